This is an optimization exercise on Yosys and OpenROAD, whose aim is small area, a short achievable clock period and few clock cycles per item, not a production implementation.
RTL that was checked went through simulation tests only; none was proved equivalent to the original.
Order is by start time. A run may have started before the one above it ended, and the first run may already hold edits.
Not every run is shown, and edits may drop behaviour that the tests do not exercise.
The RTL of runs 2 to 4, 7, 8, 13 and 14 was laid out without a check of its function.

==> flow/design.v <==
module mult_iter #(
  parameter int WIDTH = 32,
  parameter int DIGIT = 8
) (
  input  logic             clk,
  input  logic             rst_n,
  input  logic             valid_in,
  output logic             ready_out,
  input  logic             sign,
  input  logic [WIDTH-1:0] src_a,
  input  logic [WIDTH-1:0] src_b,
  input  logic             flush,
  output logic             valid_out,
  input  logic             ready_in,
  output logic [WIDTH-1:0] hi,
  output logic [WIDTH-1:0] lo
);
  localparam int N  = WIDTH / DIGIT;
  localparam int CW = $clog2(N + 1);
  localparam int PW = 2 * WIDTH;
  localparam logic [WIDTH-1:0] ONE_W = WIDTH'(1);
  localparam logic [PW-1:0]    ONE_P = PW'(1);
  typedef enum logic [1:0] {IDLE, RUN, DONE} state_t;
  state_t            state_q, state_d;
  logic [WIDTH-1:0]  mp_q, mp_d;
  logic [PW-1:0]     mc_q, mc_d;
  logic [PW-1:0]     acc_q, acc_d;
  logic [CW-1:0]     count_q, count_d;
  logic              neg_q, neg_d;
  logic [WIDTH-1:0]  hi_q, hi_d;
  logic [WIDTH-1:0]  lo_q, lo_d;
  logic [PW-1:0]     dig_ext;
  logic [PW-1:0]     prod;
  logic [PW-1:0]     acc_nx;
  logic [PW-1:0]     res;
  logic [WIDTH-1:0]  mp_sh;
  logic [CW-1:0]     cnt_nx;
  function automatic logic [WIDTH-1:0] mag(input logic [WIDTH-1:0] x, input logic s);
    mag = (s && x[WIDTH-1]) ? (~x + ONE_W) : x;
  endfunction
  assign dig_ext = PW'(mp_q[DIGIT-1:0]);
  assign prod    = dig_ext * mc_q;
  assign acc_nx  = acc_q + prod;
  assign res     = neg_q ? (~acc_nx + ONE_P) : acc_nx;
  assign mp_sh   = mp_q >> DIGIT;
  assign cnt_nx  = count_q + CW'(1);
  always_comb begin
    state_d = state_q;
    mp_d    = mp_q;
    mc_d    = mc_q;
    acc_d   = acc_q;
    count_d = count_q;
    neg_d   = neg_q;
    hi_d    = hi_q;
    lo_d    = lo_q;
    if (flush) begin
      state_d = IDLE;
    end else begin
      case (state_q)
        IDLE: begin
          if (valid_in) begin
            state_d = RUN;
            mp_d    = mag(src_a, sign);
            mc_d    = PW'(mag(src_b, sign));
            acc_d   = '0;
            count_d = '0;
            neg_d   = sign & (src_a[WIDTH-1] ^ src_b[WIDTH-1]);
          end
        end
        RUN: begin
          acc_d   = acc_nx;
          mp_d    = mp_sh;
          mc_d    = mc_q << DIGIT;
          count_d = cnt_nx;
          if (mp_sh == '0 || cnt_nx == CW'(N)) begin
            state_d = DONE;
            hi_d    = res[PW-1:WIDTH];
            lo_d    = res[WIDTH-1:0];
          end
        end
        DONE: begin
          if (ready_in) state_d = IDLE;
        end
        default: state_d = IDLE;
      endcase
    end
  end
  always_ff @(posedge clk or negedge rst_n) begin
    if (!rst_n) begin
      state_q <= IDLE;
      mp_q    <= '0;
      mc_q    <= '0;
      acc_q   <= '0;
      count_q <= '0;
      neg_q   <= 1'b0;
      hi_q    <= '0;
      lo_q    <= '0;
    end else begin
      state_q <= state_d;
      mp_q    <= mp_d;
      mc_q    <= mc_d;
      acc_q   <= acc_d;
      count_q <= count_d;
      neg_q   <= neg_d;
      hi_q    <= hi_d;
      lo_q    <= lo_d;
    end
  end
  assign ready_out = (state_q == IDLE);
  assign valid_out = (state_q == DONE);
  assign hi        = hi_q;
  assign lo        = lo_q;
endmodule
==> flow/run.sh <==
#!/bin/bash
# synth_recipe.tcl (not shown) runs the flow's synth.tcl, then flattens the netlist and writes it again
# the make line also repeats each setting of config.mk as NAME=value (left out here)
make -C /OpenROAD-flow-scripts/flow DESIGN_CONFIG=/design/flow/config.mk WORK_HOME=/design/flow/orfs CLKGATE_MAP_FILE= SYNTH_SCRIPT=/design/flow/synth_recipe.tcl finish
==> flow/config.mk <==
export PLATFORM = sky130hd
export DESIGN_NAME = mult_iter
export DESIGN_NICKNAME = mult_iter
export VERILOG_FILES = /design/flow/design.v
export SDC_FILE = /design/flow/constraint.sdc
export NUM_CORES = 4
export LEC_CHECK = 0
export CAP_MARGIN = 20
export CORE_MARGIN = 2
export CORE_UTILIZATION = 40
export SLEW_MARGIN = 20
==> flow/constraint.sdc <==
create_clock -name core_clock -period 10.0 [get_ports {clk}]
set_input_delay 2.0000 -clock core_clock [delete_from_list [all_inputs] [get_ports {clk}]]
set_output_delay 2.0000 -clock core_clock [all_outputs]
set_load 0.01 [all_outputs]
==> results of run 1 <==
==> flip-flops by register name, summed over array words and instances, names as in the netlist <==
register and count:
mc_q 64, count_q 3, acc_q 64, hi_q 32
neg_q 1, lo_q 32, state_q 2, mp_q 32
==> metal layers <==
| layer | routed length, µm | part of all wire [%] |
|---|---|---|
| met1 | 42930 | 48 |
| met2 | 39560 | 44 |
| met3 | 5696 | 6.3 |
| met4 | 1624 | 1.8 |
| met5 | 34 | 0.038 |
==> layout by cell type (no fill, tap or decap), drive strengths merged, types with 17 or more instances in the layout <==
cell type	count
ha	78
clkbuf	40
a21o	27
nand4	36
nand2	423
nor3	55
dfrtp	230
and2	343
clkdlybuf4s50	134
o21ai	238
xor2	74
o21a	17
inv	507
o41ai	17
nor4	31
nor2	105
a21oi	122
o22ai	48
xnor2	91
nand3	36
buf	30
o31ai	19
fa	410
a22o	79
==> stage by stage <==
stage	instances	util, %
after floorplan	3450	-
after global placement	4347	43.17
after detailed placement	4347	43.17
after CTS	4403	44.59
after global routing	4403	44.59
final	4403	44.59
==> layout make-up <==
type	count	area, µm²
fill	7091	40570
multi-input combinational	2489	21160
sequential	230	5759
inverter	505	1896
timing repair buffer	164	1587
tap	959	1200
clock buffer	40	849.6
clock inverter	16	187.7
==> how the worst min path moves through the flow <==
| stage | start | end | slack, ns | depth (start not counted) |
|---|---|---|---|---|
| floorplan | acc_q[11] | acc_q[11] | 0.45 | 2 |
| global placement | acc_q[1] | acc_q[1] | 0.47 | 2 |
| detailed placement | acc_q[1] | acc_q[1] | 0.47 | 2 |
| CTS | acc_q[21] | acc_q[21] | 0.48 | 2 |
| global route | acc_q[35] | acc_q[35] | 0.51 | 2 |
| finish | acc_q[35] | acc_q[35] | 0.48 | 2 |
==> critical path, stage by stage, from the launching register on <==
cell and delay [ns]:
sky130_fd_sc_hd__dfrtp_2 1.00, sky130_fd_sc_hd__nand2_1 0.18, sky130_fd_sc_hd__fa_1 0.55, sky130_fd_sc_hd__fa_1 0.55
sky130_fd_sc_hd__inv_1 0.05, sky130_fd_sc_hd__fa_1 0.55, sky130_fd_sc_hd__inv_1 0.06, sky130_fd_sc_hd__fa_1 0.53
sky130_fd_sc_hd__inv_1 0.04, sky130_fd_sc_hd__ha_1 0.37, sky130_fd_sc_hd__a21o_1 0.25, sky130_fd_sc_hd__a31oi_1 0.48
sky130_fd_sc_hd__a21oi_1 0.28, sky130_fd_sc_hd__a21boi_2 0.53, sky130_fd_sc_hd__a21oi_1 0.13, sky130_fd_sc_hd__o41ai_1 0.50
sky130_fd_sc_hd__o221ai_1 0.36, sky130_fd_sc_hd__or4_1 0.72, sky130_fd_sc_hd__nor3_2 0.26, sky130_fd_sc_hd__a311oi_1 0.13
sky130_fd_sc_hd__a211o_1 0.31
==> kinds of logic after synthesis <==
family | share of synthesized area [%]
multiplexers | 0.4938
buffers and inverters | 9.285
AND/OR/NAND/NOR | 19.48
XOR/XNOR | 4.900
AO/OA/AOI/OAI | 15.45
adder cells (fa/ha/maj) | 30.98
flip-flops | 19.42
==> impl_results.md, run 1 <==
- Max transition margin: 21.44%
- Number of DRC markers in iteration 0: roughly 1800
- Final Cell Area: 32640 µm²
- Biggest fanout along the worst timing path: between 50 and 60
- Vias per cell: approximately 5.6
- Final Slew Violations: 0
- Max Cap Violations: 0
- Post-CTS clock slew at the launch and capture registers of the worst setup and hold paths: about 0.060 ns
- Clock skew: 0.02923 ns
- Final routed wire length divided by cell count: just over 20 µm
- Share of final-layout standard cells stronger than drive strength 1: under 10%
- Clock buffer count from CTS: 30
- Post-synthesis async set-or-reset flop share: 100.0%
- Count of buffers from port buffering: between 100 and 150
- Minimum setup slack in the final design: about 2 ns
- CTS tree: done
- Antenna violations before repair: 3
- Number of buffers inserted for hold repair after clock tree synthesis: 0
- Standard-cell rows: a little under 100
- Unrepaired setup endpoints after global routing: no
- Ranking of synthesized cells by area: sky130_fd_sc_hd__fa_1 28%, sky130_fd_sc_hd__dfrtp_1 19%, sky130_fd_sc_hd__and2_1 7.2%, sky130_fd_sc_hd__inv_1 6.4%, sky130_fd_sc_hd__nand2_1 5.4%
- Type of the worst setup path: reg2reg
- Final wirelength: 89.85 mm
- # Post-CTS Setup Buffers: 0
- CP startpoint: mp_q[7]
- Critical path endpoint category: flop
- Post-cts sizing count: 0
- FF+latch count, synth: between 200 and 250
- Top-area cell type share of the netlist area: 27.69%
- Number of synthesis warnings: 1
- DRT antenna net count: 0
- Deepest level of the CTS H-tree: 1
- Place WS: around 2.2 ns
- Clock latency (worst-skew pair): between 0.6 and 0.7 ns
- Mapped Avg Cell Area: 8.593 µm²
- Number of enable flip-flop cells after synthesis: 0
- Minimum period implied by the final worst setup slack: between 7 and 8 ns
- Pin count of the biggest net entering global routing: 210
- Post-Synthesis Cells: 3450
- Crit path required time: between 10 and 15 ns
- Fraction of the yosys area taken by sequential cells: between 10% and 20%
- Final critical-path share of the clock period: 79.49%
- Detailed-routing iteration count for the pre-antenna-repair pass: 6
- # diodes: 0
- Half-perimeter wire length after placement: just under 70 mm
- Transition time of the tightest slew-check pin: roughly 1.2 ns
- Data arrival time of the critical path: roughly 8.5 ns
- Kind of path behind the tightest hold check: reg2reg
- Area of the placeable core: 73210 µm²
- Layer with the highest usage after global routing: met2
- Clock net sink count: 230
- Setup violation total in the final timing report: 0
- Final sum of negative setup slack: 0 ns
- Synth cell count leaders: 504 x sky130_fd_sc_hd__inv_1, 423 x sky130_fd_sc_hd__nand2_1, 410 x sky130_fd_sc_hd__fa_1
- Primary flip-flop cell chosen by synthesis mapping: sky130_fd_sc_hd__dfrtp_1
- Via count: roughly 25000
- Last element of the critical path: hi_q[31]
- Most used standard cell by instance count after synthesis: sky130_fd_sc_hd__inv_1
- Register-to-Register Path Depth: 20
- RePlAce Congestion: between 0.9 and 1
- Met2 demand-to-capacity share in global routing: 36.66%
- Met1 routing resource usage after global routing: a little over a third
- Final Net Count: about 4000
- Total GRT Usage: 23.90%
- Startpoint of the most critical register-to-register path: mp_q[7]
- DIE WIDTH: about 280 µm
- Global-route wire length before repair: about 150 mm
- Synthesized area: roughly 30000 µm²
- Worst reg-to-reg setup slack: between 2 and 2.5 ns
- Met3 track utilization from global routing: about 3.3%
- Buffer levels on the longest clock path: 3
- Reg-to-Reg End: hi_q[31]
- CTS root buffer: sky130_fd_sc_hd__clkbuf_16
- DR DRC count: 0
- Vertical die dimension: 276.2 µm
- Area growth syn-to-layout: 10.11%
- Largest area contributor in the synthesized netlist: sky130_fd_sc_hd__fa_1
- Run status: timing/DRC/antenna clean
- # IOs: about 140
- Hold slack final: approximately 0.48 ns
- Vias in the first global route: around 25000
- F_max: roughly 130 MHz
- Area of the die: between 70000 and 80000 µm²
- Total grt overflow: 0
- Effective utilization at floorplan: roughly two fifths
- Instance area after placement: around 32000 µm²
- Final count of hold timing violations: 0
- Critical path startpoint category: flop
- Count of unique library cells instantiated by Yosys: a little under 90
Testbench counts, summed over its fixed seeds: cycles 9,567, items 1,920.
Power of run 1 is not shown: default switching activity piles up to over one toggle a cycle in this logic, so the estimate is an artifact.
==> run 2: too many edits to list; what changed since run 1 <==
flow/design.v: 113 -> 3355 lines; modules unchanged: 0
  mult_iter: edited, 113 -> 3355 lines, shown in part
==> module mult_iter as of run 2, first 100 of 3355 lines <==
module mult_iter #(
  parameter int WIDTH = 32,
  parameter int DIGIT = 8
) (
  input  logic             clk,
  input  logic             rst_n,
  input  logic             valid_in,
  output logic             ready_out,
  input  logic             sign,
  input  logic [WIDTH-1:0] src_a,
  input  logic [WIDTH-1:0] src_b,
  input  logic             flush,
  output logic             valid_out,
  input  logic             ready_in,
  output logic [WIDTH-1:0] hi,
  output logic [WIDTH-1:0] lo
);
  logic rdy_q, sk_v, v1_q, v2_q, v3_q;
  logic acc, adv;
  logic sk_s;
  logic [31:0] sk_a, sk_b;
  logic [16:0] e1_q, e2_q, en_q;
  logic [32:0] b1_q;
  logic [16:0] e1_d, e2_d, en_d;
  logic [32:0] b1_d;
  logic s1_s;
  logic [31:0] s1_a, s1_b;
  logic [34:0] xa;
  logic [241:0] m_q, m_d;
  logic [63:0] p_q;
  logic [63:0] fx, fy, prod;
  logic pp1;
  logic pp2;
  logic pp3;
  logic pp4;
  logic pp5;
  logic pp6;
  logic pp7;
  logic pp8;
  logic pp9;
  logic pp10;
  logic pp11;
  logic pp12;
  logic pp13;
  logic pp14;
  logic pp15;
  logic pp16;
  logic pp17;
  logic pp18;
  logic pp19;
  logic pp20;
  logic pp21;
  logic pp22;
  logic pp23;
  logic pp24;
  logic pp25;
  logic pp26;
  logic pp27;
  logic pp28;
  logic pp29;
  logic pp30;
  logic pp31;
  logic pp32;
  logic pp33;
  logic pp34;
  logic pp35;
  logic pp36;
  logic pp37;
  logic pp38;
  logic pp39;
  logic pp40;
  logic pp41;
  logic pp42;
  logic pp43;
  logic pp44;
  logic pp45;
  logic pp46;
  logic pp47;
  logic pp48;
  logic pp49;
  logic pp50;
  logic pp51;
  logic pp52;
  logic pp53;
  logic pp54;
  logic pp55;
  logic pp56;
  logic pp57;
  logic pp58;
  logic pp59;
  logic pp60;
  logic pp61;
  logic pp62;
  logic pp63;
  logic pp64;
  logic pp65;
  logic pp66;
  logic pp67;
  logic pp68;
  logic pp69;
==> run 2 against run 1 <==
  * First-iteration DRC count increased by 74%
  * Routed wire length increased by 41%
  * Still clean on timing, DRC and antenna
  * Sequential cell count increased by 229
  * Cell area increased by 39%
  * Largest cell class unchanged
  * Global-route usage decreased by 0.087 points
==> impl_results.md, run 2 <==
- Pin count of the biggest net entering global routing: 169 (-20%)
- Number of enable flip-flop cells after synthesis: 454 (+454)
- Leading registers by flop count: m_q (242), p_q (64), b1_q (33)
- Final critical-path share of the clock period: 47.52% (-32 points)
- Area growth syn-to-layout: 9.933%
- Post-Synthesis Cells: 3786 (+9.7%)
- Slowest CP cell: sky130_fd_sc_hd__o31ai_2
- Most used standard cell by instance count after synthesis: sky130_fd_sc_hd__inv_1
- Effective utilization at floorplan: 40.17% (-0.33 points)
- Number of synthesis warnings: 1 (unchanged)
- F_max: 210.4 MHz (+67%)
- Run status: timing/DRC/antenna clean
- RePlAce Congestion: 0.8439 (-11%)
- Max Cap Violations: 0 (unchanged)
- Global-route wire length before repair: 192.0 mm (+31%)
- Clock net sink count: 459 (+100%)
- Final count of hold timing violations: 0 (unchanged)
- Clock skew: 0.02684 ns (-0.002392 ns)
- Transition time of the tightest slew-check pin: 0.9684 ns (-0.2010 ns)
- Standard-cell rows: 118 (+19%)
- Vertical die dimension: 325.7 µm (+18%)
- Critical path endpoint category: flop
- Clock buffer count from CTS: 53 (+77%)
- Data arrival time of the critical path: 5.13 ns (-3.33 ns)
- Max transition margin: 35.44% (+14 points)
- Deepest level of the CTS H-tree: 2 (+1)
- Post-cts sizing count: 0 (unchanged)
- Crit path cell chain: inv_1 -> fa_1 -> fa_1 -> inv_1 -> ha_1 -> nand2_1 -> a221oi_2 -> o41ai_1 -> o311ai_1 -> nand4_1 -> o31ai_2 -> a211oi_1 -> o21ai_0 -> xor2_1
- DIE WIDTH: 325.7 µm (+18%)
- Number of DRC markers in iteration 0: 3157 (+74%)
- Most frequent cells in the layout: 647 x sky130_fd_sc_hd__inv_1, 513 x sky130_fd_sc_hd__a22oi_1, 458 x sky130_fd_sc_hd__fa_1, 454 x sky130_fd_sc_hd__edfxtp_1, 385 x sky130_fd_sc_hd__xnor2_1
- FF+latch count, synth: 459 (+100%)
- # Post-CTS Setup Buffers: 0 (unchanged)
- Count of unique library cells instantiated by Yosys: 72 (-19%)
- Via count: 28710 (+17%)
- Primary flip-flop cell chosen by synthesis mapping: sky130_fd_sc_hd__edfxtp_1
- Top-area cell type share of the netlist area: 32.94% (+5.2 points)
- Fraction of the yosys area taken by sequential cells: 33.24% (+14 points)
- Vias in the first global route: 29880 (+20%)
- Kind of path behind the tightest hold check: reg2reg
- Vias per cell: 5.597 (+0.52%)
- Crit path required time: 10.38 ns (-0.13 ns)
- Share of final-layout standard cells stronger than drive strength 1: 6.325% (+2.2 points)
- Register ranked first by flip-flop count: m_q
- Synth cell count leaders: 647 x sky130_fd_sc_hd__inv_1, 513 x sky130_fd_sc_hd__a22oi_1, 458 x sky130_fd_sc_hd__fa_1
- Synthesized area: 41390 µm² (+40%)
- Antenna violations before repair: 4 (+1)
- Ranking of synthesized cells by area: sky130_fd_sc_hd__edfxtp_1 33%, sky130_fd_sc_hd__fa_1 22%, sky130_fd_sc_hd__a22oi_1 9.3%, sky130_fd_sc_hd__xnor2_1 8.1%, sky130_fd_sc_hd__inv_1 5.9%
- Minimum period implied by the final worst setup slack: 4.752 ns (-3.197 ns)
- Detailed-routing iteration count for the pre-antenna-repair pass: 6 (unchanged)
- Final sum of negative setup slack: 0 ns (unchanged)
- Largest register FFs: ~240
- Maximum single-stage delay on the critical path: 0.86 ns (-0.14 ns)
- Biggest fanout along the worst timing path: 5 (-91%)
- Largest area contributor in the synthesized netlist: sky130_fd_sc_hd__edfxtp_1
- Half-perimeter wire length after placement: 81.08 mm (+17%)
- Final routed wire length divided by cell count: 24.73 µm (+21%)
- Count of buffers from port buffering: 135 (unchanged)
- Setup violation total in the final timing report: 0 (unchanged)
- Area of the die: 106100 µm² (+39%)
- Post-CTS clock slew at the launch and capture registers of the worst setup and hold paths: 0.06 ns (about the same)
- Number of buffers inserted for hold repair after clock tree synthesis: 0 (unchanged)
- CTS tree: done
- Total grt overflow: 0 (unchanged)
- Type of the worst setup path: reg2reg
- Final Slew Violations: 0 (unchanged)
- Post-synthesis async set-or-reset flop share: 1.089% (-99 points)
- Clock latency (worst-skew pair): 0.63 ns (about the same)
- DR DRC count: 0 (unchanged)
- CTS root buffer: sky130_fd_sc_hd__clkbuf_16
- Total GRT Usage: 23.82% (-0.087 points)
- # IOs: 136 (unchanged)
- Final wirelength: 126.8 mm (+41%)
- Critical path startpoint category: flop
- Mapped Avg Cell Area: 10.93 µm² (+27%)
- Unrepaired setup endpoints after global routing: no
- Buffer levels on the longest clock path: 3 (unchanged)
- Area of the placeable core: 103100 µm² (+41%)
- DRT antenna net count: 0 (unchanged)
- Most common cell after layout, fill and taps aside: sky130_fd_sc_hd__inv_1
- Final Net Count: 4352 (+9.4%)
==> run 2: worst paths after layout <==
kind	from	endpoint	slack [ns]	cells after the start
min in group asynchronous	rst_n	v3_q	1.59	1
worst min register to register	v2_q	v3_q	0.52	2
worst max register to register	m_q[17]	p_q[61]	5.25	14
worst min-delay path	v2_q	v3_q	0.52	2
max in group asynchronous	rst_n	rdy_q	8.16	1
worst max-delay path	m_q[17]	p_q[61]	5.25	14
==> run 2: cell families (layout without fill, tap and decap cells) <==
group / count (synthesis) / after routing / synth area share (%)
buffers and inverters: 1012 / 973 / 9.204
adder cells (fa/ha/maj): 579 / 579 / 25.81
AO/OA/AOI/OAI: 770 / 770 / 13.30
AND/OR/NAND/NOR: 240 / 240 / 2.754
XOR/XNOR: 655 / 655 / 13.86
multiplexers: 71 / 71 / 1.835
flip-flops: 459 / 459 / 33.24
other: 0 / 2 / 0
==> run 2: routing by layer <==
layer | vias up | global-route usage [%] | part of all wire [%]
li1 | 12390 | - | -
met3 | 315 | 7.727 | 13
met2 | 1825 | 33.25 | 41
met4 | 2 | 8.315 | 3.4
met1 | 14180 | 34.51 | 43
met5 | - | 0 | 0.0095
==> run 2: worst max-delay path, delay by kind of cell, from the launching register on <==
kind	cells	cell delay [ns]
and+or+nand+nor	2	0.37
DFF	1	0.37
xor gates and xnor gates	1	0.09
buffers and inverters	2	0.13
AOI/OAI and AO/OA	6	2.23
adders and majority gates	3	1.30
==> run 2: through the flow <==
| step | instances | worst slack (ns) | cell area [µm²] | utilization [%] | hold slack (ns) |
|---|---|---|---|---|---|
| after floorplan | 3786 | 2.376 | 41390 | - | 0.4244 |
| after global placement | 5028 | 5.193 | 43810 | 42.51 | 0.4988 |
| after detailed placement | 5028 | 5.179 | 43810 | 42.51 | 0.5164 |
| after CTS | 5127 | 5.166 | 45500 | 44.15 | 0.5288 |
| after global routing | 5129 | 4.947 | 45500 | 44.16 | 0.5593 |
| final | 5129 | 5.248 | 45500 | 44.16 | 0.5223 |
==> run 2: final cells by class <==
| class | instances | area [µm²] |
|---|---|---|
| Fill cell | 9747 | 57550 |
| Multi-Input combinational cell | 2315 | 23830 |
| Sequential cell | 459 | 13760 |
| Inverter | 648 | 2432 |
| Timing Repair Buffer | 226 | 2059 |
| Tap cell | 1380 | 1727 |
| Clock buffer | 62 | 1403 |
| Clock inverter | 37 | 284.0 |
| Antenna cell | 2 | 5.005 |
Power of run 2 is left out for the same reason.
--- run 3: outline of the changes from run 2 ---
flow/design.v: 3355 -> 2858 lines; modules unchanged: 0
  mult_iter: edited, 3355 -> 2839 lines, shown in part
  mult_iter_fa: new, 10 lines
  mult_iter_ha: new, 9 lines
==> module mult_iter, changes in run 3, first 70 of 1719 lines <==
@@ -16,17 +16,16 @@
   output logic [WIDTH-1:0] lo
 );
-  logic rdy_q, sk_v, v1_q, v2_q, v3_q;
-  logic acc, adv;
-  logic sk_s;
-  logic [31:0] sk_a, sk_b;
+  logic adv_q;                  
+  logic rdy_q;                  
+  logic v1_q, v2_q;             
+  logic vo_q, n2_q;             
+  logic en1, acc, pop, inc;
+  logic v1_d, v2_d, vo_d, n2_d;
   logic [16:0] e1_q, e2_q, en_q;
   logic [32:0] b1_q;
   logic [16:0] e1_d, e2_d, en_d;
-  logic [32:0] b1_d;
-  logic s1_s;
-  logic [31:0] s1_a, s1_b;
   logic [34:0] xa;
-  logic [241:0] m_q, m_d;
-  logic [63:0] p_q;
+  logic [226:0] m_q, m_d;
+  logic [63:0] p_q, px_q;
   logic [63:0] fx, fy, prod;
   logic pp1;
@@ -1660,42 +1659,47 @@
   logic s1629;
   logic c1630;
+  assign en1 = adv_q | ~v1_q;
   assign acc = valid_in & rdy_q & ~flush;
-  assign adv = ~v3_q | ready_in;
+  assign pop = vo_q & ready_in & ~flush;
+  assign inc = adv_q & v2_q;
+  always_comb begin
+    v1_d = en1 ? acc : v1_q;
+    v2_d = adv_q ? v1_q : v2_q;
+    vo_d = vo_q;
+    n2_d = n2_q;
+    if (n2_q) begin
+      if (pop) n2_d = 1'b0;
+    end else if (vo_q) begin
+      if (inc && !pop) n2_d = 1'b1;
+      else if (!inc && pop) vo_d = 1'b0;
+    end else begin
+      vo_d = inc;
+    end
+  end
   always_ff @(posedge clk or negedge rst_n) begin
     if (!rst_n) begin
+      adv_q <= 1'b1;
       rdy_q <= 1'b1;
-      sk_v  <= 1'b0;
       v1_q  <= 1'b0;
       v2_q  <= 1'b0;
-      v3_q  <= 1'b0;
+      vo_q  <= 1'b0;
+      n2_q  <= 1'b0;
     end else if (flush) begin
+      adv_q <= 1'b1;
       rdy_q <= 1'b1;
-      sk_v  <= 1'b0;
       v1_q  <= 1'b0;
       v2_q  <= 1'b0;
-      v3_q  <= 1'b0;
-    end else if (adv) begin
-      rdy_q <= 1'b1;
-      sk_v  <= 1'b0;
-      v1_q  <= sk_v | acc;
-      v2_q  <= v1_q;
==> module mult_iter_fa as of run 3 <==
module mult_iter_fa (
  input  logic a,
  input  logic b,
  input  logic c,
  output logic s,
  output logic co
);
  assign s  = a ^ b ^ c;
  assign co = (a & b) | (a & c) | (b & c);
endmodule
==> module mult_iter_ha as of run 3 <==
module mult_iter_ha (
  input  logic a,
  input  logic b,
  output logic s,
  output logic co
);
  assign s  = a ^ b;
  assign co = a & b;
endmodule
--- a/flow/config.mk
+++ b/flow/config.mk
@@ -10,2 +10,3 @@
 export CORE_UTILIZATION = 40
 export SLEW_MARGIN = 20
+export SYNTH_HIERARCHICAL = 1
==> run 3 against run 2 <==
  * Sequential share of layout area is 0.48 points higher
  * Core utilization increased by 0.060 points
  * Cell area fell by 4.8%
  * Maximum frequency decreased by 4.5%
==> impl_results.md, run 3 <==
- Final Cell Area: 43330 µm² (-4.8%)
- Antenna violations before repair: 5 (+1)
- Top-area cell type share of the netlist area: 33.40% (+0.46 points)
- Post-CTS clock slew at the launch and capture registers of the worst setup and hold paths: 0.06 ns (about the same)
- Setup violation total in the final timing report: 0 (unchanged)
- Area of the die: 101000 µm² (-4.8%)
- Primary flip-flop cell chosen by synthesis mapping: sky130_fd_sc_hd__edfxtp_1
- Total GRT Usage: 25.89% (+2.1 points)
- FF+latch count, synth: 444 (-3.3%)
- Synth cell count leaders: 593 x sky130_fd_sc_hd__xnor2_1, 513 x sky130_fd_sc_hd__a22oi_1, 484 x sky130_fd_sc_hd__fa_1
- Most used standard cell by instance count after synthesis: sky130_fd_sc_hd__xnor2_1
- Critical path endpoint category: flop
- Post-cts sizing count: 0 (unchanged)
- Critical path startpoint category: flop
- Final wirelength: 131.9 mm (+4.0%)
- Synthesized area: 39380 µm² (-4.9%)
- # Post-CTS Setup Buffers: 0 (unchanged)
- Share of final-layout standard cells stronger than drive strength 1: 7.035% (+0.71 points)
- # diodes: 0 (-2)
- Count of unique library cells instantiated by Yosys: 74 (+2.8%)
- Biggest fanout along the worst timing path: 7 (+2)
- Kind of path behind the tightest hold check: reg2reg
- Global-route wire length before repair: 196.1 mm (+2.2%)
- Post-synthesis async set-or-reset flop share: 1.351% (+0.26 points)
- Mapped Avg Cell Area: 11.95 µm² (+9.3%)
- Area growth syn-to-layout: 10.01% (about the same)
- Pin count of the biggest net entering global routing: 72 (-57%)
- Max Cap Violations: 0 (unchanged)
- Leading registers by flop count: m_q (227), p_q (64), px_q (64)
- Area of the placeable core: 97990 µm² (-4.9%)
- Vias in the first global route: 29470 (-1.4%)
- DIE WIDTH: 317.8 µm (-2.4%)
- Final Net Count: 3876 (-11%)
- Via count: 28170 (-1.9%)
- Standard-cell rows: 115 (-2.5%)
- Largest register FFs: 227 (-6.2%)
- Number of DRC markers in iteration 0: 3576 (+13%)
- Register ranked first by flip-flop count: m_q
- Number of synthesis warnings: 7 (+6)
- Final critical-path share of the clock period: 49.74% (+2.2 points)
- DRT antenna net count: 0 (unchanged)
- RePlAce Congestion: 0.9112 (+8.0%)
- Clock latency (worst-skew pair): 0.64 ns (about the same)
- Fraction of the yosys area taken by sequential cells: 33.78% (+0.54 points)
- CTS root buffer: sky130_fd_sc_hd__clkbuf_16
- Transition time of the tightest slew-check pin: 1.005 ns (+0.03691 ns)
- Clock net sink count: 444 (-3.3%)
- Post-Synthesis Cells: 3297 (-13%)
- Data arrival time of the critical path: 5.34 ns (+0.21 ns)
- Number of enable flip-flop cells after synthesis: 438 (-3.5%)
- Vertical die dimension: 317.8 µm (-2.4%)
- F_max: 201.0 MHz (-4.5%)
- Unrepaired setup endpoints after global routing: no
- Clock skew: 0.03420 ns (+0.007366 ns)
- Half-perimeter wire length after placement: 78.55 mm (-3.1%)
- Crit path required time: 10.37 ns (about the same)
- # IOs: 136 (unchanged)
- Detailed-routing iteration count for the pre-antenna-repair pass: 8 (+2)
- Effective utilization at floorplan: 40.19% (about the same)
- Count of buffers from port buffering: 135 (unchanged)
- Final sum of negative setup slack: 0 ns (unchanged)
- Buffer levels on the longest clock path: 3 (unchanged)
- Ranking of synthesized cells by area: sky130_fd_sc_hd__edfxtp_1 33%, sky130_fd_sc_hd__fa_1 25%, sky130_fd_sc_hd__xnor2_1 13%, sky130_fd_sc_hd__a22oi_1 9.8%, sky130_fd_sc_hd__ha_1 3.3%
- Clock buffer count from CTS: 51 (-3.8%)
- Total grt overflow: 0 (unchanged)
- DR DRC count: 0 (unchanged)
- # fillers: 9004 (-7.6%)
- Type of the worst setup path: reg2reg
- Instance area after placement: 41690 µm² (-4.8%)
- Largest area contributor in the synthesized netlist: sky130_fd_sc_hd__edfxtp_1
- Final routed wire length divided by cell count: 29.04 µm (+17%)
- Minimum period implied by the final worst setup slack: 4.974 ns (+0.2224 ns)
- Number of buffers inserted for hold repair after clock tree synthesis: 0 (unchanged)
- Most common cell after layout, fill and taps aside: sky130_fd_sc_hd__xnor2_1
- Vias per cell: 6.201 (+11%)
- Max transition margin: 32.98% (-2.5 points)
- Deepest level of the CTS H-tree: 2 (unchanged)
- Final Slew Violations: 0 (unchanged)
- Run status: timing/DRC/antenna clean
- CTS tree: done
- Most frequent cells in the layout: 593 x sky130_fd_sc_hd__xnor2_1, 513 x sky130_fd_sc_hd__a22oi_1, 484 x sky130_fd_sc_hd__fa_1, 438 x sky130_fd_sc_hd__edfxtp_1, 193 x sky130_fd_sc_hd__nand2_1
- Final count of hold timing violations: 0 (unchanged)
## run 3: cell count changes after synthesis, sizes merged, moves of 15 or more
cell,before,now
buf,36,62
nand3b,0,15
clkbuf,328,312
inv,648,20
nor2,34,52
fa,458,484
ha,121,103
edfxtp,454,438
xnor2,385,593
nand2,110,194
xor2,270,56
mux2i,32,2
## run 3: worst paths after layout
path	start	to	slack, ns	depth (start not counted)
min	px_q[11]	p_q[11]	0.51	2
max	m_q[92]	p_q[56]	5.03	13
min reg2reg	px_q[11]	p_q[11]	0.51	2
max reg2reg	m_q[92]	p_q[56]	5.03	13
max in group asynchronous	rst_n	rdy_q	8.13	1
min in group asynchronous	rst_n	vo_q	1.60	1
## run 3: kinds of logic (layout without fill, tap and decap cells)
| logic type | count (synthesis) | in the layout | share of synthesized area, % |
|---|---|---|---|
| AO/OA/AOI/OAI | 803 | 803 | 14.59 |
| XOR/XNOR | 649 | 649 | 14.45 |
| adder cells (fa/ha/maj) | 587 | 587 | 27.88 |
| buffers and inverters | 394 | 337 | 3.809 |
| flip-flops | 444 | 444 | 33.78 |
| multiplexers | 33 | 33 | 0.9467 |
| other | 1 | 16 | 0.009522 |
| AND/OR/NAND/NOR | 386 | 386 | 4.537 |
## run 3: modules after synthesis, one instance, submodules excluded
module        copies in the design  flip-flops and latches
mult_iter_fa                   484                       0
mult_iter                        1                     444
mult_iter_ha                    43                       0
## run 3: per-stage QoR
stage | instances | setup slack [ns] | utilization [%] | hold WS (ns)
2_1_floorplan | 3312 | 3.455 | - | 0.4244
6_report | 4542 | 5.026 | 44.22 | 0.5114
3_3_place_gp | 4453 | 5.087 | 42.54 | 0.4958
5_1_grt | 4542 | 4.784 | 44.22 | 0.5312
4_1_cts | 4542 | 5.029 | 44.22 | 0.5124
3_5_place_dp | 4453 | 5.056 | 42.54 | 0.4980
## run 3: layout make-up
type / count / area, µm² / share of cell area (%)
inverters: 20 / 75.07 / 0.1733
repair buffers: 228 / 2049 / 4.730
clock buffers: 59 / 1328 / 3.064
flip-flops and latches: 444 / 13310 / 30.72
clock inverters: 30 / 310.3 / 0.7162
multi-input cells: 2474 / 24640 / 56.88
well taps: 1287 / 1610 / 3.717
## run 3: critical path: stages (launching register included)
cell and delay (ns):
sky130_fd_sc_hd__edfxtp_1 0.41, sky130_fd_sc_hd__fa_1 0.46, sky130_fd_sc_hd__fa_1 0.52, sky130_fd_sc_hd__fa_1 0.42, sky130_fd_sc_hd__ha_1 0.29, sky130_fd_sc_hd__ha_1 0.38, sky130_fd_sc_hd__a21oi_1 0.27, sky130_fd_sc_hd__o21ai_0 0.14
sky130_fd_sc_hd__a31oi_1 0.16, sky130_fd_sc_hd__a31oi_1 0.14, sky130_fd_sc_hd__o31ai_1 0.74, sky130_fd_sc_hd__nand2_1 0.24, sky130_fd_sc_hd__a2111oi_0 0.44, sky130_fd_sc_hd__nor3_1 0.10
## run 3: layer usage
layer  vias up  share of wire [%]  global-route usage, %  wire length (µm)
li1      11550                  -                      -                 -
met1     14080                 40                  35.50             52540
met5         -              0.046                      0                61
met3       444                 13                  8.572             17660
met4        10                4.3                  10.24              5721
met2      2075                 42                  37.86             55900
Power of run 3 is left out for the same reason.
==> run 4, diff against run 3 <==
==> flow/flow/run.sh (new file) <==
#!/bin/bash
# The standard layout, with timing repair aiming at a setup slack margin so
# that the resizer works on the paths that set the achieved period.
set -euo pipefail
bash standard.sh SETUP_SLACK_MARGIN=${MARGIN:-6.5} finish > standard_flow.log 2>&1
==> flow/standard.sh (new file) <==
#!/bin/bash
# synth_recipe.tcl (not shown) runs the flow's synth.tcl, then flattens the netlist and writes it again
# the make line also repeats each setting of config.mk as NAME=value (left out here)
make -C /OpenROAD-flow-scripts/flow DESIGN_CONFIG=/design/flow/config.mk WORK_HOME=/design/flow/orfs CLKGATE_MAP_FILE= SYNTH_SCRIPT=/design/flow/synth_recipe.tcl "${@:-finish}"
removed: flow/run.sh
==> run 4 against run 3 <==
  * Via count is 0.71% higher
  * First-iteration DRC count shrank 0.22%
  * Sequential cell count did not move
  * Die area is the same
  * Clock skew fell by 0.018 ns
  * Routed wire length rose by 0.48%
  * Largest cell class unchanged
  * Highest routed layer unchanged
==> impl_results.md, run 4 <==
- Area of the placeable core: 97990 µm² (unchanged)
- DIE WIDTH: 317.8 µm (unchanged)
- Most common cell after layout, fill and taps aside: sky130_fd_sc_hd__xnor2_1
- Count of unique library cells instantiated by Yosys: 74 (unchanged)
- Basic-gate share of the synthesized area counting and, or, nand and nor cells: 4.537% (unchanged)
- Vertical die dimension: 317.8 µm (unchanged)
- Max Cap Violations: 0 (unchanged)
- Buffer levels on the longest clock path: 3 (unchanged)
- Total grt overflow: 0 (unchanged)
- Final wirelength: 132.5 mm (+0.48%)
- Area of the die: 101000 µm² (unchanged)
- Top-area cell type share of the netlist area: 33.40% (unchanged)
- Ranking of synthesized cells by area: sky130_fd_sc_hd__edfxtp_1 33%, sky130_fd_sc_hd__fa_1 25%, sky130_fd_sc_hd__xnor2_1 13%, sky130_fd_sc_hd__a22oi_1 9.8%, sky130_fd_sc_hd__ha_1 3.3%
- Via count: 28370 (+0.71%)
- Mapped Avg Cell Area: 11.95 µm² (unchanged)
- Pin count of the biggest net entering global routing: 82 (+14%)
- Vias per cell: 6.165 (-0.58%)
- Standard-cell rows: 115 (unchanged)
- Unrepaired setup endpoints after global routing: yes
- RePlAce Congestion: 0.8867 (-2.7%)
- Kind of path behind the tightest hold check: reg2reg
- # IOs: 136 (unchanged)
- Post-Synthesis Cells: 3297 (unchanged)
- Final critical-path share of the clock period: 46.19% (-3.6 points)
- Number of DRC markers in iteration 0: 3568 (-0.22%)
- Biggest fanout along the worst timing path: 4 (-3)
- Critical path startpoint category: flop
- Share of final-layout standard cells stronger than drive strength 1: 13.98% (+6.9 points)
- Adder-Cell Fraction of Synth Area: 27.88% (unchanged)
- CTS root buffer: sky130_fd_sc_hd__clkbuf_16
- DRT antenna net count: 0 (unchanged)
- Minimum period implied by the final worst setup slack: 4.619 ns (-0.3553 ns)
- Primary flip-flop cell chosen by synthesis mapping: sky130_fd_sc_hd__edfxtp_1
- Run status: timing/DRC/antenna clean
- Transition time of the tightest slew-check pin: 0.9772 ns (-0.02808 ns)
- Clock latency (worst-skew pair): 0.63 ns (about the same)
- Number of buffers inserted for hold repair after clock tree synthesis: 0 (unchanged)
- Global-route wire length before repair: 196.0 mm (about the same)
- Post-CTS clock slew at the launch and capture registers of the worst setup and hold paths: 0.06 ns (about the same)
- Data arrival time of the critical path: 5.00 ns (-0.34 ns)
- Register ranked first by flip-flop count: m_q
- Largest family of logic cells by synthesized area: adder cells
- Clock skew: 0.01612 ns (-0.01808 ns)
- Final Slew Violations: 0 (unchanged)
- Area growth syn-to-layout: 14.33%
- Fraction of the yosys area taken by sequential cells: 33.78% (unchanged)
- Effective utilization at floorplan: 40.19% (unchanged)
- Synth cell count leaders: 593 x sky130_fd_sc_hd__xnor2_1, 513 x sky130_fd_sc_hd__a22oi_1, 484 x sky130_fd_sc_hd__fa_1
- Mux contribution to synthesized area: 0.9468% (unchanged)
- Most used standard cell by instance count after synthesis: sky130_fd_sc_hd__xnor2_1
- Antenna violations before repair: 5 (unchanged)
- Count of buffers from port buffering: 135 (unchanged)
- Deepest level of the CTS H-tree: 2 (unchanged)
- Final Net Count: 3935 (+1.5%)
- Largest register FFs: 227 (unchanged)
- F_max: 216.5 MHz (+7.7%)
- FF+latch count, synth: 444 (unchanged)
- Type of the worst setup path: reg2reg
- Total GRT Usage: 25.82% (-0.079 points)
- Most frequent cells in the layout: 585 x sky130_fd_sc_hd__xnor2_1, 513 x sky130_fd_sc_hd__a22oi_1, 468 x sky130_fd_sc_hd__fa_1, 438 x sky130_fd_sc_hd__edfxtp_1, 182 x sky130_fd_sc_hd__nand2_1
- Max transition margin: 34.85% (+1.9 points)
- Number of enable flip-flop cells after synthesis: 438 (unchanged)
- Largest area contributor in the synthesized netlist: sky130_fd_sc_hd__edfxtp_1
- Number of synthesis warnings: 7 (unchanged)
- Leading registers by flop count: m_q (227), p_q (64), px_q (64)
- CTS tree: done
- Clock net sink count: 444 (unchanged)
- DR DRC count: 0 (unchanged)
- Vias in the first global route: 29910 (+1.5%)
- Final sum of negative setup slack: 0 ns (unchanged)
- Crit path required time: 10.38 ns (about the same)
- Final routed wire length divided by cell count: 28.80 µm (-0.81%)
- Setup violation total in the final timing report: 0 (unchanged)
- Complex-gate fraction of the synthesized area: 14.59% (unchanged)
- Clock buffer count from CTS: 51 (unchanged)
- Synthesized area: 39380 µm² (unchanged)
- Post-synthesis async set-or-reset flop share: 1.351% (unchanged)
- Area share of xor/xnor cells in the synthesized design: 14.45% (unchanged)
- Detailed-routing iteration count for the pre-antenna-repair pass: 6 (-2)
- Final count of hold timing violations: 0 (unchanged)
- Critical path endpoint category: flop
- Half-perimeter wire length after placement: 78.35 mm (-0.26%)
run 4: cell types whose count changed in the layout (fill, tap and decap cells not counted), sizes merged:
| cell | before | now |
|---|---|---|
| buf | 93 | 152 |
| bufinv | 4 | 5 |
| clkbuf | 59 | 57 |
| clkdlybuf4s50 | 135 | 69 |
| clkinv | 17 | 23 |
| clkinvlp | 5 | 3 |
| diode | 0 | 1 |
| dlygate4sd2 | 0 | 65 |
| dlymetal6s2s | 0 | 1 |
| inv | 24 | 20 |
run 4: modules after synthesis (local to each module, per instance):
module | cells inside | cell area [µm²] | copies in the design
mult_iter_fa | 1 | 20.02 | 484
mult_iter | 2770 | 29160 | 1
mult_iter_ha | 1 | 12.51 | 43
run 4: cell type report:
type,instances,area [µm²]
antenna,1,2.502
clock buffer,57,1299
clock inverter,31,306.5
fill,8851,52960
inverter,20,75.07
multi-input combinational,2474,25930
sequential,444,13310
tap,1287,1610
timing repair buffer,287,2492
run 4: what timing repair did:
action	4_1_cts	5_1_grt
gates cloned	0	0
pin swaps	59	45
endpoints found under the setup margin	143	81
resized for setup	212	63
setup buffers	47	14
run 4: final timing paths:
kind | startpoint | to | slack [ns] | cells past startpoint
max in group asynchronous | rst_n | rdy_q | 8.10 | 1
worst max register to register | m_q[102] | p_q[54] | 5.38 | 13
worst min-delay path | px_q[12] | p_q[12] | 0.50 | 2
min in group asynchronous | rst_n | v2_q | 1.62 | 1
worst min register to register | px_q[12] | p_q[12] | 0.50 | 2
worst max-delay path | m_q[102] | p_q[54] | 5.38 | 13
run 4: kinds of logic after synthesis:
| logic type | count (synthesis) |
|---|---|
| xor+xnor | 649 |
| buf+inv | 394 |
| mux | 33 |
| flops | 444 |
| other cells | 1 |
| simple gates | 386 |
| fa+ha+maj | 587 |
| compound gates | 803 |
run 4: stage by stage:
step	cells	utilization [%]	hold WS, ns	setup slack, ns	cell area (µm²)
2_1_floorplan	3312	-	0.4244	5.676	39880
3_3_place_gp	4451	42.89	0.4938	5.005	42030
3_5_place_dp	4451	42.89	0.4983	4.977	42030
4_1_cts	4586	45.57	0.5043	5.366	44650
5_1_grt	4600	45.95	0.5225	5.228	45020
6_report	4601	45.95	0.5025	5.381	45030
run 4: metal layers:
metal	GRT usage, %	part of all wire, %
met4	10.07	4.2
met3	9.368	14
met1	34.81	40
met2	37.83	42
met5	0.1418	0.052
run 4: critical path, stage by stage (launching register included):
cell and delay, ns:
sky130_fd_sc_hd__edfxtp_1 0.39, sky130_fd_sc_hd__fa_1 0.59, sky130_fd_sc_hd__fa_2 0.45, sky130_fd_sc_hd__fa_2 0.36, sky130_fd_sc_hd__fa_2 0.57, sky130_fd_sc_hd__ha_4 0.22, sky130_fd_sc_hd__a21oi_2 0.13, sky130_fd_sc_hd__o21a_1 0.20
sky130_fd_sc_hd__nor3_2 0.06, sky130_fd_sc_hd__o31a_1 0.27, sky130_fd_sc_hd__a311o_2 0.38, sky130_fd_sc_hd__or2_4 0.26, sky130_fd_sc_hd__a2111o_1 0.37, sky130_fd_sc_hd__o221a_2 0.12
Power of run 4 is left out for the same reason.
==> run 5: too many edits to list; what changed since run 4 <==
flow/design.v: 2858 -> 4153 lines; modules unchanged: 2
  mult_iter: edited, 2839 -> 4120 lines, shown in part
  mult_iter_bcp: new, 4 lines
  mult_iter_bcn: new, 4 lines
  mult_iter_gcp: new, 3 lines
  mult_iter_gcn: new, 3 lines
==> module mult_iter, changes in run 5, first 107 of 2349 lines <==
@@ -26,5 +26,5 @@
   logic [16:0] e1_d, e2_d, en_d;
   logic [34:0] xa;
-  logic [226:0] m_q, m_d;
+  logic [146:0] m_q, m_d;
   logic [63:0] p_q, px_q;
   logic [63:0] fx, fy, prod;
@@ -1659,4 +1659,774 @@
   logic s1629;
   logic c1630;
+  logic g1631;
+  logic p1632;
+  logic g1633;
+  logic p1634;
+  logic g1635;
+  logic p1636;
+  logic g1637;
+  logic p1638;
+  logic g1639;
+  logic p1640;
+  logic g1641;
+  logic p1642;
+  logic g1643;
+  logic p1644;
+  logic g1645;
+  logic p1646;
+  logic g1647;
+  logic p1648;
+  logic g1649;
+  logic p1650;
+  logic g1651;
+  logic p1652;
+  logic g1653;
+  logic p1654;
+  logic g1655;
+  logic p1656;
+  logic g1657;
+  logic p1658;
+  logic g1659;
+  logic p1660;
+  logic g1661;
+  logic p1662;
+  logic g1663;
+  logic p1664;
+  logic g1665;
+  logic p1666;
+  logic g1667;
+  logic p1668;
+  logic g1669;
+  logic p1670;
+  logic g1671;
+  logic p1672;
+  logic g1673;
+  logic p1674;
+  logic g1675;
+  logic p1676;
+  logic g1677;
+  logic p1678;
+  logic g1679;
+  logic p1680;
+  logic g1681;
+  logic p1682;
+  logic g1683;
+  logic p1684;
+  logic g1685;
+  logic p1686;
+  logic g1687;
+  logic p1688;
+  logic g1689;
+  logic p1690;
+  logic g1691;
+  logic p1692;
+  logic g1693;
+  logic p1694;
+  logic g1695;
+  logic p1696;
+  logic g1697;
+  logic p1698;
+  logic g1699;
+  logic p1700;
+  logic g1701;
+  logic p1702;
+  logic g1703;
+  logic p1704;
+  logic g1705;
+  logic p1706;
+  logic g1707;
+  logic p1708;
+  logic g1709;
+  logic p1710;
+  logic g1711;
+  logic p1712;
+  logic g1713;
+  logic p1714;
+  logic g1715;
+  logic p1716;
+  logic g1717;
+  logic p1718;
+  logic g1719;
+  logic p1720;
+  logic g1721;
+  logic p1722;
+  logic g1723;
+  logic p1724;
+  logic g1725;
+  logic p1726;
+  logic g1727;
==> module mult_iter_bcp as of run 5 <==
module mult_iter_bcp (input logic gh, ph, gl, pl, output logic g, p);
  assign g = ~(gh | (ph & gl));
  assign p = ~(ph & pl);
endmodule
==> module mult_iter_bcn as of run 5 <==
module mult_iter_bcn (input logic gh, ph, gl, pl, output logic g, p);
  assign g = ~(gh & (ph | gl));
  assign p = ~(ph | pl);
endmodule
==> module mult_iter_gcp as of run 5 <==
module mult_iter_gcp (input logic gh, ph, gl, output logic g);
  assign g = ~(gh | (ph & gl));
endmodule
==> module mult_iter_gcn as of run 5 <==
module mult_iter_gcn (input logic gh, ph, gl, output logic g);
  assign g = ~(gh & (ph | gl));
endmodule
==> flow/flow/run.sh (replaced) <==
#!/bin/bash
# The standard layout with two changes: the port buffers are plain buffers
# (buf_2) instead of the default choice, and timing repair aims at a setup
# slack margin so that the resizer works on the paths that set the period.
set -euo pipefail
bash standard.sh SETUP_SLACK_MARGIN=6.5 "BUFFER_PORTS_ARGS=-buffer_cell sky130_fd_sc_hd__buf_2" finish > standard_flow.log 2>&1
==> run 5 against run 4 <==
  * Still clean on timing, DRC and antenna
  * Sequential share of layout area is 6.1 points lower
  * Non-clock buffer count is 72 higher
  * Routed wire length is 10% higher
  * Critical path type unchanged
==> impl_results.md, run 5 <==
- Vertical die dimension: 315.1 µm (-0.83%)
- Setup violation total in the final timing report: 0 (unchanged)
- # fillers: 8627 (-2.5%)
- Half-perimeter wire length after placement: 82.11 mm (+4.8%)
- Area of the placeable core: 96280 µm² (-1.7%)
- RePlAce Congestion: 0.9971 (+12%)
- Final sum of negative setup slack: 0 ns (unchanged)
- Detailed-routing iteration count for the pre-antenna-repair pass: 6 (unchanged)
- Largest register FFs: 147 (-35%)
- Synth cell count leaders: 581 x sky130_fd_sc_hd__xnor2_1, 490 x sky130_fd_sc_hd__fa_1, 438 x sky130_fd_sc_hd__a22oi_1
- CTS tree: done
- Maximum single-stage delay on the critical path: 0.54 ns (-0.05 ns)
- Combined area of the multi-input logic cells: 28210 µm² (+8.8%)
- Critical path's top delay family: adder cells
- CP bufs+invs: 1 (+1)
- Total grt overflow: 0 (unchanged)
- Place WS: 6.070 ns (+1.092 ns)
- Slowest CP cell: sky130_fd_sc_hd__fa_2
- Number of synthesis warnings: 7 (unchanged)
- Data arrival time of the critical path: 4.04 ns (-0.96 ns)
- Clock net sink count: 364 (-18%)
- Standard-cell rows: 114 (-0.87%)
- Share of final-layout standard cells stronger than drive strength 1: 40.34% (+26 points)
- DRT antenna net count: 0 (unchanged)
- Deepest level of the CTS H-tree: 2 (unchanged)
- Pin count of the biggest net entering global routing: 76 (-7.3%)
- Area growth syn-to-layout: 20.04%
- Final critical-path share of the clock period: 37.02% (-9.2 points)
- # IOs: 136 (unchanged)
- Final count of hold timing violations: 0 (unchanged)
- Clock skew: 0.01806 ns (+0.001933 ns)
- Unrepaired setup endpoints after global routing: yes
- DIE WIDTH: 315.1 µm (-0.83%)
- Clock latency (worst-skew pair): 0.62 ns (about the same)
- Final routed wire length divided by cell count: 31.52 µm (+9.4%)
- Max Cap Violations: 0 (unchanged)
- Critical path's most frequent cell: sky130_fd_sc_hd__fa_2
- Final wirelength: 146.3 mm (+10%)
- Final Net Count: 3991 (+1.4%)
- Effective utilization at floorplan: 40.22% (about the same)
- Hold slack final: 0.5434 ns (+0.04092 ns)
- Vias in the first global route: 28750 (-3.9%)
- Via count: 28920 (+1.9%)
- Post-CTS clock slew at the launch and capture registers of the worst setup and hold paths: 0.07 ns (about the same)
- Vias per cell: 6.229 (+1.0%)
- Global-route wire length before repair: 194.3 mm (-0.88%)
- Largest area contributor in the synthesized netlist: sky130_fd_sc_hd__edfxtp_1
- Number of enable flip-flop cells after synthesis: 358 (-18%)
- Minimum setup slack in the final design: 6.298 ns (+0.9166 ns)
- Kind of path behind the tightest hold check: reg2reg
- Type of the worst setup path: reg2reg
- Top-area cell type share of the netlist area: 27.76% (-5.6 points)
- Fraction of the yosys area taken by sequential cells: 28.16% (-5.6 points)
- Transition time of the tightest slew-check pin: 0.9686 ns (-0.008607 ns)
- Leading registers by flop count: m_q (147), p_q (64), px_q (64)
- Area taken by flip-flops and latches: 10910 µm² (-18%)
- Most used standard cell by instance count after synthesis: sky130_fd_sc_hd__xnor2_1
- Mapped Avg Cell Area: 11.96 µm² (+0.15%)
- Post-synthesis async set-or-reset flop share: 1.648% (+0.30 points)
- Number of DRC markers in iteration 0: 3822 (+7.1%)
- DR DRC count: 0 (unchanged)
- Most common cell after layout, fill and taps aside: sky130_fd_sc_hd__xnor2_1
- Final Util: 48.28% (+2.3 points)
- Area of the die: 99320 µm² (-1.7%)
- Post-Synthesis Cells: 3237 (-1.8%)
- Count of unique library cells instantiated by Yosys: 31 (-58%)
- Crit path cell chain: buf_12 -> a22oi_1 -> xnor2_1 -> fa_1 -> fa_1 -> fa_2 -> fa_2 -> fa_2
- Final Slew Violations: 0 (unchanged)
- Buffer levels on the longest clock path: 3 (unchanged)
- Register ranked first by flip-flop count: m_q
- Critical path startpoint category: flop
- Antenna violations before repair: 3 (-2)
- FF+latch count, synth: 364 (-18%)
- CTS root buffer: sky130_fd_sc_hd__clkbuf_16
- Crit path required time: 10.34 ns (-0.04 ns)
- Biggest fanout along the worst timing path: 33 (+29)
- Ranking of synthesized cells by area: sky130_fd_sc_hd__edfxtp_1 28%, sky130_fd_sc_hd__fa_1 25%, sky130_fd_sc_hd__xnor2_1 13%, sky130_fd_sc_hd__a22oi_1 8.5%, sky130_fd_sc_hd__a21oi_2 3.8%
- Critical path endpoint category: flop
- Run status: timing/DRC/antenna clean
- Clock buffer count from CTS: 45 (-12%)
- Count of buffers from port buffering: 135 (unchanged)
- Most frequent cells in the layout: 544 x sky130_fd_sc_hd__xnor2_1, 358 x sky130_fd_sc_hd__edfxtp_1, 298 x sky130_fd_sc_hd__a22oi_1, 273 x sky130_fd_sc_hd__fa_1, 217 x sky130_fd_sc_hd__fa_2
- Total GRT Usage: 26.68% (+0.86 points)
- Minimum period implied by the final worst setup slack: 3.702 ns (-0.9166 ns)
- Primary flip-flop cell chosen by synthesis mapping: sky130_fd_sc_hd__edfxtp_1
- Max transition margin: 35.43% (+0.57 points)
- Synthesized area: 38720 µm² (-1.7%)
- F_max: 270.1 MHz (+25%)
[run 5: cell types whose count changed in the layout (fill, tap and decap cells not counted), sizes merged, moves of 65 or more]
cell           previous run  this run
buf                     152       326
o21ai                    82       179
a21oi                    86       170
edfxtp                  438       358
clkdlybuf4s50            69         0
dlygate4sd2              65         0
[run 5: layout make-up]
| cell class | instances | share of cell area, % |
|---|---|---|
| clock buffer | 51 | 2.471 |
| sequential | 364 | 23.47 |
| multi-input combinational | 2542 | 60.69 |
| clock inverter | 30 | 0.6837 |
| tap | 1276 | 3.434 |
| inverter | 18 | 0.1453 |
| timing repair buffer | 359 | 9.100 |
| antenna | 2 | 0.01077 |
[run 5: worst register-to-register path, stage by stage (launching register included)]
cell	delay, ns
sky130_fd_sc_hd__edfxtp_1	0.42
sky130_fd_sc_hd__buf_12	0.21
sky130_fd_sc_hd__a22oi_1	0.30
sky130_fd_sc_hd__xnor2_1	0.19
sky130_fd_sc_hd__fa_1	0.51
sky130_fd_sc_hd__fa_1	0.50
sky130_fd_sc_hd__fa_2	0.35
sky130_fd_sc_hd__fa_2	0.38
sky130_fd_sc_hd__fa_2	0.54
[run 5: per-stage QoR]
step	area (µm²)	std cells
after global placement	39950	4423
after global routing	46480	4640
final	46490	4642
after detailed placement	39950	4423
after CTS	43490	4534
after floorplan	38830	3261
[run 5: path summary, 6_finish.rpt]
| kind | from | endpoint | slack, ns | depth (start not counted) |
|---|---|---|---|---|
| min | px_q[55] | p_q[55] | 0.54 | 1 |
| max reg2reg | e2_q[3] | m_q[69] | 6.30 | 8 |
| max | e2_q[3] | m_q[69] | 6.30 | 8 |
| max in group asynchronous | rst_n | rdy_q | 8.58 | 1 |
| min reg2reg | px_q[55] | p_q[55] | 0.54 | 1 |
| min in group asynchronous | rst_n | vo_q | 1.20 | 1 |
[run 5: cell families after synthesis]
logic type               after synthesis  share of synthesized area, %
buffers and inverters                355                         4.863
other                                  2                       0.01939
XOR/XNOR                             654                         14.79
flip-flops                           364                         28.16
multiplexers                          65                         1.887
AND/OR/NAND/NOR                      343                         3.593
adder cells (fa/ha/maj)              591                         28.59
AO/OA/AOI/OAI                        863                         18.10
[run 5: Yosys stat by module, one instance, submodules excluded]
module,cell area [µm²],times used,cells,flip-flops and latches
mult_iter_ha,12.51,101,1,0
mult_iter_bcn,12.51,106,2,0
mult_iter_gcn,5.005,41,1,0
mult_iter,24100,1,2078,364
mult_iter_fa,20.02,490,1,0
mult_iter_gcp,8.758,21,1,0
mult_iter_bcp,12.51,147,2,0
[run 5: layer usage]
metal / GRT usage, % / wire length, µm / vias up
met1: 34.97 / 54820 / 14430
met2: 39.93 / 60560 / 2299
met4: 11.23 / 9467 / 7
met3: 9.466 / 21280 / 630
met5: 0 / 190 / -
li1: - / - / 11550
[run 5: timing repair]
action / CTS / global route
setup endpoints to repair: 123 / 103
gates resized for setup: 422 / 415
gates cloned: 11 / 32
pin swaps: 60 / 158
setup buffers: 19 / 74
hold buffers: 0 / 0
Testbench counts for the RTL of run 5, summed over its fixed seeds: cycles 1,944, items 1,920.
Power of run 5 is not shown: the default activity estimate is doubtful for this run.
==> run 6, diff against run 5 <==
==> flow/run.sh (new file) <==
#!/bin/bash
# synth_recipe.tcl (not shown) runs the flow's synth.tcl, then flattens the netlist and writes it again
# the make line also repeats each setting of config.mk as NAME=value (left out here)
make -C /OpenROAD-flow-scripts/flow DESIGN_CONFIG=/design/flow/config.mk WORK_HOME=/design/flow/orfs CLKGATE_MAP_FILE= SYNTH_SCRIPT=/design/flow/synth_recipe.tcl finish
removed: flow/flow/run.sh
removed: flow/standard.sh
==> run 6 against run 5 <==
  * Sequential share of layout area increased by 2.5 points
  * Critical endpoint is now m_q[76]
  * Worst hold slack about the same
  * Global-route usage decreased by 0.88 points
==> impl_results.md, run 6 <==
- Global-route wire length before repair: 190.4 mm (-2.0%)
- CTS tree: done
- Number of DRC markers in iteration 0: 3265 (-15%)
- Number of synthesis warnings: 7 (unchanged)
- Max Cap Violations: 0 (unchanged)
- Unrepaired setup endpoints after global routing: no
- Clock buffer count from CTS: 44 (-2.2%)
- Largest area contributor in the synthesized netlist: sky130_fd_sc_hd__edfxtp_1
- Maximum single-stage delay on the critical path: 0.57 ns (+0.03 ns)
- Critical path endpoint category: flop
- Final routed wire length divided by cell count: 28.46 µm (-9.7%)
- Data arrival time of the critical path: 4.37 ns (+0.33 ns)
- Synth cell count leaders: 581 x sky130_fd_sc_hd__xnor2_1, 490 x sky130_fd_sc_hd__fa_1, 438 x sky130_fd_sc_hd__a22oi_1
- RePlAce Congestion: 0.9541 (-4.3%)
- Most used standard cell by instance count after synthesis: sky130_fd_sc_hd__xnor2_1
- Clock skew: 0.02646 ns (+0.008407 ns)
- Run status: timing/DRC/antenna clean
- Kind of path behind the tightest hold check: reg2reg
- Buffer levels on the longest clock path: 3 (unchanged)
- Final Net Count: 3854 (-3.4%)
- Final count of hold timing violations: 0 (unchanged)
- Fraction of the yosys area taken by sequential cells: 28.16% (unchanged)
- Final Slew Violations: 0 (unchanged)
- Post-Synthesis Cells: 3237 (unchanged)
- # Post-CTS Setup Buffers: 0 (-19)
- Via count: 27290 (-5.6%)
- Synthesized area: 38720 µm² (unchanged)
- DIE WIDTH: 315.1 µm (unchanged)
- Primary flip-flop cell chosen by synthesis mapping: sky130_fd_sc_hd__edfxtp_1
- Slowest CP cell: sky130_fd_sc_hd__fa_1
- Most frequent cells in the layout: 581 x sky130_fd_sc_hd__xnor2_1, 490 x sky130_fd_sc_hd__fa_1, 438 x sky130_fd_sc_hd__a22oi_1, 358 x sky130_fd_sc_hd__edfxtp_1, 200 x sky130_fd_sc_hd__nand2_1
- Register ranked first by flip-flop count: m_q
- Vertical die dimension: 315.1 µm (unchanged)
- F_max: 249.4 MHz (-7.7%)
- Count of unique library cells instantiated by Yosys: 31 (unchanged)
- Setup violation total in the final timing report: 0 (unchanged)
- Count of buffers from port buffering: 135 (unchanged)
- Area of the placeable core: 96280 µm² (unchanged)
- DR DRC count: 0 (unchanged)
- Detailed-routing iteration count for the pre-antenna-repair pass: 7 (+1)
- Final wirelength: 128.2 mm (-12%)
- Largest register FFs: 147 (unchanged)
- Minimum period implied by the final worst setup slack: 4.010 ns (+0.3079 ns)
- Deepest level of the CTS H-tree: 2 (unchanged)
- Antenna violations before repair: 5 (+2)
- FF+latch count, synth: 364 (unchanged)
- Post-cts sizing count: 0 (-100%)
- # IOs: 136 (unchanged)
- Most common cell after layout, fill and taps aside: sky130_fd_sc_hd__xnor2_1
- Biggest fanout along the worst timing path: 33 (unchanged)
- CTS root buffer: sky130_fd_sc_hd__clkbuf_16
- Post-synthesis async set-or-reset flop share: 1.648% (unchanged)
- # fillers: 8952 (+3.8%)
- Effective utilization at floorplan: 40.22% (unchanged)
- Ranking of synthesized cells by area: sky130_fd_sc_hd__edfxtp_1 28%, sky130_fd_sc_hd__fa_1 25%, sky130_fd_sc_hd__xnor2_1 13%, sky130_fd_sc_hd__a22oi_1 8.5%, sky130_fd_sc_hd__a21oi_2 3.8%
- Standard-cell rows: 114 (unchanged)
- Number of buffers inserted for hold repair after clock tree synthesis: 0 (unchanged)
- Area of the die: 99320 µm² (unchanged)
- Total GRT Usage: 25.80% (-0.88 points)
- Crit path cell chain: buf_4 -> a22oi_1 -> xnor2_1 -> fa_1 -> fa_1 -> fa_1 -> fa_1 -> fa_1
- Clock latency (worst-skew pair): 0.63 ns (about the same)
- Top-area cell type share of the netlist area: 27.76% (unchanged)
- Post-CTS clock slew at the launch and capture registers of the worst setup and hold paths: 0.07 ns (about the same)
- DRT antenna net count: 0 (unchanged)
- Pin count of the biggest net entering global routing: 84 (+11%)
- Critical path's most frequent cell: sky130_fd_sc_hd__fa_1
- Half-perimeter wire length after placement: 81.21 mm (-1.1%)
- Vias per cell: 6.060 (-2.7%)
- Transition time of the tightest slew-check pin: 1.089 ns (+0.1203 ns)
- Crit path required time: 10.36 ns (+0.02 ns)
- Total grt overflow: 0 (unchanged)
- Area growth syn-to-layout: 8.672%
- Number of enable flip-flop cells after synthesis: 358 (unchanged)
- Final critical-path share of the clock period: 40.10% (+3.1 points)
- Max transition margin: 27.40% (-8.0 points)
- Mapped Avg Cell Area: 11.96 µm² (unchanged)
- Share of final-layout standard cells stronger than drive strength 1: 17.64% (-23 points)
- Vias in the first global route: 29320 (+2.0%)
- Critical path startpoint category: flop
- Type of the worst setup path: reg2reg
- Final sum of negative setup slack: 0 ns (unchanged)
- Clock net sink count: 364 (unchanged)
- Leading registers by flop count: m_q (147), p_q (64), px_q (64)
[run 6: final timing paths]
kind                       startpoint       to  slack [ns]  depth (start not counted)
max                          b1_q[13]  m_q[76]        5.99                          8
min                          px_q[45]  p_q[45]        0.54                          1
max reg2reg                  b1_q[13]  m_q[76]        5.99                          8
min reg2reg                  px_q[45]  p_q[45]        0.54                          1
max in group asynchronous       rst_n    rdy_q        8.11                          1
min in group asynchronous       rst_n     vo_q        1.62                          1
[run 6: Yosys stat by module (local to each module, per instance)]
module / cell area (µm²) / cells / times used
mult_iter_fa: 20.02 / 1 / 490
mult_iter_gcn: 5.005 / 1 / 41
mult_iter: 24100 / 2078 / 1
mult_iter_gcp: 8.758 / 1 / 21
mult_iter_ha: 12.51 / 1 / 101
mult_iter_bcp: 12.51 / 2 / 147
mult_iter_bcn: 12.51 / 2 / 106
[run 6: metal layers]
metal | GRT usage [%] | part of all wire [%] | vias to the layer above
li1 | - | - | 11270
met2 | 38.75 | 43 | 1945
met3 | 8.894 | 14 | 357
met1 | 34.47 | 40 | 13710
met4 | 9.318 | 3.6 | 2
met5 | 0 | 0.013 | -
[run 6: worst max-delay path: cells and delay by family (launching register included)]
family          cells  cell delay (ns)
fa+ha+maj           5             2.42
buf+inv             1             0.56
xor+xnor            1             0.20
flops               1             0.33
compound gates      1             0.21
[run 6: kinds of logic after synthesis]
kind of cell               count (synthesis)  synth area share, %
DFF                                      364                28.16
and+or+nand+nor                          343                3.593
xor gates and xnor gates                 654                14.79
muxes                                     65                1.887
adders and majority gates                591                28.59
AOI/OAI and AO/OA                        863                18.10
other                                      2              0.01939
buffers and inverters                    355                4.863
[run 6: metrics by stage]
step | setup slack, ns | hold slack, ns | utilization [%] | cells | instance area, µm²
6_report | 5.990 | 0.5437 | 43.71 | 4503 | 42080
5_1_grt | 5.929 | 0.5617 | 43.71 | 4502 | 42080
4_1_cts | 6.090 | 0.5431 | 43.71 | 4502 | 42080
3_5_place_dp | 6.102 | 0.5305 | 42.19 | 4423 | 40620
3_3_place_gp | 6.127 | 0.5281 | 42.19 | 4423 | 40620
2_1_floorplan | 4.389 | 0.4206 | - | 3261 | 38810
[run 6: cell type report]
class | instances | area [µm²] | area share, %
tap | 1276 | 1597 | 3.794
clock inverter | 29 | 312.8 | 0.7433
sequential | 364 | 10910 | 25.92
multi-input combinational | 2542 | 26040 | 61.87
antenna | 1 | 2.502 | 0.005946
timing repair buffer | 223 | 2012 | 4.781
clock buffer | 50 | 1145 | 2.720
inverter | 18 | 67.56 | 0.1606
Power of run 6 is not shown: the default activity estimate is doubtful for this run.
==> run 7, diff against run 6 <==
--- a/flow/design.v
+++ b/flow/design.v
@@ -27,6 +27,7 @@
   logic [34:0] xa;
   logic [146:0] m_q, m_d;
-  logic [63:0] p_q, px_q;
+  logic [63:0] p_q;
   logic [63:0] fx, fy, prod;
+  logic [63:0] px_q;
   logic pp1;
   logic pp2;
@@ -2429,4 +2430,130 @@
   logic g2399;
   logic g2400;
+  logic xa2401;
+  logic xc2402;
+  logic xa2403;
+  logic xc2404;
+  logic xa2405;
+  logic xc2406;
+  logic xa2407;
+  logic xc2408;
+  logic xa2409;
+  logic xc2410;
+  logic xa2411;
+  logic xc2412;
+  logic xa2413;
+  logic xc2414;
+  logic xa2415;
+  logic xc2416;
+  logic xa2417;
+  logic xc2418;
+  logic xa2419;
+  logic xc2420;
+  logic xa2421;
+  logic xc2422;
+  logic xa2423;
+  logic xc2424;
+  logic xa2425;
+  logic xc2426;
+  logic xa2427;
+  logic xc2428;
+  logic xa2429;
+  logic xc2430;
+  logic xa2431;
+  logic xc2432;
+  logic xa2433;
+  logic xc2434;
+  logic xa2435;
+  logic xc2436;
+  logic xa2437;
+  logic xc2438;
+  logic xa2439;
+  logic xc2440;
+  logic xa2441;
+  logic xc2442;
+  logic xa2443;
+  logic xc2444;
+  logic xa2445;
+  logic xc2446;
+  logic xa2447;
+  logic xc2448;
+  logic xa2449;
+  logic xc2450;
+  logic xa2451;
+  logic xc2452;
+  logic xa2453;
+  logic xc2454;
+  logic xa2455;
+  logic xc2456;
+  logic xa2457;
+  logic xc2458;
+  logic xa2459;
+  logic xc2460;
+  logic xa2461;
+  logic xc2462;
+  logic xa2463;
+  logic xc2464;
+  logic xa2465;
+  logic xc2466;
+  logic xa2467;
+  logic xc2468;
+  logic xa2469;
+  logic xc2470;
+  logic xa2471;
+  logic xc2472;
+  logic xa2473;
+  logic xc2474;
+  logic xa2475;
+  logic xc2476;
+  logic xa2477;
+  logic xc2478;
+  logic xa2479;
+  logic xc2480;
+  logic xa2481;
+  logic xc2482;
+  logic xa2483;
+  logic xc2484;
+  logic xa2485;
+  logic xc2486;
+  logic xa2487;
+  logic xc2488;
+  logic xa2489;
+  logic xc2490;
+  logic xa2491;
+  logic xc2492;
+  logic xa2493;
+  logic xc2494;
+  logic xa2495;
+  logic xc2496;
+  logic xa2497;
+  logic xc2498;
+  logic xa2499;
+  logic xc2500;
+  logic xa2501;
+  logic xc2502;
+  logic xa2503;
+  logic xc2504;
+  logic xa2505;
+  logic xc2506;
+  logic xa2507;
+  logic xc2508;
+  logic xa2509;
+  logic xc2510;
+  logic xa2511;
+  logic xc2512;
+  logic xa2513;
+  logic xc2514;
+  logic xa2515;
+  logic xc2516;
+  logic xa2517;
+  logic xc2518;
+  logic xa2519;
+  logic xc2520;
+  logic xa2521;
+  logic xc2522;
+  logic xa2523;
+  logic xc2524;
+  logic xa2525;
+  logic xc2526;
   assign en1 = adv_q | ~v1_q;
   assign acc = valid_in & rdy_q & ~flush;
@@ -2494,5 +2621,5 @@
   end
   always_ff @(posedge clk) begin
-    if (!vo_q || ready_in) p_q <= n2_q ? px_q : prod;
+    if (!vo_q || ready_in) p_q <= prod;
   end
   assign pp1 = (e1_q[0] & b1_q[0]) ^ en_q[0];
@@ -4050,68 +4177,194 @@
   mult_iter_gcn u_g2399 (.gh(g2333), .ph(p2334), .gl(g2271), .g(g2399));
   mult_iter_gcn u_g2400 (.gh(g2335), .ph(p2336), .gl(g2272), .g(g2400));
-  assign prod[0] = p1632;
-  assign prod[1] = p1634 ^ g2337;
-  assign prod[2] = p1636 ^ g2338;
-  assign prod[3] = p1638 ^ g2339;
-  assign prod[4] = p1640 ^ g2340;
-  assign prod[5] = p1642 ^ g2341;
-  assign prod[6] = p1644 ^ g2342;
-  assign prod[7] = p1646 ^ g2343;
-  assign prod[8] = p1648 ^ g2344;
-  assign prod[9] = p1650 ^ g2345;
-  assign prod[10] = p1652 ^ g2346;
-  assign prod[11] = p1654 ^ g2347;
-  assign prod[12] = p1656 ^ g2348;
-  assign prod[13] = p1658 ^ g2349;
-  assign prod[14] = p1660 ^ g2350;
-  assign prod[15] = p1662 ^ g2351;
-  assign prod[16] = p1664 ^ g2352;
-  assign prod[17] = p1666 ^ g2353;
-  assign prod[18] = p1668 ^ g2354;
-  assign prod[19] = p1670 ^ g2355;
-  assign prod[20] = p1672 ^ g2356;
-  assign prod[21] = p1674 ^ g2357;
-  assign prod[22] = p1676 ^ g2358;
-  assign prod[23] = p1678 ^ g2359;
-  assign prod[24] = p1680 ^ g2360;
-  assign prod[25] = p1682 ^ g2361;
-  assign prod[26] = p1684 ^ g2362;
-  assign prod[27] = p1686 ^ g2363;
-  assign prod[28] = p1688 ^ g2364;
-  assign prod[29] = p1690 ^ g2365;
-  assign prod[30] = p1692 ^ g2366;
-  assign prod[31] = p1694 ^ g2367;
-  assign prod[32] = p1696 ^ g2368;
-  assign prod[33] = p1698 ^ g2369;
-  assign prod[34] = p1700 ^ g2370;
-  assign prod[35] = p1702 ^ g2371;
-  assign prod[36] = p1704 ^ g2372;
-  assign prod[37] = p1706 ^ g2373;
-  assign prod[38] = p1708 ^ g2374;
-  assign prod[39] = p1710 ^ g2375;
-  assign prod[40] = p1712 ^ g2376;
-  assign prod[41] = p1714 ^ g2377;
-  assign prod[42] = p1716 ^ g2378;
-  assign prod[43] = p1718 ^ g2379;
-  assign prod[44] = p1720 ^ g2380;
-  assign prod[45] = p1722 ^ g2381;
-  assign prod[46] = p1724 ^ g2382;
-  assign prod[47] = p1726 ^ g2383;
-  assign prod[48] = p1728 ^ g2384;
-  assign prod[49] = p1730 ^ g2385;
-  assign prod[50] = p1732 ^ g2386;
-  assign prod[51] = p1734 ^ g2387;
-  assign prod[52] = p1736 ^ g2388;
-  assign prod[53] = p1738 ^ g2389;
-  assign prod[54] = p1740 ^ g2390;
-  assign prod[55] = p1742 ^ g2391;
-  assign prod[56] = p1744 ^ g2392;
-  assign prod[57] = p1746 ^ g2393;
-  assign prod[58] = p1748 ^ g2394;
-  assign prod[59] = p1750 ^ g2395;
-  assign prod[60] = p1752 ^ g2396;
-  assign prod[61] = p1754 ^ g2397;
-  assign prod[62] = p1756 ^ g2398;
-  assign prod[63] = p1758 ^ g2399;
+  assign prod[0] = n2_q ? px_q[0] : p1632;
+  assign xa2401 = n2_q ? px_q[1] : p1634;
+  assign xc2402 = g2337 & ~n2_q;
+  mult_iter_xor u_xa2401 (.a(xa2401), .b(xc2402), .y(prod[1]));
+  assign xa2403 = n2_q ? px_q[2] : p1636;
+  assign xc2404 = g2338 & ~n2_q;
+  mult_iter_xor u_xa2403 (.a(xa2403), .b(xc2404), .y(prod[2]));
+  assign xa2405 = n2_q ? px_q[3] : p1638;
+  assign xc2406 = g2339 & ~n2_q;
+  mult_iter_xor u_xa2405 (.a(xa2405), .b(xc2406), .y(prod[3]));
+  assign xa2407 = n2_q ? px_q[4] : p1640;
+  assign xc2408 = g2340 & ~n2_q;
+  mult_iter_xor u_xa2407 (.a(xa2407), .b(xc2408), .y(prod[4]));
+  assign xa2409 = n2_q ? px_q[5] : p1642;
+  assign xc2410 = g2341 & ~n2_q;
+  mult_iter_xor u_xa2409 (.a(xa2409), .b(xc2410), .y(prod[5]));
+  assign xa2411 = n2_q ? px_q[6] : p1644;
+  assign xc2412 = g2342 & ~n2_q;
+  mult_iter_xor u_xa2411 (.a(xa2411), .b(xc2412), .y(prod[6]));
+  assign xa2413 = n2_q ? px_q[7] : p1646;
+  assign xc2414 = g2343 & ~n2_q;
+  mult_iter_xor u_xa2413 (.a(xa2413), .b(xc2414), .y(prod[7]));
+  assign xa2415 = n2_q ? px_q[8] : p1648;
+  assign xc2416 = g2344 & ~n2_q;
+  mult_iter_xor u_xa2415 (.a(xa2415), .b(xc2416), .y(prod[8]));
+  assign xa2417 = n2_q ? px_q[9] : p1650;
+  assign xc2418 = g2345 & ~n2_q;
+  mult_iter_xor u_xa2417 (.a(xa2417), .b(xc2418), .y(prod[9]));
+  assign xa2419 = n2_q ? px_q[10] : p1652;
+  assign xc2420 = g2346 & ~n2_q;
+  mult_iter_xor u_xa2419 (.a(xa2419), .b(xc2420), .y(prod[10]));
+  assign xa2421 = n2_q ? px_q[11] : p1654;
+  assign xc2422 = g2347 & ~n2_q;
+  mult_iter_xor u_xa2421 (.a(xa2421), .b(xc2422), .y(prod[11]));
+  assign xa2423 = n2_q ? px_q[12] : p1656;
+  assign xc2424 = g2348 & ~n2_q;
+  mult_iter_xor u_xa2423 (.a(xa2423), .b(xc2424), .y(prod[12]));
+  assign xa2425 = n2_q ? px_q[13] : p1658;
+  assign xc2426 = g2349 & ~n2_q;
+  mult_iter_xor u_xa2425 (.a(xa2425), .b(xc2426), .y(prod[13]));
+  assign xa2427 = n2_q ? px_q[14] : p1660;
+  assign xc2428 = g2350 & ~n2_q;
+  mult_iter_xor u_xa2427 (.a(xa2427), .b(xc2428), .y(prod[14]));
+  assign xa2429 = n2_q ? px_q[15] : p1662;
+  assign xc2430 = g2351 & ~n2_q;
+  mult_iter_xor u_xa2429 (.a(xa2429), .b(xc2430), .y(prod[15]));
+  assign xa2431 = n2_q ? px_q[16] : p1664;
+  assign xc2432 = g2352 & ~n2_q;
+  mult_iter_xor u_xa2431 (.a(xa2431), .b(xc2432), .y(prod[16]));
+  assign xa2433 = n2_q ? px_q[17] : p1666;
+  assign xc2434 = g2353 & ~n2_q;
+  mult_iter_xor u_xa2433 (.a(xa2433), .b(xc2434), .y(prod[17]));
+  assign xa2435 = n2_q ? px_q[18] : p1668;
+  assign xc2436 = g2354 & ~n2_q;
+  mult_iter_xor u_xa2435 (.a(xa2435), .b(xc2436), .y(prod[18]));
+  assign xa2437 = n2_q ? px_q[19] : p1670;
+  assign xc2438 = g2355 & ~n2_q;
+  mult_iter_xor u_xa2437 (.a(xa2437), .b(xc2438), .y(prod[19]));
+  assign xa2439 = n2_q ? px_q[20] : p1672;
+  assign xc2440 = g2356 & ~n2_q;
+  mult_iter_xor u_xa2439 (.a(xa2439), .b(xc2440), .y(prod[20]));
+  assign xa2441 = n2_q ? px_q[21] : p1674;
+  assign xc2442 = g2357 & ~n2_q;
+  mult_iter_xor u_xa2441 (.a(xa2441), .b(xc2442), .y(prod[21]));
+  assign xa2443 = n2_q ? px_q[22] : p1676;
+  assign xc2444 = g2358 & ~n2_q;
+  mult_iter_xor u_xa2443 (.a(xa2443), .b(xc2444), .y(prod[22]));
+  assign xa2445 = n2_q ? px_q[23] : p1678;
+  assign xc2446 = g2359 & ~n2_q;
+  mult_iter_xor u_xa2445 (.a(xa2445), .b(xc2446), .y(prod[23]));
+  assign xa2447 = n2_q ? px_q[24] : p1680;
+  assign xc2448 = g2360 & ~n2_q;
+  mult_iter_xor u_xa2447 (.a(xa2447), .b(xc2448), .y(prod[24]));
+  assign xa2449 = n2_q ? px_q[25] : p1682;
+  assign xc2450 = g2361 & ~n2_q;
+  mult_iter_xor u_xa2449 (.a(xa2449), .b(xc2450), .y(prod[25]));
+  assign xa2451 = n2_q ? px_q[26] : p1684;
+  assign xc2452 = g2362 & ~n2_q;
+  mult_iter_xor u_xa2451 (.a(xa2451), .b(xc2452), .y(prod[26]));
+  assign xa2453 = n2_q ? px_q[27] : p1686;
+  assign xc2454 = g2363 & ~n2_q;
+  mult_iter_xor u_xa2453 (.a(xa2453), .b(xc2454), .y(prod[27]));
+  assign xa2455 = n2_q ? px_q[28] : p1688;
+  assign xc2456 = g2364 & ~n2_q;
+  mult_iter_xor u_xa2455 (.a(xa2455), .b(xc2456), .y(prod[28]));
+  assign xa2457 = n2_q ? px_q[29] : p1690;
+  assign xc2458 = g2365 & ~n2_q;
+  mult_iter_xor u_xa2457 (.a(xa2457), .b(xc2458), .y(prod[29]));
+  assign xa2459 = n2_q ? px_q[30] : p1692;
+  assign xc2460 = g2366 & ~n2_q;
+  mult_iter_xor u_xa2459 (.a(xa2459), .b(xc2460), .y(prod[30]));
+  assign xa2461 = n2_q ? px_q[31] : p1694;
+  assign xc2462 = g2367 & ~n2_q;
+  mult_iter_xor u_xa2461 (.a(xa2461), .b(xc2462), .y(prod[31]));
+  assign xa2463 = n2_q ? px_q[32] : p1696;
+  assign xc2464 = g2368 & ~n2_q;
+  mult_iter_xor u_xa2463 (.a(xa2463), .b(xc2464), .y(prod[32]));
+  assign xa2465 = n2_q ? px_q[33] : p1698;
+  assign xc2466 = g2369 & ~n2_q;
+  mult_iter_xor u_xa2465 (.a(xa2465), .b(xc2466), .y(prod[33]));
+  assign xa2467 = n2_q ? px_q[34] : p1700;
+  assign xc2468 = g2370 & ~n2_q;
+  mult_iter_xor u_xa2467 (.a(xa2467), .b(xc2468), .y(prod[34]));
+  assign xa2469 = n2_q ? px_q[35] : p1702;
+  assign xc2470 = g2371 & ~n2_q;
+  mult_iter_xor u_xa2469 (.a(xa2469), .b(xc2470), .y(prod[35]));
+  assign xa2471 = n2_q ? px_q[36] : p1704;
+  assign xc2472 = g2372 & ~n2_q;
+  mult_iter_xor u_xa2471 (.a(xa2471), .b(xc2472), .y(prod[36]));
+  assign xa2473 = n2_q ? px_q[37] : p1706;
+  assign xc2474 = g2373 & ~n2_q;
+  mult_iter_xor u_xa2473 (.a(xa2473), .b(xc2474), .y(prod[37]));
+  assign xa2475 = n2_q ? px_q[38] : p1708;
+  assign xc2476 = g2374 & ~n2_q;
+  mult_iter_xor u_xa2475 (.a(xa2475), .b(xc2476), .y(prod[38]));
+  assign xa2477 = n2_q ? px_q[39] : p1710;
+  assign xc2478 = g2375 & ~n2_q;
+  mult_iter_xor u_xa2477 (.a(xa2477), .b(xc2478), .y(prod[39]));
+  assign xa2479 = n2_q ? px_q[40] : p1712;
+  assign xc2480 = g2376 & ~n2_q;
+  mult_iter_xor u_xa2479 (.a(xa2479), .b(xc2480), .y(prod[40]));
+  assign xa2481 = n2_q ? px_q[41] : p1714;
+  assign xc2482 = g2377 & ~n2_q;
+  mult_iter_xor u_xa2481 (.a(xa2481), .b(xc2482), .y(prod[41]));
+  assign xa2483 = n2_q ? px_q[42] : p1716;
+  assign xc2484 = g2378 & ~n2_q;
+  mult_iter_xor u_xa2483 (.a(xa2483), .b(xc2484), .y(prod[42]));
+  assign xa2485 = n2_q ? px_q[43] : p1718;
+  assign xc2486 = g2379 & ~n2_q;
+  mult_iter_xor u_xa2485 (.a(xa2485), .b(xc2486), .y(prod[43]));
+  assign xa2487 = n2_q ? px_q[44] : p1720;
+  assign xc2488 = g2380 & ~n2_q;
+  mult_iter_xor u_xa2487 (.a(xa2487), .b(xc2488), .y(prod[44]));
+  assign xa2489 = n2_q ? px_q[45] : p1722;
+  assign xc2490 = g2381 & ~n2_q;
+  mult_iter_xor u_xa2489 (.a(xa2489), .b(xc2490), .y(prod[45]));
+  assign xa2491 = n2_q ? px_q[46] : p1724;
+  assign xc2492 = g2382 & ~n2_q;
+  mult_iter_xor u_xa2491 (.a(xa2491), .b(xc2492), .y(prod[46]));
+  assign xa2493 = n2_q ? px_q[47] : p1726;
+  assign xc2494 = g2383 & ~n2_q;
+  mult_iter_xor u_xa2493 (.a(xa2493), .b(xc2494), .y(prod[47]));
+  assign xa2495 = n2_q ? px_q[48] : p1728;
+  assign xc2496 = g2384 & ~n2_q;
+  mult_iter_xor u_xa2495 (.a(xa2495), .b(xc2496), .y(prod[48]));
+  assign xa2497 = n2_q ? px_q[49] : p1730;
+  assign xc2498 = g2385 & ~n2_q;
+  mult_iter_xor u_xa2497 (.a(xa2497), .b(xc2498), .y(prod[49]));
+  assign xa2499 = n2_q ? px_q[50] : p1732;
+  assign xc2500 = g2386 & ~n2_q;
+  mult_iter_xor u_xa2499 (.a(xa2499), .b(xc2500), .y(prod[50]));
+  assign xa2501 = n2_q ? px_q[51] : p1734;
+  assign xc2502 = g2387 & ~n2_q;
+  mult_iter_xor u_xa2501 (.a(xa2501), .b(xc2502), .y(prod[51]));
+  assign xa2503 = n2_q ? px_q[52] : p1736;
+  assign xc2504 = g2388 & ~n2_q;
+  mult_iter_xor u_xa2503 (.a(xa2503), .b(xc2504), .y(prod[52]));
+  assign xa2505 = n2_q ? px_q[53] : p1738;
+  assign xc2506 = g2389 & ~n2_q;
+  mult_iter_xor u_xa2505 (.a(xa2505), .b(xc2506), .y(prod[53]));
+  assign xa2507 = n2_q ? px_q[54] : p1740;
+  assign xc2508 = g2390 & ~n2_q;
+  mult_iter_xor u_xa2507 (.a(xa2507), .b(xc2508), .y(prod[54]));
+  assign xa2509 = n2_q ? px_q[55] : p1742;
+  assign xc2510 = g2391 & ~n2_q;
+  mult_iter_xor u_xa2509 (.a(xa2509), .b(xc2510), .y(prod[55]));
+  assign xa2511 = n2_q ? px_q[56] : p1744;
+  assign xc2512 = g2392 & ~n2_q;
+  mult_iter_xor u_xa2511 (.a(xa2511), .b(xc2512), .y(prod[56]));
+  assign xa2513 = n2_q ? px_q[57] : p1746;
+  assign xc2514 = g2393 & ~n2_q;
+  mult_iter_xor u_xa2513 (.a(xa2513), .b(xc2514), .y(prod[57]));
+  assign xa2515 = n2_q ? px_q[58] : p1748;
+  assign xc2516 = g2394 & ~n2_q;
+  mult_iter_xor u_xa2515 (.a(xa2515), .b(xc2516), .y(prod[58]));
+  assign xa2517 = n2_q ? px_q[59] : p1750;
+  assign xc2518 = g2395 & ~n2_q;
+  mult_iter_xor u_xa2517 (.a(xa2517), .b(xc2518), .y(prod[59]));
+  assign xa2519 = n2_q ? px_q[60] : p1752;
+  assign xc2520 = g2396 & ~n2_q;
+  mult_iter_xor u_xa2519 (.a(xa2519), .b(xc2520), .y(prod[60]));
+  assign xa2521 = n2_q ? px_q[61] : p1754;
+  assign xc2522 = g2397 & ~n2_q;
+  mult_iter_xor u_xa2521 (.a(xa2521), .b(xc2522), .y(prod[61]));
+  assign xa2523 = n2_q ? px_q[62] : p1756;
+  assign xc2524 = g2398 & ~n2_q;
+  mult_iter_xor u_xa2523 (.a(xa2523), .b(xc2524), .y(prod[62]));
+  assign xa2525 = n2_q ? px_q[63] : p1758;
+  assign xc2526 = g2399 & ~n2_q;
+  mult_iter_xor u_xa2525 (.a(xa2525), .b(xc2526), .y(prod[63]));
   assign ready_out = rdy_q;
   assign valid_out = vo_q;
@@ -4143,4 +4396,7 @@
   assign g = ~(gh & (ph | gl));
 endmodule
+module mult_iter_xor (input logic a, b, output logic y);
+  assign y = a ^ b;
+endmodule
 module mult_iter_ha (
   input  logic a,
==> flow/flow/run.sh (new file) <==
#!/bin/bash
# The standard layout, with plain buffers (buf_1) as the port buffers instead
# of the default choice.
set -euo pipefail
bash standard.sh "BUFFER_PORTS_ARGS=-buffer_cell sky130_fd_sc_hd__buf_1" finish > standard_flow.log 2>&1
==> flow/standard.sh (new file) <==
#!/bin/bash
# synth_recipe.tcl (not shown) runs the flow's synth.tcl, then flattens the netlist and writes it again
# the make line also repeats each setting of config.mk as NAME=value (left out here)
make -C /OpenROAD-flow-scripts/flow DESIGN_CONFIG=/design/flow/config.mk WORK_HOME=/design/flow/orfs CLKGATE_MAP_FILE= SYNTH_SCRIPT=/design/flow/synth_recipe.tcl "${@:-finish}"
--- a/flow/config.mk
+++ b/flow/config.mk
@@ -8,5 +8,5 @@
 export CAP_MARGIN = 20
 export CORE_MARGIN = 2
-export CORE_UTILIZATION = 40
+export CORE_UTILIZATION = 60
 export SLEW_MARGIN = 20
 export SYNTH_HIERARCHICAL = 1
removed: flow/run.sh
==> run 7 against run 6 <==
  * Sequential cell count is the same
  * Critical path depth is the same
  * Clock-buffer cell count shrank 2
  * Area after synthesis grew 1.4%
  * Cell area shrank 2.6%
  * First-iteration DRC count grew 24%
  * Worst hold slack lost 0.010 ns
  * Synthesized cell count grew 2.2%
  * Critical path type unchanged
  * Largest cell class unchanged
  * Highest routed layer unchanged
==> impl_results.md, run 7 <==
- Run status: timing/DRC/antenna clean
- Data arrival time of the critical path: 4.38 ns (about the same)
- Met1 routing resource usage after global routing: 49.62% (+15 points)
- Synth cell count leaders: 560 x sky130_fd_sc_hd__xnor2_1, 490 x sky130_fd_sc_hd__fa_1, 455 x sky130_fd_sc_hd__a22oi_1
- # fillers: 5143 (-43%)
- Share of final-layout standard cells stronger than drive strength 1: 17.11% (-0.53 points)
- Crit path required time: 10.33 ns (-0.03 ns)
- Number of synthesis warnings: 7 (unchanged)
- Final critical-path share of the clock period: 40.42% (+0.32 points)
- Biggest fanout along the worst timing path: 33 (unchanged)
- Effective utilization at floorplan: 60.81% (+21 points)
- Minimum period implied by the final worst setup slack: 4.042 ns (+0.03155 ns)
- Most frequent cells in the layout: 560 x sky130_fd_sc_hd__xnor2_1, 490 x sky130_fd_sc_hd__fa_1, 455 x sky130_fd_sc_hd__a22oi_1, 358 x sky130_fd_sc_hd__edfxtp_1, 200 x sky130_fd_sc_hd__nand2_1
- Met2 demand-to-capacity share in global routing: 57.87% (+19 points)
- Max Cap Violations: 0 (unchanged)
- Most common cell after layout, fill and taps aside: sky130_fd_sc_hd__xnor2_1
- Clock skew: 0.03267 ns (+0.006211 ns)
- Vertical die dimension: 259.8 µm (-18%)
- Final routed wire length divided by cell count: 30.98 µm (+8.9%)
- Post-CTS clock slew at the launch and capture registers of the worst setup and hold paths: 0.06 ns (about the same)
- F_max: 247.4 MHz (-0.78%)
- Worst hold path cell count: 2 (+1)
- Met3 track utilization from global routing: 13.87% (+5.0 points)
- Deepest level of the CTS H-tree: 2 (unchanged)
- Transition time of the tightest slew-check pin: 0.9061 ns (-0.1829 ns)
- Global-route wire length before repair: 191.8 mm (+0.73%)
- Largest area contributor in the synthesized netlist: sky130_fd_sc_hd__edfxtp_1
- CTS tree: done
- Register-to-Register Path Depth: 8 (unchanged)
- Number of enable flip-flop cells after synthesis: 358 (unchanged)
- Area growth syn-to-layout: 4.356%
- Final Slew Violations: 0 (unchanged)
- Setup violation total in the final timing report: 0 (unchanged)
- Final Net Count: 3917 (+1.6%)
- Startpoint of the most critical register-to-register path: b1_q[16]
- Layer with the highest usage after global routing: met2
- Mapped Avg Cell Area: 11.87 µm² (-0.74%)
- Via count: 28490 (+4.4%)
- Total GRT Usage: 38.54% (+13 points)
- Detailed-routing iteration count for the pre-antenna-repair pass: 7 (unchanged)
- Total grt overflow: 0 (unchanged)
- CP bufs+invs: 1 (unchanged)
- # Post-CTS Setup Buffers: 0 (unchanged)
- Reg-to-Reg End: m_q[69]
- DRT antenna net count: 0 (unchanged)
- Final wirelength: 128.6 mm (+0.30%)
- Vias in the first global route: 30660 (+4.6%)
- Post-cts sizing count: 0 (unchanged)
- Buffer levels on the longest clock path: 3 (unchanged)
- Slowest CP cell: sky130_fd_sc_hd__fa_1
- CTS root buffer: sky130_fd_sc_hd__clkbuf_16
- Final count of hold timing violations: 0 (unchanged)
- Leading registers by flop count: m_q (147), p_q (64), px_q (64)
- Number of DRC markers in iteration 0: 4059 (+24%)
- Antenna violations before repair: 8 (+3)
- Clock net sink count: 364 (unchanged)
- Crit path cell chain: buf_4 -> a22oi_1 -> xnor2_1 -> fa_1 -> fa_1 -> fa_1 -> fa_1 -> fa_1
- Type of the worst setup path: reg2reg
- DR DRC count: 0 (unchanged)
- Post-Synthesis Cells: 3307 (+2.2%)
- FF+latch count, synth: 364 (unchanged)
- Count of buffers from port buffering: 135 (unchanged)
- Largest register FFs: 147 (unchanged)
- Fraction of the yosys area taken by sequential cells: 27.76% (-0.39 points)
- Clock buffer count from CTS: 43 (-2.3%)
- Critical path's most frequent cell: sky130_fd_sc_hd__fa_1
- Final sum of negative setup slack: 0 ns (unchanged)
- DIE WIDTH: 259.8 µm (-18%)
- Critical path startpoint category: flop
- Max transition margin: 39.60% (+12 points)
- RePlAce Congestion: 1.059 (+11%)
- Kind of path behind the tightest hold check: reg2reg
- Worst hold path endpoint: v1_q
- Synthesized area: 39270 µm² (+1.4%)
- Worst hold path startpoint: rdy_q
- Top-area cell type share of the netlist area: 27.38% (-0.39 points)
- Half-perimeter wire length after placement: 81.83 mm (+0.76%)
- Register ranked first by flip-flop count: m_q
- CP startpoint: b1_q[16]
- Pin count of the biggest net entering global routing: 75 (-11%)
- Clock latency (worst-skew pair): 0.62 ns (about the same)
- Worst reg-to-reg setup slack: 5.96 ns (-0.03 ns)
- Number of buffers inserted for hold repair after clock tree synthesis: 0 (unchanged)
- Area of the die: 67510 µm² (-32%)
- Count of unique library cells instantiated by Yosys: 31 (unchanged)
- # IOs: 136 (unchanged)
- Primary flip-flop cell chosen by synthesis mapping: sky130_fd_sc_hd__edfxtp_1
- Unrepaired setup endpoints after global routing: no
- Vias per cell: 6.867 (+13%)
- Post-synthesis async set-or-reset flop share: 1.648% (unchanged)
- Most used standard cell by instance count after synthesis: sky130_fd_sc_hd__xnor2_1
- Ranking of synthesized cells by area: sky130_fd_sc_hd__edfxtp_1 27%, sky130_fd_sc_hd__fa_1 25%, sky130_fd_sc_hd__xnor2_1 12%, sky130_fd_sc_hd__a22oi_1 8.7%, sky130_fd_sc_hd__a21oi_2 3.7%
- Critical path's top delay family: adder cells
- Standard-cell rows: 93 (-18%)
- Critical path endpoint category: flop
- Maximum single-stage delay on the critical path: 0.56 ns (about the same)
- Area of the placeable core: 64580 µm² (-33%)
==> run 7: final cells by class <==
cell class              count  area, µm²  area share (%)
diodes                      3      7.507         0.01832
clock buffers              48       1095           2.672
clock inverters            32      387.9          0.9465
inverters                  18      67.56          0.1649
multi-input cells        2605      26270           64.10
flip-flops and latches    364      10910           26.62
well taps                 855       1070           2.610
repair buffers            224       1175           2.867
==> run 7: per-module statistics from Yosys (local to each module, per instance), a selection <==
module	cells	copies in the design	flip-flops and latches
mult_iter	2085	1	364
mult_iter_fa	1	490	0
mult_iter_bcp	2	147	0
mult_iter_ha	1	101	0
mult_iter_xor	1	63	0
mult_iter_gcp	1	21	0
==> run 7: worst max-delay path by stage <==
stage / to / slack (ns) / cells past startpoint
after floorplan: b1_q[0] / 4.39 / 1
after global placement: m_q[113] / 6.12 / 8
after detailed placement: m_q[113] / 6.09 / 8
after CTS: m_q[113] / 6.08 / 8
after global routing: m_q[69] / 5.93 / 8
final: m_q[69] / 5.96 / 8
==> run 7: per-layer routing <==
layer	routed length (µm)	up-vias	share of wire, %
met5	75	-	0.058
met4	6920	10	5.4
met3	17510	557	14
met2	56380	2227	44
met1	47660	14230	37
li1	-	11460	-
==> run 7: logic make-up after synthesis <==
group / after synthesis / share of synthesized area (%)
XOR/XNOR: 654 / 14.59
flip-flops: 364 / 27.76
AND/OR/NAND/NOR: 406 / 4.343
multiplexers: 65 / 1.861
adder cells (fa/ha/maj): 591 / 28.20
AO/OA/AOI/OAI: 863 / 17.63
other: 2 / 0.01912
buffers and inverters: 362 / 5.601
==> run 7: tightest hold or removal path: cells and delay by family, from the launching register on <==
kind / cells / cell delay [ns]
flip-flops: 1 / 0.36
AND/OR/NAND/NOR: 1 / 0.07
AO/OA/AOI/OAI: 1 / 0.06
==> run 7: metrics by stage <==
step	hold slack [ns]	util, %	setup slack (ns)	cell area (µm²)	cells
after global placement	0.5247	61.15	6.121	39490	4066
after CTS	0.5364	63.44	6.078	40970	4146
after global routing	0.5874	63.44	5.934	40970	4146
after detailed placement	0.5284	61.15	6.085	39490	4066
final	0.5332	63.46	5.958	40980	4149
after floorplan	0.4206	-	4.389	39360	3331
Power of run 7 is not shown: the default activity estimate is doubtful for this run.
==> run 8, diff against run 7 <==
--- a/flow/config.mk
+++ b/flow/config.mk
@@ -9,4 +9,5 @@
 export CORE_MARGIN = 2
 export CORE_UTILIZATION = 60
+export GPL_TIMING_DRIVEN = 1
 export SLEW_MARGIN = 20
 export SYNTH_HIERARCHICAL = 1
==> run 8 against run 7 <==
  * Still clean on timing, DRC and antenna
  * Register-to-register slack about the same
  * Sequential share of layout area unchanged
  * Clock skew is the same
  * Critical endpoint unchanged
==> impl_results.md, run 8 <==
- Share of final-layout standard cells stronger than drive strength 1: 17.11% (unchanged)
- Primary flip-flop cell chosen by synthesis mapping: sky130_fd_sc_hd__edfxtp_1
- Kind of path behind the tightest hold check: reg2reg
- Number of synthesis warnings: 7 (unchanged)
- Global-route wire length before repair: 191.8 mm (unchanged)
- Count of buffers from port buffering: 135 (unchanged)
- Synth cell count leaders: 560 x sky130_fd_sc_hd__xnor2_1, 490 x sky130_fd_sc_hd__fa_1, 455 x sky130_fd_sc_hd__a22oi_1
- Unrepaired setup endpoints after global routing: no
- FF+latch count, synth: 364 (unchanged)
- Vias in the first global route: 30660 (unchanged)
- Post-cts sizing count: 0 (unchanged)
- Most common cell after layout, fill and taps aside: sky130_fd_sc_hd__xnor2_1
- Cell count after placement: 4066 (unchanged)
- Final Slew Violations: 0 (unchanged)
- Minimum period implied by the final worst setup slack: 4.042 ns (unchanged)
- Critical path endpoint category: flop
- Transition time of the tightest slew-check pin: 0.9061 ns (unchanged)
- # Post-CTS Setup Buffers: 0 (unchanged)
- Total GRT Usage: 38.54% (unchanged)
- Final Net Count: 3917 (unchanged)
- Final routed wire length divided by cell count: 30.98 µm (unchanged)
- Area of the die: 67510 µm² (unchanged)
- Most frequent cells in the layout: 560 x sky130_fd_sc_hd__xnor2_1, 490 x sky130_fd_sc_hd__fa_1, 455 x sky130_fd_sc_hd__a22oi_1, 358 x sky130_fd_sc_hd__edfxtp_1, 200 x sky130_fd_sc_hd__nand2_1
- Number of buffers inserted for hold repair after clock tree synthesis: 0 (unchanged)
- Clock net sink count: 364 (unchanged)
- Number of DRC markers in iteration 0: 4059 (unchanged)
- Register ranked first by flip-flop count: m_q
- Final wirelength: 128.6 mm (unchanged)
- Biggest fanout along the worst timing path: 33 (unchanged)
- Final critical-path share of the clock period: 40.42% (unchanged)
- Post-synthesis async set-or-reset flop share: 1.648% (unchanged)
- Type of the worst setup path: reg2reg
- DRT antenna net count: 0 (unchanged)
- Final count of hold timing violations: 0 (unchanged)
- CTS tree: done
- Number of enable flip-flop cells after synthesis: 358 (unchanged)
- Buffer levels on the longest clock path: 3 (unchanged)
- RePlAce Congestion: 1.059 (unchanged)
- Leading registers by flop count: m_q (147), p_q (64), px_q (64)
- Critical path startpoint category: flop
- Most used standard cell by instance count after synthesis: sky130_fd_sc_hd__xnor2_1
- Standard-cell rows: 93 (unchanged)
- Fraction of the yosys area taken by sequential cells: 27.76% (unchanged)
- Clock skew: 0.03267 ns (unchanged)
- Vertical die dimension: 259.8 µm (unchanged)
- Setup violation total in the final timing report: 0 (unchanged)
- Crit path required time: 10.33 ns (about the same)
- Area growth syn-to-layout: 4.356% (unchanged)
- Ranking of synthesized cells by area: sky130_fd_sc_hd__edfxtp_1 27%, sky130_fd_sc_hd__fa_1 25%, sky130_fd_sc_hd__xnor2_1 12%, sky130_fd_sc_hd__a22oi_1 8.7%, sky130_fd_sc_hd__a21oi_2 3.7%
- Via count: 28490 (unchanged)
- DIE WIDTH: 259.8 µm (unchanged)
- Minimum setup slack in the final design: 5.958 ns (unchanged)
- Clock buffer count from CTS: 43 (unchanged)
- Largest register FFs: 147 (unchanged)
- Top-area cell type share of the netlist area: 27.38% (unchanged)
- DR DRC count: 0 (unchanged)
- Vias per cell: 6.867 (unchanged)
- Count of unique library cells instantiated by Yosys: 31 (unchanged)
- # IOs: 136 (unchanged)
- Detailed-routing iteration count for the pre-antenna-repair pass: 7 (unchanged)
- CTS root buffer: sky130_fd_sc_hd__clkbuf_16
- Total grt overflow: 0 (unchanged)
- Deepest level of the CTS H-tree: 2 (unchanged)
- Final Non-Filler Cells: 4149 (unchanged)
- Max Cap Violations: 0 (unchanged)
- Final sum of negative setup slack: 0 ns (unchanged)
- Pin count of the biggest net entering global routing: 75 (unchanged)
- Half-perimeter wire length after placement: 81.83 mm (unchanged)
- Antenna violations before repair: 8 (unchanged)
- Mapped Avg Cell Area: 11.87 µm² (unchanged)
- Post-Synthesis Cells: 3307 (unchanged)
- Place WS: 6.085 ns (unchanged)
- Effective utilization at floorplan: 60.81% (unchanged)
- Largest area contributor in the synthesized netlist: sky130_fd_sc_hd__edfxtp_1
- Max transition margin: 39.60% (unchanged)
- Clock latency (worst-skew pair): 0.62 ns (about the same)
- Synthesized area: 39270 µm² (unchanged)
- Area of the placeable core: 64580 µm² (unchanged)
- Post-CTS clock slew at the launch and capture registers of the worst setup and hold paths: 0.06 ns (about the same)
- Run status: timing/DRC/antenna clean
- F_max: 247.4 MHz (unchanged)
- Data arrival time of the critical path: 4.38 ns (about the same)
## run 8: cell counts after synthesis
No cell type changed its count.
## run 8: cells by family after synthesis
logic type	Yosys count	share of synthesized area (%)
buffers and inverters	362	5.601
DFF	364	27.76
and+or+nand+nor	406	4.343
adders and majority gates	591	28.20
other	2	0.01912
xor gates and xnor gates	654	14.59
AOI/OAI and AO/OA	863	17.63
muxes	65	1.861
## run 8: critical path, cell delays in order (launching register included)
cell                       delay, ns
sky130_fd_sc_hd__edfxtp_1       0.33
sky130_fd_sc_hd__buf_4          0.48
sky130_fd_sc_hd__a22oi_1        0.22
sky130_fd_sc_hd__xnor2_1        0.31
sky130_fd_sc_hd__fa_1           0.48
sky130_fd_sc_hd__fa_1           0.48
sky130_fd_sc_hd__fa_1           0.56
sky130_fd_sc_hd__fa_1           0.43
sky130_fd_sc_hd__fa_1           0.43
## run 8: cell type report
type | count | area (µm²)
Multi-Input combinational cell | 2605 | 26270
Fill cell | 5143 | 23600
Sequential cell | 364 | 10910
Timing Repair Buffer | 224 | 1175
Clock buffer | 48 | 1095
Tap cell | 855 | 1070
Clock inverter | 32 | 387.9
Inverter | 18 | 67.56
Antenna cell | 3 | 7.507
## run 8: final timing paths
kind / start / end / slack [ns] / depth (start not counted)
max: b1_q[16] / m_q[69] / 5.96 / 8
min: rdy_q / v1_q / 0.53 / 2
max reg2reg: b1_q[16] / m_q[69] / 5.96 / 8
min reg2reg: rdy_q / v1_q / 0.53 / 2
max in group asynchronous: rst_n / adv_q / 8.43 / 1
min in group asynchronous: rst_n / v2_q / 1.28 / 1
## run 8: per-stage QoR
step	util, %	hold WS (ns)	instance area, µm²
after CTS	63.44	0.5364	40970
final	63.46	0.5332	40980
after detailed placement	61.15	0.5284	39490
after floorplan	-	0.4206	39360
after global routing	63.44	0.5874	40970
after global placement	61.15	0.5247	39490
## run 8: Yosys stat by module (local to each module, per instance), a selection
module / cells inside / copies in the design / cell area (µm²) / flops+latches
mult_iter_bcp: 2 / 147 / 12.51 / 0
mult_iter_xor: 1 / 63 / 8.758 / 0
mult_iter_gcp: 1 / 21 / 8.758 / 0
mult_iter: 2085 / 1 / 24090 / 364
mult_iter_gcn: 1 / 41 / 5.005 / 0
mult_iter_ha: 1 / 101 / 12.51 / 0
mult_iter_fa: 1 / 490 / 20.02 / 0
## run 8: per-layer routing
layer	routed length, µm	vias to the layer above	track usage (%)
li1	-	11460	-
met1	47660	14230	49.62
met2	56380	2227	57.87
met3	17510	557	13.87
met4	6920	10	18.90
met5	75	-	0
Power of run 8 is not shown: the default activity estimate is doubtful for this run.
--- run 9: outline of the changes from run 8 ---
flow/design.v: 4409 -> 4252 lines; modules unchanged: 7
  mult_iter: edited, 4373 -> 4216 lines, shown in part
==> module mult_iter, changes in run 9, first 111 of 2554 lines <==
@@ -1770,9 +1770,9 @@
   logic g1739;
   logic p1740;
-  logic g1741;
+  logic p1741;
   logic p1742;
-  logic g1743;
+  logic p1743;
   logic p1744;
-  logic g1745;
+  logic p1745;
   logic p1746;
   logic g1747;
@@ -1789,5 +1789,5 @@
   logic p1758;
   logic g1759;
-  logic g1760;
+  logic p1760;
   logic g1761;
   logic p1762;
@@ -1876,423 +1876,423 @@
   logic g1845;
   logic p1846;
-  logic g1847;
-  logic p1848;
-  logic g1849;
+  logic p1847;
+  logic g1848;
+  logic p1849;
   logic p1850;
   logic g1851;
   logic p1852;
-  logic g1853;
-  logic p1854;
+  logic p1853;
+  logic g1854;
   logic g1855;
   logic p1856;
-  logic g1857;
+  logic p1857;
   logic p1858;
-  logic g1859;
+  logic p1859;
   logic p1860;
-  logic g1861;
-  logic p1862;
-  logic g1863;
-  logic p1864;
-  logic g1865;
-  logic p1866;
-  logic g1867;
-  logic p1868;
-  logic g1869;
-  logic p1870;
-  logic g1871;
-  logic p1872;
-  logic g1873;
-  logic p1874;
-  logic g1875;
-  logic p1876;
-  logic g1877;
-  logic p1878;
-  logic g1879;
-  logic p1880;
-  logic g1881;
-  logic p1882;
-  logic g1883;
-  logic p1884;
-  logic g1885;
+  logic p1861;
+  logic g1862;
+  logic p1863;
+  logic g1864;
+  logic p1865;
+  logic g1866;
+  logic p1867;
+  logic g1868;
+  logic p1869;
+  logic g1870;
+  logic p1871;
+  logic g1872;
+  logic p1873;
+  logic g1874;
+  logic p1875;
+  logic g1876;
+  logic p1877;
+  logic g1878;
+  logic p1879;
+  logic g1880;
+  logic p1881;
+  logic g1882;
+  logic p1883;
+  logic g1884;
+  logic p1885;
   logic g1886;
-  logic g1887;
+  logic p1887;
   logic g1888;
-  logic g1889;
-  logic p1890;
-  logic g1891;
-  logic p1892;
-  logic g1893;
-  logic p1894;
-  logic g1895;
-  logic p1896;
-  logic g1897;
-  logic p1898;
-  logic g1899;
-  logic p1900;
-  logic g1901;
--- a/flow/config.mk
+++ b/flow/config.mk
@@ -8,6 +8,5 @@
 export CAP_MARGIN = 20
 export CORE_MARGIN = 2
-export CORE_UTILIZATION = 60
-export GPL_TIMING_DRIVEN = 1
+export CORE_UTILIZATION = 70
 export SLEW_MARGIN = 20
 export SYNTH_HIERARCHICAL = 1
==> run 9 against run 8 <==
  * Largest cell class unchanged
  * Still clean on timing, DRC and antenna
  * Clock-buffer cell count increased by 4
  * Maximum frequency down 1.1%
  * Setup slack got worse by 0.045 ns
  * Sequential cell count unchanged
  * Highest routed layer unchanged
==> impl_results.md, run 9 <==
- Total grt overflow: 0 (unchanged)
- Vertical die dimension: 237.8 µm (-8.5%)
- Standard-cell rows: 85 (-8.6%)
- Most frequent cells in the layout: 528 x sky130_fd_sc_hd__xnor2_1, 474 x sky130_fd_sc_hd__fa_1, 455 x sky130_fd_sc_hd__a22oi_1, 294 x sky130_fd_sc_hd__edfxtp_1, 197 x sky130_fd_sc_hd__nand2_1
- Area of the die: 56540 µm² (-16%)
- Half-perimeter wire length after placement: 78.23 mm (-4.4%)
- Slowest CP cell: sky130_fd_sc_hd__buf_4
- Final critical-path share of the clock period: 40.87% (+0.45 points)
- Deepest level of the CTS H-tree: 2 (unchanged)
- # fillers: 3721 (-28%)
- DRT antenna net count: 0 (unchanged)
- Primary flip-flop cell chosen by synthesis mapping: sky130_fd_sc_hd__edfxtp_1
- FF+latch count, synth: 364 (unchanged)
- F_max: 244.7 MHz (-1.1%)
- Final Slew Violations: 0 (unchanged)
- Total GRT Usage: 44.40% (+5.9 points)
- Post-CTS clock slew at the launch and capture registers of the worst setup and hold paths: 0.06 ns (about the same)
- Buffer levels on the longest clock path: 3 (unchanged)
- Hold slack final: 0.4790 ns (-0.05426 ns)
- Final wirelength: 124.4 mm (-3.2%)
- Count of buffers from port buffering: 135 (unchanged)
- Area of the placeable core: 53920 µm² (-17%)
- WP depth: 8 (unchanged)
- Share of final-layout standard cells stronger than drive strength 1: 16.22% (-0.89 points)
- Most common cell after layout, fill and taps aside: sky130_fd_sc_hd__xnor2_1
- Minimum setup slack in the final design: 5.913 ns (-0.04515 ns)
- Fraction of the yosys area taken by sequential cells: 26.82% (-0.94 points)
- Clock latency (worst-skew pair): 0.62 ns (about the same)
- Biggest fanout along the worst timing path: 34 (+3.0%)
- # IOs: 136 (unchanged)
- Max Cap Violations: 0 (unchanged)
- Final Net Count: 3911 (-0.15%)
- Top-area cell type share of the netlist area: 24.80% (-2.6 points)
- Crit path required time: 10.33 ns (about the same)
- Final routed wire length divided by cell count: 31.17 µm (+0.60%)
- Vias in the first global route: 31160 (+1.6%)
- Minimum period implied by the final worst setup slack: 4.087 ns (+0.04515 ns)
- Worst hold path cell count: 1 (-1)
- Mapped Avg Cell Area: 11.45 µm² (-3.6%)
- Largest area contributor in the synthesized netlist: sky130_fd_sc_hd__fa_1
- Final sum of negative setup slack: 0 ns (unchanged)
- Detailed-routing iteration count for the pre-antenna-repair pass: 10 (+3)
- Clock skew: 0.03182 ns (-0.0008503 ns)
- Count of unique library cells instantiated by Yosys: 41 (+32%)
- Post-cts sizing count: 0 (unchanged)
- Synth cell count leaders: 528 x sky130_fd_sc_hd__xnor2_1, 474 x sky130_fd_sc_hd__fa_1, 455 x sky130_fd_sc_hd__a22oi_1
- Ranking of synthesized cells by area: sky130_fd_sc_hd__fa_1 25%, sky130_fd_sc_hd__edfxtp_1 23%, sky130_fd_sc_hd__xnor2_1 12%, sky130_fd_sc_hd__a22oi_1 8.9%, sky130_fd_sc_hd__buf_2 3.7%
- Effective utilization at floorplan: 70.95% (+10 points)
- Number of enable flip-flop cells after synthesis: 294 (-18%)
- Data arrival time of the critical path: 4.42 ns (+0.04 ns)
- Register ranked first by flip-flop count: m_q
- Most used standard cell by instance count after synthesis: sky130_fd_sc_hd__xnor2_1
- Post-synthesis async set-or-reset flop share: 1.648% (unchanged)
- Leading registers by flop count: m_q (147), p_q (64), px_q (64)
- Critical path's top delay family: adder cells
- Run status: timing/DRC/antenna clean
- Type of the worst setup path: reg2reg
- Post-Synthesis Cells: 3341 (+1.0%)
- Antenna violations before repair: 10 (+2)
- Clock net sink count: 364 (unchanged)
- Critical path endpoint category: flop
- Area growth syn-to-layout: 4.029%
- Vias per cell: 7.309 (+6.4%)
- Max transition margin: 35.84% (-3.8 points)
- Maximum single-stage delay on the critical path: 0.56 ns (about the same)
- DR DRC count: 0 (unchanged)
- Place WS: 6.141 ns (+0.05557 ns)
- Synthesized area: 38260 µm² (-2.6%)
- Clock buffer count from CTS: 41 (-4.7%)
- Unrepaired setup endpoints after global routing: no
- Setup violation total in the final timing report: 0 (unchanged)
- Transition time of the tightest slew-check pin: 0.9623 ns (+0.05626 ns)
- CTS root buffer: sky130_fd_sc_hd__clkbuf_16
- Largest register FFs: 147 (unchanged)
- Critical path startpoint category: flop
- Final count of hold timing violations: 0 (unchanged)
- Final Util: 73.81% (+10 points)
- Via count: 29170 (+2.4%)
- Crit path cell chain: buf_4 -> a22oi_1 -> xnor2_1 -> fa_1 -> fa_1 -> fa_1 -> fa_1 -> fa_1
- # Post-CTS Setup Buffers: 0 (unchanged)
- DIE WIDTH: 237.8 µm (-8.5%)
- Kind of path behind the tightest hold check: reg2reg
- Number of synthesis warnings: 7 (unchanged)
- Critical path's most frequent cell: sky130_fd_sc_hd__fa_1
- Register-to-Register Path Depth: 8 (unchanged)
- CP bufs+invs: 1 (unchanged)
- Global-route wire length before repair: 185.4 mm (-3.3%)
- CTS tree: done
- RePlAce Congestion: 0.9965 (-5.9%)
- Number of DRC markers in iteration 0: 4438 (+9.3%)
- Number of buffers inserted for hold repair after clock tree synthesis: 0 (unchanged)
- Pin count of the biggest net entering global routing: 84 (+12%)
run 9: final cells by class:
cell class	count	area, µm²	area share, %
clock buffer	52	1130	2.839
antenna	3	7.507	0.01886
inverter	81	304.0	0.7639
timing repair buffer	222	1160	2.914
multi-input combinational	2550	25800	64.82
sequential	364	10270	25.80
tap	696	870.8	2.188
clock inverter	23	261.5	0.6570
run 9: worst reg2reg max path, delay by kind of cell (launching register included):
family	cells	cell delay [ns]
adders and majority gates	5	2.41
buffers and inverters	1	0.56
DFF	1	0.34
xor gates and xnor gates	1	0.29
AOI/OAI and AO/OA	1	0.21
run 9: worst paths after layout:
path	from	endpoint	slack (ns)
setup / recovery	e1_q[4]	m_q[69]	5.91
hold / removal	px_q[0]	px_q[0]	0.48
setup reg to reg	e1_q[4]	m_q[69]	5.91
hold reg to reg	px_q[0]	px_q[0]	0.48
max in group asynchronous	rst_n	adv_q	8.44
min in group asynchronous	rst_n	vo_q	1.27
run 9: kinds of logic (layout without fill, tap and decap cells):
logic type	Yosys count	after routing	synth area share, %
and+or+nand+nor	416	416	4.745
other	0	3	0
DFF	364	364	26.82
AOI/OAI and AO/OA	834	834	17.47
xor gates and xnor gates	654	654	14.97
muxes	65	65	1.910
buffers and inverters	427	378	5.776
adders and majority gates	581	581	28.30
run 9: per-stage QoR:
stage | area (µm²) | std cells
2_1_floorplan | 38260 | 3341
3_3_place_gp | 38400 | 3913
3_5_place_dp | 38400 | 3913
4_1_cts | 39790 | 3988
5_1_grt | 39790 | 3988
6_report | 39800 | 3991
run 9: per-layer routing:
layer | vias up | global-route usage (%) | share of wire, %
li1 | 11390 | - | -
met1 | 14080 | 53.14 | 33
met4 | 16 | 26.22 | 7.1
met5 | - | 0.8658 | 0.19
met2 | 2835 | 67.83 | 44
met3 | 856 | 17.87 | 15
run 9: per-module statistics from Yosys (local to each module, per instance), a selection:
module,area [µm²],cells inside,copies in the design
mult_iter_gcp,8.758,1,18
mult_iter_ha,12.51,1,91
mult_iter_bcn,12.51,2,92
mult_iter_gcn,5.005,1,37
mult_iter_bcp,12.51,2,139
mult_iter_fa,20.02,1,474
Testbench counts for the RTL of run 9, summed over its fixed seeds: cycles 1,944, items 1,920.
Power of run 9 is not shown: the default activity estimate is doubtful for this run.
==> run 10, diff against run 9 <==
--- a/flow/config.mk
+++ b/flow/config.mk
@@ -8,5 +8,5 @@
 export CAP_MARGIN = 20
 export CORE_MARGIN = 2
-export CORE_UTILIZATION = 70
+export CORE_UTILIZATION = 60
 export SLEW_MARGIN = 20
 export SYNTH_HIERARCHICAL = 1
==> run 10 against run 9 <==
  * First-iteration DRC count down 16%
  * Core utilization down 10 points
  * Setup slack improved by 0.10 ns
  * Routed wire length barely moved
  * Global-route usage is 6.5 points lower
  * Worst hold slack worse by 0.0026 ns
  * Still clean on timing, DRC and antenna
  * Clock-buffer cell count down 1
  * Die area grew 16%
  * Cell area increased by 0.67%
==> impl_results.md, run 10 <==
- Final Slew Violations: 0 (unchanged)
- DRT antenna net count: 0 (unchanged)
- Top-area cell type share of the netlist area: 24.80% (unchanged)
- Most common cell after layout, fill and taps aside: sky130_fd_sc_hd__xnor2_1
- CTS root buffer: sky130_fd_sc_hd__clkbuf_16
- Final routed wire length divided by cell count: 30.01 µm (-3.7%)
- Total grt overflow: 0 (unchanged)
- Synthesized area: 38260 µm² (unchanged)
- Post-CTS clock slew at the launch and capture registers of the worst setup and hold paths: 0.06 ns (about the same)
- Clock skew: 0.02133 ns (-0.01049 ns)
- # fillers: 5064 (+36%)
- Number of DRC markers in iteration 0: 3731 (-16%)
- Synth cell count leaders: 528 x sky130_fd_sc_hd__xnor2_1, 474 x sky130_fd_sc_hd__fa_1, 455 x sky130_fd_sc_hd__a22oi_1
- Largest register FFs: 147 (unchanged)
- FF+latch count, synth: 364 (unchanged)
- Fraction of the yosys area taken by sequential cells: 26.82% (unchanged)
- Largest family of logic cells by synthesized area: adder cells
- Critical path endpoint category: flop
- Kind of path behind the tightest hold check: reg2reg
- Final Net Count: 3913 (+0.051%)
- Count of buffers from port buffering: 135 (unchanged)
- Effective utilization at floorplan: 60.65% (-10 points)
- Data arrival time of the critical path: 4.31 ns (-0.11 ns)
- DIE WIDTH: 256.5 µm (+7.9%)
- Deepest level of the CTS H-tree: 2 (unchanged)
- Crit path required time: 10.33 ns (about the same)
- Post-Synthesis Cells: 3341 (unchanged)
- Area of the placeable core: 63080 µm² (+17%)
- Vias in the first global route: 29660 (-4.8%)
- Half-perimeter wire length after placement: 81.37 mm (+4.0%)
- CTS tree: done
- # IOs: 136 (unchanged)
- Primary flip-flop cell chosen by synthesis mapping: sky130_fd_sc_hd__edfxtp_1
- Area growth syn-to-layout: 4.729%
- Clock buffer count from CTS: 42 (+2.4%)
- Most used standard cell by instance count after synthesis: sky130_fd_sc_hd__xnor2_1
- Number of buffers inserted for hold repair after clock tree synthesis: 0 (unchanged)
- Via count: 27850 (-4.5%)
- Pin count of the biggest net entering global routing: 91 (+8.3%)
- # Post-CTS Setup Buffers: 0 (unchanged)
- Detailed-routing iteration count for the pre-antenna-repair pass: 8 (-2)
- Register ranked first by flip-flop count: m_q
- Final critical-path share of the clock period: 39.84% (-1.0 points)
- Basic-gate share of the synthesized area counting and, or, nand and nor cells: 4.745% (unchanged)
- Standard-cell rows: 92 (+8.2%)
- Buffer levels on the longest clock path: 3 (unchanged)
- Mux contribution to synthesized area: 1.910% (unchanged)
- Clock net sink count: 364 (unchanged)
- Type of the worst setup path: reg2reg
- Largest area contributor in the synthesized netlist: sky130_fd_sc_hd__fa_1
- Number of enable flip-flop cells after synthesis: 294 (unchanged)
- Combined area of the multi-input logic cells: 25800 µm² (unchanged)
- Vertical die dimension: 256.5 µm (+7.9%)
- Area taken by flip-flops and latches: 10270 µm² (unchanged)
- Number of synthesis warnings: 7 (unchanged)
- Transition time of the tightest slew-check pin: 1.122 ns (+0.1592 ns)
- Max transition margin: 25.23% (-11 points)
- Max Cap Violations: 0 (unchanged)
- F_max: 251.0 MHz (+2.6%)
- DR DRC count: 0 (unchanged)
- Run status: timing/DRC/antenna clean
- Most frequent cells in the layout: 528 x sky130_fd_sc_hd__xnor2_1, 474 x sky130_fd_sc_hd__fa_1, 455 x sky130_fd_sc_hd__a22oi_1, 294 x sky130_fd_sc_hd__edfxtp_1, 197 x sky130_fd_sc_hd__nand2_1
- Antenna violations before repair: 4 (-6)
- # diodes: 0 (-3)
- Biggest fanout along the worst timing path: 33 (-2.9%)
- Leading registers by flop count: m_q (147), p_q (64), px_q (64)
- Final count of hold timing violations: 0 (unchanged)
- Setup violation total in the final timing report: 0 (unchanged)
- Share of final-layout standard cells stronger than drive strength 1: 16.39% (+0.17 points)
- Unrepaired setup endpoints after global routing: no
- Mapped Avg Cell Area: 11.45 µm² (unchanged)
- Post-synthesis async set-or-reset flop share: 1.648% (unchanged)
- Vias per cell: 6.724 (-8.0%)
- Post-cts sizing count: 0 (unchanged)
- Count of unique library cells instantiated by Yosys: 41 (unchanged)
- Critical path startpoint category: flop
- Final wirelength: 124.3 mm (about the same)
- Clock latency (worst-skew pair): 0.60 ns (-0.02 ns)
- Final sum of negative setup slack: 0 ns (unchanged)
- Minimum period implied by the final worst setup slack: 3.984 ns (-0.1034 ns)
- Adder-Cell Fraction of Synth Area: 28.30% (unchanged)
- RePlAce Congestion: 0.9911 (-0.54%)
- Area of the die: 65800 µm² (+16%)
- Global-route wire length before repair: 185.7 mm (+0.16%)
- Ranking of synthesized cells by area: sky130_fd_sc_hd__fa_1 25%, sky130_fd_sc_hd__edfxtp_1 23%, sky130_fd_sc_hd__xnor2_1 12%, sky130_fd_sc_hd__a22oi_1 8.9%, sky130_fd_sc_hd__buf_2 3.7%
- Complex-gate fraction of the synthesized area: 17.47% (unchanged)
- Area share of xor/xnor cells in the synthesized design: 14.97% (unchanged)
- Total GRT Usage: 37.95% (-6.5 points)
[run 10: worst paths after layout]
kind                           from       to  slack [ns]  cells after the start
max                        b1_q[24]  m_q[69]        6.02                      8
min                         px_q[0]  px_q[0]        0.48                      1
max reg2reg                b1_q[24]  m_q[69]        6.02                      8
min reg2reg                 px_q[0]  px_q[0]        0.48                      1
max in group asynchronous     rst_n    adv_q        8.45                      1
min in group asynchronous     rst_n     v1_q        1.26                      1
[run 10: area by class of cell]
class	count	share of cell area, %
Multi-Input combinational cell	2550	64.38
Sequential cell	364	25.63
Timing Repair Buffer	223	2.914
Clock buffer	51	2.782
Tap cell	846	2.642
Clock inverter	26	0.8900
Inverter	81	0.7588
[run 10: logic make-up after synthesis]
| logic type | after synthesis |
|---|---|
| AO/OA/AOI/OAI | 834 |
| XOR/XNOR | 654 |
| adder cells (fa/ha/maj) | 581 |
| buffers and inverters | 427 |
| AND/OR/NAND/NOR | 416 |
| flip-flops | 364 |
| multiplexers | 65 |
[run 10: stage by stage]
step | area [µm²] | util, % | setup WS [ns] | hold WS (ns) | instances
5_1_grt | 40070 | 63.52 | 5.954 | 0.4948 | 4141
3_5_place_dp | 38600 | 61.18 | 6.146 | 0.4643 | 4064
6_report | 40070 | 63.52 | 6.016 | 0.4764 | 4141
4_1_cts | 40070 | 63.52 | 6.128 | 0.4788 | 4141
3_3_place_gp | 38600 | 61.18 | 6.180 | 0.4575 | 4064
2_1_floorplan | 38260 | - | 5.136 | 0.4206 | 3341
[run 10: metal layers]
layer,share of wire (%),GRT usage [%]
met3,12,10.58
met2,45,59.42
met5,0.020,0
met1,37,48.80
met4,5.5,18.65
[run 10: worst max-delay path, stage by stage (launching register included)]
cell	delay [ns]
sky130_fd_sc_hd__edfxtp_1	0.32
sky130_fd_sc_hd__buf_4	0.49
sky130_fd_sc_hd__a22oi_1	0.22
sky130_fd_sc_hd__xnor2_1	0.25
sky130_fd_sc_hd__fa_1	0.49
sky130_fd_sc_hd__fa_1	0.53
sky130_fd_sc_hd__fa_1	0.50
sky130_fd_sc_hd__fa_1	0.43
sky130_fd_sc_hd__fa_1	0.44
[run 10: modules after synthesis (local to each module, per instance), a selection]
module / area (µm²) / cells inside / times used
mult_iter_bcp: 12.51 / 2 / 139
mult_iter_fa: 20.02 / 1 / 474
mult_iter_xor: 8.758 / 1 / 63
mult_iter_gcn: 5.005 / 1 / 37
mult_iter_ha: 12.51 / 1 / 91
mult_iter_gcp: 8.758 / 1 / 18
mult_iter: 23850 / 2196 / 1
Power of run 10 is not shown: the default activity estimate is doubtful for this run.
==> run 11, diff against run 10 <==
--- a/flow/config.mk
+++ b/flow/config.mk
@@ -6,7 +6,7 @@
 export NUM_CORES = 4
 export LEC_CHECK = 0
-export CAP_MARGIN = 20
+export CAP_MARGIN = 0
 export CORE_MARGIN = 2
 export CORE_UTILIZATION = 60
-export SLEW_MARGIN = 20
+export SLEW_MARGIN = 0
 export SYNTH_HIERARCHICAL = 1
==> run 11 against run 10 <==
  * Still clean
  * Sequential cell count stayed put
  * Routed wire length stayed put
  * Register-to-register slack hardly changed
  * Core utilization stayed put
  * Critical path depth stayed put
  * Global-route usage stayed put
  * First-iteration DRC count stayed put
  * Maximum frequency stayed put
  * Non-clock buffer count stayed put
  * Critical endpoint unchanged
  * Highest routed layer unchanged
==> impl_results.md, run 11 <==
- Run status: timing/DRC/antenna clean
- Crit path required time: 10.33 ns (about the same)
- Antenna violations before repair: 4 (unchanged)
- Area share of xor/xnor cells in the synthesized design: 14.97% (unchanged)
- Count of buffers from port buffering: 135 (unchanged)
- Largest area contributor in the synthesized netlist: sky130_fd_sc_hd__fa_1
- Data arrival time of the critical path: 4.31 ns (about the same)
- Final Net Count: 3913 (unchanged)
- Area of the die: 65800 µm² (unchanged)
- Uppermost routed layer: met5
- Routed wire length on met2: 56.02 mm (unchanged)
- Standard-cell rows: 92 (unchanged)
- Largest register FFs: 147 (unchanged)
- Number of buffers inserted for hold repair after clock tree synthesis: 0 (unchanged)
- Area of the placeable core: 63080 µm² (unchanged)
- Setup violation total in the final timing report: 0 (unchanged)
- Transition time of the tightest slew-check pin: 1.122 ns (unchanged)
- Unrepaired setup endpoints after global routing: no
- Deepest level of the CTS H-tree: 2 (unchanged)
- Critical path's top delay family: adder cells
- CP bufs+invs: 1 (unchanged)
- Post-CTS clock slew at the launch and capture registers of the worst setup and hold paths: 0.06 ns (about the same)
- Minimum period implied by the final worst setup slack: 3.984 ns (unchanged)
- # Post-CTS Setup Buffers: 0 (unchanged)
- Final routed wire length divided by cell count: 30.01 µm (unchanged)
- WL met3: 15.51 mm (unchanged)
- Count of unique library cells instantiated by Yosys: 41 (unchanged)
- Register ranked first by flip-flop count: m_q
- Clock skew: 0.02133 ns (unchanged)
- Vertical die dimension: 256.5 µm (unchanged)
- Mux contribution to synthesized area: 1.910% (unchanged)
- Effective utilization at floorplan: 60.65% (unchanged)
- Area growth syn-to-layout: 4.729% (unchanged)
- Critical path's most frequent cell: sky130_fd_sc_hd__fa_1
- Final critical-path share of the clock period: 39.84% (unchanged)
- Final count of hold timing violations: 0 (unchanged)
- Final sum of negative setup slack: 0 ns (unchanged)
- Basic-gate share of the synthesized area counting and, or, nand and nor cells: 4.745% (unchanged)
- Primary flip-flop cell chosen by synthesis mapping: sky130_fd_sc_hd__edfxtp_1
- Final Slew Violations: 0 (unchanged)
- Post-synthesis async set-or-reset flop share: 1.648% (unchanged)
- Slowest CP cell: sky130_fd_sc_hd__fa_1
- Hold slack final: 0.4764 ns (unchanged)
- Clock latency (worst-skew pair): 0.60 ns (about the same)
- Post-cts sizing count: 0 (unchanged)
- Biggest fanout along the worst timing path: 33 (unchanged)
- Vias per cell: 6.724 (unchanged)
- Maximum single-stage delay on the critical path: 0.53 ns (about the same)
- Number of synthesis warnings: 7 (unchanged)
- Most common cell after layout, fill and taps aside: sky130_fd_sc_hd__xnor2_1
- DR DRC count: 0 (unchanged)
- Most frequent cells in the layout: 528 x sky130_fd_sc_hd__xnor2_1, 474 x sky130_fd_sc_hd__fa_1, 455 x sky130_fd_sc_hd__a22oi_1, 294 x sky130_fd_sc_hd__edfxtp_1, 197 x sky130_fd_sc_hd__nand2_1
- CTS root buffer: sky130_fd_sc_hd__clkbuf_16
- Max transition margin: 25.23% (unchanged)
- Via count: 27850 (unchanged)
- Clock buffer count from CTS: 42 (unchanged)
- # diodes: 0 (unchanged)
- Max Cap Violations: 0 (unchanged)
- RePlAce Congestion: 0.9911 (unchanged)
- Pin count of the biggest net entering global routing: 91 (unchanged)
- Metal-1 WL: 45.88 mm (unchanged)
- # IOs: 136 (unchanged)
- DRT antenna net count: 0 (unchanged)
- Critical path startpoint category: flop
- Vias in the first global route: 29660 (unchanged)
- F_max: 251.0 MHz (unchanged)
- CTS tree: done
- Synth cell count leaders: 528 x sky130_fd_sc_hd__xnor2_1, 474 x sky130_fd_sc_hd__fa_1, 455 x sky130_fd_sc_hd__a22oi_1
- Half-perimeter wire length after placement: 81.37 mm (unchanged)
- Mapped Avg Cell Area: 11.45 µm² (unchanged)
- Kind of path behind the tightest hold check: reg2reg
- Number of DRC markers in iteration 0: 3731 (unchanged)
- Critical path endpoint category: flop
- Detailed-routing iteration count for the pre-antenna-repair pass: 8 (unchanged)
- Post-Synthesis Cells: 3341 (unchanged)
- Crit path cell chain: buf_4 -> a22oi_1 -> xnor2_1 -> fa_1 -> fa_1 -> fa_1 -> fa_1 -> fa_1
- Adder-Cell Fraction of Synth Area: 28.30% (unchanged)
- Total grt overflow: 0 (unchanged)
- Synthesized area: 38260 µm² (unchanged)
- Clock net sink count: 364 (unchanged)
- Leading registers by flop count: m_q (147), p_q (64), px_q (64)
- Total GRT Usage: 37.95% (unchanged)
- FF+latch count, synth: 364 (unchanged)
- Buffer levels on the longest clock path: 3 (unchanged)
- Ranking of synthesized cells by area: sky130_fd_sc_hd__fa_1 25%, sky130_fd_sc_hd__edfxtp_1 23%, sky130_fd_sc_hd__xnor2_1 12%, sky130_fd_sc_hd__a22oi_1 8.9%, sky130_fd_sc_hd__buf_2 3.7%
- Share of final-layout standard cells stronger than drive strength 1: 16.39% (unchanged)
- Most used standard cell by instance count after synthesis: sky130_fd_sc_hd__xnor2_1
- Largest family of logic cells by synthesized area: adder cells
- Type of the worst setup path: reg2reg
- Final wirelength: 124.3 mm (unchanged)
- Global-route wire length before repair: 185.7 mm (unchanged)
- DIE WIDTH: 256.5 µm (unchanged)
- Top-area cell type share of the netlist area: 24.80% (unchanged)
- Complex-gate fraction of the synthesized area: 17.47% (unchanged)
- Number of enable flip-flop cells after synthesis: 294 (unchanged)
- Fraction of the yosys area taken by sequential cells: 26.82% (unchanged)
## run 11: worst register-to-register path, delay by kind of cell, from the launching register on
family,cells,cell delay (ns)
xor+xnor,1,0.25
buf+inv,1,0.49
compound gates,1,0.26
flops,1,0.32
fa+ha+maj,5,2.39
## run 11: final cells by class
| type | count | area (µm²) |
|---|---|---|
| Inverter | 81 | 304.0 |
| Tap cell | 846 | 1059 |
| Multi-Input combinational cell | 2550 | 25800 |
| Fill cell | 5064 | 23010 |
| Sequential cell | 364 | 10270 |
| Clock inverter | 26 | 356.6 |
| Timing Repair Buffer | 223 | 1167 |
| Clock buffer | 51 | 1115 |
## run 11: path summary, 6_finish.rpt
| check | end | from | slack [ns] | cells after the start |
|---|---|---|---|---|
| setup / recovery | m_q[69] | b1_q[24] | 6.02 | 8 |
| hold / removal | px_q[0] | px_q[0] | 0.48 | 1 |
| setup reg to reg | m_q[69] | b1_q[24] | 6.02 | 8 |
| hold reg to reg | px_q[0] | px_q[0] | 0.48 | 1 |
| max in group asynchronous | adv_q | rst_n | 8.45 | 1 |
| min in group asynchronous | v1_q | rst_n | 1.26 | 1 |
## run 11: cell families after synthesis
logic type / Yosys count
simple gates: 416
flops: 364
fa+ha+maj: 581
xor+xnor: 654
buf+inv: 427
mux: 65
compound gates: 834
## run 11: metrics by stage
stage | std cells | worst slack, ns | cell area (µm²) | util, %
finish | 4141 | 6.016 | 40070 | 63.52
global route | 4141 | 5.954 | 40070 | 63.52
CTS | 4141 | 6.128 | 40070 | 63.52
detailed placement | 4064 | 6.146 | 38600 | 61.18
global placement | 4064 | 6.180 | 38600 | 61.18
floorplan | 3341 | 5.136 | 38260 | -
## run 11: metal layers
metal,GRT usage [%],vias to the layer above
met1,48.80,13830
li1,-,11390
met3,10.58,494
met4,18.65,4
met2,59.42,2132
met5,0,-
## run 11: per-module statistics from Yosys, one instance, submodules excluded
module,cell area (µm²),copies in the design,flops+latches,cells
mult_iter_bcn,12.51,92,0,2
mult_iter,23850,1,364,2196
mult_iter_bcp,12.51,139,0,2
mult_iter_ha,12.51,91,0,1
mult_iter_fa,20.02,474,0,1
mult_iter_gcn,5.005,37,0,1
mult_iter_gcp,8.758,18,0,1
mult_iter_xor,8.758,63,0,1
Power of run 11 is not shown: the default activity estimate is doubtful for this run.
==> run 12, diff against run 11 <==
--- a/flow/config.mk
+++ b/flow/config.mk
@@ -6,7 +6,8 @@
 export NUM_CORES = 4
 export LEC_CHECK = 0
-export CAP_MARGIN = 0
+export CAP_MARGIN = 20
 export CORE_MARGIN = 2
 export CORE_UTILIZATION = 60
-export SLEW_MARGIN = 0
+export CTS_BUF_LIST = sky130_fd_sc_hd__clkbuf_4 sky130_fd_sc_hd__clkbuf_8
+export SLEW_MARGIN = 20
 export SYNTH_HIERARCHICAL = 1
==> run 12 against run 11 <==
  * Setup slack better by 0.025 ns
  * Area after synthesis stayed put
  * Critical path type unchanged
  * Core utilization hardly changed
  * Maximum frequency rose by 0.64%
==> impl_results.md, run 12 <==
- Run status: timing/DRC/antenna clean
- Global-route wire length before repair: 185.6 mm (about the same)
- Kind of path behind the tightest hold check: reg2reg
- Max Cap Violations: 0 (unchanged)
- Post-synthesis async set-or-reset flop share: 1.648% (unchanged)
- Post-cts sizing count: 0 (unchanged)
- Transition time of the tightest slew-check pin: 1.141 ns (+0.01930 ns)
- Antenna violations before repair: 6 (+2)
- Final Slew Violations: 0 (unchanged)
- Fraction of the yosys area taken by sequential cells: 26.82% (unchanged)
- Number of DRC markers in iteration 0: 3726 (-0.13%)
- Post-Synthesis Cells: 3341 (unchanged)
- Final Util: 63.51% (about the same)
- Top-area cell type share of the netlist area: 24.80% (unchanged)
- Buffer levels on the longest clock path: 3 (unchanged)
- F_max: 252.6 MHz (+0.64%)
- Area share of xor/xnor cells in the synthesized design: 14.97% (unchanged)
- Slowest CP cell: sky130_fd_sc_hd__fa_1
- Final wirelength: 124.2 mm (about the same)
- FF+latch count, synth: 364 (unchanged)
- Standard-cell rows: 92 (unchanged)
- Final count of hold timing violations: 0 (unchanged)
- # fillers: 5115 (+1.0%)
- Count of buffers from port buffering: 135 (unchanged)
- Type of the worst setup path: reg2reg
- Crit path required time: 10.40 ns (+0.07 ns)
- Total GRT Usage: 37.98% (about the same)
- Area growth syn-to-layout: 4.713% (about the same)
- Critical path endpoint category: flop
- Synthesized area: 38260 µm² (unchanged)
- Startpoint of the most critical register-to-register path: b1_q[25]
- Unrepaired setup endpoints after global routing: no
- Total grt overflow: 0 (unchanged)
- CTS root buffer: sky130_fd_sc_hd__clkbuf_8
- Final critical-path share of the clock period: 39.58% (-0.25 points)
- DRT antenna net count: 0 (unchanged)
- Largest area contributor in the synthesized netlist: sky130_fd_sc_hd__fa_1
- Most common cell after layout, fill and taps aside: sky130_fd_sc_hd__xnor2_1
- DIE WIDTH: 256.5 µm (unchanged)
- Count of unique library cells instantiated by Yosys: 41 (unchanged)
- Pin count of the biggest net entering global routing: 91 (unchanged)
- Critical path's most frequent cell: sky130_fd_sc_hd__fa_1
- Mapped Avg Cell Area: 11.45 µm² (unchanged)
- RePlAce Congestion: 0.9911 (unchanged)
- Number of enable flip-flop cells after synthesis: 294 (unchanged)
- Complex-gate fraction of the synthesized area: 17.47% (unchanged)
- Final Net Count: 3938 (+0.64%)
- Minimum period implied by the final worst setup slack: 3.958 ns (-0.02520 ns)
- CTS tree: done
- Largest register FFs: 147 (unchanged)
- Max transition margin: 23.94% (-1.3 points)
- Leading registers by flop count: m_q (147), p_q (64), px_q (64)
- Detailed-routing iteration count for the pre-antenna-repair pass: 7 (-1)
- Worst hold path cell count: 1 (unchanged)
- Half-perimeter wire length after placement: 81.37 mm (unchanged)
- Vias in the first global route: 29860 (+0.67%)
- Largest family of logic cells by synthesized area: adder cells
- Ranking of synthesized cells by area: sky130_fd_sc_hd__fa_1 25%, sky130_fd_sc_hd__edfxtp_1 23%, sky130_fd_sc_hd__xnor2_1 12%, sky130_fd_sc_hd__a22oi_1 8.9%, sky130_fd_sc_hd__buf_2 3.7%
- Most used standard cell by instance count after synthesis: sky130_fd_sc_hd__xnor2_1
- Area of the placeable core: 63080 µm² (unchanged)
- Clock skew: 0.04921 ns (+0.02787 ns)
- Mux contribution to synthesized area: 1.910% (unchanged)
- Primary flip-flop cell chosen by synthesis mapping: sky130_fd_sc_hd__edfxtp_1
- Final routed wire length divided by cell count: 29.65 µm (-1.2%)
- Biggest fanout along the worst timing path: 33 (unchanged)
- Setup violation total in the final timing report: 0 (unchanged)
- Final sum of negative setup slack: 0 ns (unchanged)
- Adder-Cell Fraction of Synth Area: 28.30% (unchanged)
- Number of synthesis warnings: 7 (unchanged)
- Number of buffers inserted for hold repair after clock tree synthesis: 0 (unchanged)
- Post-CTS clock slew at the launch and capture registers of the worst setup and hold paths: 0.07 ns (about the same)
- Vias per cell: 6.655 (-1.0%)
- Share of final-layout standard cells stronger than drive strength 1: 17.54% (+1.2 points)
- Data arrival time of the critical path: 4.36 ns (+0.05 ns)
- Worst reg-to-reg setup slack: 6.04 ns (+0.03 ns)
- Worst hold path endpoint: px_q[0]
- Clock net sink count: 364 (unchanged)
- Crit path cell chain: buf_4 -> a22oi_1 -> xnor2_1 -> fa_1 -> fa_1 -> fa_1 -> fa_1 -> fa_1
- Register-to-Register Path Depth: 8 (unchanged)
- Register ranked first by flip-flop count: m_q
- Basic-gate share of the synthesized area counting and, or, nand and nor cells: 4.745% (unchanged)
- Area of the die: 65800 µm² (unchanged)
- Most frequent cells in the layout: 528 x sky130_fd_sc_hd__xnor2_1, 474 x sky130_fd_sc_hd__fa_1, 455 x sky130_fd_sc_hd__a22oi_1, 294 x sky130_fd_sc_hd__edfxtp_1, 197 x sky130_fd_sc_hd__nand2_1
- Vertical die dimension: 256.5 µm (unchanged)
- Critical path startpoint category: flop
- Worst hold path startpoint: px_q[0]
- Clock buffer count from CTS: 67 (+60%)
- Deepest level of the CTS H-tree: 3 (+1)
- Clock latency (worst-skew pair): 0.69 ns (+0.09 ns)
- Maximum single-stage delay on the critical path: 0.54 ns (about the same)
- Reg-to-Reg End: m_q[76]
- DR DRC count: 0 (unchanged)
- # Post-CTS Setup Buffers: 0 (unchanged)
- Via count: 27880 (+0.11%)
- Synth cell count leaders: 528 x sky130_fd_sc_hd__xnor2_1, 474 x sky130_fd_sc_hd__fa_1, 455 x sky130_fd_sc_hd__a22oi_1
- # IOs: 136 (unchanged)
- Effective utilization at floorplan: 60.65% (unchanged)
==> run 12: cell count changes in the layout (fill, tap and decap cells not counted) <==
cell / before / now
sky130_fd_sc_hd__clkbuf_8: 3 / 69
sky130_fd_sc_hd__diode_2: 0 / 3
sky130_fd_sc_hd__inv_6: 1 / 2
sky130_fd_sc_hd__clkinv_2: 6 / 16
sky130_fd_sc_hd__clkinvlp_4: 5 / 3
sky130_fd_sc_hd__clkbuf_4: 0 / 15
sky130_fd_sc_hd__clkbuf_1: 6 / 0
sky130_fd_sc_hd__clkinv_4: 3 / 0
sky130_fd_sc_hd__clkinv_1: 2 / 7
sky130_fd_sc_hd__clkbuf_16: 42 / 0
sky130_fd_sc_hd__inv_16: 1 / 0
sky130_fd_sc_hd__inv_8: 0 / 2
==> run 12: kinds of logic (layout without fill, tap and decap cells) <==
| family | Yosys count | in the layout |
|---|---|---|
| buf+inv | 427 | 426 |
| compound gates | 834 | 834 |
| mux | 65 | 65 |
| xor+xnor | 654 | 654 |
| fa+ha+maj | 581 | 581 |
| simple gates | 416 | 416 |
| flops | 364 | 364 |
| other cells | 0 | 3 |
==> run 12: per-module statistics from Yosys (local to each module, per instance) <==
module	flip-flops and latches	cells inside	area, µm²	times used
mult_iter_bcp	0	2	12.51	139
mult_iter_ha	0	1	12.51	91
mult_iter_bcn	0	2	12.51	92
mult_iter_fa	0	1	20.02	474
mult_iter_xor	0	1	8.758	63
mult_iter_gcp	0	1	8.758	18
mult_iter	364	2196	23850	1
mult_iter_gcn	0	1	5.005	37
==> run 12: worst max-delay path by stage <==
stage                  start       to  slack, ns  depth (start not counted)
floorplan              adv_q  b1_q[0]       5.14                          1
global placement     m_q[91]  p_q[41]       6.18                         11
detailed placement   m_q[91]  p_q[41]       6.15                         11
CTS                 b1_q[25]  m_q[76]       6.13                          8
global route        b1_q[30]  m_q[76]       5.97                          8
finish              b1_q[25]  m_q[76]       6.04                          8
==> run 12: area by class of cell <==
cell class                 count  area, µm²  share of cell area, %
tap                          846       1059                  2.642
inverter                      81      304.0                 0.7589
clock inverter                38      395.4                 0.9869
multi-input combinational   2550      25800                  64.39
clock buffer                  84       1062                  2.652
timing repair buffer         223       1167                  2.914
antenna                        3      7.507                0.01874
sequential                   364      10270                  25.64
==> run 12: per-stage QoR <==
step / instances / cell area (µm²) / hold slack, ns / worst slack (ns)
4_1_cts: 4186 / 40050 / 0.4779 / 6.134
6_report: 4189 / 40060 / 0.4740 / 6.042
2_1_floorplan: 3341 / 38260 / 0.4206 / 5.136
3_3_place_gp: 4064 / 38600 / 0.4575 / 6.180
3_5_place_dp: 4064 / 38600 / 0.4643 / 6.146
5_1_grt: 4187 / 40060 / 0.4932 / 5.969
==> run 12: critical path, delay by kind of cell, from the launching register on <==
kind,cells,cell delay (ns)
DFF,1,0.33
xor gates and xnor gates,1,0.19
AOI/OAI and AO/OA,1,0.20
buffers and inverters,1,0.50
adders and majority gates,5,2.42
==> run 12: per-layer routing <==
metal	share of wire, %	global-route usage [%]
met4	6.1	20.70
met1	37	48.40
met2	45	58.54
met3	13	11.20
met5	0.041	0
Power of run 12 is not shown: the default activity estimate is doubtful for this run.
--- run 13: outline of the changes from run 12 ---
flow/design.v: 4252 -> 4249 lines; modules unchanged: 7
  mult_iter: edited, 4216 -> 4213 lines, shown in part
==> module mult_iter, changes in run 13, first 106 of 2968 lines <==
@@ -26,5 +26,5 @@
   logic [16:0] e1_d, e2_d, en_d;
   logic [34:0] xa;
-  logic [146:0] m_q, m_d;
+  logic [133:0] m_q, m_d;
   logic [63:0] p_q;
   logic [63:0] fx, fy, prod;
@@ -1768,5 +1768,5 @@
   logic g1737;
   logic p1738;
-  logic g1739;
+  logic p1739;
   logic p1740;
   logic p1741;
@@ -1774,5 +1774,5 @@
   logic p1743;
   logic p1744;
-  logic p1745;
+  logic g1745;
   logic p1746;
   logic g1747;
@@ -1870,7 +1870,7 @@
   logic g1839;
   logic p1840;
-  logic g1841;
-  logic p1842;
-  logic g1843;
+  logic p1841;
+  logic g1842;
+  logic p1843;
   logic p1844;
   logic g1845;
@@ -1881,234 +1881,234 @@
   logic p1850;
   logic g1851;
-  logic p1852;
+  logic g1852;
   logic p1853;
-  logic g1854;
-  logic g1855;
+  logic p1854;
+  logic p1855;
   logic p1856;
   logic p1857;
   logic p1858;
-  logic p1859;
+  logic g1859;
   logic p1860;
-  logic p1861;
-  logic g1862;
-  logic p1863;
-  logic g1864;
-  logic p1865;
-  logic g1866;
-  logic p1867;
-  logic g1868;
-  logic p1869;
-  logic g1870;
-  logic p1871;
-  logic g1872;
-  logic p1873;
-  logic g1874;
-  logic p1875;
-  logic g1876;
-  logic p1877;
-  logic g1878;
-  logic p1879;
-  logic g1880;
-  logic p1881;
-  logic g1882;
-  logic p1883;
-  logic g1884;
-  logic p1885;
-  logic g1886;
-  logic p1887;
-  logic g1888;
-  logic p1889;
-  logic g1890;
-  logic p1891;
-  logic g1892;
-  logic p1893;
-  logic g1894;
-  logic p1895;
-  logic g1896;
-  logic p1897;
-  logic g1898;
-  logic p1899;
-  logic g1900;
-  logic p1901;
-  logic g1902;
-  logic p1903;
-  logic g1904;
-  logic p1905;
-  logic g1906;
-  logic p1907;
-  logic g1908;
-  logic p1909;
-  logic g1910;
-  logic p1911;
-  logic g1912;
-  logic p1913;
-  logic g1914;
-  logic p1915;
-  logic g1916;
-  logic p1917;
-  logic g1918;
==> run 13 against run 12 <==
  * Global-route usage down 0.57 points
  * Clock-buffer cell count up 8
  * Maximum frequency down 6.5%
  * Area after synthesis down 0.72%
  * Via count down 0.39%
==> impl_results.md, run 13 <==
- Final count of hold timing violations: 0 (unchanged)
- Top-area cell type share of the netlist area: 25.04% (+0.23 points)
- Combined area of the multi-input logic cells: 25810 µm² (about the same)
- Register ranked first by flip-flop count: m_q
- Clock net sink count: 351 (-3.6%)
- Antenna violations before repair: 3 (-3)
- Minimum period implied by the final worst setup slack: 4.234 ns (+0.2760 ns)
- Slowest CP cell: sky130_fd_sc_hd__fa_1
- Total GRT Usage: 37.41% (-0.57 points)
- Final Slew Violations: 0 (unchanged)
- Final routed wire length divided by cell count: 29.28 µm (-1.3%)
- Area taken by flip-flops and latches: 9879 µm² (-3.8%)
- Total grt overflow: 0 (unchanged)
- Crit path cell chain: buf_4 -> o21ai_0 -> xor2_1 -> fa_1 -> fa_1 -> fa_1 -> fa_1 -> fa_1
- Worst hold path endpoint: px_q[0]
- F_max: 236.2 MHz (-6.5%)
- Number of DRC markers in iteration 0: 3648 (-2.1%)
- Buffer levels on the longest clock path: 3 (unchanged)
- Vias per cell: 6.643 (-0.18%)
- Critical path's most frequent cell: sky130_fd_sc_hd__fa_1
- Run status: timing/DRC/antenna clean
- Deepest level of the CTS H-tree: 3 (unchanged)
- Vias in the first global route: 29650 (-0.71%)
- Final sum of negative setup slack: 0 ns (unchanged)
- Fraction of the yosys area taken by sequential cells: 25.99% (-0.83 points)
- Startpoint of the most critical register-to-register path: e1_q[4]
- Effective utilization at floorplan: 60.43% (-0.22 points)
- Routed wire length on met2: 55.21 mm (-0.32%)
- # fillers: 5138 (+0.45%)
- Synth cell count leaders: 528 x sky130_fd_sc_hd__xnor2_1, 475 x sky130_fd_sc_hd__fa_1, 449 x sky130_fd_sc_hd__a22oi_1
- Leading registers by flop count: m_q (134), p_q (64), px_q (64)
- Global-route wire length before repair: 182.7 mm (-1.5%)
- Most common cell after layout, fill and taps aside: sky130_fd_sc_hd__xnor2_1
- Final critical-path share of the clock period: 42.34% (+2.8 points)
- # IOs: 136 (unchanged)
- Final Net Count: 3928 (-0.25%)
- Type of the worst setup path: reg2reg
- Count of unique library cells instantiated by Yosys: 41 (unchanged)
- Post-cts sizing count: 0 (unchanged)
- Area growth syn-to-layout: 4.388%
- Reg-to-Reg End: m_q[93]
- Biggest fanout along the worst timing path: 34 (+3.0%)
- WL met3: 14.52 mm (-6.9%)
- Setup violation total in the final timing report: 0 (unchanged)
- Number of synthesis warnings: 7 (unchanged)
- DRT antenna net count: 0 (unchanged)
- Synthesized area: 37980 µm² (-0.72%)
- CTS root buffer: sky130_fd_sc_hd__clkbuf_8
- Worst hold path cell count: 1 (unchanged)
- Max Cap Violations: 0 (unchanged)
- Largest area contributor in the synthesized netlist: sky130_fd_sc_hd__fa_1
- Critical path startpoint category: flop
- Share of final-layout standard cells stronger than drive strength 1: 17.62% (+0.072 points)
- Critical path endpoint category: flop
- Worst hold path startpoint: px_q[0]
- Transition time of the tightest slew-check pin: 0.9110 ns (-0.2298 ns)
- Standard-cell rows: 92 (unchanged)
- Critical path's top delay family: adder cells
- Half-perimeter wire length after placement: 81.12 mm (-0.31%)
- Area of the die: 65330 µm² (-0.71%)
- Metal-1 WL: 45.41 mm (-0.45%)
- Post-CTS clock slew at the launch and capture registers of the worst setup and hold paths: 0.06 ns (about the same)
- Most used standard cell by instance count after synthesis: sky130_fd_sc_hd__xnor2_1
- Worst reg-to-reg setup slack: 5.77 ns (-0.28 ns)
- Area of the placeable core: 62850 µm² (-0.36%)
- Count of buffers from port buffering: 135 (unchanged)
- Crit path required time: 10.31 ns (-0.09 ns)
- Final wirelength: 122.4 mm (-1.5%)
- Data arrival time of the critical path: 4.55 ns (+0.19 ns)
- Max transition margin: 39.27% (+15 points)
- Kind of path behind the tightest hold check: reg2reg
- RePlAce Congestion: 1.002 (+1.0%)
- Via count: 27770 (-0.39%)
- CP bufs+invs: 1 (unchanged)
- Mapped Avg Cell Area: 11.39 µm² (-0.51%)
- Clock skew: 0.08151 ns (+0.03231 ns)
- Register-to-Register Path Depth: 8 (unchanged)
- Clock buffer count from CTS: 66 (-1.5%)
- # Post-CTS Setup Buffers: 0 (unchanged)
- Number of enable flip-flop cells after synthesis: 281 (-4.4%)
- Detailed-routing iteration count for the pre-antenna-repair pass: 9 (+2)
- Primary flip-flop cell chosen by synthesis mapping: sky130_fd_sc_hd__edfxtp_1
- Clock latency (worst-skew pair): 0.70 ns (about the same)
- Ranking of synthesized cells by area: sky130_fd_sc_hd__fa_1 25%, sky130_fd_sc_hd__edfxtp_1 22%, sky130_fd_sc_hd__xnor2_1 12%, sky130_fd_sc_hd__a22oi_1 8.9%, sky130_fd_sc_hd__a21oi_2 3.6%
- Vertical die dimension: 255.6 µm (-0.36%)
- Most frequent cells in the layout: 528 x sky130_fd_sc_hd__xnor2_1, 475 x sky130_fd_sc_hd__fa_1, 449 x sky130_fd_sc_hd__a22oi_1, 281 x sky130_fd_sc_hd__edfxtp_1, 197 x sky130_fd_sc_hd__nand2_1
- Largest register FFs: 134 (-8.8%)
- Uppermost routed layer: met5
- DIE WIDTH: 255.6 µm (-0.36%)
- FF+latch count, synth: 351 (-3.6%)
- Maximum single-stage delay on the critical path: 0.67 ns (+0.13 ns)
- Pin count of the biggest net entering global routing: 76 (-16%)
- Unrepaired setup endpoints after global routing: no
- Number of buffers inserted for hold repair after clock tree synthesis: 0 (unchanged)
- Post-Synthesis Cells: 3334 (-0.21%)
- DR DRC count: 0 (unchanged)
- Post-synthesis async set-or-reset flop share: 1.709% (+0.061 points)
- CTS tree: done
run 13: layout make-up:
class | instances | area share [%]
multi-input cells | 2548 | 65.11
diodes | 2 | 0.01262
inverters | 89 | 0.8426
repair buffers | 222 | 2.925
well taps | 846 | 2.670
clock buffers | 92 | 2.862
clock inverters | 30 | 0.6596
flip-flops and latches | 351 | 24.92
run 13: how the worst max path moves through the flow:
stage             start      end  slack, ns  cells past startpoint
3_3_place_gp   b1_q[22]  m_q[67]       5.95                      9
6_report        e1_q[4]  m_q[93]       5.77                      8
3_5_place_dp    e1_q[4]  m_q[93]       5.95                      8
2_1_floorplan     adv_q  b1_q[0]       5.29                      1
5_1_grt         e1_q[4]  m_q[93]       5.69                      8
4_1_cts         e1_q[4]  m_q[93]       5.85                      8
run 13: cells by family after synthesis:
logic type	count (synthesis)	synth area share (%)
AOI/OAI and AO/OA	832	17.63
buffers and inverters	435	6.068
and+or+nand+nor	417	4.810
muxes	65	1.924
adders and majority gates	580	28.50
xor gates and xnor gates	654	15.08
DFF	351	25.99
run 13: per-module statistics from Yosys, one instance, submodules excluded:
module,copies in the design,cells inside,flops+latches,cell area [µm²]
mult_iter_gcn,37,1,0,5.005
mult_iter_xor,63,1,0,8.758
mult_iter_fa,475,1,0,20.02
mult_iter_gcp,18,1,0,8.758
mult_iter_bcp,139,2,0,12.51
mult_iter,1,2194,351,23600
mult_iter_ha,89,1,0,12.51
mult_iter_bcn,90,2,0,12.51
run 13: per-layer routing:
metal,track usage [%],up-vias
li1,-,11400
met1,47.96,13770
met2,58.70,2034
met3,9.655,570
met4,19.74,2
met5,0,-
run 13: per-stage QoR:
stage | std cells | cell area, µm² | worst slack [ns] | hold slack [ns] | util, %
floorplan | 3334 | 37980 | 5.288 | 0.4206 | -
finish | 4180 | 39650 | 5.766 | 0.4766 | 63.08
global route | 4180 | 39650 | 5.686 | 0.5024 | 63.08
CTS | 4178 | 39640 | 5.855 | 0.4822 | 63.08
global placement | 4056 | 38250 | 5.950 | 0.4554 | 60.85
detailed placement | 4056 | 38250 | 5.946 | 0.4683 | 60.85
Power of run 13 is not shown: the default activity estimate is doubtful for this run.
==> run 14: too many edits to list; what changed since run 13 <==
flow/design.v: 4249 -> 4261 lines; modules unchanged: 7
  mult_iter: edited, 4213 -> 4225 lines, shown in part
==> module mult_iter, changes in run 14, first 107 of 3301 lines <==
@@ -26,5 +26,5 @@
   logic [16:0] e1_d, e2_d, en_d;
   logic [34:0] xa;
-  logic [133:0] m_q, m_d;
+  logic [161:0] m_q, m_d;
   logic [63:0] p_q;
   logic [63:0] fx, fy, prod;
@@ -1768,131 +1768,131 @@
   logic g1737;
   logic p1738;
-  logic p1739;
+  logic g1739;
   logic p1740;
-  logic p1741;
+  logic g1741;
   logic p1742;
-  logic p1743;
+  logic g1743;
   logic p1744;
-  logic g1745;
+  logic p1745;
   logic p1746;
-  logic g1747;
+  logic p1747;
   logic p1748;
-  logic g1749;
-  logic p1750;
-  logic g1751;
-  logic p1752;
-  logic g1753;
-  logic p1754;
-  logic g1755;
-  logic p1756;
-  logic g1757;
-  logic p1758;
-  logic g1759;
-  logic p1760;
-  logic g1761;
-  logic p1762;
-  logic g1763;
-  logic p1764;
-  logic g1765;
-  logic p1766;
-  logic g1767;
-  logic p1768;
-  logic g1769;
-  logic p1770;
-  logic g1771;
-  logic p1772;
-  logic g1773;
-  logic p1774;
-  logic g1775;
-  logic p1776;
-  logic g1777;
-  logic p1778;
-  logic g1779;
-  logic p1780;
-  logic g1781;
-  logic p1782;
-  logic g1783;
-  logic p1784;
-  logic g1785;
-  logic p1786;
-  logic g1787;
-  logic p1788;
-  logic g1789;
-  logic p1790;
-  logic g1791;
-  logic p1792;
-  logic g1793;
-  logic p1794;
-  logic g1795;
-  logic p1796;
-  logic g1797;
-  logic p1798;
-  logic g1799;
-  logic p1800;
-  logic g1801;
-  logic p1802;
-  logic g1803;
-  logic p1804;
-  logic g1805;
-  logic p1806;
-  logic g1807;
-  logic p1808;
-  logic g1809;
-  logic p1810;
-  logic g1811;
-  logic p1812;
-  logic g1813;
-  logic p1814;
-  logic g1815;
-  logic p1816;
-  logic g1817;
-  logic p1818;
-  logic g1819;
-  logic p1820;
-  logic g1821;
-  logic p1822;
-  logic g1823;
-  logic p1824;
-  logic g1825;
-  logic p1826;
-  logic g1827;
-  logic p1828;
-  logic g1829;
-  logic p1830;
==> run 14 against run 13 <==
  * Still clean
  * Highest routed layer unchanged
  * Setup slack improved by 0.24 ns
  * Synthesized cell count rose by 0.45%
  * Routed wire length up 8.1%
  * Final cell count is 0.72% higher
  * Non-clock buffer count grew 1
  * Global-route usage grew 2.5 points
==> impl_results.md, run 14 <==
- Most used standard cell by instance count after synthesis: sky130_fd_sc_hd__xnor2_1
- Final routed wire length divided by cell count: 31.43 µm (+7.4%)
- Vertical die dimension: 259.1 µm (+1.4%)
- Most common cell after layout, fill and taps aside: sky130_fd_sc_hd__xnor2_1
- Slowest CP cell: sky130_fd_sc_hd__buf_4
- Final count of hold timing violations: 0 (unchanged)
- DRT antenna net count: 0 (unchanged)
- Number of synthesis warnings: 7 (unchanged)
- Max Cap Violations: 0 (unchanged)
- Total grt overflow: 0 (unchanged)
- Clock net sink count: 379 (+8.0%)
- Largest register FFs: 162 (+21%)
- Run status: timing/DRC/antenna clean
- Crit path cell chain: buf_4 -> a22oi_1 -> xnor2_1 -> fa_1 -> fa_1 -> fa_1 -> fa_1 -> fa_1
- Vias per cell: 6.816 (+2.6%)
- Critical path endpoint category: flop
- Post-cts sizing count: 0 (unchanged)
- Data arrival time of the critical path: 4.39 ns (-0.16 ns)
- Share of final-layout standard cells stronger than drive strength 1: 18.17% (+0.55 points)
- Pin count of the biggest net entering global routing: 80 (+5.3%)
- DIE WIDTH: 259.1 µm (+1.4%)
- CTS tree: done
- Layer with the highest usage after global routing: met2
- Max transition margin: 30.91% (-8.4 points)
- Final Net Count: 3953 (+0.64%)
- Basic-gate share of the synthesized area counting and, or, nand and nor cells: 4.624% (-0.19 points)
- Deepest level of the CTS H-tree: 3 (unchanged)
- FF+latch count, synth: 379 (+8.0%)
- Number of DRC markers in iteration 0: 3634 (-0.38%)
- Global-route wire length before repair: 196.1 mm (+7.3%)
- Buffer levels on the longest clock path: 3 (unchanged)
- Final Slew Violations: 0 (unchanged)
- Primary flip-flop cell chosen by synthesis mapping: sky130_fd_sc_hd__edfxtp_1
- Post-Synthesis Cells: 3349 (+0.45%)
- Clock buffer count from CTS: 71 (+7.6%)
- # IOs: 136 (unchanged)
- Top-area cell type share of the netlist area: 24.20% (-0.84 points)
- Biggest fanout along the worst timing path: 33 (-2.9%)
- Critical path startpoint category: flop
- Critical path's most frequent cell: sky130_fd_sc_hd__fa_1
- Standard-cell rows: 93 (+1.1%)
- Post-synthesis async set-or-reset flop share: 1.583% (-0.13 points)
- Area of the placeable core: 64350 µm² (+2.4%)
- Most frequent cells in the layout: 528 x sky130_fd_sc_hd__xnor2_1, 472 x sky130_fd_sc_hd__fa_1, 441 x sky130_fd_sc_hd__a22oi_1, 309 x sky130_fd_sc_hd__edfxtp_1, 198 x sky130_fd_sc_hd__nand2_1
- Adder-Cell Fraction of Synth Area: 27.76% (-0.74 points)
- RePlAce Congestion: 1.054 (+5.3%)
- Met1 routing resource usage after global routing: 49.92% (+2.0 points)
- F_max: 250.0 MHz (+5.9%)
- Setup violation total in the final timing report: 0 (unchanged)
- Total GRT Usage: 39.87% (+2.5 points)
- Met3 track utilization from global routing: 12.84% (+3.2 points)
- Hold slack final: 0.4814 ns (+0.004770 ns)
- Area share of xor/xnor cells in the synthesized design: 14.67% (-0.41 points)
- Synthesized area: 39040 µm² (+2.8%)
- Number of buffers inserted for hold repair after clock tree synthesis: 0 (unchanged)
- Largest area contributor in the synthesized netlist: sky130_fd_sc_hd__fa_1
- Leading registers by flop count: m_q (162), p_q (64), px_q (64)
- Half-perimeter wire length after placement: 83.88 mm (+3.4%)
- Antenna violations before repair: 6 (+3)
- Clock skew: 0.05614 ns (-0.02537 ns)
- Number of enable flip-flop cells after synthesis: 309 (+10%)
- Count of buffers from port buffering: 135 (unchanged)
- # fillers: 5166 (+0.54%)
- Synth cell count leaders: 528 x sky130_fd_sc_hd__xnor2_1, 472 x sky130_fd_sc_hd__fa_1, 441 x sky130_fd_sc_hd__a22oi_1
- Fraction of the yosys area taken by sequential cells: 27.44% (+1.4 points)
- Register ranked first by flip-flop count: m_q
- Post-CTS clock slew at the launch and capture registers of the worst setup and hold paths: 0.06 ns (about the same)
- Vias in the first global route: 30810 (+3.9%)
- Crit path required time: 10.39 ns (+0.08 ns)
- Complex-gate fraction of the synthesized area: 17.43% (-0.20 points)
- Kind of path behind the tightest hold check: reg2reg
- Transition time of the tightest slew-check pin: 1.036 ns (+0.1253 ns)
- Final wirelength: 132.3 mm (+8.1%)
- Via count: 28700 (+3.3%)
- Area of the die: 67130 µm² (+2.8%)
- Ranking of synthesized cells by area: sky130_fd_sc_hd__fa_1 24%, sky130_fd_sc_hd__edfxtp_1 24%, sky130_fd_sc_hd__xnor2_1 12%, sky130_fd_sc_hd__a22oi_1 8.5%, sky130_fd_sc_hd__a21oi_2 3.6%
- Maximum single-stage delay on the critical path: 0.57 ns (-0.10 ns)
- Minimum period implied by the final worst setup slack: 3.999 ns (-0.2351 ns)
- Unrepaired setup endpoints after global routing: no
- Area growth syn-to-layout: 4.143%
- DR DRC count: 0 (unchanged)
- Met2 demand-to-capacity share in global routing: 60.22% (+1.5 points)
- Largest family of logic cells by synthesized area: adder cells
- Mapped Avg Cell Area: 11.66 µm² (+2.3%)
- Type of the worst setup path: reg2reg
- CTS root buffer: sky130_fd_sc_hd__clkbuf_8
- Mux contribution to synthesized area: 1.871% (-0.052 points)
- Effective utilization at floorplan: 60.68% (+0.25 points)
- Clock latency (worst-skew pair): 0.70 ns (about the same)
- Final sum of negative setup slack: 0 ns (unchanged)
- Final critical-path share of the clock period: 39.99% (-2.4 points)
- Count of unique library cells instantiated by Yosys: 43 (+4.9%)
- Detailed-routing iteration count for the pre-antenna-repair pass: 9 (unchanged)
- # Post-CTS Setup Buffers: 0 (unchanged)
## run 14: layer usage
layer  part of all wire [%]  routed length, µm
met3                     13              16710
met5                   0.11                145
met4                    7.4               9795
met1                     36              47920
met2                     44              57750
## run 14: path summary, 6_finish.rpt
path / startpoint / end / slack [ns] / cells after the start
worst min-delay path: px_q[0] / px_q[0] / 0.48 / 1
worst max-delay path: b1_q[15] / m_q[64] / 6.00 / 8
worst max register to register: b1_q[15] / m_q[64] / 6.00 / 8
worst min register to register: px_q[0] / px_q[0] / 0.48 / 1
max in group asynchronous: rst_n / rdy_q / 8.52 / 1
min in group asynchronous: rst_n / v1_q / 1.19 / 1
## run 14: layout make-up
type | count | area (µm²) | share of cell area, %
antenna | 3 | 7.507 | 0.01846
clock inverter | 35 | 340.3 | 0.8369
inverter | 72 | 275.3 | 0.6769
multi-input combinational | 2553 | 25920 | 63.74
tap | 855 | 1070 | 2.631
timing repair buffer | 223 | 1167 | 2.871
clock buffer | 90 | 1164 | 2.862
sequential | 379 | 10720 | 26.36
## run 14: cells by family (layout without fill, tap and decap cells)
kind of cell,after synthesis,count (layout)
compound gates,840,840
xor+xnor,654,654
fa+ha+maj,583,583
buf+inv,417,420
simple gates,411,411
flops,379,379
mux,65,65
other cells,0,3
## run 14: per-stage QoR
step | instances | setup WS, ns | area, µm² | utilization, %
4_1_cts | 4207 | 6.107 | 40660 | 63.18
6_report | 4210 | 6.001 | 40660 | 63.19
2_1_floorplan | 3349 | 4.961 | 39040 | -
3_5_place_dp | 4082 | 6.105 | 39150 | 60.84
5_1_grt | 4208 | 5.844 | 40660 | 63.18
3_3_place_gp | 4082 | 6.108 | 39150 | 60.84
## run 14: critical path: cells and delay by family (launching register included)
kind            cells  cell delay, ns
buf+inv             1            0.57
compound gates      1            0.22
fa+ha+maj           5            2.38
flops               1            0.32
xor+xnor            1            0.20
## run 14: Yosys stat by module, one instance, submodules excluded
| module | cell area [µm²] | cells | times used | flip-flops and latches |
|---|---|---|---|---|
| mult_iter_gcp | 8.758 | 1 | 19 | 0 |
| mult_iter_gcn | 5.005 | 1 | 37 | 0 |
| mult_iter_ha | 12.51 | 1 | 95 | 0 |
| mult_iter_bcp | 12.51 | 2 | 140 | 0 |
| mult_iter | 24550 | 2191 | 1 | 379 |
| mult_iter_fa | 20.02 | 1 | 472 | 0 |
| mult_iter_bcn | 12.51 | 2 | 96 | 0 |
| mult_iter_xor | 8.758 | 1 | 63 | 0 |
Power of run 14 is left out: the tool's default activity adds up to more than one toggle a clock period on the data nets, which glitch-free logic cannot reach.
==> run 15, diff against run 14 <==
==> flow/design.v: back to that of run 9 <==
--- a/flow/config.mk
+++ b/flow/config.mk
@@ -9,5 +9,5 @@
 export CORE_MARGIN = 2
 export CORE_UTILIZATION = 60
-export CTS_BUF_LIST = sky130_fd_sc_hd__clkbuf_4 sky130_fd_sc_hd__clkbuf_8
+export CTS_BUF_LIST = sky130_fd_sc_hd__clkbuf_2 sky130_fd_sc_hd__clkbuf_4
 export SLEW_MARGIN = 20
 export SYNTH_HIERARCHICAL = 1
==> run 15 against run 14 <==
  * Setup slack worse by 0.00098 ns
  * Core utilization rose by 0.095 points
  * Register-to-register slack hardly changed
  * First-iteration DRC count rose by 4.8%
  * Cell area shrank 1.8%
  * Final cell count rose by 0.76%
  * Critical path type unchanged
  * Highest routed layer unchanged
==> impl_results.md, run 15 <==
- Run status: timing/DRC/antenna clean
- Transition time of the tightest slew-check pin: 1.111 ns (+0.07423 ns)
- Critical path startpoint category: flop
- CTS tree: done
- Half-perimeter wire length after placement: 81.37 mm (-3.0%)
- Via count: 28100 (-2.1%)
- Max transition margin: 25.96% (-4.9 points)
- Reg-to-Reg End: m_q[113]
- Buffer levels on the longest clock path: 3 (unchanged)
- Deepest level of the CTS H-tree: 3 (unchanged)
- Kind of path behind the tightest hold check: reg2reg
- Pin count of the biggest net entering global routing: 91 (+14%)
- Number of buffers inserted for hold repair after clock tree synthesis: 0 (unchanged)
- Primary flip-flop cell chosen by synthesis mapping: sky130_fd_sc_hd__edfxtp_1
- Worst hold path startpoint: px_q[0]
- Critical path's most frequent cell: sky130_fd_sc_hd__fa_1
- DRT antenna net count: 0 (unchanged)
- Clock net sink count: 364 (-4.0%)
- Register ranked first by flip-flop count: m_q
- Area of the placeable core: 63080 µm² (-2.0%)
- Combined area of the multi-input logic cells: 25800 µm² (-0.47%)
- Most used standard cell by instance count after synthesis: sky130_fd_sc_hd__xnor2_1
- Area of the die: 65800 µm² (-2.0%)
- Standard-cell rows: 92 (-1.1%)
- Final critical-path share of the clock period: 40.00% (about the same)
- Antenna violations before repair: 4 (-2)
- Clock skew: 0.09795 ns (+0.04181 ns)
- Final Slew Violations: 0 (unchanged)
- Worst hold path endpoint: px_q[0]
- Area taken by flip-flops and latches: 10270 µm² (-4.2%)
- Post-cts sizing count: 0 (unchanged)
- Max Cap Violations: 0 (unchanged)
- DIE WIDTH: 256.5 µm (-1.0%)
- Type of the worst setup path: reg2reg
- Register-to-Register Path Depth: 8 (unchanged)
- Worst reg-to-reg setup slack: 6.00 ns (about the same)
- Total grt overflow: 0 (unchanged)
- Critical path's top delay family: adder cells
- Most frequent cells in the layout: 528 x sky130_fd_sc_hd__xnor2_1, 474 x sky130_fd_sc_hd__fa_1, 455 x sky130_fd_sc_hd__a22oi_1, 294 x sky130_fd_sc_hd__edfxtp_1, 197 x sky130_fd_sc_hd__nand2_1
- Final Cell Area: 39920 µm² (-1.8%)
- Clock buffer count from CTS: 98 (+38%)
- Post-Synthesis Cells: 3341 (-0.24%)
- Startpoint of the most critical register-to-register path: e1_q[5]
- Number of enable flip-flop cells after synthesis: 294 (-4.9%)
- Data arrival time of the critical path: 4.65 ns (+0.26 ns)
- Effective utilization at floorplan: 60.65% (about the same)
- Critical path endpoint category: flop
- Global-route wire length before repair: 186.2 mm (-5.1%)
- Share of final-layout standard cells stronger than drive strength 1: 18.39% (+0.22 points)
- DR DRC count: 0 (unchanged)
- Final wirelength: 124.5 mm (-5.9%)
- Biggest fanout along the worst timing path: 34 (+3.0%)
- Final routed wire length divided by cell count: 29.35 µm (-6.6%)
- Largest register FFs: 147 (-9.3%)
- Unrepaired setup endpoints after global routing: no
- Detailed-routing iteration count for the pre-antenna-repair pass: 9 (unchanged)
- CP bufs+invs: 1 (unchanged)
- Area growth syn-to-layout: 4.350%
- Most common cell after layout, fill and taps aside: sky130_fd_sc_hd__xnor2_1
- # Post-CTS Setup Buffers: 0 (unchanged)
- Setup violation total in the final timing report: 0 (unchanged)
- RePlAce Congestion: 0.9911 (-6.0%)
- Largest area contributor in the synthesized netlist: sky130_fd_sc_hd__fa_1
- Synthesized area: 38260 µm² (-2.0%)
- Crit path cell chain: buf_4 -> o21ai_0 -> xor2_1 -> fa_1 -> fa_1 -> fa_1 -> fa_1 -> fa_1
- Final Util: 63.29% (+0.095 points)
- Post-synthesis async set-or-reset flop share: 1.648% (+0.065 points)
- WP depth: 8 (unchanged)
- Vias in the first global route: 30170 (-2.1%)
- Ranking of synthesized cells by area: sky130_fd_sc_hd__fa_1 25%, sky130_fd_sc_hd__edfxtp_1 23%, sky130_fd_sc_hd__xnor2_1 12%, sky130_fd_sc_hd__a22oi_1 8.9%, sky130_fd_sc_hd__buf_2 3.7%
- Minimum period implied by the final worst setup slack: 4.000 ns (+0.0009800 ns)
- # fillers: 5170 (+0.077%)
- Leading registers by flop count: m_q (147), p_q (64), px_q (64)
- FF+latch count, synth: 364 (-4.0%)
- Count of unique library cells instantiated by Yosys: 41 (-4.7%)
- CTS root buffer: sky130_fd_sc_hd__clkbuf_4
- Number of synthesis warnings: 7 (unchanged)
- Top-area cell type share of the netlist area: 24.80% (+0.60 points)
- Total GRT Usage: 38.12% (-1.7 points)
- Post-CTS clock slew at the launch and capture registers of the worst setup and hold paths: 0.06 ns (about the same)
- Final sum of negative setup slack: 0 ns (unchanged)
- Number of DRC markers in iteration 0: 3807 (+4.8%)
- # IOs: 136 (unchanged)
- Final count of hold timing violations: 0 (unchanged)
- Vertical die dimension: 256.5 µm (-1.0%)
- Crit path required time: 10.65 ns (+0.26 ns)
- Slowest CP cell: sky130_fd_sc_hd__fa_1
- Instance area after placement: 38600 µm² (-1.4%)
- Worst hold path cell count: 1 (unchanged)
- Maximum single-stage delay on the critical path: 0.52 ns (-0.05 ns)
- F_max: 250.0 MHz (about the same)
- Final Net Count: 3969 (+0.40%)
- Count of buffers from port buffering: 135 (unchanged)
- Mapped Avg Cell Area: 11.45 µm² (-1.8%)
- Vias per cell: 6.625 (-2.8%)
- Synth cell count leaders: 528 x sky130_fd_sc_hd__xnor2_1, 474 x sky130_fd_sc_hd__fa_1, 455 x sky130_fd_sc_hd__a22oi_1
- Fraction of the yosys area taken by sequential cells: 26.82% (-0.61 points)
- Clock latency (worst-skew pair): 0.99 ns (+0.29 ns)
-- run 15: changes by cell type after synthesis, moves of 4 or more --
cell	previous run	this run
sky130_fd_sc_hd__ha_1	111	107
sky130_fd_sc_hd__o21ai_2	96	92
sky130_fd_sc_hd__a22oi_2	71	57
sky130_fd_sc_hd__clkbuf_1	6	2
sky130_fd_sc_hd__a22oi_1	441	455
sky130_fd_sc_hd__inv_1	71	79
sky130_fd_sc_hd__buf_4	49	43
sky130_fd_sc_hd__buf_2	228	283
sky130_fd_sc_hd__and2_1	9	13
sky130_fd_sc_hd__clkbuf_2	13	7
sky130_fd_sc_hd__edfxtp_1	309	294
sky130_fd_sc_hd__buf_6	49	11
-- run 15: kinds of logic (layout without fill, tap and decap cells) --
kind of cell / Yosys count / in the layout / synth area share [%]
adder cells (fa/ha/maj): 581 / 581 / 28.30
buffers and inverters: 427 / 479 / 5.776
other: 0 / 3 / 0
multiplexers: 65 / 65 / 1.910
flip-flops: 364 / 364 / 26.82
AO/OA/AOI/OAI: 834 / 834 / 17.47
XOR/XNOR: 654 / 654 / 14.97
AND/OR/NAND/NOR: 416 / 416 / 4.745
-- run 15: how the worst max path moves through the flow --
stage | to | startpoint
3_3_place_gp | p_q[41] | m_q[91]
5_1_grt | m_q[69] | b1_q[29]
3_5_place_dp | p_q[41] | m_q[91]
2_1_floorplan | b1_q[0] | adv_q
4_1_cts | m_q[76] | e2_q[4]
6_report | m_q[113] | e1_q[5]
-- run 15: metrics by stage --
| stage | setup WS (ns) | std cells | hold slack [ns] |
|---|---|---|---|
| final | 6.000 | 4242 | 0.4752 |
| after CTS | 6.083 | 4239 | 0.4803 |
| after detailed placement | 6.146 | 4064 | 0.4643 |
| after global placement | 6.180 | 4064 | 0.4575 |
| after floorplan | 5.136 | 3341 | 0.4206 |
| after global routing | 5.942 | 4241 | 0.4961 |
-- run 15: area by class of cell --
cell class,count,share of cell area [%]
multi-input combinational,2550,64.62
clock buffer,133,2.501
antenna,3,0.01880
sequential,364,25.72
clock inverter,42,0.8023
inverter,81,0.7616
tap,846,2.651
timing repair buffer,223,2.924
-- run 15: routing by layer --
| metal | global-route usage, % | part of all wire (%) | up-vias |
|---|---|---|---|
| met3 | 10.84 | 13 | 506 |
| met1 | 48.54 | 37 | 13910 |
| met4 | 20.75 | 5.6 | 2 |
| met5 | 0 | 0.0080 | - |
| li1 | - | - | 11560 |
| met2 | 59.11 | 45 | 2128 |
-- run 15: per-module statistics from Yosys, one instance, submodules excluded --
module,copies in the design,flip-flops and latches
mult_iter,1,364
mult_iter_bcn,92,0
mult_iter_bcp,139,0
mult_iter_fa,474,0
mult_iter_gcn,37,0
mult_iter_gcp,18,0
mult_iter_ha,91,0
mult_iter_xor,63,0
Testbench counts for the RTL of run 15, summed over its fixed seeds: cycles 1,944, items 1,920.
Power of run 15 is not shown: the default activity estimate is doubtful for this run.

## afterwards: timing with drivers on the ports
No port has a modelled driver above. Below, the same layouts with a new extraction and two added sets of constraints.
Step 1 sets driving cells, clkbuf_16 on the clock port and buf_2 on the other inputs (assumed; they add their load-dependent delay and slew).
Step 2 times the ports against the registers' clock, not the clock port: input delays grow and output delays shrink by t, the midpoint of the rising clock arrivals with the driver on.
a / b / c = ideal ports / drivers / drivers and shift; a / b = the first two.
run	t, ns	slack for setup (ns)	worst register clock-pin slew, ns	worst data-port slew with drivers (ns)
run 1	0.666	2.051 / 2.051 / 2.051	0.07 / 0.07	0.05
run 2	0.697	5.248 / 5.248 / 5.248	0.06 / 0.06	0.11
run 3	0.692	5.026 / 5.026 / 5.026	0.07 / 0.07	0.04
run 4	0.687	5.381 / 5.381 / 5.381	0.07 / 0.07	0.04
run 5	0.683	6.298 / 6.298 / 6.298	0.07 / 0.07	0.05
run 6	0.688	5.990 / 5.990 / 5.990	0.08 / 0.08	0.06
run 7	0.669	5.958 / 5.958 / 5.958	0.08 / 0.08	0.05
run 8	0.669	5.958 / 5.958 / 5.958	0.08 / 0.08	0.05
run 9	0.669	5.913 / 5.913 / 5.913	0.07 / 0.07	0.04
run 10	0.659	6.016 / 6.016 / 6.016	0.07 / 0.07	0.04
run 11	0.659	6.016 / 6.016 / 6.016	0.07 / 0.07	0.04
run 12	0.728	6.042 / 6.042 / 6.042	0.07 / 0.07	0.04
run 13	0.728	5.766 / 5.766 / 5.766	0.07 / 0.07	0.04
run 14	0.746	6.001 / 6.001 / 6.001	0.08 / 0.08	0.04
run 15	0.998	6.000 / 6.000 / 6.000	0.09 / 0.09	0.04
After both steps setup and hold are still met in every run listed.
